From an optimization exercise on the open Yosys and OpenROAD flow, aimed at small area, a short achievable clock period and few clock cycles per item; shortcuts taken in it are not production practice. RTL that was checked went through simulation tests only; none was proved equivalent to the original. The runs stand in the order in which they began. Some may have run side by side, so a run need not build on the results above it, and the first need not be the original design. Not every run is shown, and edits may drop behaviour that the tests do not exercise. For runs 3 to 7, 10 to 12, 16 and 17, only the layout was checked, not whether the RTL still works. Power is estimated from default activity; no workload was simulated.

### design/flow/run.sh
#!/bin/bash
# synth_recipe.tcl (not shown) runs the flow's synth.tcl, then flattens the netlist and writes it again
# the make line also repeats each setting of config.mk as NAME=value (left out here)
make -C /OpenROAD-flow-scripts/flow DESIGN_CONFIG=/design/flow/config.mk WORK_HOME=/design/flow/orfs CLKGATE_MAP_FILE= SYNTH_SCRIPT=/design/flow/synth_recipe.tcl finish
### design/flow/config.mk
export PLATFORM = sky130hd
export DESIGN_NAME = sp_multicycle
export DESIGN_NICKNAME = sp_multicycle
export VERILOG_FILES = /design/flow/design.v
export SDC_FILE = /design/flow/constraint.sdc
export NUM_CORES = 4
export LEC_CHECK = 0
export CAP_MARGIN = 20
export CORE_MARGIN = 2
export CORE_UTILIZATION = 25
export PLACE_DENSITY = 0.4
export SLEW_MARGIN = 20
### design/flow/constraint.sdc
create_clock -name core_clock -period 10.0 [get_ports {clk}]
set_input_delay 2.0000 -clock core_clock [delete_from_list [all_inputs] [get_ports {clk}]]
set_output_delay 2.0000 -clock core_clock [all_outputs]
set_load 0.01 [all_outputs]
### design/flow/design.v
module sp_multicycle #(
  parameter int MEM_AW = 12
) (
  input  logic                 clk,
  input  logic                 rst,
  input  logic                 in_valid,
  input  logic [31:0]          inst,
  output logic                 out_valid,
  output logic [31:0]          inst_addr,
  output logic [MEM_AW-1:0]    mem_addr,
  output logic                 mem_wen,
  output logic [31:0]          mem_wdata,
  input  logic [31:0]          mem_rdata
);
  typedef enum logic [1:0] {
    S_IDLE  = 2'd0,
    S_EXEC  = 2'd1,
    S_MEMRD = 2'd2,
    S_DONE  = 2'd3
  } state_t;
  localparam logic [5:0] OP_RTYPE = 6'd0;
  localparam logic [5:0] OP_ANDI  = 6'd1;
  localparam logic [5:0] OP_ORI   = 6'd2;
  localparam logic [5:0] OP_ADDI  = 6'd3;
  localparam logic [5:0] OP_SUBI  = 6'd4;
  localparam logic [5:0] OP_LW    = 6'd5;
  localparam logic [5:0] OP_SW    = 6'd6;
  localparam logic [5:0] OP_BEQ   = 6'd7;
  localparam logic [5:0] OP_BNE   = 6'd8;
  localparam logic [5:0] OP_LUI   = 6'd9;
  localparam logic [5:0] OP_J     = 6'd10;
  localparam logic [5:0] OP_JAL   = 6'd11;
  localparam logic [5:0] FN_AND = 6'd0;
  localparam logic [5:0] FN_OR  = 6'd1;
  localparam logic [5:0] FN_ADD = 6'd2;
  localparam logic [5:0] FN_SUB = 6'd3;
  localparam logic [5:0] FN_SLT = 6'd4;
  localparam logic [5:0] FN_SLL = 6'd5;
  localparam logic [5:0] FN_NOR = 6'd6;
  localparam logic [5:0] FN_JR  = 6'd7;
  state_t      state_q, state_d;
  logic [31:0] inst_q;
  logic [31:0] pc_q, pc_d;
  logic [31:0] rf_q [32];
  logic        rf_we;
  logic [4:0]  rf_waddr;
  logic [31:0] rf_wdata;
  logic [5:0]  opcode, func;
  logic [4:0]  rs, rt, rd, shamt;
  logic [15:0] imm;
  logic [25:0] jaddr;
  assign opcode = inst_q[31:26];
  assign rs     = inst_q[25:21];
  assign rt     = inst_q[20:16];
  assign rd     = inst_q[15:11];
  assign shamt  = inst_q[10:6];
  assign func   = inst_q[5:0];
  assign imm    = inst_q[15:0];
  assign jaddr  = inst_q[25:0];
  logic [31:0] rs_val, rt_val, sext_imm, zext_imm, pc_plus4, br_tgt, jmp_tgt;
  logic [MEM_AW-1:0] mem_ea;
  logic              is_mem;
  assign rs_val   = rf_q[rs];
  assign rt_val   = rf_q[rt];
  assign sext_imm = {{16{imm[15]}}, imm};
  assign zext_imm = {16'h0000, imm};
  assign pc_plus4 = pc_q + 32'd4;
  assign br_tgt   = pc_plus4 + {sext_imm[29:0], 2'b00};
  assign jmp_tgt  = {pc_q[31:28], jaddr, 2'b00};
  assign mem_ea   = rs_val[MEM_AW-1:0] + sext_imm[MEM_AW-1:0];
  assign is_mem   = (opcode == OP_LW) || (opcode == OP_SW);
  always_comb begin
    state_d  = state_q;
    pc_d     = pc_q;
    rf_we    = 1'b0;
    rf_waddr = rt;
    rf_wdata = 32'd0;
    case (state_q)
      S_IDLE: begin
        if (in_valid) state_d = S_EXEC;
      end
      S_EXEC: begin
        if (opcode == OP_LW) begin
          state_d = S_MEMRD;
        end else begin
          state_d = S_DONE;
          pc_d    = pc_plus4;
          case (opcode)
            OP_RTYPE: begin
              rf_waddr = rd;
              rf_we    = 1'b1;
              case (func)
                FN_AND: rf_wdata = rs_val & rt_val;
                FN_OR:  rf_wdata = rs_val | rt_val;
                FN_ADD: rf_wdata = rs_val + rt_val;
                FN_SUB: rf_wdata = rs_val - rt_val;
                FN_SLT: rf_wdata = {31'd0, $signed(rs_val) < $signed(rt_val)};
                FN_SLL: rf_wdata = rs_val << shamt;
                FN_NOR: rf_wdata = ~(rs_val | rt_val);
                FN_JR: begin
                  rf_we = 1'b0;
                  pc_d  = rs_val;
                end
                default: rf_we = 1'b0;
              endcase
            end
            OP_ANDI: begin rf_we = 1'b1; rf_wdata = rs_val & zext_imm; end
            OP_ORI:  begin rf_we = 1'b1; rf_wdata = rs_val | zext_imm; end
            OP_ADDI: begin rf_we = 1'b1; rf_wdata = rs_val + sext_imm; end
            OP_SUBI: begin rf_we = 1'b1; rf_wdata = rs_val - sext_imm; end
            OP_LUI:  begin rf_we = 1'b1; rf_wdata = {imm, 16'h0000}; end
            OP_BEQ:  if (rs_val == rt_val) pc_d = br_tgt;
            OP_BNE:  if (rs_val != rt_val) pc_d = br_tgt;
            OP_J:    pc_d = jmp_tgt;
            OP_JAL: begin
              rf_we    = 1'b1;
              rf_waddr = 5'd31;
              rf_wdata = pc_plus4;
              pc_d     = jmp_tgt;
            end
            default: ;   
          endcase
        end
      end
      S_MEMRD: begin
        state_d  = S_DONE;
        pc_d     = pc_plus4;
        rf_we    = 1'b1;
        rf_waddr = rt;
        rf_wdata = mem_rdata;
      end
      S_DONE: state_d = S_IDLE;
      default: state_d = S_IDLE;
    endcase
  end
  always_ff @(posedge clk or posedge rst) begin
    if (rst) begin
      state_q <= S_IDLE;
      inst_q  <= 32'd0;
      pc_q    <= 32'd0;
      for (int i = 0; i < 32; i++) rf_q[i] <= 32'd0;
    end else begin
      state_q <= state_d;
      pc_q    <= pc_d;
      if (state_q == S_IDLE && in_valid) inst_q <= inst;
      if (rf_we) rf_q[rf_waddr] <= rf_wdata;
    end
  end
  always_comb begin
    out_valid = (state_q == S_DONE);
    inst_addr = pc_q;
    mem_wen   = (state_q == S_EXEC) && (opcode == OP_SW);
    mem_addr  = ((state_q == S_EXEC || state_q == S_MEMRD) && is_mem) ? mem_ea : '0;
    mem_wdata = mem_wen ? rt_val : 32'd0;
  end
endmodule
==> qor.yml, run 1 <==
run_status:
  status: "timing/DRC/antenna clean"
route:
  viasPerCell: 6.20
  wl_met1_mm: 188
  routed_wl_mm: 445
  wl_per_cell_um: 38.5
  wl_met3_mm: 50.8
  wl_met2_mm: 177
  route.detailed.drc: 0
  drtIter0Drc: 12600
  drtPass1Iterations: 10
  routed-via-count: 71600
  ant_nets: 0
  highest_layer: "met5"
synth:
  ys.flop_type: "dfrtp_1"
  async_flop_share: 1.00
  synthesis.area_um2: 67100
  synthCells: 7992
  synthesis.nets: 8249
  synth_area_leader_cell: "dfrtp_1"
  yosys_warnings: 2
  synth-seq-cells: 1090
  synth_top_area_share: 0.406
  netlist_top_cells_area: "dfrtp_1 41%, o21ai_0 7.7%, nand2_1 7.2%, a22oi_1 3.5%, ha_1 3.4%"
  syn_area_per_cell_um2: 8.40
  synthDistinctLibCells: 105
  synth-edff-count: 0
  seq_area_frac_synth: 0.406
clocking:
  cts_max_path_buffers: 3
  cts_setup_buffers: 0
  cts_resized: 0
  clk_latency_ns: 0.85
  cts_buffers: 140
  tritoncts: "done"
  ctsHoldBuffers: 0
  clkTransAtPathRegs_ns: 0.05
  cts.sinks: 1090
  cts-htree-levels: 4
  root_buffer: "clkbuf_16"
final_layout:
  final_common_cell: "nand2_1"
  synthToLayoutAreaGrowth_pct: 17.3
  design_area_um2: 78700
  drive_gt1_frac: 0.107
  layout_common_cells: "1245 x nand2_1, 1083 x dfrtp_1, 1033 x o21ai_0"
  num-nets-final: 8145
placed_design:
  dp_slack_ns: 1.20
  place_hpwl_mm: 297
  place_area_um2: 73700
  port-buffer-count: 144
  routabilityCongestion: 0.965
hold_path:
  min_from: "rf_q[24][25]"
  hold_path_end: "rf_q[24][25]"
  hold_path.class: "register to register"
  hold_path_depth: 2
die:
  io_pins: 145
  core_area_um2: 267000
  start_util: 0.251
  rows: 190
  fp.dieArea_um2: 273000
  die_w_um: 522
  die_y_um: 522
timing:
  hold_viol_final: 0
  tightestPinTransition_ns: 1.30
  setup-tns-final_ns: 0
  fmax_mhz: 106
  clock_skew_ns: 0.0537
  grt_setup_unrepaired: "no"
  min_period_ns: 9.47
  slew_headroom: 0.130
  maxSlewViolCount: 0
  timing.final.crit_share: 0.947
  finalWorstSetupSlack_ns: 0.525
  finalSetupViolCount: 0
setup_path:
  cp_max_fo: 26
  crit_required_ns: 8.00
  critPathKind: "register to output pin"
  ff2ff_setup_slack_ns: 0.74
  start_kind: "register"
  end_kind: "output pin"
  reg2reg_depth: 23
  reg2reg_from: "inst_q[24]"
  crit-reg2reg-capture: "rf_q[1][28]"
  crit_arrival_ns: 7.47
global_route:
  grt_pass1_wl_mm: 597
  grt.total_usage: 0.316
  grt_max_degree: 146
  antenna_found_initial: 32
  grt_pass1_vias: 66200
  overflow: 0
run:
  cap_violations: 0
## Yosys cell counts, types with 97 or more instances
cell type     n
inv_1       148
o21ai_0    1035
nand4_1     177
nand2_1    1279
a21oi_1     254
a221oi_1    200
nor3_1      119
dfrtp_1    1090
a22oi_1     311
buf_2        97
and3_1      366
clkbuf_1    560
ha_1        185
a22o_1      133
nand3_1     403
o21ai_1     136
nor2_1      315
## worst max-delay path, stage by stage (launching register included)
cell and delay, ns:
dfrtp_2 0.86, buf_4 0.39, nand2b_1 0.51, nor2_2 1.10
a221o_1 0.32, nor4_1 0.07, a21oi_1 0.18, buf_4 0.27
inv_1 0.18, ha_1 0.31, a21o_1 0.19, a21oi_1 0.26
o21bai_1 0.10, a21oi_1 0.23, o21bai_1 0.10, a21oi_1 0.23
o21bai_1 0.10, a21oi_1 0.23, o21bai_1 0.09, a21oi_1 0.17
xor2_1 0.09, nor2_1 0.09, clkdlybuf4s50_1 0.54
## sequential cells by signal, summed over array words and instances, names as in the netlist
signal	flops
rf_q	1024
state_q	2
inst_q	32
pc_q	32
## per-layer routing
layer  track usage  vias up
met1         0.439    36000
met4         0.169       20
met2         0.439     5208
met3        0.0880     1143
met5             0        -
li1              -    29300
## per-stage QoR
step,hold WS [ns],util,instances
final,0.489,0.294,11600
after floorplan,0.450,-,7992
after global routing,0.521,0.294,11500
after global placement,0.465,0.276,11300
after CTS,0.492,0.294,11500
after detailed placement,0.477,0.276,11300
## final cells by class
type                    instances  area (µm²)
fillers                     28500      189000
multi-input cells            6007       37000
flip-flops and latches       1090       27300
well taps                    3552        4440
repair buffers                495        4400
clock buffers                 190        3980
clock inverters                58         973
inverters                     154         582
diodes                          6        15.0
## worst max path at each step
stage	cells past startpoint	start	slack, ns	end
final	22	inst_q[21]	0.53	mem_addr[11]
after global routing	22	inst_q[21]	0.36	mem_addr[11]
after CTS	22	inst_q[21]	0.72	mem_addr[11]
after detailed placement	23	inst_q[24]	1.20	rf_q[28][28]
after global placement	23	inst_q[25]	1.23	rf_q[28][28]
after floorplan	1	rst	-7.04	inst_q[0]
## cells by family (layout without fill, tap and decap cells)
logic type / count (synthesis) / count (layout) / synth area share
and+or+nand+nor: 2914 / 2914 / 0.205
AOI/OAI and AO/OA: 2678 / 2678 / 0.262
DFF: 1090 / 1090 / 0.406
buffers and inverters: 895 / 897 / 0.0544
adders and majority gates: 195 / 195 / 0.0367
xor gates and xnor gates: 117 / 117 / 0.0153
muxes: 103 / 103 / 0.0195
other: 0 / 6 / 0
Testbench counts, summed over its fixed seeds: cycles 73,704, insts 24,000.
Power of run 1 is left out: the tool's default activity adds up to more than one toggle a clock period on the data nets, which glitch-free logic cannot reach.
==> inputs of run 2 (changes only) <==
==> design/flow/design.v (replaced) <==
module sp_multicycle #(
  parameter int MEM_AW = 12
) (
  input  logic                 clk,
  input  logic                 rst,
  input  logic                 in_valid,
  input  logic [31:0]          inst,
  output logic                 out_valid,
  output logic [31:0]          inst_addr,
  output logic [MEM_AW-1:0]    mem_addr,
  output logic                 mem_wen,
  output logic [31:0]          mem_wdata,
  input  logic [31:0]          mem_rdata
);
  localparam logic [5:0] OP_RTYPE = 6'd0;
  localparam logic [5:0] OP_ANDI  = 6'd1;
  localparam logic [5:0] OP_ORI   = 6'd2;
  localparam logic [5:0] OP_ADDI  = 6'd3;
  localparam logic [5:0] OP_SUBI  = 6'd4;
  localparam logic [5:0] OP_LW    = 6'd5;
  localparam logic [5:0] OP_SW    = 6'd6;
  localparam logic [5:0] OP_BEQ   = 6'd7;
  localparam logic [5:0] OP_BNE   = 6'd8;
  localparam logic [5:0] OP_LUI   = 6'd9;
  localparam logic [5:0] OP_J     = 6'd10;
  localparam logic [5:0] OP_JAL   = 6'd11;
  localparam logic [5:0] FN_AND = 6'd0;
  localparam logic [5:0] FN_OR  = 6'd1;
  localparam logic [5:0] FN_ADD = 6'd2;
  localparam logic [5:0] FN_SUB = 6'd3;
  localparam logic [5:0] FN_SLT = 6'd4;
  localparam logic [5:0] FN_SLL = 6'd5;
  localparam logic [5:0] FN_NOR = 6'd6;
  localparam logic [5:0] FN_JR  = 6'd7;
  logic        exec_q, load_q;
  logic [31:0] inst_q;
  logic [31:0] pc_q;
  logic [31:0] a_q, b_q;           
  logic [31:0] rf_q [32];
  logic [31:0] rf_vld_q;           
  wire idle  = !exec_q && !load_q;
  wire issue = idle && in_valid;
  wire [4:0] in_rs = inst[25:21];
  wire [4:0] in_rt = inst[20:16];
  wire [31:0] rd_a = rf_vld_q[in_rs] ? rf_q[in_rs] : 32'd0;
  wire [31:0] rd_b = rf_vld_q[in_rt] ? rf_q[in_rt] : 32'd0;
  logic [5:0]  opcode, func;
  logic [4:0]  rt, rd, shamt;
  logic [15:0] imm;
  logic [25:0] jaddr;
  assign opcode = inst_q[31:26];
  assign rt     = inst_q[20:16];
  assign rd     = inst_q[15:11];
  assign shamt  = inst_q[10:6];
  assign func   = inst_q[5:0];
  assign imm    = inst_q[15:0];
  assign jaddr  = inst_q[25:0];
  wire [31:0] sext_imm = {{16{imm[15]}}, imm};
  wire [31:0] zext_imm = {16'h0000, imm};
  wire [31:0] pc_plus4 = pc_q + 32'd4;
  wire [31:0] br_tgt   = pc_plus4 + {sext_imm[29:0], 2'b00};
  wire [31:0] jmp_tgt  = {pc_q[31:28], jaddr, 2'b00};
  wire        eq       = (a_q == b_q);
  wire is_r    = (opcode == OP_RTYPE);
  wire is_lw   = (opcode == OP_LW);
  wire is_sw   = (opcode == OP_SW);
  wire        do_sub  = is_r ? (func == FN_SUB || func == FN_SLT) : (opcode == OP_SUBI);
  wire [31:0] add_b   = is_r ? b_q : sext_imm;
  wire [31:0] sum     = a_q + (do_sub ? ~add_b : add_b) + {31'd0, do_sub};
  wire        slt     = (a_q[31] ^ b_q[31]) ? a_q[31] : sum[31];
  logic [31:0] pc_d;
  logic        ex_we;
  logic [4:0]  ex_waddr;
  logic [31:0] ex_wdata;
  always_comb begin
    pc_d     = pc_plus4;
    ex_we    = 1'b0;
    ex_waddr = rt;
    ex_wdata = 32'd0;
    case (opcode)
      OP_RTYPE: begin
        ex_waddr = rd;
        ex_we    = 1'b1;
        case (func)
          FN_AND: ex_wdata = a_q & b_q;
          FN_OR:  ex_wdata = a_q | b_q;
          FN_ADD: ex_wdata = sum;
          FN_SUB: ex_wdata = sum;
          FN_SLT: ex_wdata = {31'd0, slt};
          FN_SLL: ex_wdata = a_q << shamt;
          FN_NOR: ex_wdata = ~(a_q | b_q);
          FN_JR: begin
            ex_we = 1'b0;
            pc_d  = a_q;
          end
          default: ex_we = 1'b0;
        endcase
      end
      OP_ANDI: begin ex_we = 1'b1; ex_wdata = a_q & zext_imm; end
      OP_ORI:  begin ex_we = 1'b1; ex_wdata = a_q | zext_imm; end
      OP_ADDI: begin ex_we = 1'b1; ex_wdata = sum; end
      OP_SUBI: begin ex_we = 1'b1; ex_wdata = sum; end
      OP_LUI:  begin ex_we = 1'b1; ex_wdata = {imm, 16'h0000}; end
      OP_BEQ:  if (eq)  pc_d = br_tgt;
      OP_BNE:  if (!eq) pc_d = br_tgt;
      OP_J:    pc_d = jmp_tgt;
      OP_JAL: begin
        ex_we    = 1'b1;
        ex_waddr = 5'd31;
        ex_wdata = pc_plus4;
        pc_d     = jmp_tgt;
      end
      default: ;
    endcase
  end
  wire        rf_we    = (exec_q && ex_we) || load_q;
  wire [4:0]  rf_waddr = load_q ? rt : ex_waddr;
  wire [31:0] rf_wdata = load_q ? mem_rdata : ex_wdata;
  always_ff @(posedge clk or posedge rst) begin
    if (rst) begin
      exec_q   <= 1'b0;
      load_q   <= 1'b0;
      pc_q     <= 32'd0;
      rf_vld_q <= 32'd0;
    end else begin
      exec_q <= issue;
      load_q <= exec_q && is_lw;
      if (exec_q) pc_q <= pc_d;
      if (rf_we) rf_vld_q[rf_waddr] <= 1'b1;
    end
  end
  always_ff @(posedge clk) begin
    if (issue) begin
      inst_q <= inst;
      a_q    <= rd_a;
      b_q    <= rd_b;
    end
    if (rf_we) rf_q[rf_waddr] <= rf_wdata;
  end
  assign out_valid = (exec_q && !is_lw) || load_q;
  assign inst_addr = exec_q ? pc_d : pc_q;
  assign mem_wen   = exec_q && is_sw;
  assign mem_addr  = sum[MEM_AW-1:0];
  assign mem_wdata = b_q;
endmodule
==> qor.yml, run 2 <==
die:
  rows: 183
  die_y_um: 504
  fp.dieArea_um2: 254000
  start_util: 0.251
  core_area_um2: 249000
  io_pins: 145
  die_w_um: 504
power_and_ir_drop:
  power.clock.fraction: 0.408
  p_switching_w: 0.00334
  p_comb_frac: 0.144
  p_leak_nw: 25.1
  p_sw_frac: 0.268
  power_density_nw_per_um2: 170
  max-vdd-ir-drop_mv: 0.135
  pwr-share-seq: 0.447
  intPower_w: 0.00910
run_status:
  status: "timing/DRC/antenna clean"
setup_path:
  critPathMaxStageDelay_ns: 0.77
  ff2ff_setup_slack_ns: 3.56
  crit_required_ns: 8.00
  critPathSlowestCell: "edfxtp_1"
  cp_max_fo: 30
  end_kind: "output pin"
  crit_arrival_ns: 6.00
  start_kind: "register"
  critPathKind: "register to output pin"
  crit_path_cell_trace: "or3b_1 -> a21oi_1 -> o21bai_4 -> buf_4 -> xor2_1 -> ha_1 -> a21o_1 -> a21oi_1 -> nand2_1 -> a2111oi_0 -> o21ai_0 -> xor2_1 -> clkdlybuf4s50_1"
timing:
  slew_headroom: 0.245
  timing.final.crit_share: 0.800
  maxSlewViolCount: 0
  grt_setup_unrepaired: "no"
  fmax_mhz: 125
  finalSetupViolCount: 0
  hold_viol_final: 0
  clock_skew_ns: 0.0478
  min_period_ns: 8.00
  setup-tns-final_ns: 0
  tightestPinTransition_ns: 1.13
global_route:
  antenna_found_initial: 7
  overflow: 0
  grt_pass1_vias: 39600
  grt.total_usage: 0.190
  grt_max_degree: 93
  grt_pass1_wl_mm: 339
clocking:
  root_buffer: "clkbuf_16"
  cts_resized: 0
  cts_max_path_buffers: 3
  clkTransAtPathRegs_ns: 0.06
  cts_buffers: 139
  clk_latency_ns: 0.81
  cts_setup_buffers: 0
  cts-htree-levels: 4
  cts.sinks: 1186
  ctsHoldBuffers: 0
  tritoncts: "done"
final_layout:
  final_common_cell: "edfxtp_1"
  drive_gt1_frac: 0.282
  layout_common_cells: "1120 x edfxtp_1, 688 x mux4_2, 209 x nor2_1"
  synthToLayoutAreaGrowth_pct: 17.0
  nFillCells: 24600
  regMostFlops: "rf_q"
  seq_area_um2: 35300
  largest_register_ffs: 1024
  fin_cells: 7394
  num-nets-final: 4146
  multiInputGateArea_um2: 26300
synth:
  synthCells: 3779
  yosysMostFrequentCell: "edfxtp_1"
  yosys_warnings: 1
  netlist_top_cells_area: "edfxtp_1 54%, mux4_2 25%, dfrtp_1 2.6%, ha_1 2.6%, nor2_1 1.5%"
  syn_area_per_cell_um2: 16.6
  synth-edff-count: 1120
  synth_top_area_share: 0.537
  synth_area_leader_cell: "edfxtp_1"
  synthDistinctLibCells: 84
  seq_area_frac_synth: 0.564
  ys_top_cells_by_count: "1120 x edfxtp_1, 688 x mux4_2, 244 x nor2_1"
  synthesis.area_um2: 62600
  synth-seq-cells: 1186
  ys.flop_type: "edfxtp_1"
  async_flop_share: 0.0556
  synthesis.nets: 3976
route:
  drtPass1Iterations: 6
  viasPerCell: 5.29
  drtIter0Drc: 3965
  wl_per_cell_um: 33.3
  routed_wl_mm: 246
  ant_nets: 0
  routed-via-count: 39100
  route.detailed.drc: 0
run:
  cap_violations: 0
placed_design:
  placed_cells: 7138
  routabilityCongestion: 0.930
  port-buffer-count: 144
  place_hpwl_mm: 154
hold_path:
  hold_path.class: "register to register"
==> run 2: layout make-up <==
cell class              count  share of cell area
flip-flops and latches   1186               0.482
multi-input cells        2233               0.359
well taps                3330              0.0569
clock buffers             169              0.0508
repair buffers            291              0.0361
clock inverters            83              0.0101
inverters                  98             0.00502
diodes                      4            0.000137
==> run 2: cell families after synthesis <==
logic type | Yosys count | share of synthesized area
flip-flops | 1186 | 0.564
multiplexers | 788 | 0.264
AND/OR/NAND/NOR | 633 | 0.0446
AO/OA/AOI/OAI | 566 | 0.0625
buffers and inverters | 360 | 0.0229
adder cells (fa/ha/maj) | 130 | 0.0262
XOR/XNOR | 116 | 0.0162
==> run 2: per-layer routing <==
layer | track usage | wire length (µm) | up-vias
met5 | 0 | 32 | -
met4 | 0.0615 | 8330 | 6
met3 | 0.0282 | 13900 | 297
met2 | 0.302 | 115000 | 1469
met1 | 0.267 | 109000 | 21300
li1 | - | - | 16100
==> run 2: power groups by stage <==
| stage | Sequential, W | Clock, W | Combinational [W] |
|---|---|---|---|
| 2_1_floorplan | 0.00563 | 0 | 0.00112 |
| 3_3_place_gp | 0.00567 | 0 | 0.00180 |
| 3_5_place_dp | 0.00567 | 0 | 0.00177 |
| 4_1_cts | 0.00556 | 0.00523 | 0.00178 |
| 5_1_grt | 0.00557 | 0.00541 | 0.00191 |
| 6_report | 0.00557 | 0.00508 | 0.00179 |
==> run 2: worst max-delay path, delay by kind of cell, from the launching register on <==
kind	cells	cell delay [ns]
AOI/OAI and AO/OA	6	1.72
buffers and inverters	2	0.95
DFF	1	0.77
xor gates and xnor gates	2	0.72
and+or+nand+nor	2	0.61
adders and majority gates	1	0.38
==> run 2: through the flow <==
| stage | worst slack [ns] | hold slack (ns) | power, W | cell area, µm² | utilization |
|---|---|---|---|---|---|
| 2_1_floorplan | 0.227 | 0.449 | 0.00674 | 62600 | - |
| 3_3_place_gp | 2.93 | 0.472 | 0.00746 | 68700 | 0.276 |
| 3_5_place_dp | 2.95 | 0.479 | 0.00744 | 68700 | 0.276 |
| 4_1_cts | 2.07 | 0.495 | 0.0126 | 73200 | 0.294 |
| 5_1_grt | 1.74 | 0.506 | 0.0129 | 73200 | 0.294 |
| 6_report | 2.00 | 0.492 | 0.0124 | 73200 | 0.294 |
==> run 2: worst paths after layout <==
path                                    from           end  cells after the start
worst max-delay path               inst_q[0]  mem_addr[11]                     13
worst min-delay path            rf_vld_q[10]  rf_vld_q[10]                      1
worst max register to register     inst_q[0]  rf_q[12][28]                     16
worst min register to register  rf_vld_q[10]  rf_vld_q[10]                      1
max in group asynchronous                rst        load_q                      3
min in group asynchronous                rst   rf_vld_q[5]                      3
Testbench counts for the RTL of run 2, summed over its fixed seeds: cycles 49,704, insts 24,000.
==> inputs of run 3 (changes only) <==
==> design/flow/design.v (replaced) <==
module sp_multicycle #(
  parameter int MEM_AW = 12
) (
  input  logic                 clk,
  input  logic                 rst,
  input  logic                 in_valid,
  input  logic [31:0]          inst,
  output logic                 out_valid,
  output logic [31:0]          inst_addr,
  output logic [MEM_AW-1:0]    mem_addr,
  output logic                 mem_wen,
  output logic [31:0]          mem_wdata,
  input  logic [31:0]          mem_rdata
);
  localparam logic [5:0] OP_RTYPE = 6'd0;
  localparam logic [5:0] OP_ANDI  = 6'd1;
  localparam logic [5:0] OP_ORI   = 6'd2;
  localparam logic [5:0] OP_ADDI  = 6'd3;
  localparam logic [5:0] OP_SUBI  = 6'd4;
  localparam logic [5:0] OP_LW    = 6'd5;
  localparam logic [5:0] OP_SW    = 6'd6;
  localparam logic [5:0] OP_BEQ   = 6'd7;
  localparam logic [5:0] OP_BNE   = 6'd8;
  localparam logic [5:0] OP_LUI   = 6'd9;
  localparam logic [5:0] OP_J     = 6'd10;
  localparam logic [5:0] OP_JAL   = 6'd11;
  localparam logic [5:0] FN_AND = 6'd0;
  localparam logic [5:0] FN_OR  = 6'd1;
  localparam logic [5:0] FN_ADD = 6'd2;
  localparam logic [5:0] FN_SUB = 6'd3;
  localparam logic [5:0] FN_SLT = 6'd4;
  localparam logic [5:0] FN_SLL = 6'd5;
  localparam logic [5:0] FN_NOR = 6'd6;
  localparam logic [5:0] FN_JR  = 6'd7;
  localparam int S_ADD = 0, S_AND = 1, S_OR = 2, S_NOR = 3, S_SLT = 4,
                 S_SLL = 5, S_PASSB = 6, NSEL = 7;
  logic        exec_q, load_q;
  logic [31:0] pc_q;
  logic [31:0] rf_q [32];
  logic [31:0] rf_vld_q;           
  logic [31:0]     a_q, b_q;       
  logic            cin_q, we_q, lw_q;
  logic [NSEL-1:0] sel_q;
  logic [4:0]      shamt_q;
  logic [4:0]      waddr_q;
  logic [MEM_AW-1:0] maddr_q;
  logic            wen_q, ovalid_q;
  wire idle  = !exec_q && !load_q;
  wire issue = idle && in_valid;
  wire [5:0]  op    = inst[31:26];
  wire [4:0]  rs    = inst[25:21];
  wire [4:0]  rt    = inst[20:16];
  wire [4:0]  rd    = inst[15:11];
  wire [4:0]  shamt = inst[10:6];
  wire [5:0]  fn    = inst[5:0];
  wire [15:0] imm   = inst[15:0];
  wire [31:0] sel_a = (32'd1 << rs) & rf_vld_q;
  wire [31:0] sel_b = (32'd1 << rt) & rf_vld_q;
  logic [31:0] rd_a, rd_b;
  logic [1023:0] rf_flat;
  always_comb for (int i = 0; i < 32; i++) rf_flat[32*i +: 32] = rf_q[i];
  sp_multicycle_rdport u_rda (.sel(sel_a), .rf(rf_flat), .rd(rd_a));
  sp_multicycle_rdport u_rdb (.sel(sel_b), .rf(rf_flat), .rd(rd_b));
  wire [31:0] sext_imm = {{16{imm[15]}}, imm};
  wire [31:0] zext_imm = {16'h0000, imm};
  wire [31:0] pc_plus4 = pc_q + 32'd4;
  wire [31:0] br_tgt   = pc_plus4 + {sext_imm[29:0], 2'b00};
  wire [31:0] jmp_tgt  = {pc_q[31:28], inst[25:0], 2'b00};
  wire        eq       = (rd_a == rd_b);
  wire is_r = (op == OP_RTYPE);
  logic [31:0]     npc;
  logic [31:0]     opb;
  logic            cin, we;
  logic [NSEL-1:0] sel;
  logic [4:0]      waddr;
  always_comb begin
    npc   = pc_plus4;
    opb   = sext_imm;
    cin   = 1'b0;
    we    = 1'b0;
    sel   = '0;
    waddr = rt;
    case (op)
      OP_RTYPE: begin
        waddr = rd;
        we    = 1'b1;
        opb   = rd_b;
        case (fn)
          FN_AND: sel[S_AND] = 1'b1;
          FN_OR:  sel[S_OR]  = 1'b1;
          FN_ADD: sel[S_ADD] = 1'b1;
          FN_SUB: begin sel[S_ADD] = 1'b1; opb = ~rd_b; cin = 1'b1; end
          FN_SLT: begin sel[S_SLT] = 1'b1; opb = ~rd_b; cin = 1'b1; end
          FN_SLL: sel[S_SLL] = 1'b1;
          FN_NOR: sel[S_NOR] = 1'b1;
          FN_JR: begin
            we  = 1'b0;
            npc = rd_a;
          end
          default: we = 1'b0;
        endcase
      end
      OP_ANDI: begin we = 1'b1; sel[S_AND] = 1'b1; opb = zext_imm; end
      OP_ORI:  begin we = 1'b1; sel[S_OR]  = 1'b1; opb = zext_imm; end
      OP_ADDI: begin we = 1'b1; sel[S_ADD] = 1'b1; end
      OP_SUBI: begin we = 1'b1; sel[S_ADD] = 1'b1; opb = ~sext_imm; cin = 1'b1; end
      OP_LUI:  begin we = 1'b1; sel[S_PASSB] = 1'b1; opb = {imm, 16'h0000}; end
      OP_SW:   opb = rd_b;
      OP_BEQ:  if (eq)  npc = br_tgt;
      OP_BNE:  if (!eq) npc = br_tgt;
      OP_J:    npc = jmp_tgt;
      OP_JAL: begin
        we    = 1'b1;
        waddr = 5'd31;
        sel[S_PASSB] = 1'b1;
        opb   = pc_plus4;
        npc   = jmp_tgt;
      end
      default: ;
    endcase
  end
  wire [31:0] sum = a_q + b_q + {31'd0, cin_q};
  wire        slt = (a_q[31] ^ ~b_q[31]) ? a_q[31] : sum[31];
  wire [31:0] alu =
      ({32{sel_q[S_ADD]}}   & sum)
    | ({32{sel_q[S_AND]}}   & (a_q & b_q))
    | ({32{sel_q[S_OR]}}    & (a_q | b_q))
    | ({32{sel_q[S_NOR]}}   & ~(a_q | b_q))
    | ({32{sel_q[S_SLT]}}   & {31'd0, slt})
    | ({32{sel_q[S_SLL]}}   & (a_q << shamt_q))
    | ({32{sel_q[S_PASSB]}} & b_q);
  wire        rf_we    = (exec_q && we_q) || load_q;
  wire [31:0] rf_wdata = load_q ? mem_rdata : alu;
  always_ff @(posedge clk or posedge rst) begin
    if (rst) begin
      exec_q   <= 1'b0;
      load_q   <= 1'b0;
      ovalid_q <= 1'b0;
      wen_q    <= 1'b0;
      pc_q     <= 32'd0;
      rf_vld_q <= 32'd0;
    end else begin
      exec_q   <= issue;
      load_q   <= exec_q && lw_q;
      ovalid_q <= (issue && op != OP_LW) || (exec_q && lw_q);
      wen_q    <= issue && op == OP_SW;
      if (issue) pc_q <= npc;
      if (rf_we) rf_vld_q[waddr_q] <= 1'b1;
    end
  end
  always_ff @(posedge clk) begin
    a_q     <= rd_a;
    b_q     <= opb;
    cin_q   <= cin;
    we_q    <= we;
    lw_q    <= (op == OP_LW);
    sel_q   <= sel;
    shamt_q <= shamt;
    maddr_q <= rd_a[MEM_AW-1:0] + imm[MEM_AW-1:0];
    if (idle) waddr_q <= waddr;
    if (rf_we) rf_q[waddr_q] <= rf_wdata;
  end
  assign out_valid = ovalid_q;
  assign inst_addr = pc_q;
  assign mem_wen   = wen_q;
  assign mem_addr  = maddr_q;
  assign mem_wdata = b_q;
endmodule
module sp_multicycle_rdport (
  input  logic [31:0] sel,
  input  logic [1023:0] rf,
  output logic [31:0] rd
);
  always_comb begin
    rd = 32'd0;
    for (int i = 0; i < 32; i++) rd = rd | ({32{sel[i]}} & rf[32*i +: 32]);
  end
endmodule
--- a/design/flow/config.mk
+++ b/design/flow/config.mk
@@ -10,3 +10,4 @@
 export CORE_UTILIZATION = 25
 export PLACE_DENSITY = 0.4
 export SLEW_MARGIN = 20
+export SYNTH_HIERARCHICAL = 1
==> qor.yml, run 3 <==
final_layout:
  largest_register_ffs: 1024
  seq_area_um2: 34400
  drive_gt1_frac: 0.113
  regMostFlops: "rf_q"
  design_area_um2: 66800
  multiInputGateArea_um2: 21000
  num-nets-final: 4782
  synthToLayoutAreaGrowth_pct: 17.9
  fin_cells: 7727
  fin_util: 0.297
  final_common_cell: "edfxtp_1"
  nFillCells: 22800
  layout_common_cells: "1029 x edfxtp_1, 1028 x a22oi_1, 273 x nand4_1"
setup_path:
  critPathMaxStageDelay_ns: 1.02
  critPathKind: "input port to register"
  crit_required_ns: 10.70
  crit_arrival_ns: 8.44
  cp_top_family: "simple AND/OR/NAND/NOR gates"
  critPathSlowestCell: "clkdlybuf4s50_1"
  crit_buf_inv: 4
  crit_path_cell_trace: "clkdlybuf4s50_1 -> nor3_1 -> and3_2 -> buf_4 -> a22oi_1 -> nand4_1 -> or4_1 -> xnor2_1 -> nand4_1 -> nor4_1 -> nand2_1 -> mux2i_4 -> buf_4 -> inv_1 -> or3b_1 -> a31oi_1"
  end_kind: "register"
  start_kind: "input port"
  cp_max_fo: 25
clocking:
  ctsHoldBuffers: 0
  clk_latency_ns: 0.80
  root_buffer: "clkbuf_16"
  cts_buffers: 134
  cts_resized: 0
  cts_max_path_buffers: 3
  cts_setup_buffers: 0
  clkTransAtPathRegs_ns: 0.06
  cts-htree-levels: 4
  tritoncts: "done"
  cts.sinks: 1188
die:
  io_pins: 145
  core_area_um2: 225000
  die_w_um: 480
  die_y_um: 480
  fp.dieArea_um2: 230000
  rows: 174
  start_util: 0.252
power_and_ir_drop:
  power.clock.fraction: 0.409
  p_comb_frac: 0.133
  p_sw_frac: 0.275
  p_leak_nw: 22.2
  max-vdd-ir-drop_mv: 0.197
  pwr-share-seq: 0.458
  p_switching_w: 0.00338
  power_density_nw_per_um2: 184
  intPower_w: 0.00892
synth:
  synth_xor_area_frac: 0.0176
  synthDistinctLibCells: 90
  yosys.area_share.simple: 0.0900
  synth-edff-count: 1029
  ys.flop_type: "edfxtp_1"
  netlist_top_cells_area: "edfxtp_1 55%, a22oi_1 14%, dfxtp_1 3.2%, nand4_1 3.0%, dfrtp_1 3.0%"
  async_flop_share: 0.0572
  synthCells: 4438
  muxShareOfSynthArea: 0.0228
  yosysMostFrequentCell: "edfxtp_1"
  synthesis.nets: 4623
  synth-seq-cells: 1188
  ys_top_cells_by_count: "1029 x edfxtp_1, 1028 x a22oi_1, 273 x nand4_1"
  synth_area_leader_cell: "edfxtp_1"
  synth_compound_area_frac: 0.202
  synth_fa_ha_area_frac: 0.0267
  synth_comb_area_leader: "compound AO/OA/AOI/OAI gates"
  synth_top_area_share: 0.546
  yosys_warnings: 8
  seq_area_frac_synth: 0.608
  syn_area_per_cell_um2: 12.8
  synthesis.area_um2: 56600
global_route:
  grt_max_degree: 41
  grt_pass1_vias: 42400
  grt.total_usage: 0.228
  overflow: 0
  grt_pass1_wl_mm: 366
  antenna_found_initial: 52
placed_design:
  placed_cells: 7453
  port-buffer-count: 144
  place_hpwl_mm: 187
  place_area_um2: 62300
  routabilityCongestion: 0.923
route:
  viasPerCell: 5.83
  wl_per_cell_um: 35.2
  routed_wl_mm: 272
  drtPass1Iterations: 7
  ant_nets: 0
  route.detailed.drc: 0
  drtIter0Drc: 7060
  routed-via-count: 45100
timing:
  timing.final.crit_share: 0.774
  setup-tns-final_ns: 0
  fmax_mhz: 129
  slew_headroom: 0.210
  grt_setup_unrepaired: "no"
  finalSetupViolCount: 0
  tightestPinTransition_ns: 1.19
  hold_viol_final: 0
  min_period_ns: 7.74
  maxSlewViolCount: 0
  clock_skew_ns: 0.0497
run:
  cap_violations: 0
run_status:
  status: "timing/DRC/antenna clean"
hold_path:
  hold_path.class: "register to register"
[run 3: logic make-up after synthesis]
logic type / count (synthesis)
xor gates and xnor gates: 114
adders and majority gates: 118
muxes: 103
AOI/OAI and AO/OA: 1566
and+or+nand+nor: 940
buffers and inverters: 409
DFF: 1188
[run 3: cell type report]
cell class                      count  share of cell area
Multi-Input combinational cell   2841               0.315
Sequential cell                  1188               0.516
Antenna cell                       30             0.00112
Clock buffer                      171              0.0534
Inverter                          127             0.00716
Timing Repair Buffer              305              0.0397
Tap cell                         2992              0.0561
Clock inverter                     73              0.0121
[run 3: per-module statistics from Yosys, one instance, submodules excluded]
module,times used,cells inside
sp_multicycle,1,2902
sp_multicycle_rdport,2,768
[run 3: path summary, 6_finish.rpt]
check	startpoint	to	slack, ns	depth (start not counted)
max	inst[18]	pc_q[24]	2.26	16
min reg2reg	lw_q	load_q	0.47	1
min in group asynchronous	rst	rf_vld_q[7]	1.64	2
max in group asynchronous	rst	load_q	7.28	3
min	lw_q	load_q	0.47	1
max reg2reg	rf_vld_q[8]	pc_q[24]	4.48	14
[run 3: power groups by stage]
stage / Clock (W) / Combinational, W / Sequential [W]
after detailed placement: 0 / 0.00160 / 0.00573
after floorplan: 0 / 0.000923 / 0.00566
after CTS: 0.00511 / 0.00162 / 0.00562
final: 0.00503 / 0.00164 / 0.00563
after global placement: 0 / 0.00162 / 0.00573
after global routing: 0.00529 / 0.00175 / 0.00564
[run 3: per-stage QoR]
step / hold slack (ns) / total power, W / worst slack, ns
global placement: 0.457 / 0.00735 / 1.76
floorplan: 0.433 / 0.00658 / 4.41
detailed placement: 0.452 / 0.00733 / 1.75
CTS: 0.465 / 0.0123 / 2.58
finish: 0.473 / 0.0123 / 2.26
global route: 0.491 / 0.0127 / 2.29
[run 3: metal layers]
metal,share of wire,vias to the layer above,GRT usage
li1,-,18600,-
met1,0.43,23300,0.319
met2,0.43,2731,0.337
met3,0.10,470,0.0573
met4,0.044,24,0.0884
met5,0.00061,-,0
==> inputs of run 4 (changes only) <==
--- a/design/flow/config.mk
+++ b/design/flow/config.mk
@@ -9,5 +9,6 @@
 export CORE_MARGIN = 2
 export CORE_UTILIZATION = 25
 export PLACE_DENSITY = 0.4
+export SETUP_SLACK_MARGIN = 5
 export SLEW_MARGIN = 20
 export SYNTH_HIERARCHICAL = 1
==> qor.yml, run 4 <==
global_route:
  grt_pass1_wl_mm: 395
  grt.total_usage: 0.248
  overflow: 0
  grt_pass1_vias: 44400
  antenna_found_initial: 37
  grt_max_degree: 69
setup_path:
  start_kind: "input port"
  reg2reg_from: "pc_q[2]"
  crit_buf_inv: 6
  cp_max_fo: 6
  critPathLaunch: "inst[18]"
  crit_path_cell_trace: "buf_8 -> buf_6 -> and3_4 -> and3_4 -> buf_6 -> buf_6 -> a22oi_2 -> nand4_1 -> or4_4 -> xnor2_4 -> nand4_1 -> nor4_2 -> nand2_2 -> mux2i_4 -> buf_12 -> clkinvlp_4 -> or3b_1 -> a31oi_1"
  critPathMaxStageDelay_ns: 0.71
  critPathKind: "input port to register"
  crit_required_ns: 10.72
  end_kind: "register"
  cp_top_family: "simple AND/OR/NAND/NOR gates"
  crit_arrival_ns: 6.36
  cp_common_cell: "buf_6"
  critPathSlowestCell: "or4_4"
hold_path:
  min_from: "lw_q"
  hold_path.class: "register to register"
clocking:
  cts_max_path_buffers: 3
  tritoncts: "done"
  root_buffer: "clkbuf_16"
  clkTransAtPathRegs_ns: 0.06
  cts.sinks: 1188
  clk_latency_ns: 0.81
  cts-htree-levels: 4
  cts_buffers: 143
timing:
  fmax_mhz: 177
  grt_setup_unrepaired: "yes"
  timing.final.crit_share: 0.564
  hold_viol_final: 0
  setup-tns-final_ns: 0
  min_period_ns: 5.64
  maxSlewViolCount: 0
  clock_skew_ns: 0.0399
  finalSetupViolCount: 0
  tightestPinTransition_ns: 1.26
  slew_headroom: 0.163
die:
  die_y_um: 480
  start_util: 0.252
  die_w_um: 480
  core_area_um2: 225000
  rows: 174
  fp.dieArea_um2: 230000
  io_pins: 145
route:
  routed-via-count: 47800
  route.detailed.drc: 0
  ant_nets: 0
  viasPerCell: 5.97
  routed_wl_mm: 295
  drtPass1Iterations: 8
  drtIter0Drc: 7985
  wl_per_cell_um: 36.9
power_and_ir_drop:
  max-vdd-ir-drop_mv: 0.176
  power_density_nw_per_um2: 177
  p_leak_nw: 24.2
synth:
  yosysMostFrequentCell: "edfxtp_1"
  async_flop_share: 0.0572
  yosys_warnings: 8
  syn_area_per_cell_um2: 12.8
  synthesis.area_um2: 56600
  synthCells: 4438
  synth_area_leader_cell: "edfxtp_1"
  ys_top_cells_by_count: "1029 x edfxtp_1, 1028 x a22oi_1, 273 x nand4_1"
  synthDistinctLibCells: 90
  synth-edff-count: 1029
  seq_area_frac_synth: 0.608
  synth-seq-cells: 1188
  synth_top_area_share: 0.546
  ys.flop_type: "edfxtp_1"
  netlist_top_cells_area: "edfxtp_1 55%, a22oi_1 14%, dfxtp_1 3.2%, nand4_1 3.0%, dfrtp_1 3.0%"
  synthesis.nets: 4623
final_layout:
  nFillCells: 22300
  layout_common_cells: "1029 x edfxtp_1, 983 x a22oi_1, 288 x buf_4"
  regMostFlops: "rf_q"
  num-nets-final: 5060
  synthToLayoutAreaGrowth_pct: 26.9
  final_common_cell: "edfxtp_1"
  drive_gt1_frac: 0.209
  design_area_um2: 71900
  largest_register_ffs: 1024
run_status:
  status: "timing/DRC/antenna clean"
placed_design:
  place_hpwl_mm: 179
  routabilityCongestion: 0.883
  place_area_um2: 62500
  port-buffer-count: 144
run:
  cap_violations: 0
run 4: cell counts after synthesis:
No cell type changed its count.
run 4: stage by stage:
stage / cells / hold WS (ns) / setup WS, ns / power, W / util
floorplan: 4438 / 0.433 / 4.85 / 0.00660 / -
global placement: 7436 / 0.461 / 2.07 / 0.00733 / 0.278
detailed placement: 7438 / 0.466 / 2.17 / 0.00731 / 0.278
CTS: 7948 / 0.491 / 4.69 / 0.0127 / 0.316
global route: 7985 / 0.523 / 4.43 / 0.0131 / 0.319
finish: 7999 / 0.486 / 4.36 / 0.0127 / 0.319
run 4: worst paths after layout:
kind | endpoint | cells after the start | slack (ns)
min in group asynchronous | rf_vld_q[1] | 3 | 1.73
setup reg to reg | pc_q[31] | 14 | 5.11
setup / recovery | pc_q[24] | 18 | 4.36
hold reg to reg | load_q | 1 | 0.49
hold / removal | load_q | 1 | 0.49
max in group asynchronous | load_q | 3 | 7.72
run 4: per-module statistics from Yosys (local to each module, per instance):
module / cell area [µm²] / cells / flops+latches
sp_multicycle_rdport: 5380 / 768 / 0
sp_multicycle: 45900 / 2902 / 1188
run 4: worst reg2reg max path, delay by kind of cell, from the launching register on:
family	cells	cell delay (ns)
fa+ha+maj	2	0.64
compound gates	4	0.87
flops	1	0.49
xor+xnor	2	0.58
simple gates	6	2.19
run 4: cell families (layout without fill, tap and decap cells):
kind of cell,count (synthesis),count (layout),share of synthesized area
other cells,0,15,0
fa+ha+maj,118,118,0.0267
compound gates,1566,1567,0.202
buf+inv,409,934,0.0329
xor+xnor,114,114,0.0176
simple gates,940,968,0.0900
flops,1188,1188,0.608
mux,103,103,0.0228
run 4: report_power, final:
group          internal (W)  total, W  switching (W)
logic              0.000711   0.00180        0.00109
clock network       0.00305   0.00527        0.00222
registers           0.00545   0.00564       0.000191
run 4: timing repair:
action / in CTS / in global routing
gates cloned: 51 / 1
gates resized for setup: 401 / 51
pin swaps: 191 / 59
endpoints found under the setup margin: 78 / 66
hold buffers: 0 / 0
setup buffers: 197 / 32
run 4: metal layers:
metal	global-route usage	share of wire	wire, µm	vias up
met5	0	0.00086	253	-
met4	0.111	0.051	15100	36
met3	0.0496	0.089	26400	685
met2	0.384	0.45	132000	3145
met1	0.333	0.41	122000	24700
li1	-	-	-	19200
run 4: layout make-up:
type | instances | area [µm²] | area share
sequential | 1188 | 34400 | 0.479
multi-input combinational | 2870 | 22600 | 0.315
timing repair buffer | 545 | 5850 | 0.0814
clock buffer | 179 | 3880 | 0.0540
tap | 2992 | 3740 | 0.0521
clock inverter | 83 | 781 | 0.0109
inverter | 127 | 487 | 0.00677
antenna | 15 | 37.5 | 0.000522
==> inputs of run 5 (changes only) <==
--- a/design/flow/design.v
+++ b/design/flow/design.v
@@ -43,7 +43,9 @@
   logic [NSEL-1:0] sel_q;
   logic [4:0]      shamt_q;
   logic [4:0]      waddr_q;
-  logic [MEM_AW-1:0] maddr_q;
+  logic [MEM_AW-1:0] imm_q;       
+  logic [31:0]     br_q;           
+  logic            tk_q;           
   logic            wen_q, ovalid_q;
   wire idle  = !exec_q && !load_q;
   wire issue = idle && in_valid;
@@ -69,12 +71,14 @@
   wire        eq       = (rd_a == rd_b);
   wire is_r = (op == OP_RTYPE);
   logic [31:0]     npc;
+  logic            tk;
   logic [31:0]     opb;
   logic            cin, we;
   logic [NSEL-1:0] sel;
   logic [4:0]      waddr;
   always_comb begin
     npc   = pc_plus4;
+    tk    = 1'b0;
     opb   = sext_imm;
     cin   = 1'b0;
     we    = 1'b0;
@@ -106,8 +110,8 @@
       OP_SUBI: begin we = 1'b1; sel[S_ADD] = 1'b1; opb = ~sext_imm; cin = 1'b1; end
       OP_LUI:  begin we = 1'b1; sel[S_PASSB] = 1'b1; opb = {imm, 16'h0000}; end
       OP_SW:   opb = rd_b;
-      OP_BEQ:  if (eq)  npc = br_tgt;
-      OP_BNE:  if (!eq) npc = br_tgt;
+      OP_BEQ:  tk = eq;
+      OP_BNE:  tk = !eq;
       OP_J:    npc = jmp_tgt;
       OP_JAL: begin
         we    = 1'b1;
@@ -119,7 +123,8 @@
       default: ;
     endcase
   end
-  wire [31:0] sum = a_q + b_q + {31'd0, cin_q};
+  wire [32:0] sum_c = {a_q, 1'b1} + {b_q, cin_q};
+  wire [31:0] sum   = sum_c[32:1];
   wire        slt = (a_q[31] ^ ~b_q[31]) ? a_q[31] : sum[31];
   wire [31:0] alu =
       ({32{sel_q[S_ADD]}}   & sum)
@@ -138,6 +143,7 @@
       ovalid_q <= 1'b0;
       wen_q    <= 1'b0;
       pc_q     <= 32'd0;
+      tk_q     <= 1'b0;
       rf_vld_q <= 32'd0;
     end else begin
       exec_q   <= issue;
@@ -145,6 +151,8 @@
       ovalid_q <= (issue && op != OP_LW) || (exec_q && lw_q);
       wen_q    <= issue && op == OP_SW;
       if (issue) pc_q <= npc;
+      else if (tk_q) pc_q <= br_q;
+      tk_q     <= issue && tk;
       if (rf_we) rf_vld_q[waddr_q] <= 1'b1;
     end
   end
@@ -156,14 +164,15 @@
     lw_q    <= (op == OP_LW);
     sel_q   <= sel;
     shamt_q <= shamt;
-    maddr_q <= rd_a[MEM_AW-1:0] + imm[MEM_AW-1:0];
+    imm_q   <= imm[MEM_AW-1:0];
+    br_q    <= br_tgt;
     if (idle) waddr_q <= waddr;
     if (rf_we) rf_q[waddr_q] <= rf_wdata;
   end
   assign out_valid = ovalid_q;
-  assign inst_addr = pc_q;
+  assign inst_addr = tk_q ? br_q : pc_q;
   assign mem_wen   = wen_q;
-  assign mem_addr  = maddr_q;
+  assign mem_addr  = a_q[MEM_AW-1:0] + imm_q;
   assign mem_wdata = b_q;
 endmodule
 module sp_multicycle_rdport (
==> qor.yml, run 5 <==
route:
  ant_nets: 0
  routed_wl_mm: 286
  route.detailed.drc: 0
  routed-via-count: 46700
  viasPerCell: 5.92
  drtIter0Drc: 7390
  drtPass1Iterations: 9
  wl_per_cell_um: 36.3
synth:
  synth_area_leader_cell: "edfxtp_1"
  ys.flop_type: "edfxtp_1"
  synthesis.area_um2: 57300
  synthCells: 4527
  ys_top_cells_by_count: "1051 x a22oi_1, 1029 x edfxtp_1, 273 x nand4_1"
  yosysMostFrequentCell: "a22oi_1"
  synth-edff-count: 1029
  syn_area_per_cell_um2: 12.7
  synth-seq-cells: 1216
  synthesis.nets: 4707
  seq_area_frac_synth: 0.611
  synthDistinctLibCells: 77
  async_flop_share: 0.0567
  synth_top_area_share: 0.539
  netlist_top_cells_area: "edfxtp_1 54%, a22oi_1 14%, dfxtp_1 4.1%, dfrtp_1 3.0%, nand4_1 3.0%"
  yosys_warnings: 8
global_route:
  grt_pass1_wl_mm: 383
  grt.total_usage: 0.238
  antenna_found_initial: 39
  grt_pass1_vias: 43400
  grt_max_degree: 44
  overflow: 0
setup_path:
  reg2reg_from: "b_q[0]"
  cp_top_family: "simple AND/OR/NAND/NOR gates"
  cp_max_fo: 32
  critPathKind: "input port to register"
  critPathLaunch: "inst[17]"
  crit_path_cell_trace: "clkbuf_4 -> and3b_2 -> and3_1 -> buf_8 -> a22oi_2 -> nand4_1 -> or4_4 -> xor2_2 -> nor4_4 -> nand4_1 -> nor2_2 -> nand4_1 -> o21ai_2 -> and3_1"
  end_kind: "register"
  critPathMaxStageDelay_ns: 0.73
  crit_required_ns: 10.73
  crit_arrival_ns: 6.03
  cp_common_cell: "nand4_1"
  critPathSlowestCell: "or4_4"
  start_kind: "input port"
  crit_buf_inv: 2
clocking:
  clkTransAtPathRegs_ns: 0.06
  clk_latency_ns: 0.83
  ctsHoldBuffers: 0
  cts_buffers: 139
  cts-htree-levels: 4
  root_buffer: "clkbuf_16"
  cts.sinks: 1216
  tritoncts: "done"
  cts_max_path_buffers: 3
run:
  cap_violations: 0
hold_path:
  hold_path.class: "register to register"
  min_from: "pc_q[1]"
die:
  die_w_um: 483
  io_pins: 145
  fp.dieArea_um2: 233000
  core_area_um2: 227000
  die_y_um: 483
  start_util: 0.252
  rows: 175
power_and_ir_drop:
  power_w: 0.0126
  max-vdd-ir-drop_mv: 0.136
  power_density_nw_per_um2: 182
  p_leak_nw: 23.8
timing:
  finalWorstSetupSlack_ns: 4.71
  grt_setup_unrepaired: "yes"
  hold_viol_final: 0
  setup-tns-final_ns: 0
  maxSlewViolCount: 0
  finalSetupViolCount: 0
  slew_headroom: 0.248
  min_period_ns: 5.29
  fmax_mhz: 189
  tightestPinTransition_ns: 1.13
  clock_skew_ns: 0.0579
  timing.final.crit_share: 0.529
final_layout:
  drive_gt1_frac: 0.156
  layout_common_cells: "1038 x a22oi_1, 1029 x edfxtp_1, 273 x nand4_1"
  final_common_cell: "a22oi_1"
  regMostFlops: "rf_q"
  synthToLayoutAreaGrowth_pct: 20.9
  num-nets-final: 4928
  nFillCells: 22700
  largest_register_ffs: 1024
placed_design:
  place_hpwl_mm: 183
  routabilityCongestion: 0.921
  dp_slack_ns: 2.75
  port-buffer-count: 144
run_status:
  status: "timing/DRC/antenna clean"
## run 5: changes by cell type after synthesis, sizes merged, moves of 24 or more
cell,delta
dfxtp,+27
xnor2,-29
mux2,+24
nor2,+25
clkbuf,+29
## run 5: through the flow
stage               hold WS (ns)  std cells  instance area [µm²]   util
floorplan                  0.384       4527                57300      -
global placement           0.413       7530                62900  0.277
detailed placement         0.422       7532                62900  0.277
CTS                        0.435       7840                68700  0.302
global route               0.457       7866                69200  0.304
finish                     0.438       7876                69200  0.304
## run 5: final cells by class
type                       count  area (µm²)  share of cell area
timing repair buffer         378        3790              0.0547
antenna                       10        25.0            0.000361
inverter                     135         510             0.00737
sequential                  1216       35000               0.506
multi-input combinational   2878       21600               0.312
clock inverter                80         762              0.0110
tap                         3009        3760              0.0544
clock buffer                 170        3740              0.0540
## run 5: final timing paths
kind | slack (ns) | depth (start not counted) | endpoint
setup / recovery | 4.71 | 14 | tk_q
hold / removal | 0.44 | 0 | br_q[1]
setup reg to reg | 4.82 | 18 | rf_q[28][31]
hold reg to reg | 0.44 | 0 | br_q[1]
max in group asynchronous | 7.31 | 3 | rf_vld_q[26]
min in group asynchronous | 1.59 | 2 | pc_q[14]
## run 5: worst reg2reg max path: stages, from the launching register on
cell       delay (ns)
dfxtp_4          0.40
inv_4            0.05
fa_2             0.40
and2b_2          0.27
o21bai_4         0.09
a31o_4           0.23
o2111a_2         0.28
or4_4            0.53
a2111oi_4        0.42
o211a_4          0.24
nor2b_2          0.04
o21ai_2          0.16
fa_1             0.43
a222oi_1         0.38
nand2_1          0.16
a211oi_2         0.29
a21oi_4          0.16
buf_12           0.24
buf_16           0.15
## run 5: modules after synthesis, one instance, submodules excluded
module | cells inside | flops+latches | cell area (µm²) | times used
sp_multicycle | 2991 | 1216 | 46500 | 1
sp_multicycle_rdport | 768 | 0 | 5380 | 2
## run 5: where the power goes
part           leakage (nW)  internal (W)  switching, W  total (W)
combinational          9.62      0.000648       0.00101    0.00166
sequential             11.9       0.00563      0.000154    0.00578
clock                  2.20       0.00293       0.00223    0.00516
total                  23.8       0.00921       0.00340     0.0126
## run 5: timing repair
item,4_1_cts,5_1_grt
pin swaps,71,46
gates resized for setup,224,80
setup buffers,49,20
setup endpoints to repair,135,84
cloned,9,1
## run 5: kinds of logic after synthesis
kind of cell	count (synthesis)	synth area share
mux	108	0.0236
fa+ha+maj	113	0.0252
xor+xnor	108	0.0165
flops	1216	0.611
compound gates	1563	0.198
buf+inv	435	0.0334
simple gates	984	0.0924
## run 5: per-layer routing
| layer | GRT usage | vias up | part of all wire |
|---|---|---|---|
| li1 | - | 19000 | - |
| met1 | 0.335 | 24100 | 0.42 |
| met2 | 0.349 | 3051 | 0.42 |
| met3 | 0.0612 | 551 | 0.11 |
| met4 | 0.0870 | 28 | 0.040 |
| met5 | 0 | - | 0.00065 |
==> inputs of run 6 (changes only) <==
--- a/design/flow/config.mk
+++ b/design/flow/config.mk
@@ -7,8 +7,8 @@
 export LEC_CHECK = 0
 export CAP_MARGIN = 20
 export CORE_MARGIN = 2
-export CORE_UTILIZATION = 25
-export PLACE_DENSITY = 0.4
+export CORE_UTILIZATION = 45
+export PLACE_DENSITY = 0.6
 export SETUP_SLACK_MARGIN = 5
 export SLEW_MARGIN = 20
 export SYNTH_HIERARCHICAL = 1
==> qor.yml, run 6 <==
synth:
  yosys_warnings: 8
  synthesis.area_um2: 57300
  seq_area_frac_synth: 0.611
  ys.flop_type: "edfxtp_1"
  yosysMostFrequentCell: "a22oi_1"
  netlist_top_cells_area: "edfxtp_1 54%, a22oi_1 14%, dfxtp_1 4.1%, dfrtp_1 3.0%, nand4_1 3.0%"
  synthCells: 4527
  syn_area_per_cell_um2: 12.7
  synthDistinctLibCells: 77
  synth_top_area_share: 0.539
  synthesis.nets: 4707
  synth_area_leader_cell: "edfxtp_1"
  synth-edff-count: 1029
  async_flop_share: 0.0567
  ys_top_cells_by_count: "1051 x a22oi_1, 1029 x edfxtp_1, 273 x nand4_1"
  synth-seq-cells: 1216
power_and_ir_drop:
  p_leak_nw: 23.1
  power_density_nw_per_um2: 184
  max-vdd-ir-drop_mv: 0.171
  power_w: 0.0122
timing:
  fmax_mhz: 190
  hold_viol_final: 0
  maxSlewViolCount: 0
  finalSetupViolCount: 0
  min_period_ns: 5.25
  clock_skew_ns: 0.0319
  finalWorstSetupSlack_ns: 4.75
  setup-tns-final_ns: 0
  tightestPinTransition_ns: 1.27
  timing.final.crit_share: 0.525
  grt_setup_unrepaired: "yes"
  slew_headroom: 0.153
global_route:
  antenna_found_initial: 22
  grt_pass1_vias: 42500
  grt_max_degree: 70
  grt_pass1_wl_mm: 329
  grt.total_usage: 0.358
  overflow: 0
route:
  wl_met3_mm: 34.9
  wl_met2_mm: 99.8
  ant_nets: 0
  route.detailed.drc: 0
  wl_met1_mm: 86.1
  highest_layer: "met5"
  viasPerCell: 7.25
  drtIter0Drc: 8441
  drtPass1Iterations: 7
  wl_per_cell_um: 37.5
  routed-via-count: 46700
  routed_wl_mm: 241
die:
  core_area_um2: 126000
  die_y_um: 361
  rows: 130
  start_util: 0.455
  io_pins: 145
  fp.dieArea_um2: 130000
  die_w_um: 361
clocking:
  root_buffer: "clkbuf_16"
  cts.sinks: 1216
  cts_buffers: 133
  tritoncts: "done"
  clkTransAtPathRegs_ns: 0.06
  cts-htree-levels: 4
  clk_latency_ns: 0.78
  cts_max_path_buffers: 3
final_layout:
  layout_common_cells: "1050 x a22oi_1, 1029 x edfxtp_1, 273 x nand4_1"
  num-nets-final: 4856
  final_common_cell: "a22oi_1"
  nFillCells: 10600
  regMostFlops: "rf_q"
  fin_util: 0.525
  drive_gt1_frac: 0.129
  largest_register_ffs: 1024
  synthToLayoutAreaGrowth_pct: 15.3
placed_design:
  place_hpwl_mm: 150
  routabilityCongestion: 1.07
  port-buffer-count: 144
  dp_slack_ns: 3.23
setup_path:
  crit_arrival_ns: 5.95
  start_kind: "input port"
  end_kind: "register"
  crit_required_ns: 10.70
  cp_max_fo: 32
  critPathKind: "input port to register"
run_status:
  status: "timing/DRC/antenna clean"
run:
  cap_violations: 0
hold_path:
  hold_path.class: "register to register"
## run 6: cell types whose count changed in the layout (fill, tap and decap cells not counted), sizes merged, moves of 3 or more
cell           previous run  this run
buf                     240       176
clkinv                   63        44
clkbuf                  175       181
bufbuf                    5         0
bufinv                   10         5
clkdlybuf4s15             0         3
## run 6: critical path, cell delays in order
cell	delay [ns]
clkdlybuf4s15_2	0.29
nor3b_1	0.23
and3_1	0.30
buf_8	0.22
a22oi_1	0.23
nand4_1	0.59
or4_4	0.66
xor2_1	0.22
nor4_2	0.18
nand4_1	0.28
nor2_2	0.25
nand4_1	0.11
o21ai_1	0.12
and3_1	0.17
## run 6: cells by family after synthesis
kind of cell	after synthesis	share of synthesized area
buffers and inverters	435	0.0334
AOI/OAI and AO/OA	1563	0.198
DFF	1216	0.611
muxes	108	0.0236
adders and majority gates	113	0.0252
xor gates and xnor gates	108	0.0165
and+or+nand+nor	984	0.0924
## run 6: cell type report
cell class / count / area [µm²] / share of cell area
multi-input combinational: 2879 / 21300 / 0.323
inverter: 135 / 517 / 0.00782
clock buffer: 179 / 3680 / 0.0557
clock inverter: 58 / 480 / 0.00727
sequential: 1216 / 35000 / 0.530
timing repair buffer: 311 / 2920 / 0.0442
tap: 1650 / 2060 / 0.0313
antenna: 10 / 25.0 / 0.000379
## run 6: worst paths after layout
path	from	end	slack, ns	cells after the start
hold reg to reg	lw_q	load_q	0.47	1
max in group asynchronous	rst	load_q	7.40	3
hold / removal	lw_q	load_q	0.47	1
setup reg to reg	b_q[4]	rf_q[18][31]	5.05	16
min in group asynchronous	rst	pc_q[31]	1.82	3
setup / recovery	inst[20]	tk_q	4.75	14
## run 6: metrics by stage
stage / area [µm²] / hold WS (ns) / cells
final: 66000 / 0.470 / 6438
after floorplan: 57300 / 0.384 / 4527
after detailed placement: 60900 / 0.461 / 6147
after global placement: 60900 / 0.448 / 6147
after global routing: 66000 / 0.494 / 6428
after CTS: 65600 / 0.472 / 6410
## run 6: report_power, final
group          switching, W  leakage [nW]  internal [W]
combinational      0.000976          9.17      0.000630
sequential         0.000167          11.9       0.00563
clock               0.00205          2.02       0.00272
## run 6: metal layers
layer	track usage	vias to the layer above
li1	-	18800
met1	0.459	23100
met2	0.503	4021
met3	0.125	788
met4	0.256	20
met5	0.00407	-
## run 6: per-module statistics from Yosys, one instance, submodules excluded
| module | cell area, µm² | flip-flops and latches | cells inside |
|---|---|---|---|
| sp_multicycle | 46500 | 1216 | 2991 |
| sp_multicycle_rdport | 5380 | 0 | 768 |
## run 6: timing repair
item | CTS | global route
cloned | 2 | 1
hold buffers | 0 | 0
endpoints found under the setup margin | 86 | 109
setup buffers | 24 | 10
gates resized for setup | 155 | 68
pin swaps | 53 | 30
==> inputs of run 7 (changes only) <==
--- a/design/flow/config.mk
+++ b/design/flow/config.mk
@@ -7,8 +7,10 @@
 export LEC_CHECK = 0
 export CAP_MARGIN = 20
 export CORE_MARGIN = 2
-export CORE_UTILIZATION = 45
-export PLACE_DENSITY = 0.6
+export CORE_UTILIZATION = 60
+export CTS_BUF_LIST = sky130_fd_sc_hd__clkbuf_8
+export CTS_CLUSTER_SIZE = 30
+export PLACE_DENSITY = 0.7
 export SETUP_SLACK_MARGIN = 5
 export SLEW_MARGIN = 20
 export SYNTH_HIERARCHICAL = 1
==> qor.yml, run 7 <==
run_status:
  status: "timing/DRC/antenna clean"
timing:
  setup-tns-final_ns: 0
  min_period_ns: 5.28
  fmax_mhz: 189
  grt_setup_unrepaired: "yes"
  finalSetupViolCount: 0
  finalWorstSetupSlack_ns: 4.72
  hold_viol_final: 0
  maxSlewViolCount: 0
  tightestPinTransition_ns: 1.33
  clock_skew_ns: 0.0383
  slew_headroom: 0.111
  timing.final.crit_share: 0.528
clocking:
  tritoncts: "done"
  root_buffer: "clkbuf_8"
  cts_max_path_buffers: 3
  cts_buffers: 191
  clk_latency_ns: 0.92
  clkTransAtPathRegs_ns: 0.06
  cts.sinks: 1216
  cts-htree-levels: 4
global_route:
  antenna_found_initial: 60
  grt.total_usage: 0.492
  grt_pass1_vias: 42800
  grt_pass1_wl_mm: 334
  overflow: 0
  grt_max_degree: 70
die:
  die_w_um: 313
  rows: 113
  start_util: 0.604
  core_area_um2: 94900
  fp.dieArea_um2: 98000
  io_pins: 145
  die_y_um: 313
power_and_ir_drop:
  max-vdd-ir-drop_mv: 0.149
  power.clock.fraction: 0.347
  p_sw_frac: 0.276
  p_comb_frac: 0.143
  p_leak_nw: 23.2
  power_density_nw_per_um2: 174
  pwr-share-seq: 0.510
  power_w: 0.0113
  p_switching_w: 0.00313
  intPower_w: 0.00821
route:
  routed_wl_mm: 247
  wl_per_cell_um: 39.9
  drtPass1Iterations: 7
  ant_nets: 0
  drtIter0Drc: 9489
  route.detailed.drc: 0
  routed-via-count: 48100
  viasPerCell: 7.77
synth:
  syn_area_per_cell_um2: 12.7
  synthCells: 4527
  synth_area_leader_cell: "edfxtp_1"
  ys_top_cells_by_count: "1051 x a22oi_1, 1029 x edfxtp_1, 273 x nand4_1"
  synth-seq-cells: 1216
  async_flop_share: 0.0567
  ys.flop_type: "edfxtp_1"
  synthesis.area_um2: 57300
  synth_top_area_share: 0.539
  seq_area_frac_synth: 0.611
  synthesis.nets: 4707
  yosysMostFrequentCell: "a22oi_1"
  synthDistinctLibCells: 77
  netlist_top_cells_area: "edfxtp_1 54%, a22oi_1 14%, dfxtp_1 4.1%, dfrtp_1 3.0%, nand4_1 3.0%"
  synth-edff-count: 1029
  yosys_warnings: 8
final_layout:
  regMostFlops: "rf_q"
  largest_register_ffs: 1024
  synthToLayoutAreaGrowth_pct: 13.6
  layout_common_cells: "1043 x a22oi_1, 1029 x edfxtp_1, 273 x nand4_1"
  fin_util: 0.686
  num-nets-final: 4919
  design_area_um2: 65100
  drive_gt1_frac: 0.139
  final_common_cell: "a22oi_1"
hold_path:
  hold_path.class: "register to register"
run:
  cap_violations: 0
setup_path:
  crit_arrival_ns: 3.28
  cp_top_family: "compound AO/OA/AOI/OAI gates"
  crit_path_cell_trace: "buf_6 -> inv_4 -> fa_2 -> nor2b_2 -> o21ai_2 -> a21boi_2 -> o21ai_4 -> a21boi_2 -> o21ai_2 -> a21boi_2 -> buf_4 -> o211ai_1 -> nand3_1 -> buf_2"
  crit_required_ns: 8.00
  critPathMaxStageDelay_ns: 0.46
  critPathKind: "register to output pin"
  cp_max_fo: 6
  cp_common_cell: "a21boi_2"
  crit_buf_inv: 4
  end_kind: "output pin"
  start_kind: "register"
  critPathSlowestCell: "dfxtp_4"
placed_design:
  place_hpwl_mm: 160
  routabilityCongestion: 1.17
  place_area_um2: 60500
  port-buffer-count: 144
  dp_slack_ns: 3.21
-- run 7: worst register-to-register path: stages, from the launching register on --
cell       delay [ns]
dfxtp_4          0.42
buf_4            0.14
inv_2            0.05
fa_2             0.34
and2b_2          0.26
o21bai_4         0.10
a31o_4           0.25
o2111a_2         0.26
or4_4            0.54
a2111oi_4        0.40
o211a_4          0.22
nor2b_1          0.05
o21ai_2          0.16
fa_1             0.43
a222oi_1         0.35
nand2_1          0.21
a211oi_4         0.32
a21oi_4          0.20
buf_16           0.29
-- run 7: cell families (layout without fill, tap and decap cells) --
kind of cell               count (synthesis)  count (layout)  synth area share
AOI/OAI and AO/OA                       1563            1563             0.198
DFF                                     1216            1216             0.611
and+or+nand+nor                          984             984            0.0924
buffers and inverters                    435             797            0.0334
adders and majority gates                113             113            0.0252
xor gates and xnor gates                 108             108            0.0165
muxes                                    108             108            0.0236
other                                      0              35                 0
-- run 7: power by group through the flow --
stage          combinational [W]  clock, W  sequential [W]
2_1_floorplan           0.000951         0         0.00582
3_3_place_gp             0.00150         0         0.00587
3_5_place_dp             0.00152         0         0.00587
4_1_cts                  0.00154   0.00393         0.00577
5_1_grt                  0.00171   0.00415         0.00579
6_report                 0.00162   0.00394         0.00578
-- run 7: final cells by class --
cell class	count	area, µm²
Fill cell	6931	29800
Antenna cell	35	87.6
Clock inverter	143	737
Tap cell	1265	1580
Clock buffer	200	2750
Inverter	135	510
Multi-Input combinational cell	2876	21400
Timing Repair Buffer	319	3030
Sequential cell	1216	35000
-- run 7: final timing paths --
check / start / end / slack (ns) / cells past startpoint
hold / removal: pc_q[1] / br_q[1] / 0.44 / 0
setup / recovery: a_q[1] / mem_addr[10] / 4.72 / 14
hold reg to reg: pc_q[1] / br_q[1] / 0.44 / 0
min in group asynchronous: rst / pc_q[20] / 1.74 / 3
max in group asynchronous: rst / load_q / 7.47 / 3
setup reg to reg: a_q[0] / rf_q[10][31] / 4.77 / 18
-- run 7: routing by layer --
metal | GRT usage | up-vias | routed length [µm]
met5 | 0 | - | 366
met4 | 0.350 | 38 | 20700
met3 | 0.222 | 972 | 42100
met2 | 0.659 | 4709 | 99900
met1 | 0.633 | 23400 | 83900
li1 | - | 18900 | -
-- run 7: stage by stage --
| step | instances | hold slack (ns) |
|---|---|---|
| after floorplan | 4527 | 0.384 |
| after global placement | 5771 | 0.409 |
| after detailed placement | 5773 | 0.415 |
| after CTS | 6138 | 0.429 |
| after global routing | 6157 | 0.447 |
| final | 6189 | 0.436 |
-- run 7: what timing repair did --
| action | in CTS | in global routing |
|---|---|---|
| endpoints found under the hold margin | 0 | 0 |
| pin swaps | 68 | 61 |
| endpoints found under the setup margin | 95 | 43 |
| gates cloned | 3 | 1 |
| gates resized for setup | 155 | 92 |
| hold buffers | 0 | 0 |
| setup buffers | 19 | 11 |
-- run 7: per-module statistics from Yosys (local to each module, per instance) --
module / area (µm²) / copies in the design / flops+latches / cells inside
sp_multicycle: 46500 / 1 / 1216 / 2991
sp_multicycle_rdport: 5380 / 2 / 0 / 768
==> inputs of run 8 (changes only) <==
--- a/design/flow/design.v
+++ b/design/flow/design.v
@@ -45,7 +45,8 @@
   logic [4:0]      waddr_q;
   logic [MEM_AW-1:0] imm_q;       
   logic [31:0]     br_q;           
-  logic            tk_q;           
+  logic [3:0]      eq_q;           
+  logic            beq_q, bne_q;
   logic            wen_q, ovalid_q;
   wire idle  = !exec_q && !load_q;
   wire issue = idle && in_valid;
@@ -68,17 +69,18 @@
   wire [31:0] pc_plus4 = pc_q + 32'd4;
   wire [31:0] br_tgt   = pc_plus4 + {sext_imm[29:0], 2'b00};
   wire [31:0] jmp_tgt  = {pc_q[31:28], inst[25:0], 2'b00};
-  wire        eq       = (rd_a == rd_b);
+  logic [3:0] eq;
+  always_comb for (int i = 0; i < 4; i++) eq[i] = (rd_a[8*i +: 8] == rd_b[8*i +: 8]);
   wire is_r = (op == OP_RTYPE);
   logic [31:0]     npc;
-  logic            tk;
+  logic            inv;
   logic [31:0]     opb;
   logic            cin, we;
   logic [NSEL-1:0] sel;
   logic [4:0]      waddr;
   always_comb begin
     npc   = pc_plus4;
-    tk    = 1'b0;
+    inv   = 1'b0;
     opb   = sext_imm;
     cin   = 1'b0;
     we    = 1'b0;
@@ -93,8 +95,8 @@
           FN_AND: sel[S_AND] = 1'b1;
           FN_OR:  sel[S_OR]  = 1'b1;
           FN_ADD: sel[S_ADD] = 1'b1;
-          FN_SUB: begin sel[S_ADD] = 1'b1; opb = ~rd_b; cin = 1'b1; end
-          FN_SLT: begin sel[S_SLT] = 1'b1; opb = ~rd_b; cin = 1'b1; end
+          FN_SUB: begin sel[S_ADD] = 1'b1; inv = 1'b1; cin = 1'b1; end
+          FN_SLT: begin sel[S_SLT] = 1'b1; inv = 1'b1; cin = 1'b1; end
           FN_SLL: sel[S_SLL] = 1'b1;
           FN_NOR: sel[S_NOR] = 1'b1;
           FN_JR: begin
@@ -107,11 +109,9 @@
       OP_ANDI: begin we = 1'b1; sel[S_AND] = 1'b1; opb = zext_imm; end
       OP_ORI:  begin we = 1'b1; sel[S_OR]  = 1'b1; opb = zext_imm; end
       OP_ADDI: begin we = 1'b1; sel[S_ADD] = 1'b1; end
-      OP_SUBI: begin we = 1'b1; sel[S_ADD] = 1'b1; opb = ~sext_imm; cin = 1'b1; end
+      OP_SUBI: begin we = 1'b1; sel[S_ADD] = 1'b1; inv = 1'b1; cin = 1'b1; end
       OP_LUI:  begin we = 1'b1; sel[S_PASSB] = 1'b1; opb = {imm, 16'h0000}; end
       OP_SW:   opb = rd_b;
-      OP_BEQ:  tk = eq;
-      OP_BNE:  tk = !eq;
       OP_J:    npc = jmp_tgt;
       OP_JAL: begin
         we    = 1'b1;
@@ -125,6 +125,8 @@
   end
   wire [32:0] sum_c = {a_q, 1'b1} + {b_q, cin_q};
   wire [31:0] sum   = sum_c[32:1];
+  wire        eq_all = &eq_q;
+  wire        tk     = exec_q && ((beq_q && eq_all) || (bne_q && !eq_all));
   wire        slt = (a_q[31] ^ ~b_q[31]) ? a_q[31] : sum[31];
   wire [31:0] alu =
       ({32{sel_q[S_ADD]}}   & sum)
@@ -143,7 +145,6 @@
       ovalid_q <= 1'b0;
       wen_q    <= 1'b0;
       pc_q     <= 32'd0;
-      tk_q     <= 1'b0;
       rf_vld_q <= 32'd0;
     end else begin
       exec_q   <= issue;
@@ -151,14 +152,16 @@
       ovalid_q <= (issue && op != OP_LW) || (exec_q && lw_q);
       wen_q    <= issue && op == OP_SW;
       if (issue) pc_q <= npc;
-      else if (tk_q) pc_q <= br_q;
-      tk_q     <= issue && tk;
+      else if (tk) pc_q <= br_q;
       if (rf_we) rf_vld_q[waddr_q] <= 1'b1;
     end
   end
   always_ff @(posedge clk) begin
     a_q     <= rd_a;
-    b_q     <= opb;
+    b_q     <= opb ^ {32{inv}};
+    eq_q    <= eq;
+    beq_q   <= (op == OP_BEQ);
+    bne_q   <= (op == OP_BNE);
     cin_q   <= cin;
     we_q    <= we;
     lw_q    <= (op == OP_LW);
@@ -170,7 +173,7 @@
     if (rf_we) rf_q[waddr_q] <= rf_wdata;
   end
   assign out_valid = ovalid_q;
-  assign inst_addr = tk_q ? br_q : pc_q;
+  assign inst_addr = tk ? br_q : pc_q;
   assign mem_wen   = wen_q;
   assign mem_addr  = a_q[MEM_AW-1:0] + imm_q;
   assign mem_wdata = b_q;
--- a/design/flow/config.mk
+++ b/design/flow/config.mk
@@ -7,10 +7,10 @@
 export LEC_CHECK = 0
 export CAP_MARGIN = 20
 export CORE_MARGIN = 2
-export CORE_UTILIZATION = 60
-export CTS_BUF_LIST = sky130_fd_sc_hd__clkbuf_8
+export CORE_UTILIZATION = 45
+export CTS_CLUSTER_DIAMETER = 50
 export CTS_CLUSTER_SIZE = 30
-export PLACE_DENSITY = 0.7
+export PLACE_DENSITY = 0.6
 export SETUP_SLACK_MARGIN = 5
 export SLEW_MARGIN = 20
 export SYNTH_HIERARCHICAL = 1
==> qor.yml, run 8 <==
run_status:
  status: "timing/DRC/antenna clean"
clocking:
  ctsHoldBuffers: 0
  cts-htree-levels: 3
  tritoncts: "done"
  cts_buffers: 120
  cts_max_path_buffers: 3
  root_buffer: "clkbuf_16"
  clkTransAtPathRegs_ns: 0.07
  cts.sinks: 1221
  clk_latency_ns: 0.79
synth:
  synth_area_leader_cell: "edfxtp_1"
  yosys.area_share.simple: 0.0892
  synthCells: 4481
  ys_top_cells_by_count: "1052 x a22oi_1, 1029 x edfxtp_1, 280 x nand4_1"
  yosys_warnings: 8
  muxShareOfSynthArea: 0.0275
  async_flop_share: 0.0557
  synthDistinctLibCells: 86
  synthesis.nets: 4661
  synth_fa_ha_area_frac: 0.0251
  synth-seq-cells: 1221
  yosysMostFrequentCell: "a22oi_1"
  synthesis.area_um2: 57600
  syn_area_per_cell_um2: 12.9
  ys.flop_type: "edfxtp_1"
  synth_xor_area_frac: 0.0219
  seq_area_frac_synth: 0.609
  synth_top_area_share: 0.536
  synth_compound_area_frac: 0.194
  netlist_top_cells_area: "edfxtp_1 54%, a22oi_1 14%, dfxtp_1 4.3%, nand4_1 3.0%, dfrtp_1 3.0%"
  synth-edff-count: 1029
  synth_comb_area_leader: "compound AO/OA/AOI/OAI gates"
final_layout:
  nFillCells: 10700
  num-nets-final: 4795
  regMostFlops: "rf_q"
  synthToLayoutAreaGrowth_pct: 14.9
  seq_area_um2: 35100
  layout_common_cells: "1052 x a22oi_1, 1029 x edfxtp_1, 280 x nand4_1"
  final_common_cell: "a22oi_1"
  multiInputGateArea_um2: 21400
  drive_gt1_frac: 0.123
  largest_register_ffs: 1024
die:
  start_util: 0.452
  rows: 131
  core_area_um2: 127000
  die_y_um: 362
  io_pins: 145
  die_w_um: 362
  fp.dieArea_um2: 131000
run:
  cap_violations: 0
route:
  drtPass1Iterations: 10
  routed-via-count: 45500
  ant_nets: 0
  viasPerCell: 7.11
  drtIter0Drc: 8017
  routed_wl_mm: 235
  route.detailed.drc: 0
  wl_per_cell_um: 36.8
setup_path:
  crit_arrival_ns: 3.08
  end_kind: "output pin"
  critPathKind: "register to output pin"
  crit_required_ns: 8.00
  cp_max_fo: 2
  start_kind: "register"
timing:
  setup-tns-final_ns: 0
  min_period_ns: 5.08
  finalWorstSetupSlack_ns: 4.92
  timing.final.crit_share: 0.508
  grt_setup_unrepaired: "yes"
  hold_viol_final: 0
  clock_skew_ns: 0.0298
  fmax_mhz: 197
  maxSlewViolCount: 0
  tightestPinTransition_ns: 1.35
  finalSetupViolCount: 0
  slew_headroom: 0.0983
global_route:
  grt_max_degree: 69
  antenna_found_initial: 24
  grt.total_usage: 0.349
  overflow: 0
  grt_pass1_wl_mm: 324
  grt_pass1_vias: 41700
placed_design:
  place_hpwl_mm: 154
  port-buffer-count: 144
  dp_slack_ns: 4.11
  routabilityCongestion: 1.00
hold_path:
  hold_path.class: "register to register"
power_and_ir_drop:
  power_w: 0.0125
  p_leak_nw: 22.5
  power_density_nw_per_um2: 189
  max-vdd-ir-drop_mv: 0.182
-- run 8: metrics by stage --
stage / util / cell area [µm²] / hold slack (ns) / cells
after floorplan: - / 57600 / 0.375 / 4481
after global placement: 0.481 / 61200 / 0.427 / 6129
after detailed placement: 0.481 / 61200 / 0.426 / 6129
after CTS: 0.517 / 65900 / 0.452 / 6369
after global routing: 0.519 / 66100 / 0.467 / 6381
final: 0.520 / 66200 / 0.454 / 6392
-- run 8: Yosys stat by module (local to each module, per instance) --
module | cells | flops+latches | area (µm²)
sp_multicycle | 2945 | 1221 | 46800
sp_multicycle_rdport | 768 | 0 | 5380
-- run 8: routing by layer --
metal / GRT usage / vias to the layer above / share of wire
met5: 0 / - / 0.00054
met4: 0.183 / 18 / 0.061
met3: 0.0989 / 652 / 0.13
met2: 0.519 / 3620 / 0.43
met1: 0.465 / 22500 / 0.37
li1: - / 18700 / -
-- run 8: critical path, stage by stage (launching register included) --
cell and delay [ns]:
dfxtp_4 0.42, ha_4 0.17, inv_1 0.06, fa_2 0.40, nor2b_2 0.13, o21ai_2 0.07, a21boi_2 0.19, o21ai_2 0.08
a21boi_1 0.22, o21ai_1 0.12, a21o_1 0.19, o311ai_0 0.07, buf_2 0.20
-- run 8: where the power goes --
part | internal (W) | total [W] | switching (W)
Sequential | 0.00566 | 0.00584 | 0.000177
Clock | 0.00264 | 0.00496 | 0.00232
Combinational | 0.000685 | 0.00173 | 0.00104
Total | 0.00899 | 0.0125 | 0.00354
-- run 8: logic make-up after synthesis --
group	Yosys count
flip-flops	1221
multiplexers	119
buffers and inverters	416
adder cells (fa/ha/maj)	113
AND/OR/NAND/NOR	939
AO/OA/AOI/OAI	1529
XOR/XNOR	144
-- run 8: layout make-up --
class,instances,share of cell area
antenna,11,0.000416
clock buffer,123,0.0459
clock inverter,103,0.0206
inverter,126,0.00720
multi-input combinational,2848,0.323
sequential,1221,0.530
tap,1662,0.0314
timing repair buffer,298,0.0412
-- run 8: timing repair --
item | CTS | global route
gates cloned | 4 | 0
setup buffers | 10 | 8
gates resized for setup | 51 | 27
endpoints found under the setup margin | 108 | 106
pin swaps | 6 | 11
hold endpoints to repair | 0 | 0
-- run 8: path summary, 6_finish.rpt --
check / slack [ns] / endpoint / start / depth (start not counted)
max: 4.92 / mem_addr[10] / a_q[0] / 12
min: 0.45 / br_q[0] / pc_q[0] / 0
max in group asynchronous: 7.52 / load_q / rst / 3
min in group asynchronous: 1.85 / load_q / rst / 3
max reg2reg: 5.09 / rf_q[24][31] / a_q[1] / 18
min reg2reg: 0.45 / br_q[0] / pc_q[0] / 0
Testbench counts for the RTL of run 8, summed over its fixed seeds: cycles 49,704, insts 24,000.
==> inputs of run 9 (changes only) <==
--- a/design/flow/config.mk
+++ b/design/flow/config.mk
@@ -8,8 +8,6 @@
 export CAP_MARGIN = 20
 export CORE_MARGIN = 2
 export CORE_UTILIZATION = 45
-export CTS_CLUSTER_DIAMETER = 50
-export CTS_CLUSTER_SIZE = 30
 export PLACE_DENSITY = 0.6
 export SETUP_SLACK_MARGIN = 5
 export SLEW_MARGIN = 20
==> qor.yml, run 9 <==
run_status:
  status: "timing/DRC/antenna clean"
timing:
  holdWs_ns: 0.443
  clock_skew_ns: 0.0444
  tightestPinTransition_ns: 1.17
  grt_setup_unrepaired: "yes"
  hold_viol_final: 0
  slew_headroom: 0.217
  fmax_mhz: 197
  timing.final.crit_share: 0.508
  maxSlewViolCount: 0
  setup-tns-final_ns: 0
  finalSetupViolCount: 0
  min_period_ns: 5.08
  finalWorstSetupSlack_ns: 4.92
setup_path:
  cp_top_family: "compound AO/OA/AOI/OAI gates"
  crit_buf_inv: 2
  cp_common_cell: "o21ai_2"
  crit_path_cell_trace: "ha_4 -> inv_1 -> fa_2 -> nor2b_2 -> o21ai_2 -> a21boi_2 -> o21ai_2 -> a21boi_1 -> o21ai_1 -> a21o_1 -> o311ai_0 -> buf_2"
  critPathMaxStageDelay_ns: 0.41
  cp_max_fo: 2
  crit_required_ns: 8.00
  critPathKind: "register to output pin"
  end_kind: "output pin"
  critPathSlowestCell: "dfxtp_4"
  critPathLaunch: "a_q[0]"
  crit_arrival_ns: 3.08
  start_kind: "register"
  reg2reg_from: "a_q[1]"
die:
  start_util: 0.452
  die_y_um: 362
  fp.dieArea_um2: 131000
  io_pins: 145
  die_w_um: 362
  rows: 131
  core_area_um2: 127000
hold_path:
  min_from: "pc_q[0]"
  hold_path.class: "register to register"
final_layout:
  drive_gt1_frac: 0.119
  largest_register_ffs: 1024
  regMostFlops: "rf_q"
  layout_common_cells: "1052 x a22oi_1, 1029 x edfxtp_1, 280 x nand4_1"
  fin_util: 0.521
  design_area_um2: 66300
  num-nets-final: 4813
  final_common_cell: "a22oi_1"
  synthToLayoutAreaGrowth_pct: 15.1
synth:
  muxShareOfSynthArea: 0.0275
  netlist_top_cells_area: "edfxtp_1 54%, a22oi_1 14%, dfxtp_1 4.3%, nand4_1 3.0%, dfrtp_1 3.0%"
  synth_comb_area_leader: "compound AO/OA/AOI/OAI gates"
  ys.flop_type: "edfxtp_1"
  synthDistinctLibCells: 86
  synth_xor_area_frac: 0.0219
  synthCells: 4481
  ys_top_cells_by_count: "1052 x a22oi_1, 1029 x edfxtp_1, 280 x nand4_1"
  synth_fa_ha_area_frac: 0.0251
  synth_area_leader_cell: "edfxtp_1"
  seq_area_frac_synth: 0.609
  yosysMostFrequentCell: "a22oi_1"
  synth-seq-cells: 1221
  synth-edff-count: 1029
  async_flop_share: 0.0557
  synthesis.nets: 4661
  syn_area_per_cell_um2: 12.9
  yosys_warnings: 8
  yosys.area_share.simple: 0.0892
  synth_compound_area_frac: 0.194
  synth_top_area_share: 0.536
  synthesis.area_um2: 57600
global_route:
  overflow: 0
  grt_pass1_wl_mm: 325
  grt_max_degree: 69
  grt.total_usage: 0.351
  antenna_found_initial: 29
  grt_pass1_vias: 42100
route:
  drtIter0Drc: 8252
  viasPerCell: 7.13
  ant_nets: 0
  routed-via-count: 45700
  drtPass1Iterations: 8
  wl_per_cell_um: 36.8
  routed_wl_mm: 236
  route.detailed.drc: 0
clocking:
  clkTransAtPathRegs_ns: 0.06
  root_buffer: "clkbuf_16"
  cts-htree-levels: 4
  cts_buffers: 135
  cts.sinks: 1221
  clk_latency_ns: 0.79
  ctsHoldBuffers: 0
  tritoncts: "done"
  cts_max_path_buffers: 3
placed_design:
  port-buffer-count: 144
  routabilityCongestion: 1.00
  place_hpwl_mm: 154
  place_area_um2: 61200
  dp_slack_ns: 4.11
power_and_ir_drop:
  power_density_nw_per_um2: 191
  max-vdd-ir-drop_mv: 0.184
  p_leak_nw: 22.5
run:
  cap_violations: 0
run 9: cell count changes in the layout (fill, tap and decap cells not counted), sizes merged:
cell / change
buf: +3
bufinv: +4
clkbuf: +41
clkdlybuf4s50: -1
clkinv: +20
clkinvlp: -2
diode: -1
dlygate4sd2: +1
inv: -44
run 9: worst paths after layout:
| check | slack [ns] | endpoint | cells past startpoint |
|---|---|---|---|
| setup / recovery | 4.92 | mem_addr[10] | 12 |
| hold / removal | 0.44 | br_q[0] | 0 |
| setup reg to reg | 5.14 | rf_q[10][31] | 18 |
| hold reg to reg | 0.44 | br_q[0] | 0 |
| max in group asynchronous | 7.52 | load_q | 3 |
| min in group asynchronous | 1.84 | pc_q[30] | 3 |
run 9: worst reg2reg max path, stage by stage (launching register included):
cell and delay [ns]:
dfxtp_2 0.32, buf_8 0.13, clkinvlp_4 0.10, buf_4 0.16
ha_1 0.33, nor2b_1 0.17, o31a_1 0.28, o221a_2 0.34
o2111ai_4 0.32, nand2_1 0.16, a311o_1 0.38, a31oi_1 0.21
o21ai_1 0.16, fa_1 0.45, a222oi_1 0.34, buf_4 0.23
buf_4 0.14, a41oi_4 0.13, buf_12 0.23
run 9: repair_timing:
| action | in CTS | in global routing |
|---|---|---|
| cloned | 4 | 0 |
| resized for setup | 53 | 32 |
| hold endpoints to repair | 0 | 0 |
| setup buffers | 14 | 7 |
| setup endpoints to repair | 108 | 103 |
| pin swaps | 12 | 13 |
run 9: metal layers:
layer	up-vias	global-route usage	routed length (µm)
li1	18700	-	-
met1	22700	0.468	88900
met2	3631	0.519	102000
met3	698	0.101	30400
met4	20	0.185	14000
met5	-	0.00370	198
run 9: kinds of logic after synthesis:
logic type               count (synthesis)
AO/OA/AOI/OAI                         1529
flip-flops                            1221
AND/OR/NAND/NOR                        939
buffers and inverters                  416
XOR/XNOR                               144
multiplexers                           119
adder cells (fa/ha/maj)                113
run 9: Yosys stat by module, one instance, submodules excluded:
module                area, µm²  cells inside  flip-flops and latches
sp_multicycle             46800          2945                    1221
sp_multicycle_rdport       5380           768                       0
run 9: stage by stage:
stage	power, W	cells
5_1_grt	0.0130	6403
2_1_floorplan	0.00692	4481
3_3_place_gp	0.00759	6129
6_report	0.0127	6413
3_5_place_dp	0.00760	6129
4_1_cts	0.0126	6392
run 9: power breakdown:
group	switching [W]	leakage (nW)	internal [W]	total, W
clock network	0.00211	2.20	0.00297	0.00508
logic	0.00104	8.85	0.000685	0.00173
registers	0.000177	11.5	0.00566	0.00584
total	0.00333	22.5	0.00932	0.0127
run 9: final cells by class:
type | count | area [µm²]
clock inverter | 81 | 913
timing repair buffer | 301 | 2750
multi-input combinational | 2848 | 21400
fill | 10700 | 61000
clock buffer | 164 | 3600
inverter | 126 | 477
tap | 1662 | 2080
antenna | 10 | 25.0
sequential | 1221 | 35100
==> inputs of run 10 (changes only) <==
--- a/design/flow/design.v
+++ b/design/flow/design.v
@@ -41,10 +41,8 @@
   logic [31:0]     a_q, b_q;       
   logic            cin_q, we_q, lw_q;
   logic [NSEL-1:0] sel_q;
-  logic [4:0]      shamt_q;
   logic [4:0]      waddr_q;
   logic [MEM_AW-1:0] imm_q;       
-  logic [31:0]     br_q;           
   logic [3:0]      eq_q;           
   logic            beq_q, bne_q;
   logic            wen_q, ovalid_q;
@@ -54,7 +52,6 @@
   wire [4:0]  rs    = inst[25:21];
   wire [4:0]  rt    = inst[20:16];
   wire [4:0]  rd    = inst[15:11];
-  wire [4:0]  shamt = inst[10:6];
   wire [5:0]  fn    = inst[5:0];
   wire [15:0] imm   = inst[15:0];
   wire [31:0] sel_a = (32'd1 << rs) & rf_vld_q;
@@ -112,6 +109,8 @@
       OP_SUBI: begin we = 1'b1; sel[S_ADD] = 1'b1; inv = 1'b1; cin = 1'b1; end
       OP_LUI:  begin we = 1'b1; sel[S_PASSB] = 1'b1; opb = {imm, 16'h0000}; end
       OP_SW:   opb = rd_b;
+      OP_BEQ:  opb = br_tgt;
+      OP_BNE:  opb = br_tgt;
       OP_J:    npc = jmp_tgt;
       OP_JAL: begin
         we    = 1'b1;
@@ -134,7 +133,7 @@
     | ({32{sel_q[S_OR]}}    & (a_q | b_q))
     | ({32{sel_q[S_NOR]}}   & ~(a_q | b_q))
     | ({32{sel_q[S_SLT]}}   & {31'd0, slt})
-    | ({32{sel_q[S_SLL]}}   & (a_q << shamt_q))
+    | ({32{sel_q[S_SLL]}}   & (a_q << imm_q[10:6]))
     | ({32{sel_q[S_PASSB]}} & b_q);
   wire        rf_we    = (exec_q && we_q) || load_q;
   wire [31:0] rf_wdata = load_q ? mem_rdata : alu;
@@ -152,7 +151,7 @@
       ovalid_q <= (issue && op != OP_LW) || (exec_q && lw_q);
       wen_q    <= issue && op == OP_SW;
       if (issue) pc_q <= npc;
-      else if (tk) pc_q <= br_q;
+      else if (tk) pc_q <= b_q;
       if (rf_we) rf_vld_q[waddr_q] <= 1'b1;
     end
   end
@@ -166,14 +165,12 @@
     we_q    <= we;
     lw_q    <= (op == OP_LW);
     sel_q   <= sel;
-    shamt_q <= shamt;
     imm_q   <= imm[MEM_AW-1:0];
-    br_q    <= br_tgt;
     if (idle) waddr_q <= waddr;
     if (rf_we) rf_q[waddr_q] <= rf_wdata;
   end
   assign out_valid = ovalid_q;
-  assign inst_addr = tk ? br_q : pc_q;
+  assign inst_addr = tk ? b_q : pc_q;
   assign mem_wen   = wen_q;
   assign mem_addr  = a_q[MEM_AW-1:0] + imm_q;
   assign mem_wdata = b_q;
--- a/design/flow/config.mk
+++ b/design/flow/config.mk
@@ -7,8 +7,10 @@
 export LEC_CHECK = 0
 export CAP_MARGIN = 20
 export CORE_MARGIN = 2
-export CORE_UTILIZATION = 45
-export PLACE_DENSITY = 0.6
+export CORE_UTILIZATION = 55
+export CTS_CLUSTER_DIAMETER = 100
+export CTS_CLUSTER_SIZE = 25
+export PLACE_DENSITY = 0.65
 export SETUP_SLACK_MARGIN = 5
 export SLEW_MARGIN = 20
 export SYNTH_HIERARCHICAL = 1
==> qor.yml, run 10 <==
run_status:
  status: "timing/DRC/antenna clean"
final_layout:
  layout_common_cells: "1073 x a22oi_1, 1029 x edfxtp_1, 279 x nand4_1"
  regMostFlops: "rf_q"
  nFillCells: 8186
  final_common_cell: "a22oi_1"
  num-nets-final: 4786
  largest_register_ffs: 1024
  drive_gt1_frac: 0.0950
  synthToLayoutAreaGrowth_pct: 9.29
  design_area_um2: 62700
route:
  drtIter0Drc: 7704
  routed_wl_mm: 214
  viasPerCell: 7.45
  route.detailed.drc: 0
  drtPass1Iterations: 7
  routed-via-count: 44800
  wl_per_cell_um: 35.6
  ant_nets: 0
run:
  cap_violations: 0
die:
  die_w_um: 327
  start_util: 0.554
  core_area_um2: 103000
  fp.dieArea_um2: 107000
  io_pins: 145
  die_y_um: 327
  rows: 118
global_route:
  grt_pass1_vias: 41800
  grt_pass1_wl_mm: 301
  grt.total_usage: 0.389
  overflow: 0
  grt_max_degree: 59
  antenna_found_initial: 14
timing:
  slew_headroom: 0.236
  finalWorstSetupSlack_ns: 4.92
  setup-tns-final_ns: 0
  min_period_ns: 5.08
  clock_skew_ns: 0.0403
  finalSetupViolCount: 0
  grt_setup_unrepaired: "yes"
  hold_viol_final: 0
  fmax_mhz: 197
  tightestPinTransition_ns: 1.14
  timing.final.crit_share: 0.508
  maxSlewViolCount: 0
clocking:
  clkTransAtPathRegs_ns: 0.11
  root_buffer: "clkbuf_16"
  tritoncts: "done"
  cts.sinks: 1189
  cts_max_path_buffers: 3
  ctsHoldBuffers: 0
  clk_latency_ns: 0.69
  cts-htree-levels: 2
  cts_buffers: 54
setup_path:
  worst-path-stages: 10
  cp_top_family: "simple AND/OR/NAND/NOR gates"
  crit_required_ns: 10.60
  critPathKind: "input port to register"
  critPathSlowestCell: "and3_1"
  reg2reg_depth: 17
  crit_arrival_ns: 5.68
  start_kind: "input port"
  end_kind: "register"
  cp_max_fo: 25
  crit_path_cell_trace: "clkdlybuf4s50_1 -> nor2b_1 -> and3_1 -> buf_4 -> a22oi_1 -> nand4_1 -> or4_1 -> nor2_1 -> or3_1 -> a31oi_1"
  crit_buf_inv: 2
  critPathMaxStageDelay_ns: 0.67
synth:
  yosys_warnings: 8
  synth-edff-count: 1029
  ys.flop_type: "edfxtp_1"
  netlist_top_cells_area: "edfxtp_1 54%, a22oi_1 14%, dfxtp_1 3.2%, nand4_1 3.0%, dfrtp_1 3.0%"
  syn_area_per_cell_um2: 12.7
  synthDistinctLibCells: 85
  ys_top_cells_by_count: "1075 x a22oi_1, 1029 x edfxtp_1, 279 x nand4_1"
  synthesis.nets: 4705
  yosysMostFrequentCell: "a22oi_1"
  synth_top_area_share: 0.538
  synthesis.area_um2: 57400
  seq_area_frac_synth: 0.600
  synth-seq-cells: 1189
  synth_area_leader_cell: "edfxtp_1"
  synthCells: 4519
  async_flop_share: 0.0572
placed_design:
  dp_slack_ns: 3.93
  port-buffer-count: 144
  routabilityCongestion: 0.997
  place_hpwl_mm: 142
  place_area_um2: 60800
power_and_ir_drop:
  power_density_nw_per_um2: 158
  p_leak_nw: 21.2
  max-vdd-ir-drop_mv: 0.182
hold_path:
  hold_path.class: "register to register"
  hold_path_depth: 1
-- run 10: cell type report --
class                   count  area (µm²)  area share
diodes                      5        12.5    0.000199
clock buffers              85        1500      0.0239
clock inverters             4        55.1    0.000878
inverters                 155         583     0.00930
multi-input cells        2883       21600       0.345
flip-flops and latches   1189       34500       0.549
well taps                1380        1730      0.0275
repair buffers            317        2770      0.0442
-- run 10: routing by layer --
layer | wire [µm] | track usage | share of wire | up-vias
li1 | - | - | - | 18600
met1 | 80200 | 0.531 | 0.37 | 22200
met2 | 95800 | 0.598 | 0.45 | 3524
met3 | 28900 | 0.108 | 0.13 | 491
met4 | 9500 | 0.146 | 0.044 | 8
met5 | 55 | 0 | 0.00026 | -
-- run 10: stage by stage --
| step | hold slack [ns] | total power, W | util | cells |
|---|---|---|---|---|
| floorplan | 0.433 | 0.00672 | - | 4519 |
| global placement | 0.464 | 0.00736 | 0.587 | 5904 |
| detailed placement | 0.483 | 0.00736 | 0.588 | 5905 |
| CTS | 0.503 | 0.00986 | 0.605 | 6011 |
| global route | 0.535 | 0.0102 | 0.606 | 6013 |
| finish | 0.504 | 0.00991 | 0.606 | 6018 |
-- run 10: what timing repair did --
action | 4_1_cts | 5_1_grt
endpoints found under the setup margin | 105 | 71
pin swaps | 13 | 10
gates resized for setup | 50 | 39
setup buffers | 15 | 1
gates cloned | 2 | 1
endpoints found under the hold margin | 0 | 0
-- run 10: modules after synthesis (local to each module, per instance) --
module                cells inside  cell area [µm²]  flip-flops and latches  times used
sp_multicycle                 2983            46600                    1189           1
sp_multicycle_rdport           768             5380                       0           2
-- run 10: cell families after synthesis --
| kind of cell | count (synthesis) | synth area share |
|---|---|---|
| compound gates | 1569 | 0.201 |
| mux | 117 | 0.0268 |
| xor+xnor | 136 | 0.0208 |
| flops | 1189 | 0.600 |
| simple gates | 939 | 0.0896 |
| buf+inv | 450 | 0.0352 |
| fa+ha+maj | 119 | 0.0265 |
-- run 10: where the power goes --
part | internal, W | total (W) | switching (W)
registers | 0.00546 | 0.00561 | 0.000150
clock network | 0.00105 | 0.00259 | 0.00155
logic | 0.000691 | 0.00171 | 0.00102
-- run 10: final timing paths --
| kind | slack (ns) | startpoint | to |
|---|---|---|---|
| min in group asynchronous | 1.56 | rst | pc_q[6] |
| max in group asynchronous | 7.23 | rst | rf_vld_q[11] |
| worst max register to register | 5.23 | b_q[1] | rf_q[24][0] |
| worst min register to register | 0.50 | rf_vld_q[18] | rf_vld_q[18] |
| worst min-delay path | 0.50 | rf_vld_q[18] | rf_vld_q[18] |
| worst max-delay path | 4.92 | inst[23] | pc_q[28] |
==> inputs of run 11 (changes only) <==
--- a/design/flow/config.mk
+++ b/design/flow/config.mk
@@ -7,10 +7,10 @@
 export LEC_CHECK = 0
 export CAP_MARGIN = 20
 export CORE_MARGIN = 2
-export CORE_UTILIZATION = 55
+export CORE_UTILIZATION = 45
 export CTS_CLUSTER_DIAMETER = 100
 export CTS_CLUSTER_SIZE = 25
-export PLACE_DENSITY = 0.65
+export PLACE_DENSITY = 0.6
 export SETUP_SLACK_MARGIN = 5
 export SLEW_MARGIN = 20
 export SYNTH_HIERARCHICAL = 1
==> qor.yml, run 11 <==
run_status:
  status: "timing/DRC/antenna clean"
run:
  cap_violations: 0
setup_path:
  crit_buf_inv: 2
  critPathMaxStageDelay_ns: 0.46
  cp_max_fo: 6
  cp_top_family: "compound AO/OA/AOI/OAI gates"
  end_kind: "output pin"
  crit_arrival_ns: 3.08
  critPathSlowestCell: "dfxtp_2"
  start_kind: "register"
  critPathKind: "register to output pin"
  crit_path_cell_trace: "ha_4 -> nor2b_2 -> o21ai_2 -> a21boi_2 -> o21ai_2 -> a21boi_2 -> o21ai_2 -> a21boi_2 -> buf_4 -> or4_4 -> nand3_4 -> buf_6"
  crit_required_ns: 8.00
final_layout:
  largest_register_ffs: 1024
  layout_common_cells: "1075 x a22oi_1, 1029 x edfxtp_1, 279 x nand4_1"
  regMostFlops: "rf_q"
  num-nets-final: 4793
  fin_cells: 6306
  final_common_cell: "a22oi_1"
  drive_gt1_frac: 0.0967
  synthToLayoutAreaGrowth_pct: 9.88
synth:
  synth_area_leader_cell: "edfxtp_1"
  synthesis.nets: 4705
  async_flop_share: 0.0572
  yosys_warnings: 8
  yosysMostFrequentCell: "a22oi_1"
  syn_area_per_cell_um2: 12.7
  synth_top_area_share: 0.538
  seq_area_frac_synth: 0.600
  synthDistinctLibCells: 85
  synthesis.area_um2: 57400
  netlist_top_cells_area: "edfxtp_1 54%, a22oi_1 14%, dfxtp_1 3.2%, nand4_1 3.0%, dfrtp_1 3.0%"
  ys.flop_type: "edfxtp_1"
  synthCells: 4519
  synth-edff-count: 1029
  ys_top_cells_by_count: "1075 x a22oi_1, 1029 x edfxtp_1, 279 x nand4_1"
  synth-seq-cells: 1189
power_and_ir_drop:
  max-vdd-ir-drop_mv: 0.178
  p_sw_frac: 0.278
  p_switching_w: 0.00278
  power.clock.fraction: 0.266
  p_comb_frac: 0.174
  power_density_nw_per_um2: 159
  p_leak_nw: 21.3
  intPower_w: 0.00723
  pwr-share-seq: 0.561
clocking:
  cts-htree-levels: 2
  cts_max_path_buffers: 3
  clk_latency_ns: 0.72
  root_buffer: "clkbuf_16"
  clkTransAtPathRegs_ns: 0.11
  cts_buffers: 55
  tritoncts: "done"
  cts.sinks: 1189
die:
  core_area_um2: 127000
  start_util: 0.452
  rows: 131
  die_w_um: 361
  fp.dieArea_um2: 130000
  io_pins: 145
  die_y_um: 361
timing:
  finalSetupViolCount: 0
  tightestPinTransition_ns: 1.08
  grt_setup_unrepaired: "yes"
  slew_headroom: 0.271
  fmax_mhz: 197
  finalWorstSetupSlack_ns: 4.92
  clock_skew_ns: 0.0405
  holdWs_ns: 0.493
  maxSlewViolCount: 0
  hold_viol_final: 0
  min_period_ns: 5.08
  timing.final.crit_share: 0.508
  setup-tns-final_ns: 0
global_route:
  grt_pass1_wl_mm: 306
  grt.total_usage: 0.324
  antenna_found_initial: 17
  grt_pass1_vias: 41800
  overflow: 0
  grt_max_degree: 53
hold_path:
  hold_path.class: "register to register"
placed_design:
  dp_slack_ns: 3.97
  place_hpwl_mm: 146
  routabilityCongestion: 1.00
  port-buffer-count: 144
  placed_cells: 6196
route:
  drtPass1Iterations: 9
  wl_per_cell_um: 34.7
  drtIter0Drc: 7116
  viasPerCell: 7.04
  ant_nets: 0
  route.detailed.drc: 0
  routed_wl_mm: 219
  routed-via-count: 44400
run 11: cell count changes in the layout (fill, tap and decap cells not counted), sizes merged:
| cell | previous run | this run |
|---|---|---|
| buf | 175 | 185 |
| nor2b | 18 | 15 |
| clkinv | 3 | 5 |
| diode | 5 | 3 |
| bufinv | 0 | 1 |
| clkbuf | 88 | 87 |
| clkdlybuf4s15 | 3 | 2 |
| clkdlybuf4s50 | 131 | 130 |
| clkinvlp | 0 | 1 |
| dlymetal6s2s | 3 | 2 |
| inv | 156 | 157 |
run 11: kinds of logic (layout without fill, tap and decap cells):
logic type	count (synthesis)	count (layout)	share of synthesized area
other	0	3	0
buffers and inverters	450	572	0.0352
AOI/OAI and AO/OA	1569	1569	0.201
and+or+nand+nor	939	939	0.0896
xor gates and xnor gates	136	136	0.0208
muxes	117	117	0.0268
DFF	1189	1189	0.600
adders and majority gates	119	119	0.0265
run 11: area by class of cell:
cell class	instances	area, µm²
clock inverters	9	116
clock buffers	82	1500
flip-flops and latches	1189	34500
well taps	1662	2080
inverters	155	583
multi-input cells	2880	21500
diodes	3	7.51
repair buffers	326	2790
fillers	11000	64000
run 11: per-layer routing:
| metal | vias up | share of wire | global-route usage |
|---|---|---|---|
| met2 | 3044 | 0.46 | 0.509 |
| met4 | 8 | 0.044 | 0.122 |
| li1 | 18600 | - | - |
| met3 | 484 | 0.12 | 0.0742 |
| met5 | - | 0.00022 | 0 |
| met1 | 22300 | 0.38 | 0.438 |
run 11: final timing paths:
check | cells past startpoint | startpoint | slack (ns) | endpoint
worst max-delay path | 12 | a_q[2] | 4.92 | mem_addr[10]
worst min-delay path | 1 | lw_q | 0.49 | load_q
worst max register to register | 14 | b_q[19] | 5.21 | rf_q[25][31]
worst min register to register | 1 | lw_q | 0.49 | load_q
max in group asynchronous | 3 | rst | 7.29 | rf_vld_q[24]
min in group asynchronous | 2 | rst | 1.56 | pc_q[12]
run 11: power by group through the flow:
stage               sequential (W)  combinational (W)  clock, W
detailed placement         0.00572            0.00168         0
global route               0.00562            0.00186   0.00285
CTS                        0.00560            0.00169   0.00269
finish                     0.00561            0.00174   0.00266
global placement           0.00571            0.00166         0
floorplan                  0.00566            0.00106         0
run 11: timing repair:
action | 4_1_cts | 5_1_grt
setup endpoints to repair | 122 | 56
hold buffers | 0 | 0
setup buffers | 12 | 4
hold endpoints to repair | 0 | 0
pin swaps | 16 | 14
resized for setup | 60 | 30
run 11: Yosys stat by module, one instance, submodules excluded:
module,flops+latches,cell area (µm²),cells inside
sp_multicycle,1189,46600,2983
sp_multicycle_rdport,0,5380,768
run 11: through the flow:
step / instance area, µm² / utilization / power [W]
2_1_floorplan: 57400 / - / 0.00672
3_3_place_gp: 61200 / 0.482 / 0.00738
3_5_place_dp: 61200 / 0.482 / 0.00739
4_1_cts: 63000 / 0.496 / 0.00998
5_1_grt: 63100 / 0.496 / 0.0103
6_report: 63100 / 0.496 / 0.0100
==> inputs of run 12 (changes only) <==
==> design/flow/flow/run.sh (new file) <==
#!/bin/bash
set -euo pipefail
bash standard.sh SETUP_SLACK_MARGIN=5.6 finish > make.log 2>&1
==> design/flow/standard.sh (new file) <==
#!/bin/bash
# synth_recipe.tcl (not shown) runs the flow's synth.tcl, then flattens the netlist and writes it again
# the make line also repeats each setting of config.mk as NAME=value (left out here)
make -C /OpenROAD-flow-scripts/flow DESIGN_CONFIG=/design/flow/config.mk WORK_HOME=/design/flow/orfs CLKGATE_MAP_FILE= SYNTH_SCRIPT=/design/flow/synth_recipe.tcl "${@:-finish}"
--- a/design/flow/config.mk
+++ b/design/flow/config.mk
@@ -11,6 +11,5 @@
 export CTS_CLUSTER_DIAMETER = 100
 export CTS_CLUSTER_SIZE = 25
 export PLACE_DENSITY = 0.6
-export SETUP_SLACK_MARGIN = 5
 export SLEW_MARGIN = 20
 export SYNTH_HIERARCHICAL = 1
removed: design/flow/run.sh
==> qor.yml, run 12 <==
setup_path:
  cp_max_fo: 2
  start_kind: "register"
  reg2reg_from: "a_q[1]"
  crit-reg2reg-capture: "rf_q[8][0]"
  end_kind: "output pin"
  critPathKind: "register to output pin"
  crit_required_ns: 8.00
  reg2reg_depth: 22
  ff2ff_setup_slack_ns: 5.21
  crit_arrival_ns: 3.01
die:
  rows: 131
  start_util: 0.452
  die_w_um: 361
  core_area_um2: 127000
  io_pins: 145
  fp.dieArea_um2: 130000
  die_y_um: 361
placed_design:
  port-buffer-count: 144
  routabilityCongestion: 1.01
  placed_cells: 6194
  place_hpwl_mm: 146
power_and_ir_drop:
  p_sw_frac: 0.281
  p_leak_nw: 21.9
  p_switching_w: 0.00285
  power_density_nw_per_um2: 158
  power.clock.fraction: 0.262
  p_comb_frac: 0.186
  max-vdd-ir-drop_mv: 0.137
  intPower_w: 0.00732
  pwr-share-seq: 0.552
  power_w: 0.0102
route:
  routed_wl_mm: 219
  routed-via-count: 44900
  route.detailed.drc: 0
  viasPerCell: 7.06
  drtPass1Iterations: 8
  drtIter0Drc: 7730
  wl_per_cell_um: 34.5
  ant_nets: 0
clocking:
  cts_buffers: 55
  ctsHoldBuffers: 0
  root_buffer: "clkbuf_16"
  cts.sinks: 1189
  tritoncts: "done"
  cts-htree-levels: 2
  clk_latency_ns: 0.73
  clkTransAtPathRegs_ns: 0.11
  cts_max_path_buffers: 3
final_layout:
  largest_register_ffs: 1024
  layout_common_cells: "1064 x a22oi_1, 1029 x edfxtp_1, 279 x nand4_1"
  regMostFlops: "rf_q"
  fin_cells: 6362
  num-nets-final: 4846
  synthToLayoutAreaGrowth_pct: 12.4
  drive_gt1_frac: 0.135
  final_common_cell: "a22oi_1"
synth:
  synthesis.area_um2: 57400
  synthesis.nets: 4705
  yosysMostFrequentCell: "a22oi_1"
  synth-edff-count: 1029
  ys.flop_type: "edfxtp_1"
  synth-seq-cells: 1189
  async_flop_share: 0.0572
  seq_area_frac_synth: 0.600
  synthCells: 4519
  netlist_top_cells_area: "edfxtp_1 54%, a22oi_1 14%, dfxtp_1 3.2%, nand4_1 3.0%, dfrtp_1 3.0%"
  ys_top_cells_by_count: "1075 x a22oi_1, 1029 x edfxtp_1, 279 x nand4_1"
  synthDistinctLibCells: 85
  synth_top_area_share: 0.538
  synth_area_leader_cell: "edfxtp_1"
  syn_area_per_cell_um2: 12.7
  yosys_warnings: 8
global_route:
  grt_max_degree: 65
  antenna_found_initial: 11
  overflow: 0
  grt_pass1_wl_mm: 308
  grt.total_usage: 0.324
  grt_pass1_vias: 41600
timing:
  tightestPinTransition_ns: 1.27
  maxSlewViolCount: 0
  slew_headroom: 0.142
  grt_setup_unrepaired: "yes"
  fmax_mhz: 200
  min_period_ns: 5.01
  hold_viol_final: 0
  finalSetupViolCount: 0
  setup-tns-final_ns: 0
  timing.final.crit_share: 0.501
  clock_skew_ns: 0.0373
hold_path:
  hold_path_depth: 1
  min_from: "lw_q"
  hold_path.class: "register to register"
  hold_path_end: "load_q"
run_status:
  status: "timing/DRC/antenna clean"
run:
  cap_violations: 0
run 12: cell counts after synthesis:
Identical to the previous run, type by type.
run 12: per-module statistics from Yosys, one instance, submodules excluded:
module | times used | flops+latches
sp_multicycle_rdport | 2 | 0
sp_multicycle | 1 | 1189
run 12: per-stage QoR:
step / util / hold WS, ns / cell area (µm²) / setup WS (ns)
2_1_floorplan: - / 0.433 / 57400 / 5.62
3_3_place_gp: 0.481 / 0.442 / 61200 / 3.82
3_5_place_dp: 0.481 / 0.477 / 61200 / 3.84
4_1_cts: 0.503 / 0.526 / 63900 / 4.84
5_1_grt: 0.508 / 0.533 / 64500 / 4.87
6_report: 0.508 / 0.517 / 64500 / 4.99
run 12: worst max path at each step:
stage               startpoint            to  slack (ns)  cells past startpoint
floorplan             inst[19]       b_q[28]        5.62                     13
global placement      inst[20]       b_q[29]        3.82                     11
detailed placement    inst[20]       b_q[29]        3.84                     11
CTS                     a_q[1]  mem_addr[11]        4.84                     11
global route          imm_q[1]  mem_addr[11]        4.87                     11
finish                  a_q[1]  mem_addr[11]        4.99                     11
run 12: worst max-delay path: stages (launching register included):
cell,delay [ns]
dfxtp_4,0.40
ha_4,0.20
a21o_1,0.16
a21oi_2,0.19
o21ai_2,0.09
a21oi_2,0.16
nand2b_4,0.14
a21boi_2,0.05
o31a_1,0.28
o41ai_2,0.25
xnor2_1,0.19
buf_2,0.17
run 12: logic make-up after synthesis:
kind of cell	synth area share
AO/OA/AOI/OAI	0.201
flip-flops	0.600
AND/OR/NAND/NOR	0.0896
buffers and inverters	0.0352
XOR/XNOR	0.0208
adder cells (fa/ha/maj)	0.0265
multiplexers	0.0268
run 12: power by group through the flow:
stage	clock network, W	logic, W	registers [W]
6_report	0.00267	0.00189	0.00562
3_5_place_dp	0	0.00166	0.00572
5_1_grt	0.00285	0.00201	0.00563
4_1_cts	0.00270	0.00175	0.00561
3_3_place_gp	0	0.00166	0.00572
2_1_floorplan	0	0.00106	0.00566
run 12: final cells by class:
class                           instances  area, µm²
Sequential cell                      1189      34500
Multi-Input combinational cell       2880      22000
Clock inverter                          8        100
Inverter                              155        588
Clock buffer                           84       1510
Timing Repair Buffer                  379       3710
Tap cell                             1662       2080
Antenna cell                            5       12.5
Fill cell                           10900      62500
run 12: routing by layer:
| metal | vias up | GRT usage | share of wire |
|---|---|---|---|
| met3 | 475 | 0.0699 | 0.12 |
| met5 | - | 0 | 0.00021 |
| li1 | 18700 | - | - |
| met2 | 3226 | 0.520 | 0.46 |
| met1 | 22500 | 0.436 | 0.38 |
| met4 | 8 | 0.115 | 0.044 |
run 12: repair_timing:
action                     4_1_cts  5_1_grt
cloned                           7        0
pin swaps                       36       44
setup endpoints to repair      211      222
gates resized for setup        403      136
setup buffers                   49       15
==> inputs of run 13 (changes only) <==
--- a/design/flow/design.v
+++ b/design/flow/design.v
@@ -41,8 +41,10 @@
   logic [31:0]     a_q, b_q;       
   logic            cin_q, we_q, lw_q;
   logic [NSEL-1:0] sel_q;
+  logic [4:0]      shamt_q;
   logic [4:0]      waddr_q;
   logic [MEM_AW-1:0] imm_q;       
+  logic [31:0]     br_q;           
   logic [3:0]      eq_q;           
   logic            beq_q, bne_q;
   logic            wen_q, ovalid_q;
@@ -52,6 +54,7 @@
   wire [4:0]  rs    = inst[25:21];
   wire [4:0]  rt    = inst[20:16];
   wire [4:0]  rd    = inst[15:11];
+  wire [4:0]  shamt = inst[10:6];
   wire [5:0]  fn    = inst[5:0];
   wire [15:0] imm   = inst[15:0];
   wire [31:0] sel_a = (32'd1 << rs) & rf_vld_q;
@@ -109,8 +112,6 @@
       OP_SUBI: begin we = 1'b1; sel[S_ADD] = 1'b1; inv = 1'b1; cin = 1'b1; end
       OP_LUI:  begin we = 1'b1; sel[S_PASSB] = 1'b1; opb = {imm, 16'h0000}; end
       OP_SW:   opb = rd_b;
-      OP_BEQ:  opb = br_tgt;
-      OP_BNE:  opb = br_tgt;
       OP_J:    npc = jmp_tgt;
       OP_JAL: begin
         we    = 1'b1;
@@ -133,7 +134,7 @@
     | ({32{sel_q[S_OR]}}    & (a_q | b_q))
     | ({32{sel_q[S_NOR]}}   & ~(a_q | b_q))
     | ({32{sel_q[S_SLT]}}   & {31'd0, slt})
-    | ({32{sel_q[S_SLL]}}   & (a_q << imm_q[10:6]))
+    | ({32{sel_q[S_SLL]}}   & (a_q << shamt_q))
     | ({32{sel_q[S_PASSB]}} & b_q);
   wire        rf_we    = (exec_q && we_q) || load_q;
   wire [31:0] rf_wdata = load_q ? mem_rdata : alu;
@@ -151,7 +152,7 @@
       ovalid_q <= (issue && op != OP_LW) || (exec_q && lw_q);
       wen_q    <= issue && op == OP_SW;
       if (issue) pc_q <= npc;
-      else if (tk) pc_q <= b_q;
+      else if (tk) pc_q <= br_q;
       if (rf_we) rf_vld_q[waddr_q] <= 1'b1;
     end
   end
@@ -165,12 +166,14 @@
     we_q    <= we;
     lw_q    <= (op == OP_LW);
     sel_q   <= sel;
+    shamt_q <= shamt;
     imm_q   <= imm[MEM_AW-1:0];
+    br_q    <= br_tgt;
     if (idle) waddr_q <= waddr;
     if (rf_we) rf_q[waddr_q] <= rf_wdata;
   end
   assign out_valid = ovalid_q;
-  assign inst_addr = tk ? b_q : pc_q;
+  assign inst_addr = tk ? br_q : pc_q;
   assign mem_wen   = wen_q;
   assign mem_addr  = a_q[MEM_AW-1:0] + imm_q;
   assign mem_wdata = b_q;
==> design/flow/run.sh (new file) <==
#!/bin/bash
# synth_recipe.tcl (not shown) runs the flow's synth.tcl, then flattens the netlist and writes it again
# the make line also repeats each setting of config.mk as NAME=value (left out here)
make -C /OpenROAD-flow-scripts/flow DESIGN_CONFIG=/design/flow/config.mk WORK_HOME=/design/flow/orfs CLKGATE_MAP_FILE= SYNTH_SCRIPT=/design/flow/synth_recipe.tcl finish
--- a/design/flow/config.mk
+++ b/design/flow/config.mk
@@ -11,5 +11,6 @@
 export CTS_CLUSTER_DIAMETER = 100
 export CTS_CLUSTER_SIZE = 25
 export PLACE_DENSITY = 0.6
+export SETUP_SLACK_MARGIN = 5
 export SLEW_MARGIN = 20
 export SYNTH_HIERARCHICAL = 1
removed: design/flow/flow/run.sh
removed: design/flow/standard.sh
==> qor.yml, run 13 <==
die:
  die_y_um: 362
  start_util: 0.452
  die_w_um: 362
  fp.dieArea_um2: 131000
  core_area_um2: 127000
  io_pins: 145
  rows: 131
synth:
  synth-edff-count: 1029
  ys.flop_type: "edfxtp_1"
  synth_xor_area_frac: 0.0219
  synthesis.nets: 4661
  synthesis.area_um2: 57600
  muxShareOfSynthArea: 0.0275
  synth_top_area_share: 0.536
  synth_fa_ha_area_frac: 0.0251
  synth_comb_area_leader: "compound AO/OA/AOI/OAI gates"
  seq_area_frac_synth: 0.609
  netlist_top_cells_area: "edfxtp_1 54%, a22oi_1 14%, dfxtp_1 4.3%, nand4_1 3.0%, dfrtp_1 3.0%"
  syn_area_per_cell_um2: 12.9
  synth_compound_area_frac: 0.194
  synth-seq-cells: 1221
  yosysMostFrequentCell: "a22oi_1"
  synthCells: 4481
  yosys_warnings: 8
  synthDistinctLibCells: 86
  yosys.area_share.simple: 0.0892
  synth_area_leader_cell: "edfxtp_1"
  async_flop_share: 0.0557
  ys_top_cells_by_count: "1052 x a22oi_1, 1029 x edfxtp_1, 280 x nand4_1"
hold_path:
  hold_path.class: "register to register"
route:
  drtIter0Drc: 7873
  routed_wl_mm: 234
  ant_nets: 0
  routed-via-count: 45000
  viasPerCell: 7.19
  drtPass1Iterations: 9
  route.detailed.drc: 0
  wl_per_cell_um: 37.4
setup_path:
  start_kind: "register"
  critPathMaxStageDelay_ns: 0.43
  crit_buf_inv: 2
  critPathKind: "register to output pin"
  critPathLaunch: "a_q[0]"
  reg2reg_from: "b_q[1]"
  cp-endpoint: "mem_addr[10]"
  cp_common_cell: "o21ai_2"
  critPathSlowestCell: "dfxtp_4"
  cp_max_fo: 2
  end_kind: "output pin"
  crit_arrival_ns: 3.06
  crit_path_cell_trace: "ha_4 -> inv_1 -> fa_2 -> nor2b_2 -> o21ai_2 -> a21boi_2 -> o21ai_2 -> a21boi_1 -> o21ai_1 -> a21o_1 -> o311ai_0 -> buf_2"
  crit-reg2reg-capture: "rf_q[18][31]"
  crit_required_ns: 8.00
  reg2reg_depth: 16
  cp_top_family: "compound AO/OA/AOI/OAI gates"
  worst-path-stages: 12
  ff2ff_setup_slack_ns: 5.09
power_and_ir_drop:
  p_switching_w: 0.00292
  p_comb_frac: 0.166
  power.clock.fraction: 0.273
  max-vdd-ir-drop_mv: 0.160
  pwr-share-seq: 0.561
  p_sw_frac: 0.281
  intPower_w: 0.00748
  p_leak_nw: 21.2
  power_density_nw_per_um2: 164
clocking:
  cts-htree-levels: 2
  clkTransAtPathRegs_ns: 0.11
  ctsHoldBuffers: 0
  cts_max_path_buffers: 3
  cts_buffers: 59
  root_buffer: "clkbuf_16"
  tritoncts: "done"
  clk_latency_ns: 0.74
  cts.sinks: 1221
final_layout:
  num-nets-final: 4734
  synthToLayoutAreaGrowth_pct: 10.4
  design_area_um2: 63600
  fin_util: 0.499
  largest_register_ffs: 1024
  drive_gt1_frac: 0.0954
  layout_common_cells: "1052 x a22oi_1, 1029 x edfxtp_1, 280 x nand4_1"
  final_common_cell: "a22oi_1"
  regMostFlops: "rf_q"
timing:
  slew_headroom: 0.152
  finalWorstSetupSlack_ns: 4.94
  maxSlewViolCount: 0
  fmax_mhz: 198
  holdWs_ns: 0.453
  tightestPinTransition_ns: 1.27
  min_period_ns: 5.06
  finalSetupViolCount: 0
  hold_viol_final: 0
  grt_setup_unrepaired: "yes"
  clock_skew_ns: 0.0474
  timing.final.crit_share: 0.506
  setup-tns-final_ns: 0
global_route:
  overflow: 0
  antenna_found_initial: 25
  grt_pass1_wl_mm: 322
  grt_max_degree: 69
  grt.total_usage: 0.346
  grt_pass1_vias: 41100
placed_design:
  port-buffer-count: 144
  dp_slack_ns: 4.11
  routabilityCongestion: 1.00
  place_hpwl_mm: 154
  place_area_um2: 61200
run_status:
  status: "timing/DRC/antenna clean"
run:
  cap_violations: 0
==> run 13: cell count changes in the layout (fill, tap and decap cells not counted), sizes merged, moves of 10 or more <==
| cell | change |
|---|---|
| a21o | -12 |
| a21oi | +16 |
| a22oi | -23 |
| buf | -124 |
| clkdlybuf4s50 | +46 |
| dfxtp | +32 |
| inv | -27 |
| nand2 | -10 |
| o211ai | -20 |
| o21a | -23 |
| xnor2 | +20 |
| xor2 | -12 |
==> run 13: what timing repair did <==
action,in CTS,in global routing
gates resized for setup,51,33
pin swaps,5,14
cloned,4,1
setup buffers,9,8
endpoints found under the setup margin,109,104
==> run 13: layout make-up <==
| class | count | area (µm²) |
|---|---|---|
| Inverter | 126 | 477 |
| Clock inverter | 14 | 213 |
| Clock buffer | 85 | 1570 |
| Fill cell | 11000 | 63800 |
| Timing Repair Buffer | 298 | 2720 |
| Tap cell | 1662 | 2080 |
| Antenna cell | 6 | 15.0 |
| Multi-Input combinational cell | 2848 | 21400 |
| Sequential cell | 1221 | 35100 |
==> run 13: worst min-delay path by stage <==
stage / to / slack, ns / from / cells after the start
final: br_q[0] / 0.45 / pc_q[0] / 0
after floorplan: br_q[0] / 0.38 / pc_q[0] / 0
after global routing: br_q[0] / 0.47 / pc_q[0] / 0
after global placement: br_q[0] / 0.43 / pc_q[0] / 0
after CTS: br_q[0] / 0.45 / pc_q[0] / 0
after detailed placement: br_q[0] / 0.43 / pc_q[0] / 0
==> run 13: per-layer routing <==
| layer | up-vias | GRT usage | wire length [µm] |
|---|---|---|---|
| met3 | 575 | 0.0864 | 31000 |
| met2 | 3625 | 0.522 | 102000 |
| met1 | 22400 | 0.472 | 88100 |
| met5 | - | 0 | 71 |
| met4 | 12 | 0.158 | 13000 |
| li1 | 18400 | - | - |
==> run 13: modules after synthesis (local to each module, per instance) <==
module                flops+latches  copies in the design
sp_multicycle                  1221                     1
sp_multicycle_rdport              0                     2
==> run 13: cell families (layout without fill, tap and decap cells) <==
group / Yosys count / count (layout)
other: 0 / 6
muxes: 119 / 119
DFF: 1221 / 1221
adders and majority gates: 113 / 113
xor gates and xnor gates: 144 / 144
and+or+nand+nor: 939 / 941
buffers and inverters: 416 / 523
AOI/OAI and AO/OA: 1529 / 1531
==> run 13: power groups by stage <==
stage	combinational, W	sequential, W	clock [W]
floorplan	0.00105	0.00586	0
global placement	0.00166	0.00594	0
detailed placement	0.00166	0.00594	0
CTS	0.00168	0.00582	0.00286
global route	0.00185	0.00584	0.00303
finish	0.00173	0.00583	0.00284
==> run 13: per-stage QoR <==
step / power (W) / cells
after floorplan: 0.00692 / 4481
after global placement: 0.00759 / 6129
after detailed placement: 0.00760 / 6129
after CTS: 0.0104 / 6241
after global routing: 0.0107 / 6254
final: 0.0104 / 6260
Testbench counts for the RTL of run 13, summed over its fixed seeds: cycles 49,704, insts 24,000.
==> inputs of run 14 (changes only) <==
--- a/design/flow/design.v
+++ b/design/flow/design.v
@@ -41,10 +41,10 @@
   logic [31:0]     a_q, b_q;       
   logic            cin_q, we_q, lw_q;
   logic [NSEL-1:0] sel_q;
-  logic [4:0]      shamt_q;
   logic [4:0]      waddr_q;
   logic [MEM_AW-1:0] imm_q;       
-  logic [31:0]     br_q;           
+  logic [5:0]      ea_lo_q;        
+  logic            ea_c_q;         
   logic [3:0]      eq_q;           
   logic            beq_q, bne_q;
   logic            wen_q, ovalid_q;
@@ -54,7 +54,6 @@
   wire [4:0]  rs    = inst[25:21];
   wire [4:0]  rt    = inst[20:16];
   wire [4:0]  rd    = inst[15:11];
-  wire [4:0]  shamt = inst[10:6];
   wire [5:0]  fn    = inst[5:0];
   wire [15:0] imm   = inst[15:0];
   wire [31:0] sel_a = (32'd1 << rs) & rf_vld_q;
@@ -112,6 +111,8 @@
       OP_SUBI: begin we = 1'b1; sel[S_ADD] = 1'b1; inv = 1'b1; cin = 1'b1; end
       OP_LUI:  begin we = 1'b1; sel[S_PASSB] = 1'b1; opb = {imm, 16'h0000}; end
       OP_SW:   opb = rd_b;
+      OP_BEQ:  opb = br_tgt;
+      OP_BNE:  opb = br_tgt;
       OP_J:    npc = jmp_tgt;
       OP_JAL: begin
         we    = 1'b1;
@@ -134,7 +135,7 @@
     | ({32{sel_q[S_OR]}}    & (a_q | b_q))
     | ({32{sel_q[S_NOR]}}   & ~(a_q | b_q))
     | ({32{sel_q[S_SLT]}}   & {31'd0, slt})
-    | ({32{sel_q[S_SLL]}}   & (a_q << shamt_q))
+    | ({32{sel_q[S_SLL]}}   & (a_q << imm_q[10:6]))
     | ({32{sel_q[S_PASSB]}} & b_q);
   wire        rf_we    = (exec_q && we_q) || load_q;
   wire [31:0] rf_wdata = load_q ? mem_rdata : alu;
@@ -152,7 +153,7 @@
       ovalid_q <= (issue && op != OP_LW) || (exec_q && lw_q);
       wen_q    <= issue && op == OP_SW;
       if (issue) pc_q <= npc;
-      else if (tk) pc_q <= br_q;
+      else if (tk) pc_q <= b_q;
       if (rf_we) rf_vld_q[waddr_q] <= 1'b1;
     end
   end
@@ -166,16 +167,15 @@
     we_q    <= we;
     lw_q    <= (op == OP_LW);
     sel_q   <= sel;
-    shamt_q <= shamt;
     imm_q   <= imm[MEM_AW-1:0];
-    br_q    <= br_tgt;
+    {ea_c_q, ea_lo_q} <= {1'b0, rd_a[5:0]} + {1'b0, imm[5:0]};
     if (idle) waddr_q <= waddr;
     if (rf_we) rf_q[waddr_q] <= rf_wdata;
   end
   assign out_valid = ovalid_q;
-  assign inst_addr = tk ? br_q : pc_q;
+  assign inst_addr = tk ? b_q : pc_q;
   assign mem_wen   = wen_q;
-  assign mem_addr  = a_q[MEM_AW-1:0] + imm_q;
+  assign mem_addr  = {a_q[MEM_AW-1:6] + imm_q[MEM_AW-1:6] + {5'd0, ea_c_q}, ea_lo_q};
   assign mem_wdata = b_q;
 endmodule
 module sp_multicycle_rdport (
==> design/flow/flow/run.sh (new file) <==
#!/bin/bash
set -euo pipefail
bash standard.sh SETUP_SLACK_MARGIN=5.6 "BUFFER_PORTS_ARGS=-buffer_cell sky130_fd_sc_hd__buf_2" finish > make.log 2>&1
==> design/flow/standard.sh (new file) <==
#!/bin/bash
# synth_recipe.tcl (not shown) runs the flow's synth.tcl, then flattens the netlist and writes it again
# the make line also repeats each setting of config.mk as NAME=value (left out here)
make -C /OpenROAD-flow-scripts/flow DESIGN_CONFIG=/design/flow/config.mk WORK_HOME=/design/flow/orfs CLKGATE_MAP_FILE= SYNTH_SCRIPT=/design/flow/synth_recipe.tcl "${@:-finish}"
--- a/design/flow/config.mk
+++ b/design/flow/config.mk
@@ -11,6 +11,5 @@
 export CTS_CLUSTER_DIAMETER = 100
 export CTS_CLUSTER_SIZE = 25
 export PLACE_DENSITY = 0.6
-export SETUP_SLACK_MARGIN = 5
 export SLEW_MARGIN = 20
 export SYNTH_HIERARCHICAL = 1
removed: design/flow/run.sh
==> qor.yml, run 14 <==
setup_path:
  critPathKind: "register to output pin"
  cp_top_family: "multiplexers"
  crit_arrival_ns: 2.73
  crit_buf_inv: 2
  reg2reg_depth: 33
  crit_required_ns: 8.00
  critPathSlowestCell: "dfxtp_4"
  start_kind: "register"
  critPathMaxStageDelay_ns: 0.41
  crit_path_cell_trace: "nand4_1 -> mux2i_2 -> nor2b_4 -> buf_12 -> mux2_2 -> buf_2"
  reg2reg_from: "eq_q[0]"
  crit-reg2reg-capture: "pc_q[30]"
  ff2ff_setup_slack_ns: 5.59
  end_kind: "output pin"
  cp_max_fo: 18
global_route:
  grt_pass1_wl_mm: 329
  overflow: 0
  grt.total_usage: 0.354
  grt_pass1_vias: 42600
  grt_max_degree: 64
  antenna_found_initial: 28
clocking:
  cts_max_path_buffers: 3
  clk_latency_ns: 0.73
  tritoncts: "done"
  clkTransAtPathRegs_ns: 0.11
  cts.sinks: 1190
  cts_buffers: 56
  ctsHoldBuffers: 0
  root_buffer: "clkbuf_16"
  cts-htree-levels: 2
route:
  drtIter0Drc: 8558
  wl_per_cell_um: 40.4
  routed_wl_mm: 256
  route.detailed.drc: 0
  routed-via-count: 47400
  viasPerCell: 7.46
  ant_nets: 0
  drtPass1Iterations: 7
synth:
  synth-edff-count: 1029
  synthesis.area_um2: 57200
  async_flop_share: 0.0571
  synth-seq-cells: 1190
  seq_area_frac_synth: 0.603
  netlist_top_cells_area: "edfxtp_1 54%, a22oi_1 14%, dfxtp_1 3.3%, nand4_1 3.1%, dfrtp_1 3.0%"
  yosys_warnings: 8
  syn_area_per_cell_um2: 12.8
  synth_top_area_share: 0.541
  synthesis.nets: 4666
  synthDistinctLibCells: 88
  synth_area_leader_cell: "edfxtp_1"
  yosysMostFrequentCell: "a22oi_1"
  ys.flop_type: "edfxtp_1"
  ys_top_cells_by_count: "1054 x a22oi_1, 1029 x edfxtp_1, 279 x nand4_1"
  synthCells: 4479
timing:
  min_period_ns: 4.73
  tightestPinTransition_ns: 1.27
  timing.final.crit_share: 0.473
  finalSetupViolCount: 0
  slew_headroom: 0.153
  holdWs_ns: 0.478
  clock_skew_ns: 0.0488
  setup-tns-final_ns: 0
  grt_setup_unrepaired: "yes"
  hold_viol_final: 0
  maxSlewViolCount: 0
  fmax_mhz: 212
power_and_ir_drop:
  power_density_nw_per_um2: 160
  p_leak_nw: 22.2
  max-vdd-ir-drop_mv: 0.149
placed_design:
  place_hpwl_mm: 152
  routabilityCongestion: 0.995
  port-buffer-count: 144
final_layout:
  regMostFlops: "rf_q"
  fin_util: 0.514
  num-nets-final: 4851
  largest_register_ffs: 1024
  layout_common_cells: "1029 x edfxtp_1, 1025 x a22oi_1, 279 x nand4_1"
  synthToLayoutAreaGrowth_pct: 13.3
  final_common_cell: "edfxtp_1"
  drive_gt1_frac: 0.173
die:
  die_y_um: 360
  core_area_um2: 126000
  fp.dieArea_um2: 130000
  rows: 130
  die_w_um: 360
  io_pins: 145
  start_util: 0.454
hold_path:
  min_from: "lw_q"
  hold_path_depth: 1
  hold_path.class: "register to register"
  hold_path_end: "load_q"
run:
  cap_violations: 0
run_status:
  status: "timing/DRC/antenna clean"
[run 14: cell count changes after synthesis, moves of 11 or more]
cell / change
xnor2_1: -17
mux2i_1: +21
nand2_1: -12
o21bai_1: -24
xor2_1: +18
dfxtp_1: -31
mux4_2: -12
a21o_1: +40
o21a_1: +11
[run 14: power breakdown]
group | switching (W) | total (W) | internal (W)
combinational | 0.00117 | 0.00192 | 0.000754
clock | 0.00163 | 0.00277 | 0.00114
sequential | 0.000186 | 0.00565 | 0.00547
[run 14: cell type report]
cell class,instances,area (µm²)
antenna,9,22.5
clock buffer,75,1530
clock inverter,11,164
fill,10800,61100
inverter,131,499
multi-input combinational,2885,22400
sequential,1190,34500
tap,1650,2060
timing repair buffer,400,3620
[run 14: cells by family after synthesis]
group / count (synthesis) / synth area share
AOI/OAI and AO/OA: 1544 / 0.198
DFF: 1190 / 0.603
and+or+nand+nor: 923 / 0.0886
buffers and inverters: 428 / 0.0345
xor gates and xnor gates: 145 / 0.0222
muxes: 129 / 0.0269
adders and majority gates: 120 / 0.0271
[run 14: metrics by stage]
stage | std cells | setup WS (ns) | total power [W] | area [µm²]
floorplan | 4479 | 5.43 | 0.00674 | 57600
global placement | 6115 | 4.03 | 0.00735 | 60100
detailed placement | 6115 | 4.03 | 0.00735 | 60100
CTS | 6263 | 5.25 | 0.0101 | 63000
global route | 6343 | 5.25 | 0.0106 | 64700
finish | 6351 | 5.27 | 0.0103 | 64800
[run 14: worst reg2reg max path, delay by kind of cell (launching register included)]
family,cells,cell delay (ns)
buf+inv,26,2.94
flops,1,0.41
compound gates,1,0.07
mux,1,0.33
simple gates,5,0.55
[run 14: per-layer routing]
layer,vias to the layer above,track usage,share of wire,routed length [µm]
li1,18700,-,-,-
met4,22,0.170,0.078,20100
met3,928,0.0989,0.14,35400
met5,-,0,0.00056,144
met1,23600,0.467,0.35,89700
met2,4136,0.540,0.43,111000
[run 14: repair_timing]
action | 4_1_cts | 5_1_grt
setup buffers | 53 | 52
resized for setup | 166 | 235
cloned | 9 | 27
pin swaps | 28 | 70
endpoints found under the setup margin | 166 | 139
[run 14: worst max path at each step]
| stage | end | slack (ns) | from | cells after the start |
|---|---|---|---|---|
| after detailed placement | b_q[26] | 4.03 | inst[16] | 11 |
| after CTS | inst_addr[26] | 5.25 | eq_q[0] | 7 |
| final | inst_addr[3] | 5.27 | eq_q[0] | 6 |
| after global routing | inst_addr[11] | 5.25 | eq_q[0] | 6 |
| after global placement | pc_q[2] | 4.03 | inst[28] | 11 |
| after floorplan | ea_c_q | 5.43 | inst[24] | 15 |
[run 14: Yosys stat by module (local to each module, per instance)]
module,flip-flops and latches,times used,cells inside
sp_multicycle_rdport,0,2,768
sp_multicycle,1190,1,2943
Testbench counts for the RTL of run 14, summed over its fixed seeds: cycles 49,704, insts 24,000.
==> inputs of run 15 (changes only) <==
==> design/flow/flow/run.sh (replaced) <==
#!/bin/bash
set -euo pipefail
bash standard.sh SETUP_SLACK_MARGIN=6.0 finish > make.log 2>&1
==> qor.yml, run 15 <==
run_status:
  status: "timing/DRC/antenna clean"
timing:
  maxSlewViolCount: 0
  min_period_ns: 4.62
  finalSetupViolCount: 0
  tightestPinTransition_ns: 1.34
  hold_viol_final: 0
  timing.final.crit_share: 0.462
  fmax_mhz: 217
  clock_skew_ns: 0.0358
  holdWs_ns: 0.491
  setup-tns-final_ns: 0
  grt_setup_unrepaired: "yes"
  slew_headroom: 0.110
setup_path:
  crit-reg2reg-capture: "b_q[24]"
  reg2reg_depth: 12
  crit_arrival_ns: 5.24
  ff2ff_setup_slack_ns: 5.80
  worst-path-stages: 10
  start_kind: "input port"
  crit_buf_inv: 2
  cp_max_fo: 10
  critPathKind: "input port to register"
  end_kind: "register"
  critPathSlowestCell: "or4_4"
  crit_required_ns: 10.62
  cp_top_family: "simple AND/OR/NAND/NOR gates"
  cp-endpoint: "b_q[14]"
  reg2reg_from: "pc_q[7]"
  critPathLaunch: "inst[17]"
  critPathMaxStageDelay_ns: 0.92
  crit_path_cell_trace: "buf_8 -> and3_4 -> and3_4 -> buf_8 -> a22oi_1 -> nand4_1 -> or4_4 -> a222oi_1 -> o21ai_1 -> xor2_1"
placed_design:
  routabilityCongestion: 1.02
  placed_cells: 6094
  place_hpwl_mm: 160
  port-buffer-count: 144
clocking:
  cts-htree-levels: 2
  clkTransAtPathRegs_ns: 0.11
  cts_max_path_buffers: 3
  cts_buffers: 55
  clk_latency_ns: 0.75
  ctsHoldBuffers: 0
  tritoncts: "done"
  cts.sinks: 1190
  root_buffer: "clkbuf_16"
synth:
  synth_top_area_share: 0.541
  synth-edff-count: 1029
  synthesis.area_um2: 57200
  ys_top_cells_by_count: "1054 x a22oi_1, 1029 x edfxtp_1, 279 x nand4_1"
  syn_area_per_cell_um2: 12.8
  synth_area_leader_cell: "edfxtp_1"
  yosysMostFrequentCell: "a22oi_1"
  ys.flop_type: "edfxtp_1"
  synthesis.nets: 4666
  seq_area_frac_synth: 0.603
  synth-seq-cells: 1190
  synthCells: 4479
  synthDistinctLibCells: 88
  async_flop_share: 0.0571
  yosys_warnings: 8
  netlist_top_cells_area: "edfxtp_1 54%, a22oi_1 14%, dfxtp_1 3.3%, nand4_1 3.1%, dfrtp_1 3.0%"
final_layout:
  regMostFlops: "rf_q"
  layout_common_cells: "1029 x edfxtp_1, 832 x a22oi_1, 387 x buf_4"
  largest_register_ffs: 1024
  num-nets-final: 5260
  synthToLayoutAreaGrowth_pct: 26.0
  multiInputGateArea_um2: 24500
  fin_cells: 6769
  final_common_cell: "edfxtp_1"
  seq_area_um2: 34600
  nFillCells: 10000
  drive_gt1_frac: 0.297
hold_path:
  hold_path.class: "register to register"
  hold_path_depth: 1
global_route:
  grt_max_degree: 54
  antenna_found_initial: 42
  grt.total_usage: 0.422
  grt_pass1_wl_mm: 379
  overflow: 0
  grt_pass1_vias: 46000
route:
  drtIter0Drc: 10100
  viasPerCell: 7.51
  wl_per_cell_um: 42.6
  ant_nets: 0
  routed-via-count: 50900
  route.detailed.drc: 0
  drtPass1Iterations: 17
  routed_wl_mm: 288
die:
  fp.dieArea_um2: 130000
  die_w_um: 360
  start_util: 0.454
  rows: 130
  die_y_um: 360
  io_pins: 145
  core_area_um2: 126000
power_and_ir_drop:
  power_w: 0.0105
  max-vdd-ir-drop_mv: 0.158
  power_density_nw_per_um2: 146
  p_leak_nw: 25.0
run:
  cap_violations: 0
[run 15: cell count changes in the layout (fill, tap and decap cells not counted), sizes merged, moves of 2 or more]
cell	before	now
diode	9	29
bufbuf	4	12
clkdlybuf4s15	0	10
and3	105	124
clkbuf	86	71
clkdlybuf4s50	0	75
buf	385	678
bufinv	2	0
dlygate4sd2	0	6
[run 15: what timing repair did]
item	in CTS	in global routing
setup buffers	334	157
gates resized for setup	916	272
endpoints found under the setup margin	564	266
pin swaps	338	288
gates cloned	68	13
[run 15: report_power, final]
| group | total, W | leakage [nW] | internal, W | switching [W] |
|---|---|---|---|---|
| Sequential | 0.00565 | 11.2 | 0.00547 | 0.000186 |
| Clock | 0.00264 | 0.751 | 0.00104 | 0.00160 |
| Combinational | 0.00221 | 13.1 | 0.000956 | 0.00126 |
| Total | 0.0105 | 25.0 | 0.00746 | 0.00305 |
[run 15: stage by stage]
step                      setup WS [ns]  instance area [µm²]   util
after CTS                          5.48                69200  0.550
after floorplan                    5.43                58400      -
final                              5.38                72000  0.572
after global placement             3.94                61200  0.486
after detailed placement           3.85                61300  0.487
after global routing               5.37                72000  0.572
[run 15: worst min-delay path by stage]
stage | from | to | slack, ns
2_1_floorplan | rf_vld_q[15] | rf_vld_q[15] | 0.43
3_3_place_gp | lw_q | load_q | 0.46
3_5_place_dp | lw_q | load_q | 0.46
4_1_cts | lw_q | load_q | 0.49
5_1_grt | lw_q | load_q | 0.51
6_report | lw_q | load_q | 0.49
[run 15: per-layer routing]
layer,track usage,wire [µm]
met5,0.0348,540
met3,0.204,46900
met4,0.285,26800
met2,0.593,116000
met1,0.508,98000
[run 15: logic make-up (layout without fill, tap and decap cells)]
logic type,Yosys count,in the layout,synth area share
fa+ha+maj,120,120,0.0271
xor+xnor,145,145,0.0222
compound gates,1544,1545,0.198
flops,1190,1190,0.603
mux,129,129,0.0269
simple gates,923,967,0.0886
other cells,0,29,0
buf+inv,428,994,0.0345
[run 15: worst reg2reg max path, delay by kind of cell (launching register included)]
family | cells | cell delay, ns
flip-flops | 1 | 0.46
AND/OR/NAND/NOR | 6 | 1.71
XOR/XNOR | 2 | 0.71
adder cells (fa/ha/maj) | 1 | 0.40
AO/OA/AOI/OAI | 3 | 0.84
[run 15: layout make-up]
cell class / count / share of cell area
Tap cell: 1650 / 0.0287
Multi-Input combinational cell: 2906 / 0.340
Clock buffer: 63 / 0.0200
Antenna cell: 29 / 0.00101
Inverter: 131 / 0.00738
Sequential cell: 1190 / 0.480
Timing Repair Buffer: 789 / 0.122
Clock inverter: 11 / 0.00132
[run 15: modules after synthesis, one instance, submodules excluded]
module | flip-flops and latches | copies in the design
sp_multicycle | 1190 | 1
sp_multicycle_rdport | 0 | 2
==> inputs of run 16 (changes only) <==
--- a/design/flow/design.v
+++ b/design/flow/design.v
@@ -45,8 +45,7 @@
   logic [MEM_AW-1:0] imm_q;       
   logic [5:0]      ea_lo_q;        
   logic            ea_c_q;         
-  logic [3:0]      eq_q;           
-  logic            beq_q, bne_q;
+  logic            tk_q;           
   logic            wen_q, ovalid_q;
   wire idle  = !exec_q && !load_q;
   wire issue = idle && in_valid;
@@ -68,8 +67,7 @@
   wire [31:0] pc_plus4 = pc_q + 32'd4;
   wire [31:0] br_tgt   = pc_plus4 + {sext_imm[29:0], 2'b00};
   wire [31:0] jmp_tgt  = {pc_q[31:28], inst[25:0], 2'b00};
-  logic [3:0] eq;
-  always_comb for (int i = 0; i < 4; i++) eq[i] = (rd_a[8*i +: 8] == rd_b[8*i +: 8]);
+  wire        eq       = (rd_a == rd_b);
   wire is_r = (op == OP_RTYPE);
   logic [31:0]     npc;
   logic            inv;
@@ -126,8 +124,6 @@
   end
   wire [32:0] sum_c = {a_q, 1'b1} + {b_q, cin_q};
   wire [31:0] sum   = sum_c[32:1];
-  wire        eq_all = &eq_q;
-  wire        tk     = exec_q && ((beq_q && eq_all) || (bne_q && !eq_all));
   wire        slt = (a_q[31] ^ ~b_q[31]) ? a_q[31] : sum[31];
   wire [31:0] alu =
       ({32{sel_q[S_ADD]}}   & sum)
@@ -146,6 +142,7 @@
       ovalid_q <= 1'b0;
       wen_q    <= 1'b0;
       pc_q     <= 32'd0;
+      tk_q     <= 1'b0;
       rf_vld_q <= 32'd0;
     end else begin
       exec_q   <= issue;
@@ -153,16 +150,14 @@
       ovalid_q <= (issue && op != OP_LW) || (exec_q && lw_q);
       wen_q    <= issue && op == OP_SW;
       if (issue) pc_q <= npc;
-      else if (tk) pc_q <= b_q;
+      else if (tk_q) pc_q <= b_q;
+      tk_q     <= issue && ((op == OP_BEQ && eq) || (op == OP_BNE && !eq));
       if (rf_we) rf_vld_q[waddr_q] <= 1'b1;
     end
   end
   always_ff @(posedge clk) begin
     a_q     <= rd_a;
     b_q     <= opb ^ {32{inv}};
-    eq_q    <= eq;
-    beq_q   <= (op == OP_BEQ);
-    bne_q   <= (op == OP_BNE);
     cin_q   <= cin;
     we_q    <= we;
     lw_q    <= (op == OP_LW);
@@ -173,18 +168,44 @@
     if (rf_we) rf_q[waddr_q] <= rf_wdata;
   end
   assign out_valid = ovalid_q;
-  assign inst_addr = tk ? b_q : pc_q;
+  assign inst_addr = tk_q ? b_q : pc_q;
   assign mem_wen   = wen_q;
   assign mem_addr  = {a_q[MEM_AW-1:6] + imm_q[MEM_AW-1:6] + {5'd0, ea_c_q}, ea_lo_q};
   assign mem_wdata = b_q;
 endmodule
 module sp_multicycle_rdport (
-  input  logic [31:0] sel,
+  input  logic [31:0]   sel,
   input  logic [1023:0] rf,
-  output logic [31:0] rd
+  output logic [31:0]   rd
+);
+  logic [31:0] g [4];
+  logic [31:0] n01, n23;
+  for (genvar k = 0; k < 4; k++) begin : grp
+    sp_multicycle_rdgrp u_grp (.sel(sel[8*k +: 8]), .rf(rf[256*k +: 256]), .rd(g[k]));
+  end
+  sp_multicycle_nor2  u_n01 (.a(g[0]), .b(g[1]), .y(n01));
+  sp_multicycle_nor2  u_n23 (.a(g[2]), .b(g[3]), .y(n23));
+  sp_multicycle_nand2 u_out (.a(n01), .b(n23), .y(rd));
+endmodule
+module sp_multicycle_rdgrp (
+  input  logic [7:0]   sel,
+  input  logic [255:0] rf,
+  output logic [31:0]  rd
 );
   always_comb begin
     rd = 32'd0;
-    for (int i = 0; i < 32; i++) rd = rd | ({32{sel[i]}} & rf[32*i +: 32]);
-  end
-endmodule
+    for (int i = 0; i < 8; i++) rd = rd | ({32{sel[i]}} & rf[32*i +: 32]);
+  end
+endmodule
+module sp_multicycle_nor2 (
+  input  logic [31:0] a, b,
+  output logic [31:0] y
+);
+  assign y = ~(a | b);
+endmodule
+module sp_multicycle_nand2 (
+  input  logic [31:0] a, b,
+  output logic [31:0] y
+);
+  assign y = ~(a & b);
+endmodule
==> design/flow/flow/run.sh (replaced) <==
#!/bin/bash
set -euo pipefail
bash standard.sh SETUP_SLACK_MARGIN=5.6 finish > make.log 2>&1
==> qor.yml, run 16 <==
power_and_ir_drop:
  max-vdd-ir-drop_mv: 0.135
  power_density_nw_per_um2: 153
  power_w: 0.0102
  p_leak_nw: 22.7
synth:
  netlist_top_cells_area: "edfxtp_1 53%, a22oi_1 13%, nand4_1 3.0%, dfxtp_1 3.0%, dfrtp_1 3.0%"
  async_flop_share: 0.0582
  ys.flop_type: "edfxtp_1"
  synth_top_area_share: 0.532
  syn_area_per_cell_um2: 12.6
  synthDistinctLibCells: 97
  yosysMostFrequentCell: "a22oi_1"
  synthesis.nets: 4807
  synthCells: 4620
  synth-seq-cells: 1185
  synth_area_leader_cell: "edfxtp_1"
  synthesis.area_um2: 58100
  synth-edff-count: 1029
  ys_top_cells_by_count: "1041 x a22oi_1, 1029 x edfxtp_1, 280 x nand4_1"
  yosys_warnings: 10
  seq_area_frac_synth: 0.592
timing:
  grt_setup_unrepaired: "yes"
  hold_viol_final: 0
  finalSetupViolCount: 0
  tightestPinTransition_ns: 1.19
  timing.final.crit_share: 0.457
  maxSlewViolCount: 0
  fmax_mhz: 219
  setup-tns-final_ns: 0
  clock_skew_ns: 0.0584
  slew_headroom: 0.207
  min_period_ns: 4.57
clocking:
  cts.sinks: 1185
  root_buffer: "clkbuf_16"
  clkTransAtPathRegs_ns: 0.12
  tritoncts: "done"
  cts-htree-levels: 2
  cts_buffers: 54
  ctsHoldBuffers: 0
  clk_latency_ns: 0.73
  cts_max_path_buffers: 3
placed_design:
  port-buffer-count: 144
  place_hpwl_mm: 157
  routabilityCongestion: 1.06
  place_area_um2: 61600
setup_path:
  crit_path_cell_trace: "clkbuf_4 -> bufbuf_16 -> and3b_2 -> and3_4 -> buf_6 -> a22oi_1 -> nand4_1 -> nor2_4 -> nand2_2 -> xnor2_2 -> nand4_1 -> nor4_2 -> nand2_1 -> mux2i_1 -> nor2_1"
  end_kind: "register"
  critPathKind: "input port to register"
  critPathSlowestCell: "nand4_1"
  cp_max_fo: 19
  crit_required_ns: 10.60
  crit_buf_inv: 3
  crit_arrival_ns: 5.17
  critPathMaxStageDelay_ns: 0.42
  cp_top_family: "simple AND/OR/NAND/NOR gates"
  cp_common_cell: "nand4_1"
  start_kind: "input port"
final_layout:
  layout_common_cells: "1029 x edfxtp_1, 1013 x a22oi_1, 280 x nand4_1"
  nFillCells: 10900
  synthToLayoutAreaGrowth_pct: 14.2
  num-nets-final: 4965
  design_area_um2: 66300
  final_common_cell: "edfxtp_1"
  drive_gt1_frac: 0.165
  largest_register_ffs: 1024
  regMostFlops: "rf_q"
global_route:
  antenna_found_initial: 9
  met3_usage: 0.0881
  top_usage_layer: "met2"
  globalRouteMet1Util: 0.476
  overflow: 0
  grt_max_degree: 43
  grt_pass1_vias: 42500
  grt.total_usage: 0.351
  met2_usage: 0.519
  grt_pass1_wl_mm: 329
die:
  die_y_um: 363
  start_util: 0.454
  rows: 131
  core_area_um2: 128000
  fp.dieArea_um2: 132000
  io_pins: 145
  die_w_um: 363
hold_path:
  hold_path.class: "register to register"
route:
  routed-via-count: 46600
  wl_per_cell_um: 37.1
  route.detailed.drc: 0
  drtPass1Iterations: 11
  routed_wl_mm: 241
  viasPerCell: 7.19
  ant_nets: 0
  drtIter0Drc: 8024
run_status:
  status: "timing/DRC/antenna clean"
run:
  cap_violations: 0
[run 16: cell types whose count changed after synthesis, moves of 12 or more]
cell,change
nor2_1,+99
clkbuf_1,-88
nand2_1,+66
or4_1,-65
buf_2,+56
buf_6,+42
o21bai_1,+27
a21oi_1,+17
inv_1,+16
and3_1,-14
a22oi_1,-13
a31oi_1,+13
mux4_2,+12
[run 16: modules after synthesis (local to each module, per instance), excerpt]
module / times used / cells inside / flip-flops and latches / area (µm²)
sp_multicycle: 1 / 2956 / 1185 / 46600
sp_multicycle_nand2: 2 / 32 / 0 / 120
sp_multicycle_nor2: 4 / 32 / 0 / 120
sp_multicycle_rdgrp: 8 / 184 / 0 / 1340
[run 16: worst paths after layout]
path / start / endpoint / slack, ns / cells past startpoint
max: inst[20] / tk_q / 5.43 / 15
min: lw_q / load_q / 0.48 / 1
max reg2reg: a_q[2] / rf_q[24][31] / 5.51 / 14
min reg2reg: lw_q / load_q / 0.48 / 1
max in group asynchronous: rst / rf_vld_q[2] / 7.06 / 3
min in group asynchronous: rst / pc_q[29] / 1.75 / 2
[run 16: power breakdown]
part           total (W)  switching (W)  leakage [nW]  internal, W
clock            0.00264        0.00159         0.753      0.00106
combinational    0.00191        0.00116          10.6     0.000748
sequential       0.00560       0.000166          11.3      0.00544
total             0.0102        0.00291          22.7      0.00724
[run 16: metal layers]
layer | up-vias | part of all wire
met3 | 595 | 0.13
met2 | 3547 | 0.43
met5 | - | 0.00021
met1 | 23500 | 0.37
met4 | 8 | 0.067
li1 | 19000 | -
[run 16: cells by family after synthesis]
group,count (synthesis),share of synthesized area
xor+xnor,131,0.0199
compound gates,1586,0.201
flops,1185,0.592
fa+ha+maj,120,0.0266
mux,134,0.0300
simple gates,1020,0.0891
buf+inv,444,0.0416
[run 16: what timing repair did]
| item | in CTS | in global routing |
|---|---|---|
| endpoints found under the setup margin | 215 | 95 |
| gates cloned | 9 | 7 |
| gates resized for setup | 486 | 159 |
| setup buffers | 47 | 30 |
| pin swaps | 132 | 101 |
[run 16: cell type report]
| class | count | area [µm²] | share of cell area |
|---|---|---|---|
| Clock buffer | 96 | 1530 | 0.0231 |
| Sequential cell | 1185 | 34400 | 0.519 |
| Inverter | 145 | 551 | 0.00830 |
| Antenna cell | 5 | 12.5 | 0.000189 |
| Clock inverter | 5 | 58.8 | 0.000887 |
| Multi-Input combinational cell | 2994 | 23300 | 0.352 |
| Tap cell | 1662 | 2080 | 0.0314 |
| Timing Repair Buffer | 398 | 4330 | 0.0652 |
[run 16: through the flow]
step	instances	util	setup WS [ns]	hold WS, ns
after floorplan	4620	-	5.62	0.433
after global placement	6280	0.480	3.29	0.444
after detailed placement	6290	0.482	3.34	0.454
after CTS	6447	0.511	5.52	0.477
after global routing	6485	0.519	5.41	0.501
final	6490	0.519	5.43	0.481
==> inputs of run 17 (changes only) <==
==> design/flow/flow/run.sh (replaced) <==
#!/bin/bash
set -euo pipefail
bash standard.sh SETUP_SLACK_MARGIN=5.3 finish > make.log 2>&1
==> qor.yml, run 17 <==
run_status:
  status: "timing/DRC/antenna clean"
setup_path:
  crit_required_ns: 10.61
  reg2reg_depth: 14
  critPathKind: "input port to register"
  cp_max_fo: 32
  crit_arrival_ns: 5.44
  start_kind: "input port"
  end_kind: "register"
hold_path:
  hold_path_depth: 1
  hold_path.class: "register to register"
route:
  ant_nets: 0
  viasPerCell: 7.22
  drtIter0Drc: 7740
  drtPass1Iterations: 8
  routed-via-count: 46200
  wl_per_cell_um: 38.0
  routed_wl_mm: 244
  route.detailed.drc: 0
  wl_met2_mm: 106
  wl_met1_mm: 93.8
  highest_layer: "met5"
  wl_met3_mm: 30.0
clocking:
  clk_latency_ns: 0.73
  tritoncts: "done"
  cts_max_path_buffers: 3
  root_buffer: "clkbuf_16"
  clkTransAtPathRegs_ns: 0.11
  cts-htree-levels: 2
  cts_buffers: 55
  cts.sinks: 1185
power_and_ir_drop:
  power_density_nw_per_um2: 159
  p_leak_nw: 22.0
  max-vdd-ir-drop_mv: 0.159
final_layout:
  layout_common_cells: "1031 x a22oi_1, 1029 x edfxtp_1, 280 x nand4_1"
  largest_register_ffs: 1024
  final_common_cell: "a22oi_1"
  nFillCells: 11100
  synthToLayoutAreaGrowth_pct: 11.0
  multiInputGateArea_um2: 22600
  seq_area_um2: 34400
  design_area_um2: 64400
  drive_gt1_frac: 0.125
  regMostFlops: "rf_q"
  num-nets-final: 4893
die:
  rows: 131
  start_util: 0.454
  fp.dieArea_um2: 132000
  die_y_um: 363
  die_w_um: 363
  io_pins: 145
  core_area_um2: 128000
global_route:
  grt.total_usage: 0.357
  grt_pass1_vias: 42200
  grt_max_degree: 66
  grt_pass1_wl_mm: 333
  overflow: 0
  antenna_found_initial: 11
placed_design:
  place_hpwl_mm: 159
  port-buffer-count: 144
  routabilityCongestion: 1.06
  place_area_um2: 61400
  dp_slack_ns: 3.27
timing:
  grt_setup_unrepaired: "yes"
  fmax_mhz: 207
  clock_skew_ns: 0.0427
  hold_viol_final: 0
  finalWorstSetupSlack_ns: 5.18
  finalSetupViolCount: 0
  timing.final.crit_share: 0.482
  min_period_ns: 4.82
  tightestPinTransition_ns: 1.17
  slew_headroom: 0.218
  maxSlewViolCount: 0
  setup-tns-final_ns: 0
synth:
  synth_area_leader_cell: "edfxtp_1"
  yosysMostFrequentCell: "a22oi_1"
  synth_top_area_share: 0.532
  synthCells: 4620
  netlist_top_cells_area: "edfxtp_1 53%, a22oi_1 13%, nand4_1 3.0%, dfxtp_1 3.0%, dfrtp_1 3.0%"
  synth-seq-cells: 1185
  synth-edff-count: 1029
  synthDistinctLibCells: 97
  ys.flop_type: "edfxtp_1"
  synthesis.nets: 4807
  synthesis.area_um2: 58100
  async_flop_share: 0.0582
  ys_top_cells_by_count: "1041 x a22oi_1, 1029 x edfxtp_1, 280 x nand4_1"
  yosys_warnings: 10
  seq_area_frac_synth: 0.592
  syn_area_per_cell_um2: 12.6
run:
  cap_violations: 0
==> run 17: cell counts after synthesis <==
Identical to the previous run, type by type.
==> run 17: where the power goes <==
group / internal, W / leakage, nW / total, W / switching (W)
sequential: 0.00544 / 11.3 / 0.00561 / 0.000170
clock: 0.00114 / 0.811 / 0.00275 / 0.00161
combinational: 0.000710 / 9.83 / 0.00187 / 0.00116
==> run 17: logic make-up (layout without fill, tap and decap cells) <==
logic type / count (synthesis) / after routing / synth area share
compound gates: 1586 / 1586 / 0.201
flops: 1185 / 1185 / 0.592
fa+ha+maj: 120 / 120 / 0.0266
mux: 134 / 134 / 0.0300
other cells: 0 / 7 / 0
xor+xnor: 131 / 131 / 0.0199
simple gates: 1020 / 1022 / 0.0891
buf+inv: 444 / 560 / 0.0416
==> run 17: timing repair <==
| action | 4_1_cts | 5_1_grt |
|---|---|---|
| cloned | 1 | 4 |
| pin swaps | 26 | 53 |
| hold buffers | 0 | 0 |
| setup endpoints to repair | 167 | 103 |
| setup buffers | 6 | 13 |
| gates resized for setup | 225 | 125 |
==> run 17: area by class of cell <==
class                           instances  area share
Sequential cell                      1185       0.534
Multi-Input combinational cell       2993       0.351
Timing Repair Buffer                  326      0.0485
Tap cell                             1662      0.0323
Clock buffer                           78      0.0230
Inverter                              145     0.00845
Clock inverter                         11     0.00305
Antenna cell                            7    0.000272
==> run 17: per-module statistics from Yosys (local to each module, per instance), excerpt <==
module	flip-flops and latches	times used	cells inside	cell area, µm²
sp_multicycle_rdgrp	0	8	184	1340
sp_multicycle_nand2	0	2	32	120
sp_multicycle_nor2	0	4	32	120
sp_multicycle	1185	1	2956	46600
==> run 17: final timing paths <==
path,startpoint,endpoint,slack [ns]
setup / recovery,inst[25],tk_q,5.18
hold / removal,rf_vld_q[28],rf_vld_q[28],0.49
setup reg to reg,b_q[1],rf_q[2][31],5.28
hold reg to reg,rf_vld_q[28],rf_vld_q[28],0.49
max in group asynchronous,rst,rf_vld_q[17],7.08
min in group asynchronous,rst,pc_q[31],1.78
==> run 17: stage by stage <==
| step | util | std cells | hold WS (ns) | power (W) |
|---|---|---|---|---|
| floorplan | - | 4620 | 0.433 | 0.00673 |
| global placement | 0.481 | 6284 | 0.445 | 0.00748 |
| detailed placement | 0.481 | 6284 | 0.454 | 0.00748 |
| CTS | 0.499 | 6380 | 0.478 | 0.0102 |
| global route | 0.504 | 6400 | 0.497 | 0.0105 |
| finish | 0.504 | 6407 | 0.486 | 0.0102 |
==> run 17: worst max-delay path: stages <==
cell and delay (ns):
clkbuf_4 0.26, and3b_1 0.25, and3_1 0.19, buf_4 0.27, a22oi_1 0.32, nand4_1 0.19, nor2_1 0.34, nand2_1 0.39
xnor2_2 0.30, nand4_1 0.17, nor4_2 0.33, nand2_1 0.15, mux2i_1 0.18, nor2_1 0.06
==> run 17: metal layers <==
| layer | GRT usage | vias up |
|---|---|---|
| li1 | - | 18800 |
| met3 | 0.0758 | 542 |
| met2 | 0.532 | 3384 |
| met4 | 0.166 | 6 |
| met5 | 0 | - |
| met1 | 0.498 | 23500 |
==> inputs of run 18 (changes only) <==
==> design/flow/design.v: back to that of run 14 <==
==> design/flow/flow/run.sh (replaced) <==
#!/bin/bash
set -euo pipefail
bash standard.sh SETUP_SLACK_MARGIN=5.6 finish > make.log 2>&1
==> qor.yml, run 18 <==
die:
  fp.dieArea_um2: 130000
  rows: 130
  die_y_um: 360
  die_w_um: 360
  io_pins: 145
  start_util: 0.454
  core_area_um2: 126000
setup_path:
  start_kind: "register"
  critPathKind: "register to output pin"
  crit_required_ns: 8.00
  crit_arrival_ns: 2.80
  end_kind: "output pin"
  cp_max_fo: 5
synth:
  synth-seq-cells: 1190
  async_flop_share: 0.0571
  synthesis.nets: 4666
  yosys_warnings: 8
  synthCells: 4479
  synthesis.area_um2: 57200
  synthDistinctLibCells: 88
  ys_top_cells_by_count: "1054 x a22oi_1, 1029 x edfxtp_1, 279 x nand4_1"
  syn_area_per_cell_um2: 12.8
  synth_top_area_share: 0.541
  synth_area_leader_cell: "edfxtp_1"
  synth-edff-count: 1029
  ys.flop_type: "edfxtp_1"
  seq_area_frac_synth: 0.603
  netlist_top_cells_area: "edfxtp_1 54%, a22oi_1 14%, dfxtp_1 3.3%, nand4_1 3.1%, dfrtp_1 3.0%"
  yosysMostFrequentCell: "a22oi_1"
clocking:
  clkTransAtPathRegs_ns: 0.10
  root_buffer: "clkbuf_16"
  cts_max_path_buffers: 3
  cts_buffers: 54
  clk_latency_ns: 0.72
  tritoncts: "done"
  ctsHoldBuffers: 0
  cts-htree-levels: 2
  cts.sinks: 1190
global_route:
  grt.total_usage: 0.341
  antenna_found_initial: 17
  overflow: 0
  grt_pass1_vias: 41400
  grt_max_degree: 58
  grt_pass1_wl_mm: 319
power_and_ir_drop:
  power_density_nw_per_um2: 159
  p_leak_nw: 22.1
  max-vdd-ir-drop_mv: 0.139
placed_design:
  place_hpwl_mm: 148
  routabilityCongestion: 0.992
  place_area_um2: 60800
  port-buffer-count: 144
final_layout:
  layout_common_cells: "1032 x a22oi_1, 1029 x edfxtp_1, 279 x nand4_1"
  synthToLayoutAreaGrowth_pct: 13.5
  num-nets-final: 4819
  final_common_cell: "a22oi_1"
  regMostFlops: "rf_q"
  largest_register_ffs: 1024
  design_area_um2: 64800
  drive_gt1_frac: 0.148
route:
  ant_nets: 0
  routed_wl_mm: 233
  viasPerCell: 7.19
  drtIter0Drc: 8316
  routed-via-count: 45400
  wl_per_cell_um: 36.9
  drtPass1Iterations: 6
  route.detailed.drc: 0
timing:
  holdWs_ns: 0.483
  fmax_mhz: 208
  finalSetupViolCount: 0
  setup-tns-final_ns: 0
  grt_setup_unrepaired: "yes"
  tightestPinTransition_ns: 1.03
  min_period_ns: 4.80
  timing.final.crit_share: 0.480
  slew_headroom: 0.313
  maxSlewViolCount: 0
  clock_skew_ns: 0.0435
  hold_viol_final: 0
run:
  cap_violations: 0
run_status:
  status: "timing/DRC/antenna clean"
hold_path:
  hold_path.class: "register to register"
[run 18: changes by cell type after synthesis, moves of 13 or more]
cell      delta
a21oi_1     -17
a22oi_1     +13
a31oi_1     -13
and3_1      +14
buf_2       -56
buf_6       -42
clkbuf_1    +88
inv_1       -16
nand2_1     -66
nor2_1      -99
o21bai_1    -27
or4_1       +65
[run 18: worst max-delay path: stages (launching register included)]
cell and delay [ns]:
dfxtp_4 0.41, nand4_1 0.32, mux2i_2 0.28, nor2b_4 0.19, buf_6 0.19, clkbuf_16 0.18
mux2_4 0.36, buf_6 0.14
[run 18: Yosys stat by module, one instance, submodules excluded]
module / area [µm²] / flip-flops and latches
sp_multicycle: 46400 / 1190
sp_multicycle_rdport: 5380 / 0
[run 18: layer usage]
layer / global-route usage / part of all wire
met3: 0.0837 / 0.12
met4: 0.159 / 0.059
met1: 0.451 / 0.37
met2: 0.528 / 0.45
met5: 0 / 0.00034
[run 18: cell families (layout without fill, tap and decap cells)]
kind of cell             after synthesis  in the layout  share of synthesized area
adder cells (fa/ha/maj)              120            120                     0.0271
AO/OA/AOI/OAI                       1544           1544                      0.198
multiplexers                         129            129                     0.0269
AND/OR/NAND/NOR                      923            932                     0.0886
XOR/XNOR                             145            145                     0.0222
flip-flops                          1190           1190                      0.603
other                                  0              2                          0
buffers and inverters                428            606                     0.0345
[run 18: worst paths after layout]
path / start / end / slack [ns] / cells past startpoint
max: eq_q[0] / inst_addr[15] / 5.20 / 7
min: lw_q / load_q / 0.48 / 1
max reg2reg: a_q[8] / rf_q[11][31] / 5.70 / 15
min reg2reg: lw_q / load_q / 0.48 / 1
max in group asynchronous: rst / load_q / 7.17 / 3
min in group asynchronous: rst / pc_q[10] / 1.56 / 2
[run 18: timing repair]
| action | 4_1_cts | 5_1_grt |
|---|---|---|
| resized for setup | 281 | 316 |
| gates cloned | 9 | 11 |
| pin swaps | 40 | 57 |
| setup endpoints to repair | 191 | 175 |
| setup buffers | 33 | 54 |
[run 18: final cells by class]
cell class	count	area [µm²]
antenna	2	5.00
clock buffer	84	1510
timing repair buffer	385	3860
multi-input combinational	2870	22300
fill	10800	61000
sequential	1190	34500
clock inverter	6	47.5
tap	1650	2060
inverter	131	512
[run 18: through the flow]
| step | std cells | utilization | total power (W) | setup WS, ns |
|---|---|---|---|---|
| 2_1_floorplan | 4479 | - | 0.00674 | 5.43 |
| 3_3_place_gp | 6118 | 0.483 | 0.00746 | 3.40 |
| 3_5_place_dp | 6119 | 0.483 | 0.00746 | 3.34 |
| 4_1_cts | 6251 | 0.504 | 0.0101 | 5.00 |
| 5_1_grt | 6316 | 0.515 | 0.0106 | 5.28 |
| 6_report | 6318 | 0.515 | 0.0103 | 5.20 |
[run 18: power by group]
group	internal, W	total [W]	switching (W)
logic	0.000839	0.00207	0.00123
clock network	0.00105	0.00262	0.00157
registers	0.00547	0.00564	0.000169
total	0.00735	0.0103	0.00297
Testbench counts for the RTL of run 18, summed over its fixed seeds: cycles 49,704, insts 24,000.
==> inputs of run 19 (changes only) <==
==> design/flow/flow/run.sh (replaced) <==
#!/bin/bash
set -euo pipefail
bash standard.sh SETUP_SLACK_MARGIN=5.8 finish > make.log 2>&1
==> qor.yml, run 19 <==
setup_path:
  cp_top_family: "simple AND/OR/NAND/NOR gates"
  cp_max_fo: 11
  start_kind: "input port"
  critPathMaxStageDelay_ns: 0.85
  critPathKind: "input port to register"
  crit_path_cell_trace: "buf_12 -> nor2b_4 -> buf_4 -> and3_4 -> buf_12 -> a22oi_1 -> nand4_1 -> or4_4 -> a221oi_4 -> a21oi_2 -> xnor2_1 -> o21ai_0"
  critPathLaunch: "inst[16]"
  end_kind: "register"
  crit_required_ns: 10.58
  cp_common_cell: "buf_12"
  crit_arrival_ns: 5.39
  reg2reg_from: "pc_q[2]"
  critPathSlowestCell: "or4_4"
  crit_buf_inv: 3
synth:
  netlist_top_cells_area: "edfxtp_1 54%, a22oi_1 14%, dfxtp_1 3.3%, nand4_1 3.1%, dfrtp_1 3.0%"
  synthCells: 4479
  synthesis.nets: 4666
  synth-seq-cells: 1190
  synth_top_area_share: 0.541
  syn_area_per_cell_um2: 12.8
  synth_area_leader_cell: "edfxtp_1"
  yosys_warnings: 8
  ys.flop_type: "edfxtp_1"
  seq_area_frac_synth: 0.603
  synthDistinctLibCells: 88
  synth-edff-count: 1029
  synthesis.area_um2: 57200
  ys_top_cells_by_count: "1054 x a22oi_1, 1029 x edfxtp_1, 279 x nand4_1"
  yosysMostFrequentCell: "a22oi_1"
  async_flop_share: 0.0571
clocking:
  ctsHoldBuffers: 0
  root_buffer: "clkbuf_16"
  clkTransAtPathRegs_ns: 0.10
  tritoncts: "done"
  cts_max_path_buffers: 3
  cts_buffers: 56
  cts-htree-levels: 2
  cts.sinks: 1190
  clk_latency_ns: 0.75
power_and_ir_drop:
  p_leak_nw: 23.9
  intPower_w: 0.00753
  power.clock.fraction: 0.266
  pwr-share-seq: 0.532
  p_sw_frac: 0.291
  p_switching_w: 0.00309
  p_comb_frac: 0.202
  max-vdd-ir-drop_mv: 0.145
  power_density_nw_per_um2: 153
timing:
  holdWs_ns: 0.479
  clock_skew_ns: 0.0603
  min_period_ns: 4.81
  hold_viol_final: 0
  slew_headroom: 0.118
  setup-tns-final_ns: 0
  tightestPinTransition_ns: 1.32
  timing.final.crit_share: 0.481
  fmax_mhz: 208
  grt_setup_unrepaired: "yes"
  maxSlewViolCount: 0
  finalSetupViolCount: 0
die:
  die_w_um: 360
  start_util: 0.454
  rows: 130
  io_pins: 145
  core_area_um2: 126000
  die_y_um: 360
  fp.dieArea_um2: 130000
global_route:
  grt.total_usage: 0.399
  grt_pass1_vias: 43300
  overflow: 0
  grt_max_degree: 69
  grt_pass1_wl_mm: 360
  antenna_found_initial: 38
final_layout:
  nFillCells: 10500
  drive_gt1_frac: 0.236
  seq_area_um2: 34600
  layout_common_cells: "1029 x edfxtp_1, 935 x a22oi_1, 279 x nand4_1"
  largest_register_ffs: 1024
  num-nets-final: 5051
  fin_util: 0.552
  final_common_cell: "edfxtp_1"
  regMostFlops: "rf_q"
  multiInputGateArea_um2: 23800
  synthToLayoutAreaGrowth_pct: 21.7
placed_design:
  port-buffer-count: 144
  routabilityCongestion: 1.03
  place_hpwl_mm: 159
route:
  routed-via-count: 48900
  drtIter0Drc: 9218
  routed_wl_mm: 277
  drtPass1Iterations: 9
  ant_nets: 0
  wl_per_cell_um: 42.1
  viasPerCell: 7.44
  route.detailed.drc: 0
run:
  cap_violations: 0
hold_path:
  hold_path.class: "register to register"
  min_from: "lw_q"
run_status:
  status: "timing/DRC/antenna clean"
-- run 19: power groups by stage --
stage                     registers (W)  logic [W]  clock network, W
after floorplan                 0.00566    0.00111                 0
after global placement          0.00573    0.00173                 0
after detailed placement        0.00573    0.00174                 0
after CTS                       0.00563    0.00197           0.00280
after global routing            0.00565    0.00225           0.00298
final                           0.00565    0.00215           0.00283
-- run 19: per-module statistics from Yosys (local to each module, per instance) --
module,flops+latches,area (µm²),cells inside,times used
sp_multicycle,1190,46400,2943,1
sp_multicycle_rdport,0,5380,768,2
-- run 19: kinds of logic after synthesis --
| kind of cell | synth area share |
|---|---|
| simple gates | 0.0886 |
| buf+inv | 0.0345 |
| mux | 0.0269 |
| compound gates | 0.198 |
| flops | 0.603 |
| fa+ha+maj | 0.0271 |
| xor+xnor | 0.0222 |
-- run 19: what timing repair did --
item                                    4_1_cts  5_1_grt
endpoints found under the setup margin      306      212
gates cloned                                 53       21
setup buffers                               146      126
pin swaps                                   180      227
gates resized for setup                     724      298
-- run 19: area by class of cell --
cell class              count  share of cell area
multi-input cells        2898               0.343
well taps                1650              0.0297
clock buffers              84              0.0220
repair buffers            587              0.0976
inverters                 131             0.00729
diodes                     20            0.000720
flip-flops and latches   1190               0.497
clock inverters            12             0.00318
-- run 19: worst paths after layout --
path | end | slack [ns] | cells past startpoint
setup / recovery | b_q[27] | 5.19 | 12
hold / removal | load_q | 0.48 | 1
setup reg to reg | b_q[31] | 5.74 | 15
hold reg to reg | load_q | 0.48 | 1
max in group asynchronous | rf_vld_q[12] | 7.43 | 3
min in group asynchronous | wen_q | 1.84 | 3
-- run 19: metal layers --
layer | vias up | routed length (µm) | GRT usage
li1 | 19100 | - | -
met1 | 24300 | 97700 | 0.516
met2 | 4447 | 113000 | 0.568
met3 | 1042 | 44000 | 0.151
met4 | 28 | 22100 | 0.235
met5 | - | 240 | 0.00407
-- run 19: through the flow --
stage | power [W] | std cells | worst slack [ns] | instance area [µm²]
after floorplan | 0.00677 | 4479 | 5.43 | 57900
after global placement | 0.00746 | 6107 | 3.78 | 61000
after detailed placement | 0.00746 | 6109 | 3.80 | 61100
after CTS | 0.0104 | 6404 | 5.33 | 66900
after global routing | 0.0109 | 6552 | 5.29 | 69500
final | 0.0106 | 6572 | 5.19 | 69500
==> inputs of run 20 (changes only) <==
==> design/flow/flow/run.sh (replaced) <==
#!/bin/bash
set -euo pipefail
bash standard.sh SETUP_SLACK_MARGIN=5.2 finish > make.log 2>&1
==> qor.yml, run 20 <==
route:
  drtPass1Iterations: 7
  routed-via-count: 44300
  ant_nets: 0
  routed_wl_mm: 225
  wl_per_cell_um: 36.0
  route.detailed.drc: 0
  drtIter0Drc: 6894
  viasPerCell: 7.08
synth:
  ys.flop_type: "edfxtp_1"
  synth_area_leader_cell: "edfxtp_1"
  synth-seq-cells: 1190
  async_flop_share: 0.0571
  netlist_top_cells_area: "edfxtp_1 54%, a22oi_1 14%, dfxtp_1 3.3%, nand4_1 3.1%, dfrtp_1 3.0%"
  yosysMostFrequentCell: "a22oi_1"
  seq_area_frac_synth: 0.603
  synthCells: 4479
  synthesis.nets: 4666
  syn_area_per_cell_um2: 12.8
  yosys_warnings: 8
  synth_top_area_share: 0.541
  synthDistinctLibCells: 88
  synthesis.area_um2: 57200
  ys_top_cells_by_count: "1054 x a22oi_1, 1029 x edfxtp_1, 279 x nand4_1"
  synth-edff-count: 1029
timing:
  tightestPinTransition_ns: 1.09
  fmax_mhz: 202
  hold_viol_final: 0
  finalSetupViolCount: 0
  maxSlewViolCount: 0
  min_period_ns: 4.94
  setup-tns-final_ns: 0
  timing.final.crit_share: 0.494
  clock_skew_ns: 0.0204
  grt_setup_unrepaired: "yes"
  slew_headroom: 0.270
power_and_ir_drop:
  pwr-share-seq: 0.563
  p_comb_frac: 0.175
  p_sw_frac: 0.278
  power.clock.fraction: 0.262
  power_density_nw_per_um2: 158
  p_leak_nw: 21.6
  intPower_w: 0.00720
  p_switching_w: 0.00278
  max-vdd-ir-drop_mv: 0.151
die:
  die_w_um: 360
  start_util: 0.454
  io_pins: 145
  fp.dieArea_um2: 130000
  core_area_um2: 126000
  die_y_um: 360
  rows: 130
final_layout:
  multiInputGateArea_um2: 21400
  num-nets-final: 4757
  synthToLayoutAreaGrowth_pct: 10.4
  regMostFlops: "rf_q"
  fin_cells: 6260
  drive_gt1_frac: 0.0984
  nFillCells: 11000
  final_common_cell: "a22oi_1"
  seq_area_um2: 34500
  layout_common_cells: "1052 x a22oi_1, 1029 x edfxtp_1, 279 x nand4_1"
  largest_register_ffs: 1024
clocking:
  ctsHoldBuffers: 0
  root_buffer: "clkbuf_16"
  tritoncts: "done"
  cts_max_path_buffers: 3
  cts.sinks: 1190
  cts-htree-levels: 2
  cts_buffers: 54
  clk_latency_ns: 0.71
  clkTransAtPathRegs_ns: 0.11
global_route:
  antenna_found_initial: 10
  grt_max_degree: 62
  grt_pass1_wl_mm: 313
  met3_usage: 0.0815
  met2_usage: 0.525
  grt_pass1_vias: 41700
  top_usage_layer: "met2"
  globalRouteMet1Util: 0.449
  grt.total_usage: 0.334
  overflow: 0
setup_path:
  reg2reg_depth: 18
  end_kind: "output pin"
  critPathMaxStageDelay_ns: 0.50
  crit_required_ns: 8.00
  critPathKind: "register to output pin"
  cp_top_family: "buffers and inverters"
  crit_buf_inv: 3
  cp_common_cell: "buf_12"
  crit_arrival_ns: 2.94
  start_kind: "register"
  worst-path-stages: 7
  cp_max_fo: 18
  critPathSlowestCell: "clkdlybuf4s50_1"
  crit_path_cell_trace: "nand4_1 -> mux2i_4 -> nor2b_4 -> buf_12 -> buf_12 -> mux2_2 -> clkdlybuf4s50_1"
hold_path:
  hold_path_depth: 1
  hold_path.class: "register to register"
placed_design:
  place_hpwl_mm: 151
  port-buffer-count: 144
  routabilityCongestion: 0.981
  placed_cells: 6141
run_status:
  status: "timing/DRC/antenna clean"
run:
  cap_violations: 0
==> run 20: cell types whose count changed in the layout (fill, tap and decap cells not counted), sizes merged, moves of 12 or more <==
cell,change
dlymetal6s2s,+34
dlygate4sd2,-12
diode,-13
buf,-273
and3,-29
clkbuf,-13
clkdlybuf4s50,+15
bufbuf,-14
==> run 20: cells by family after synthesis <==
| kind of cell | after synthesis | synth area share |
|---|---|---|
| compound gates | 1544 | 0.198 |
| xor+xnor | 145 | 0.0222 |
| fa+ha+maj | 120 | 0.0271 |
| buf+inv | 428 | 0.0345 |
| flops | 1190 | 0.603 |
| mux | 129 | 0.0269 |
| simple gates | 923 | 0.0886 |
==> run 20: area by class of cell <==
class,count,area share
Clock inverter,7,0.00115
Antenna cell,7,0.000278
Inverter,131,0.00791
Clock buffer,82,0.0234
Tap cell,1650,0.0327
Timing Repair Buffer,330,0.0489
Sequential cell,1190,0.546
Multi-Input combinational cell,2863,0.339
==> run 20: stage by stage <==
stage	setup slack (ns)	hold WS [ns]	utilization	area [µm²]	total power [W]
floorplan	5.24	0.433	-	57200	0.00673
detailed placement	3.66	0.462	0.483	60800	0.00739
global route	5.01	0.507	0.501	63100	0.0103
global placement	3.63	0.450	0.483	60800	0.00738
CTS	5.04	0.477	0.498	62700	0.00997
finish	5.06	0.471	0.501	63100	0.00997
==> run 20: worst paths after layout <==
| check | start | to | slack [ns] |
|---|---|---|---|
| max | eq_q[0] | inst_addr[10] | 5.06 |
| min | lw_q | load_q | 0.47 |
| max reg2reg | b_q[16] | rf_q[18][0] | 5.48 |
| min reg2reg | lw_q | load_q | 0.47 |
| max in group asynchronous | rst | pc_q[1] | 7.31 |
| min in group asynchronous | rst | rf_vld_q[4] | 1.63 |
==> run 20: metal layers <==
layer,wire [µm],part of all wire,vias to the layer above
met5,167,0.00074,-
met4,10500,0.047,4
met3,26900,0.12,470
met2,102000,0.45,3041
met1,85800,0.38,22400
li1,-,-,18400
==> run 20: worst register-to-register path, delay by kind of cell, from the launching register on <==
family	cells	cell delay [ns]
AOI/OAI and AO/OA	8	1.39
and+or+nand+nor	5	1.01
adders and majority gates	2	0.91
DFF	1	0.52
buffers and inverters	3	0.47
==> run 20: power by group through the flow <==
| stage | Combinational [W] | Clock, W | Sequential [W] |
|---|---|---|---|
| 6_report | 0.00174 | 0.00261 | 0.00562 |
| 5_1_grt | 0.00187 | 0.00281 | 0.00562 |
| 3_5_place_dp | 0.00167 | 0 | 0.00572 |
| 4_1_cts | 0.00171 | 0.00265 | 0.00561 |
| 3_3_place_gp | 0.00166 | 0 | 0.00572 |
| 2_1_floorplan | 0.00106 | 0 | 0.00566 |
==> run 20: timing repair <==
| action | in CTS | in global routing |
|---|---|---|
| pin swaps | 8 | 17 |
| setup buffers | 5 | 13 |
| gates resized for setup | 92 | 103 |
| gates cloned | 4 | 1 |
| setup endpoints to repair | 176 | 114 |
==> run 20: per-module statistics from Yosys (local to each module, per instance) <==
module | cell area, µm² | cells | copies in the design | flops+latches
sp_multicycle | 46400 | 2943 | 1 | 1190
sp_multicycle_rdport | 5380 | 768 | 2 | 0
==> inputs of run 21 (changes only) <==
==> design/flow/run.sh (new file) <==
#!/bin/bash
# synth_recipe.tcl (not shown) runs the flow's synth.tcl, then flattens the netlist and writes it again
# the make line also repeats each setting of config.mk as NAME=value (left out here)
make -C /OpenROAD-flow-scripts/flow DESIGN_CONFIG=/design/flow/config.mk WORK_HOME=/design/flow/orfs CLKGATE_MAP_FILE= SYNTH_SCRIPT=/design/flow/synth_recipe.tcl finish
--- a/design/flow/config.mk
+++ b/design/flow/config.mk
@@ -11,5 +11,6 @@
 export CTS_CLUSTER_DIAMETER = 100
 export CTS_CLUSTER_SIZE = 25
 export PLACE_DENSITY = 0.6
+export SETUP_SLACK_MARGIN = 5
 export SLEW_MARGIN = 20
 export SYNTH_HIERARCHICAL = 1
removed: design/flow/flow/run.sh
removed: design/flow/standard.sh
==> qor.yml, run 21 <==
timing:
  tightestPinTransition_ns: 1.13
  finalWorstSetupSlack_ns: 5.03
  slew_headroom: 0.243
  setup-tns-final_ns: 0
  timing.final.crit_share: 0.497
  finalSetupViolCount: 0
  maxSlewViolCount: 0
  min_period_ns: 4.97
  hold_viol_final: 0
  clock_skew_ns: 0.0437
  fmax_mhz: 201
  grt_setup_unrepaired: "no"
power_and_ir_drop:
  max-vdd-ir-drop_mv: 0.176
  pwr-share-seq: 0.562
  p_sw_frac: 0.276
  power.clock.fraction: 0.265
  p_leak_nw: 21.4
  intPower_w: 0.00724
  p_comb_frac: 0.173
  power_density_nw_per_um2: 159
  p_switching_w: 0.00276
  power_w: 0.0100
placed_design:
  place_area_um2: 60800
  port-buffer-count: 144
  place_hpwl_mm: 151
  routabilityCongestion: 0.987
  dp_slack_ns: 3.52
synth:
  ys.flop_type: "edfxtp_1"
  synthDistinctLibCells: 88
  netlist_top_cells_area: "edfxtp_1 54%, a22oi_1 14%, dfxtp_1 3.3%, nand4_1 3.1%, dfrtp_1 3.0%"
  yosys_warnings: 8
  async_flop_share: 0.0571
  ys_top_cells_by_count: "1054 x a22oi_1, 1029 x edfxtp_1, 279 x nand4_1"
  seq_area_frac_synth: 0.603
  synth-edff-count: 1029
  synthesis.nets: 4666
  synth-seq-cells: 1190
  syn_area_per_cell_um2: 12.8
  synth_area_leader_cell: "edfxtp_1"
  synthCells: 4479
  synth_top_area_share: 0.541
  synthesis.area_um2: 57200
  yosysMostFrequentCell: "a22oi_1"
clocking:
  tritoncts: "done"
  cts_buffers: 55
  clk_latency_ns: 0.70
  cts-htree-levels: 2
  cts_max_path_buffers: 3
  root_buffer: "clkbuf_16"
  cts.sinks: 1190
  clkTransAtPathRegs_ns: 0.11
  ctsHoldBuffers: 0
setup_path:
  end_kind: "output pin"
  cp_max_fo: 35
  start_kind: "register"
  crit_arrival_ns: 2.97
  crit_required_ns: 8.00
  critPathKind: "register to output pin"
final_layout:
  drive_gt1_frac: 0.0941
  layout_common_cells: "1054 x a22oi_1, 1029 x edfxtp_1, 279 x nand4_1"
  largest_register_ffs: 1024
  design_area_um2: 62800
  nFillCells: 10900
  num-nets-final: 4741
  multiInputGateArea_um2: 21300
  final_common_cell: "a22oi_1"
  synthToLayoutAreaGrowth_pct: 9.89
  seq_area_um2: 34500
  regMostFlops: "rf_q"
route:
  ant_nets: 0
  viasPerCell: 7.11
  drtIter0Drc: 7708
  routed-via-count: 44400
  route.detailed.drc: 0
  drtPass1Iterations: 8
  wl_per_cell_um: 36.4
  routed_wl_mm: 227
global_route:
  grt_pass1_vias: 42100
  overflow: 0
  antenna_found_initial: 9
  grt_pass1_wl_mm: 315
  grt.total_usage: 0.337
  grt_max_degree: 62
die:
  core_area_um2: 126000
  die_y_um: 360
  fp.dieArea_um2: 130000
  io_pins: 145
  rows: 130
  start_util: 0.454
  die_w_um: 360
run_status:
  status: "timing/DRC/antenna clean"
run:
  cap_violations: 0
hold_path:
  hold_path.class: "register to register"
==> run 21: final cells by class <==
| cell class | count | area share |
|---|---|---|
| Sequential cell | 1190 | 0.549 |
| Antenna cell | 10 | 0.000398 |
| Multi-Input combinational cell | 2861 | 0.339 |
| Tap cell | 1650 | 0.0329 |
| Timing Repair Buffer | 315 | 0.0450 |
| Clock buffer | 72 | 0.0233 |
| Inverter | 131 | 0.00805 |
| Clock inverter | 9 | 0.00223 |
==> run 21: per-module statistics from Yosys (local to each module, per instance) <==
module / cell area, µm² / flops+latches
sp_multicycle: 46400 / 1190
sp_multicycle_rdport: 5380 / 0
==> run 21: metal layers <==
metal,up-vias,track usage,routed length [µm]
met5,-,0,14
met2,3195,0.539,104000
met4,2,0.152,12100
met1,22300,0.445,84500
li1,18400,-,-
met3,504,0.0675,26000
==> run 21: final timing paths <==
kind | startpoint | to | slack [ns] | depth (start not counted)
hold / removal | lw_q | load_q | 0.47 | 1
max in group asynchronous | rst | load_q | 7.28 | 3
setup / recovery | eq_q[0] | inst_addr[8] | 5.03 | 6
hold reg to reg | lw_q | load_q | 0.47 | 1
min in group asynchronous | rst | rf_vld_q[14] | 1.69 | 2
setup reg to reg | a_q[0] | rf_q[29][28] | 5.07 | 11
==> run 21: timing repair <==
item | 4_1_cts | 5_1_grt
pin swaps | 2 | 3
gates resized for setup | 66 | 35
endpoints found under the setup margin | 132 | 53
setup buffers | 8 | 0
gates cloned | 3 | 0
==> run 21: power by group through the flow <==
stage / registers (W) / logic [W] / clock network, W
2_1_floorplan: 0.00566 / 0.00106 / 0
3_3_place_gp: 0.00572 / 0.00166 / 0
3_5_place_dp: 0.00572 / 0.00167 / 0
4_1_cts: 0.00561 / 0.00170 / 0.00268
5_1_grt: 0.00563 / 0.00186 / 0.00284
6_report: 0.00562 / 0.00173 / 0.00265
==> run 21: cells by family after synthesis <==
kind of cell	Yosys count	synth area share
buf+inv	428	0.0345
flops	1190	0.603
mux	129	0.0269
simple gates	923	0.0886
xor+xnor	145	0.0222
compound gates	1544	0.198
fa+ha+maj	120	0.0271
==> run 21: worst max-delay path, cell delays in order (launching register included) <==
cell and delay, ns:
dfxtp_1 0.48, nand4_1 0.18, mux2i_1 0.22, nor2b_4 0.16, buf_12 0.25, mux2_2 0.43
clkdlybuf4s50_1 0.51
==> run 21: through the flow <==
stage                      util  hold WS [ns]  cells
after floorplan               -         0.433   4479
after global placement    0.483         0.447   6136
after detailed placement  0.483         0.446   6136
after CTS                 0.498         0.470   6228
after global routing      0.499         0.508   6228
final                     0.499         0.471   6238
==> inputs of run 22 (changes only) <==
==> design/flow/flow/run.sh (new file) <==
#!/bin/bash
set -euo pipefail
bash standard.sh SETUP_SLACK_MARGIN=5.4 finish > make.log 2>&1
==> design/flow/standard.sh (new file) <==
#!/bin/bash
# synth_recipe.tcl (not shown) runs the flow's synth.tcl, then flattens the netlist and writes it again
# the make line also repeats each setting of config.mk as NAME=value (left out here)
make -C /OpenROAD-flow-scripts/flow DESIGN_CONFIG=/design/flow/config.mk WORK_HOME=/design/flow/orfs CLKGATE_MAP_FILE= SYNTH_SCRIPT=/design/flow/synth_recipe.tcl "${@:-finish}"
--- a/design/flow/config.mk
+++ b/design/flow/config.mk
@@ -11,6 +11,5 @@
 export CTS_CLUSTER_DIAMETER = 100
 export CTS_CLUSTER_SIZE = 25
 export PLACE_DENSITY = 0.6
-export SETUP_SLACK_MARGIN = 5
 export SLEW_MARGIN = 20
 export SYNTH_HIERARCHICAL = 1
removed: design/flow/run.sh
==> qor.yml, run 22 <==
synth:
  syn_area_per_cell_um2: 12.8
  async_flop_share: 0.0571
  synth_area_leader_cell: "edfxtp_1"
  synth-edff-count: 1029
  ys_top_cells_by_count: "1054 x a22oi_1, 1029 x edfxtp_1, 279 x nand4_1"
  synth-seq-cells: 1190
  yosys_warnings: 8
  yosysMostFrequentCell: "a22oi_1"
  ys.flop_type: "edfxtp_1"
  synthesis.area_um2: 57200
  synth_top_area_share: 0.541
  synthesis.nets: 4666
  seq_area_frac_synth: 0.603
  synthDistinctLibCells: 88
  synthCells: 4479
  netlist_top_cells_area: "edfxtp_1 54%, a22oi_1 14%, dfxtp_1 3.3%, nand4_1 3.1%, dfrtp_1 3.0%"
route:
  viasPerCell: 7.17
  routed-via-count: 44800
  ant_nets: 0
  wl_per_cell_um: 36.2
  drtPass1Iterations: 8
  routed_wl_mm: 226
  route.detailed.drc: 0
  drtIter0Drc: 7170
setup_path:
  crit-reg2reg-capture: "b_q[28]"
  crit_arrival_ns: 2.72
  critPathSlowestCell: "mux2i_4"
  cp_max_fo: 5
  cp-endpoint: "inst_addr[10]"
  critPathLaunch: "eq_q[0]"
  start_kind: "register"
  end_kind: "output pin"
  critPathMaxStageDelay_ns: 0.39
  critPathKind: "register to output pin"
  crit_path_cell_trace: "nand4_1 -> mux2i_4 -> nor2b_4 -> buf_6 -> buf_6 -> buf_12 -> buf_16 -> mux2_4 -> buf_6"
  reg2reg_from: "pc_q[3]"
  crit_required_ns: 8.00
  cp_common_cell: "buf_6"
  reg2reg_depth: 15
  ff2ff_setup_slack_ns: 5.57
die:
  die_y_um: 360
  io_pins: 145
  die_w_um: 360
  start_util: 0.454
  rows: 130
  fp.dieArea_um2: 130000
  core_area_um2: 126000
timing:
  slew_headroom: 0.241
  finalWorstSetupSlack_ns: 5.28
  maxSlewViolCount: 0
  finalSetupViolCount: 0
  tightestPinTransition_ns: 1.13
  min_period_ns: 4.72
  clock_skew_ns: 0.0209
  fmax_mhz: 212
  hold_viol_final: 0
  grt_setup_unrepaired: "yes"
  setup-tns-final_ns: 0
  timing.final.crit_share: 0.472
power_and_ir_drop:
  intPower_w: 0.00721
  p_comb_frac: 0.179
  p_leak_nw: 21.7
  p_sw_frac: 0.277
  power_density_nw_per_um2: 157
  power_w: 0.00997
  max-vdd-ir-drop_mv: 0.137
  power.clock.fraction: 0.257
  pwr-share-seq: 0.564
  p_switching_w: 0.00276
global_route:
  antenna_found_initial: 13
  met2_usage: 0.522
  top_usage_layer: "met2"
  grt.total_usage: 0.333
  grt_pass1_vias: 41600
  met3_usage: 0.0907
  grt_pass1_wl_mm: 313
  grt_max_degree: 69
  globalRouteMet1Util: 0.439
  overflow: 0
clocking:
  root_buffer: "clkbuf_16"
  cts-htree-levels: 2
  cts.sinks: 1190
  clkTransAtPathRegs_ns: 0.11
  cts_max_path_buffers: 3
  tritoncts: "done"
  ctsHoldBuffers: 0
  cts_buffers: 54
  clk_latency_ns: 0.70
placed_design:
  dp_slack_ns: 3.94
  routabilityCongestion: 1.03
  port-buffer-count: 144
  place_hpwl_mm: 148
  place_area_um2: 60700
final_layout:
  seq_area_um2: 34500
  nFillCells: 10900
  multiInputGateArea_um2: 21700
  synthToLayoutAreaGrowth_pct: 11.3
  layout_common_cells: "1049 x a22oi_1, 1029 x edfxtp_1, 279 x nand4_1"
  largest_register_ffs: 1024
  design_area_um2: 63600
  fin_util: 0.505
  final_common_cell: "a22oi_1"
  num-nets-final: 4757
  regMostFlops: "rf_q"
  drive_gt1_frac: 0.117
run:
  cap_violations: 0
hold_path:
  hold_path.class: "register to register"
run_status:
  status: "timing/DRC/antenna clean"
==> run 22: cell count changes in the layout (fill, tap and decap cells not counted), sizes merged, moves of 3 or more <==
cell,previous run,this run
clkbuf,79,90
buf,168,213
clkdlybuf4s50,128,87
clkinv,8,5
dlygate4sd2,3,9
==> run 22: area by class of cell <==
class / count / share of cell area
sequential: 1190 / 0.542
multi-input combinational: 2861 / 0.341
timing repair buffer: 332 / 0.0530
tap: 1650 / 0.0325
clock buffer: 73 / 0.0224
inverter: 131 / 0.00801
clock inverter: 4 / 0.000944
antenna: 8 / 0.000315
==> run 22: through the flow <==
| step | hold WS [ns] | cells |
|---|---|---|
| global route | 0.505 | 6241 |
| floorplan | 0.433 | 4479 |
| finish | 0.475 | 6249 |
| global placement | 0.443 | 6124 |
| CTS | 0.478 | 6231 |
| detailed placement | 0.450 | 6124 |
==> run 22: cells by family (layout without fill, tap and decap cells) <==
family,count (synthesis),count (layout),synth area share
compound gates,1544,1544,0.198
xor+xnor,145,145,0.0222
fa+ha+maj,120,120,0.0271
buf+inv,428,540,0.0345
flops,1190,1190,0.603
mux,129,129,0.0269
other cells,0,8,0
simple gates,923,923,0.0886
==> run 22: Yosys stat by module, one instance, submodules excluded <==
module | area (µm²) | times used | flops+latches | cells
sp_multicycle | 46400 | 1 | 1190 | 2943
sp_multicycle_rdport | 5380 | 2 | 0 | 768
==> run 22: worst min-delay path by stage <==
stage            startpoint           end  slack (ns)  cells after the start
2_1_floorplan  rf_vld_q[10]  rf_vld_q[10]        0.43                      1
5_1_grt                lw_q        load_q        0.51                      1
3_5_place_dp           lw_q        load_q        0.45                      1
4_1_cts                lw_q        load_q        0.48                      1
6_report               lw_q        load_q        0.48                      1
3_3_place_gp           lw_q        load_q        0.44                      1
==> run 22: power groups by stage <==
| stage | logic (W) | clock network [W] | registers [W] |
|---|---|---|---|
| 2_1_floorplan | 0.00107 | 0 | 0.00566 |
| 3_3_place_gp | 0.00165 | 0 | 0.00572 |
| 3_5_place_dp | 0.00166 | 0 | 0.00572 |
| 4_1_cts | 0.00171 | 0.00258 | 0.00561 |
| 5_1_grt | 0.00191 | 0.00274 | 0.00563 |
| 6_report | 0.00179 | 0.00256 | 0.00562 |
==> run 22: timing repair <==
item	4_1_cts	5_1_grt
endpoints found under the setup margin	174	135
gates cloned	6	3
pin swaps	5	18
resized for setup	309	181
setup buffers	24	6
==> run 22: critical path, delay by kind of cell (launching register included) <==
family	cells	cell delay (ns)
flops	1	0.38
buf+inv	5	0.67
simple gates	2	0.24
mux	2	0.74
==> run 22: routing by layer <==
| layer | wire [µm] | vias up |
|---|---|---|
| met5 | 63 | - |
| met4 | 11200 | 10 |
| met3 | 28000 | 584 |
| met2 | 102000 | 3425 |
| met1 | 84600 | 22400 |
| li1 | - | 18400 |

-- port drivers added, routing unchanged --
How much do the figures lean on ideal ports? The routed layouts below were timed once more, with nothing changed but the port constraints. Step 1: set_driving_cell puts a clkbuf_16 on clk and a buf_2 on each other input, an assumption about the parent block. Step 2 adds t to the input delays and takes it off the output delays; t is the mean of the earliest and latest rising clock arrival at the registers after step 1. Input paths then give back, and output paths get back, about the clock's delay inside the block. a / b / c = no drivers / after step 1 / after step 2; a / b = the first two.
run	shift t [ns]	setup slack, ns	hold slack, ns	latest minus earliest clock arrival (ns)	slew at the worst register clock pin (ns)
run 1	0.931	0.525 / 0.414 / 0.745	0.489 / 0.489 / 0.489	0.054 / 0.054	0.07 / 0.07
run 2	0.870	2.000 / 1.913 / 2.783	0.492 / 0.492 / 0.492	0.048 / 0.048	0.07 / 0.07
run 3	0.867	2.260 / 2.324 / 1.458	0.473 / 0.473 / 0.473	0.050 / 0.049	0.07 / 0.07
run 4	0.877	4.361 / 4.353 / 3.476	0.486 / 0.486 / 0.486	0.039 / 0.040	0.07 / 0.07
run 5	0.891	4.706 / 4.734 / 3.882	0.438 / 0.438 / 0.438	0.058 / 0.058	0.07 / 0.07
run 6	0.839	4.748 / 4.756 / 3.916	0.470 / 0.470 / 0.470	0.039 / 0.039	0.07 / 0.07
run 7	0.961	4.717 / 4.654 / 3.869	0.436 / 0.436 / 0.436	0.040 / 0.040	0.08 / 0.08
run 8	0.861	4.918 / 4.827 / 4.117	0.454 / 0.454 / 0.454	0.031 / 0.031	0.08 / 0.08
run 9	0.863	4.916 / 4.820 / 4.125	0.443 / 0.443 / 0.443	0.046 / 0.045	0.07 / 0.07
run 10	0.733	4.920 / 4.871 / 4.231	0.504 / 0.504 / 0.504	0.044 / 0.044	0.11 / 0.11
run 11	0.777	4.921 / 4.848 / 4.236	0.493 / 0.493 / 0.493	0.042 / 0.042	0.12 / 0.12
run 12	0.784	4.993 / 4.923 / 4.901	0.517 / 0.517 / 0.517	0.039 / 0.039	0.11 / 0.11
run 13	0.805	4.939 / 4.851 / 4.243	0.453 / 0.453 / 0.453	0.055 / 0.055	0.11 / 0.11
run 14	0.791	5.273 / 5.191 / 4.559	0.478 / 0.478 / 0.478	0.049 / 0.049	0.11 / 0.11
run 15	0.807	5.385 / 5.361 / 4.554	0.491 / 0.491 / 0.491	0.046 / 0.046	0.11 / 0.11
run 16	0.783	5.431 / 5.440 / 4.699	0.481 / 0.481 / 0.481	0.058 / 0.058	0.12 / 0.12
run 17	0.786	5.178 / 5.223 / 4.437	0.486 / 0.486 / 0.486	0.043 / 0.043	0.11 / 0.11
run 18	0.777	5.202 / 5.125 / 4.646	0.483 / 0.483 / 0.483	0.048 / 0.048	0.11 / 0.11
run 19	0.799	5.190 / 5.216 / 4.417	0.479 / 0.479 / 0.479	0.062 / 0.061	0.11 / 0.11
run 20	0.776	5.056 / 4.984 / 4.494	0.471 / 0.471 / 0.471	0.021 / 0.021	0.11 / 0.11
run 21	0.754	5.030 / 4.959 / 4.328	0.471 / 0.471 / 0.471	0.051 / 0.051	0.11 / 0.11
run 22	0.764	5.283 / 5.207 / 4.642	0.475 / 0.475 / 0.475	0.025 / 0.025	0.11 / 0.11
After both steps every run listed still meets setup and hold. For run 4, which loses most, drivers alone change the setup slack by -0.008 ns; drivers and shift together by -0.885 ns.
